Background: an optimization exercise with open tools, aiming at small area and a short achievable clock period. Do not read the settings as production practice. Where RTL was checked, it was by simulation tests only, not by an equivalence proof against the original. The runs stand in the order in which they began. Some may have run side by side, so a run need not build on the results above it, and the first need not be the original design. Some runs may be left out. An edit can pass the tests and still lose a function that they never use. For runs 2, 6, 8 and 13, only the layout was checked, not whether the RTL still works.

==> flow/design.v <==
package coreriscv_axi4_tl_pkg;
  localparam int HDR_W = 2;
  localparam int ADDR_BLOCK_W = 26;
  localparam int XACT_ID_W = 1;
  localparam int ADDR_BEAT_W = 3;
  localparam int BUILTIN_W = 1;
  localparam int A_TYPE_W = 3;
  localparam int UNION_W = 12;
  localparam int DATA_W = 64;
  localparam logic [A_TYPE_W-1:0] ACQ_PUT_BLOCK = 3'h3;
  localparam int BEATS_PER_BLOCK = 8;
  localparam int BEAT_W = 2 * HDR_W + ADDR_BLOCK_W + XACT_ID_W + ADDR_BEAT_W
                        + BUILTIN_W + A_TYPE_W + UNION_W + DATA_W;
endpackage
module coreriscv_axi4_acquire_fifo_ram #(
  parameter int DEPTH = 16,
  parameter int AW = $clog2(DEPTH),
  parameter int W = coreriscv_axi4_tl_pkg::BEAT_W
) (
  input  logic clk,
  input  logic we_i,
  input  logic [AW-1:0] waddr_i,
  input  logic [W-1:0] wdata_i,
  input  logic [AW-1:0] raddr_i,
  output logic [W-1:0] rdata_o
);
  logic [W-1:0] mem [DEPTH];
  always_ff @(posedge clk) if (we_i) mem[waddr_i] <= wdata_i;
  assign rdata_o = mem[raddr_i];
endmodule
module coreriscv_axi4_acquire_saf_queue
#(
  parameter int DEPTH = 16,
  parameter int CNT_W = $clog2(DEPTH) + 1
) (
  input  logic clk,
  input  logic reset,
  output logic io_in_ready,
  input  logic io_in_valid,
  input  logic [1:0] io_in_bits_header_src,
  input  logic [1:0] io_in_bits_header_dst,
  input  logic [25:0] io_in_bits_payload_addr_block,
  input  logic [0:0] io_in_bits_payload_client_xact_id,
  input  logic [2:0] io_in_bits_payload_addr_beat,
  input  logic [0:0] io_in_bits_payload_is_builtin_type,
  input  logic [2:0] io_in_bits_payload_a_type,
  input  logic [11:0] io_in_bits_payload_union,
  input  logic [63:0] io_in_bits_payload_data,
  input  logic io_out_ready,
  output logic io_out_valid,
  output logic [1:0] io_out_bits_header_src,
  output logic [1:0] io_out_bits_header_dst,
  output logic [25:0] io_out_bits_payload_addr_block,
  output logic [0:0] io_out_bits_payload_client_xact_id,
  output logic [2:0] io_out_bits_payload_addr_beat,
  output logic [0:0] io_out_bits_payload_is_builtin_type,
  output logic [2:0] io_out_bits_payload_a_type,
  output logic [11:0] io_out_bits_payload_union,
  output logic [63:0] io_out_bits_payload_data,
  output logic [CNT_W-1:0] io_count,
  output logic [CNT_W-1:0] io_msgs
);
  localparam int AW = $clog2(DEPTH);
  localparam logic [2:0] LAST_BEAT = 3'(coreriscv_axi4_tl_pkg::BEATS_PER_BLOCK - 1);
  if (DEPTH < 8 || (DEPTH & (DEPTH - 1)) != 0) begin : g_bad_depth
    $error("DEPTH must be a power of 2 and at least 8");
  end
  logic [AW-1:0] wr_ptr_q, wr_ptr_d, rd_ptr_q, rd_ptr_d;
  logic [CNT_W-1:0] count_q, count_d, msgs_q, msgs_d;
  logic [2:0] in_beat_q, in_beat_d, out_beat_q, out_beat_d;
  logic enq, deq, in_multi, out_multi, in_last, out_last;
  logic [coreriscv_axi4_tl_pkg::BEAT_W-1:0] in_w, head_w;
  assign in_w = {
    io_in_bits_header_src,
    io_in_bits_header_dst,
    io_in_bits_payload_addr_block,
    io_in_bits_payload_client_xact_id,
    io_in_bits_payload_addr_beat,
    io_in_bits_payload_is_builtin_type,
    io_in_bits_payload_a_type,
    io_in_bits_payload_union,
    io_in_bits_payload_data
  };
  always_comb begin
    io_in_ready = count_q != CNT_W'(DEPTH);
    io_out_valid = count_q != '0 && msgs_q != '0;
    enq = io_in_valid && io_in_ready;
    deq = io_out_valid && io_out_ready;
    in_multi = in_w[79] && in_w[78:76] == coreriscv_axi4_tl_pkg::ACQ_PUT_BLOCK;
    out_multi = head_w[79] && head_w[78:76] == coreriscv_axi4_tl_pkg::ACQ_PUT_BLOCK;
    in_last = !in_multi || in_beat_q == LAST_BEAT;
    out_last = !out_multi || out_beat_q == LAST_BEAT;
    wr_ptr_d = enq ? wr_ptr_q + AW'(1) : wr_ptr_q;
    rd_ptr_d = deq ? rd_ptr_q + AW'(1) : rd_ptr_q;
    in_beat_d = enq && in_multi ? (in_last ? 3'd0 : in_beat_q + 3'd1) : in_beat_q;
    out_beat_d = deq && out_multi ? (out_last ? 3'd0 : out_beat_q + 3'd1) : out_beat_q;
    count_d = count_q + CNT_W'(enq) - CNT_W'(deq);
    msgs_d = msgs_q + CNT_W'(enq && in_last) - CNT_W'(deq && out_last);
  end
  always_ff @(posedge clk or posedge reset) begin
    if (reset) begin
      wr_ptr_q <= '0;
      rd_ptr_q <= '0;
      count_q <= '0;
      msgs_q <= '0;
      in_beat_q <= '0;
      out_beat_q <= '0;
    end else begin
      wr_ptr_q <= wr_ptr_d;
      rd_ptr_q <= rd_ptr_d;
      count_q <= count_d;
      msgs_q <= msgs_d;
      in_beat_q <= in_beat_d;
      out_beat_q <= out_beat_d;
    end
  end
  coreriscv_axi4_acquire_fifo_ram #(.DEPTH(DEPTH), .AW(AW)) u_ram (
    .clk(clk),
    .we_i(enq),
    .waddr_i(wr_ptr_q),
    .wdata_i(in_w),
    .raddr_i(rd_ptr_q),
    .rdata_o(head_w)
  );
  assign io_out_bits_header_src = head_w[113:112];
  assign io_out_bits_header_dst = head_w[111:110];
  assign io_out_bits_payload_addr_block = head_w[109:84];
  assign io_out_bits_payload_client_xact_id = head_w[83];
  assign io_out_bits_payload_addr_beat = head_w[82:80];
  assign io_out_bits_payload_is_builtin_type = head_w[79];
  assign io_out_bits_payload_a_type = head_w[78:76];
  assign io_out_bits_payload_union = head_w[75:64];
  assign io_out_bits_payload_data = head_w[63:0];
  assign io_count = count_q;
  assign io_msgs = msgs_q;
endmodule
==> flow/run.sh <==
#!/bin/bash
# synth_recipe.tcl (not shown) runs the flow's synth.tcl, then flattens the netlist and writes it again
# the make line also repeats each setting of config.mk as NAME=value (left out here)
make -C /OpenROAD-flow-scripts/flow DESIGN_CONFIG=/design/flow/config.mk WORK_HOME=/design/flow/orfs CLKGATE_MAP_FILE= SYNTH_SCRIPT=/design/flow/synth_recipe.tcl finish
==> flow/config.mk <==
export PLATFORM = sky130hd
export DESIGN_NAME = coreriscv_axi4_acquire_saf_queue
export DESIGN_NICKNAME = coreriscv_axi4_acquire_saf_queue
export VERILOG_FILES = /design/flow/design.v
export SDC_FILE = /design/flow/constraint.sdc
export NUM_CORES = 4
export LEC_CHECK = 0
export CAP_MARGIN = 20
export CORE_MARGIN = 2
export CORE_UTILIZATION = 40
export SLEW_MARGIN = 20
==> flow/constraint.sdc <==
create_clock -name core_clock -period 5.0 [get_ports {clk}]
set_input_delay 1.0000 -clock core_clock [delete_from_list [all_inputs] [get_ports {clk}]]
set_output_delay 1.0000 -clock core_clock [all_outputs]
set_load 0.01 [all_outputs]
==> reports/qor.yml, run 1 <==
synth_top_area_share: 0.7857
wirelength_um: 161000
synth_cells: 2690
area_growth_pct: 17.38
start_util: 0.4020
fin_util: 0.4718
fmax_mhz: 209.3
finClkSkew_ns: 0.02898
grt_pass1_wl_um: 231300
port_buffers: 243
grt_max_degree: 69
routedWlPerCell_um: 28.98
drtPass1Iterations: 5
overflow: 0
drc_errors: 0
final_nets: 3213
maxCapViolCount: 0
routabilityCongestion: 0.7103
period_share: 0.9557
cp_cell_sequence: "buf_4 > buf_12 > mux4_2 > mux4_2 > clkdlybuf4s50_1"
cts_resized: 0
avgViaCountPerCell: 5.498
clk_pin_slew_ns: 0.06
core_area_sq_um: 173400
drt_iter0_drc: 2413
yosys-top-cells-area: "edfxtp_1 (79%), mux4_2 (18%), dfrtp_1 (0.86%)"
hold_buffers: 0
run_status: "complete, no violations"
ys.flop_type: "edfxtp_1"
critical-path-max-stage-delay_ns: 0.70
cts_max_path_buffers: 3
drive_gt1_frac: 0.2878
clock_latency_ns: 0.83
clock-sinks: 1848
critPathMaxFanout: 26
synth_warnings: 2
ys_seq_elements: 1848
yosysSeqAreaShare: 0.7943
cp-end-kind: "output pin"
htree_num_levels: 4
tightest_slew_ns: 0.9292
path_class: "flop to output pin"
antenna_found_initial: 22
io_pins: 244
min_path_type: "flop to flop"
synth-edff-count: 1824
hold_violations: 0
rows: 153
worstPathRequired_ns: 4.00
cp_slowest_cell: "dfrtp_4"
crit_top_cell: "mux4_2"
synth_area_sq_um: 69720
ys_types: 36
slew_headroom: 0.3767
synth_area_per_cell_sq_um: 25.92
die_w_um: 421.5
die_y_um: 421.5
hpwl_um: 78830
async_reset_ff_frac: 0.01299
cts_buffers: 185
cts_root_buf: "clkbuf_16"
finalCriticalPeriod_ns: 4.778
nFillCells: 13911
setup_viol: 0
rsz0062_at_grt: "false"
syn_nets: 2831
synth_top_cell_by_area: "edfxtp_1"
grtUsageTotal: 0.1812
startpoint_type: "flop"
arrival_ns: 3.78
drtAntennaViolNets: 0
die_area_sq_um: 177600
vias: 30534
grt_pass1_vias: 32727
slew_viol_final: 0
cts_tree: "built"
[cells in the final DEF, fill, tap and decap left out, drive strengths merged, types with 5 or more instances in the layout]
cell and instances:
buf 83, bufinv 17, clkbuf 226, clkdlybuf4s50 243
clkinv 72, clkinvlp 10, dfrtp 24, diode 11
edfxtp 1824, ha 21, inv 30, mux4 566
nand2 15, nand3 9, nor2 23, o21ai 5
xnor2 11
[cell usage after synthesis, drive strengths merged, types with 3 or more instances]
| master | count |
|---|---|
| mux4 | 566 |
| a21oi | 4 |
| dfrtp | 24 |
| buf | 65 |
| edfxtp | 1824 |
| nor3 | 4 |
| xnor2 | 11 |
| inv | 22 |
| nor2b | 4 |
| ha | 21 |
| clkbuf | 66 |
| nand2 | 15 |
| mux2 | 3 |
| a22oi | 4 |
| o21ai | 5 |
| nor2 | 23 |
| nand3 | 9 |
| xor2 | 3 |
[worst max-delay path: cells and delay by family (launching register included)]
kind | cells | cell delay [ns]
buf+inv | 3 | 1.12
flops | 1 | 0.70
mux | 2 | 1.10
[final cells by class]
type                            instances  area [sq um]  area share
Sequential cell                      1848         55390      0.6768
Multi-Input combinational cell        689         13780      0.1684
Clock buffer                          226          4805     0.05871
Timing Repair Buffer                  326          3739     0.04569
Tap cell                             2325          2909     0.03555
Clock inverter                        107          1099     0.01342
Inverter                               22         82.58    0.001009
Antenna cell                           11         27.53   0.0003364
[per-stage QoR]
step           hold slack [ns]  setup slack, ns  area (sq um)  std cells  TNS (ns)
2_1_floorplan           0.4441           -1.912         69740       2690  -3226.89
3_3_place_gp            0.4610           0.9311         75850       5208         0
3_5_place_dp            0.4698           0.8830         75850       5208         0
4_1_cts                 0.4795          0.06038         81780       5542         0
5_1_grt                 0.5072          0.07107         81830       5552         0
6_report                0.4763           0.2217         81830       5554         0
[routing by layer]
metal	routed length, um	share of wire	global-route usage	vias up
li1	-	-	-	12523
met1	65840	0.41	0.2414	16745
met2	81570	0.51	0.3013	1010
met3	8940	0.056	0.03337	248
met4	4561	0.028	0.06195	8
met5	54	0.00034	0	-
[worst paths after layout]
| check | depth (start not counted) | start | slack (ns) | end |
|---|---|---|---|---|
| worst max register to register | 15 | rd_ptr_q[0] | 1.14 | msgs_q[4] |
| worst min-delay path | 1 | out_beat_q[0] | 0.48 | out_beat_q[0] |
| worst min register to register | 1 | out_beat_q[0] | 0.48 | out_beat_q[0] |
| max in group asynchronous | 2 | reset | 3.91 | rd_ptr_q[0] |
| worst max-delay path | 5 | rd_ptr_q[0] | 0.22 | io_out_bits_payload_addr_block[9] |
| min in group asynchronous | 2 | reset | 0.58 | msgs_q[4] |
[sequential cells by signal, indices dropped and copies added, names as in the netlist]
register / flops
rd_ptr_q: 4
in_beat_q: 3
u_ram.mem: 1824
msgs_q: 5
out_beat_q: 3
wr_ptr_q: 4
count_q: 5
[logic make-up (layout without fill, tap and decap cells)]
group | Yosys count | count (layout) | share of synthesized area
AO/OA/AOI/OAI | 18 | 18 | 0.001705
buffers and inverters | 153 | 681 | 0.009961
XOR/XNOR | 14 | 14 | 0.001759
flip-flops | 1848 | 1848 | 0.7943
multiplexers | 569 | 569 | 0.1833
AND/OR/NAND/NOR | 65 | 65 | 0.004630
other | 0 | 11 | 0
adder cells (fa/ha/maj) | 23 | 23 | 0.004343
[repair_timing]
item	in CTS	in global routing
hold endpoints to repair	0	0
endpoints found under the setup margin	11	1
cloned	0	0
setup buffers	1	1
Power of run 1 is not shown: the default activity estimate is doubtful for this run.
==> inputs of run 2 (changes only) <==
--- a/flow/design.v
+++ b/flow/design.v
@@ -15,3 +15,3 @@
 module coreriscv_axi4_acquire_fifo_ram #(
-  parameter int DEPTH = 16,
+  parameter int DEPTH = 15,
   parameter int AW = $clog2(DEPTH),
@@ -62,3 +62,5 @@
 );
-  localparam int AW = $clog2(DEPTH);
+  localparam int RING = DEPTH - 1;
+  localparam int RW = $clog2(RING);
+  localparam int W = coreriscv_axi4_tl_pkg::BEAT_W;
   localparam logic [2:0] LAST_BEAT = 3'(coreriscv_axi4_tl_pkg::BEATS_PER_BLOCK - 1);
@@ -67,7 +69,9 @@
   end
-  logic [AW-1:0] wr_ptr_q, wr_ptr_d, rd_ptr_q, rd_ptr_d;
+  logic [RW-1:0] wr_ptr_q, wr_ptr_d, rd_ptr_q, rd_ptr_d;
   logic [CNT_W-1:0] count_q, count_d, msgs_q, msgs_d;
   logic [2:0] in_beat_q, in_beat_d, out_beat_q, out_beat_d;
+  logic in_ready_q, in_ready_d, out_valid_q, out_valid_d;
   logic enq, deq, in_multi, out_multi, in_last, out_last;
-  logic [coreriscv_axi4_tl_pkg::BEAT_W-1:0] in_w, head_w;
+  logic empty, one, ring_we, wr_adv, rd_adv;
+  logic [W-1:0] in_w, head_q, head_d, ring_w, hold_w, take_w;
   assign in_w = {
@@ -84,12 +88,18 @@
   always_comb begin
-    io_in_ready = count_q != CNT_W'(DEPTH);
-    io_out_valid = count_q != '0 && msgs_q != '0;
-    enq = io_in_valid && io_in_ready;
-    deq = io_out_valid && io_out_ready;
+    empty = count_q == '0;
+    one = count_q == CNT_W'(1);
+    enq = io_in_valid && in_ready_q;
+    deq = out_valid_q && io_out_ready;
     in_multi = in_w[79] && in_w[78:76] == coreriscv_axi4_tl_pkg::ACQ_PUT_BLOCK;
-    out_multi = head_w[79] && head_w[78:76] == coreriscv_axi4_tl_pkg::ACQ_PUT_BLOCK;
+    out_multi = head_q[79] && head_q[78:76] == coreriscv_axi4_tl_pkg::ACQ_PUT_BLOCK;
     in_last = !in_multi || in_beat_q == LAST_BEAT;
     out_last = !out_multi || out_beat_q == LAST_BEAT;
-    wr_ptr_d = enq ? wr_ptr_q + AW'(1) : wr_ptr_q;
-    rd_ptr_d = deq ? rd_ptr_q + AW'(1) : rd_ptr_q;
+    ring_we = in_ready_q;
+    wr_adv = enq && !empty && !(deq && one);
+    rd_adv = deq && !one;
+    wr_ptr_d = wr_adv ? (wr_ptr_q == RW'(RING - 1) ? '0 : wr_ptr_q + RW'(1)) : wr_ptr_q;
+    rd_ptr_d = rd_adv ? (rd_ptr_q == RW'(RING - 1) ? '0 : rd_ptr_q + RW'(1)) : rd_ptr_q;
+    take_w = one ? in_w : ring_w;
+    hold_w = empty ? in_w : head_q;
+    head_d = deq ? take_w : hold_w;
     in_beat_d = enq && in_multi ? (in_last ? 3'd0 : in_beat_q + 3'd1) : in_beat_q;
@@ -98,2 +108,4 @@
     msgs_d = msgs_q + CNT_W'(enq && in_last) - CNT_W'(deq && out_last);
+    in_ready_d = count_d != CNT_W'(DEPTH);
+    out_valid_d = count_d != '0 && msgs_d != '0;
   end
@@ -107,2 +119,4 @@
       out_beat_q <= '0;
+      in_ready_q <= 1'b1;
+      out_valid_q <= 1'b0;
     end else begin
@@ -114,7 +128,10 @@
       out_beat_q <= out_beat_d;
+      in_ready_q <= in_ready_d;
+      out_valid_q <= out_valid_d;
     end
   end
-  coreriscv_axi4_acquire_fifo_ram #(.DEPTH(DEPTH), .AW(AW)) u_ram (
+  always_ff @(posedge clk) head_q <= head_d;
+  coreriscv_axi4_acquire_fifo_ram #(.DEPTH(RING), .AW(RW)) u_ram (
     .clk(clk),
-    .we_i(enq),
+    .we_i(ring_we),
     .waddr_i(wr_ptr_q),
@@ -122,13 +139,15 @@
     .raddr_i(rd_ptr_q),
-    .rdata_o(head_w)
+    .rdata_o(ring_w)
   );
-  assign io_out_bits_header_src = head_w[113:112];
-  assign io_out_bits_header_dst = head_w[111:110];
-  assign io_out_bits_payload_addr_block = head_w[109:84];
-  assign io_out_bits_payload_client_xact_id = head_w[83];
-  assign io_out_bits_payload_addr_beat = head_w[82:80];
-  assign io_out_bits_payload_is_builtin_type = head_w[79];
-  assign io_out_bits_payload_a_type = head_w[78:76];
-  assign io_out_bits_payload_union = head_w[75:64];
-  assign io_out_bits_payload_data = head_w[63:0];
+  assign io_in_ready = in_ready_q;
+  assign io_out_valid = out_valid_q;
+  assign io_out_bits_header_src = head_q[113:112];
+  assign io_out_bits_header_dst = head_q[111:110];
+  assign io_out_bits_payload_addr_block = head_q[109:84];
+  assign io_out_bits_payload_client_xact_id = head_q[83];
+  assign io_out_bits_payload_addr_beat = head_q[82:80];
+  assign io_out_bits_payload_is_builtin_type = head_q[79];
+  assign io_out_bits_payload_a_type = head_q[78:76];
+  assign io_out_bits_payload_union = head_q[75:64];
+  assign io_out_bits_payload_data = head_q[63:0];
   assign io_count = count_q;
==> run 2 against run 1 <==
Wire length is 9.4% higher. Largest cell class unchanged. Worst hold slack better by 0.032 ns. Core utilization is 0.49 points lower. Synthesized cell count is 36% higher. Setup slack better by 1.5 ns. Via count is 16% higher. Die area is 1.6% higher.
==> reports/qor.yml, run 2 <==
run_status: "complete, no violations"
design_area_sq_um: 82230
crit_cells: 5
fmax_mhz: 305.4
synth_top_area_share: 0.7728
crit_top_cell: "buf_4"
area_growth_pct: 16.01
die_w_um: 424.9
htree_num_levels: 4
drtAntennaViolNets: 0
cts_root_buf: "clkbuf_16"
cts_max_path_buffers: 3
synth_area_sq_um: 70880
yosysSeqAreaShare: 0.7820
hpwl_um: 87050
slew_viol_final: 0
whs_path_depth: 1
wirelength_um: 176200
startpoint_type: "flop"
synth_cells: 3648
top_register: "u_ram.mem"
period_share: 0.6548
path_class: "flop to flop"
io_pins: 244
cp_slowest_cell: "buf_4"
syn_nets: 3783
finClkSkew_ns: 0.03423
yosys-top-cells-area: "edfxtp_1 (77%), mux2i_1 (6.5%), mux4_2 (5.1%)"
avgViaCountPerCell: 5.497
routabilityCongestion: 0.7385
grtUsageTotal: 0.1933
layout_commonest_cell: "edfxtp_1"
drc_errors: 0
cts_tree: "built"
final_nets: 4104
ys.flop_type: "edfxtp_1"
synth_most_common_cell: "edfxtp_1"
clock-sinks: 1850
antenna_found_initial: 30
drt_iter0_drc: 3444
worstPathRequired_ns: 5.56
critPathMaxFanout: 42
drive_gt1_frac: 0.1446
cp_cell_sequence: "buf_4 > buf_4 > mux4_2 > a221oi_2 > a21oi_1"
tightest_slew_ns: 1.127
clk_pin_slew_ns: 0.06
synth-edff-count: 1824
async_reset_ff_frac: 0.01405
core_area_sq_um: 176100
port_buffers: 243
synth_warnings: 2
hold_buffers: 0
postCtsSetupBuffers: 0
finalCriticalPeriod_ns: 3.274
maxCapViolCount: 0
start_util: 0.4024
clock_latency_ns: 0.82
die_y_um: 424.9
grt_pass1_vias: 36158
cp-end-kind: "flop"
rsz0062_at_grt: "false"
cpLargestDelayFamily: "buffers and inverters"
reg2regPathDepth: 5
critPathBufInv: 2
grt_pass1_wl_um: 253900
dpl_cell_area_sq_um: 76390
setup_viol: 0
fin_util: 0.4669
rows: 154
synth_area_per_cell_sq_um: 19.43
grt_max_degree: 144
reg.largest.list: "u_ram.mem (1710), head_q (114)"
min_path_type: "flop to flop"
synth_top_cell_by_area: "edfxtp_1"
ys_types: 58
die_area_sq_um: 180600
largest_register_ffs: 1710
routedWlPerCell_um: 27.23
overflow: 0
mostFrequentLayoutCells: "edfxtp_1 (1824), mux2i_1 (459), clkdlybuf4s50_1 (243)"
nFillCells: 14719
cts_buffers: 188
vias: 35563
arrival_ns: 3.84
hold_violations: 0
critical-path-max-stage-delay_ns: 0.85
cts_resized: 0
ys_seq_elements: 1850
drtPass1Iterations: 5
netlist_top_cells_count: "edfxtp_1 (1824), mux2i_1 (459), mux4_2 (162)"
slew_headroom: 0.2489
-- run 2: changes by cell type in the layout (fill, tap and decap cells not counted), moves of 30 or more --
| cell | previous run | this run |
|---|---|---|
| o2111ai_1 | 0 | 33 |
| o221ai_1 | 0 | 30 |
| a21oi_1 | 4 | 72 |
| a22oi_1 | 3 | 46 |
| nor3_1 | 0 | 67 |
| o21ai_0 | 4 | 51 |
| nor2_1 | 11 | 152 |
| o22ai_1 | 0 | 152 |
| mux4_2 | 566 | 162 |
| nand2_1 | 15 | 97 |
| a221oi_2 | 0 | 56 |
| mux2i_1 | 0 | 459 |
| buf_4 | 29 | 64 |
-- run 2: stage by stage --
| stage | setup WS [ns] | hold WS (ns) | instances | setup TNS, ns |
|---|---|---|---|---|
| after global routing | 1.420 | 0.5394 | 6468 | 0 |
| after floorplan | -2.601 | 0.4570 | 3648 | -1964.20 |
| after global placement | 0.8853 | 0.4817 | 6119 | 0 |
| final | 1.726 | 0.5084 | 6470 | 0 |
| after detailed placement | 0.8618 | 0.5003 | 6119 | 0 |
| after CTS | 1.614 | 0.5052 | 6461 | 0 |
-- run 2: final timing paths --
check | from | endpoint | slack, ns
min in group asynchronous | reset | rd_ptr_q[1] | 0.61
setup / recovery | rd_ptr_q[0] | head_q[55] | 1.73
setup reg to reg | rd_ptr_q[0] | head_q[55] | 1.73
max in group asynchronous | reset | rd_ptr_q[3] | 3.97
hold reg to reg | out_beat_q[0] | out_beat_q[0] | 0.51
hold / removal | out_beat_q[0] | out_beat_q[0] | 0.51
-- run 2: kinds of logic (layout without fill, tap and decap cells) --
group                      count (synthesis)  after routing  share of synthesized area
adders and majority gates                 17             17                   0.003213
DFF                                     1850           1850                     0.7820
muxes                                    622            622                     0.1165
other                                      0              9                          0
xor gates and xnor gates                   8              8                  0.0009886
buffers and inverters                    245            718                    0.01931
AOI/OAI and AO/OA                        523            523                    0.05439
and+or+nand+nor                          383            383                    0.02366
-- run 2: worst register-to-register path: stages, from the launching register on --
cell and delay, ns:
dfrtp_4 0.44, buf_4 0.68, buf_4 0.89, mux4_2 0.64, a221oi_2 0.29, a21oi_1 0.10
-- run 2: cell type report --
type / instances / area (sq um) / area share
sequential: 1850 / 55440 / 0.6742
clock inverter: 98 / 752.0 / 0.009145
antenna: 9 / 22.52 / 0.0002739
multi-input combinational: 1553 / 14310 / 0.1741
timing repair buffer: 340 / 3573 / 0.04346
inverter: 36 / 135.1 / 0.001643
clock buffer: 244 / 5064 / 0.06158
tap: 2340 / 2928 / 0.03561
-- run 2: metal layers --
layer / GRT usage / vias to the layer above / routed length, um
li1: - / 15545 / -
met1: 0.2656 / 18783 / 77130
met5: 0 / - / 120
met2: 0.3152 / 970 / 85320
met4: 0.05774 / 20 / 4191
met3: 0.03469 / 245 / 9397
Power of run 2 is not shown: the default activity estimate is doubtful for this run.
==> inputs of run 3 (changes only) <==
--- a/flow/design.v
+++ b/flow/design.v
@@ -28,3 +28,7 @@
   always_ff @(posedge clk) if (we_i) mem[waddr_i] <= wdata_i;
-  assign rdata_o = mem[raddr_i];
+  always_comb begin
+    rdata_o = '0;
+    for (int i = 0; i < DEPTH; i++)
+      rdata_o = rdata_o | (mem[i] & {W{raddr_i == AW'(i)}});
+  end
 endmodule
--- a/flow/config.mk
+++ b/flow/config.mk
@@ -10,2 +10,5 @@
 export CORE_UTILIZATION = 40
+export CTS_BUF_LIST = sky130_fd_sc_hd__clkbuf_8
+export CTS_CLUSTER_SIZE = 30
+export SETUP_SLACK_MARGIN = 2.6
 export SLEW_MARGIN = 20
==> run 3 against run 2 <==
Still clean on timing, DRC and antenna. Cell count increased by 9.4%. Count of clock-buffer cells in the layout up 76. Global-route usage is 3.9 points higher. Fmax up 12%. Critical path depth grew 8. Wire length rose by 28%. Core utilization grew 2.3 points. First-iteration DRC count rose by 56%. Non-clock buffer count up 280. Synthesized cell count up 6.4%. Critical endpoint is now out_valid_q.
==> reports/qor.yml, run 3 <==
synth-edff-count: 1824
area_growth_pct: 21.62
clock_latency_ns: 1.06
antenna_found_initial: 29
synth_top_cell_by_area: "edfxtp_1"
min_path_type: "primary input to async pin"
overflow: 0
die_area_sq_um: 178500
dpl_cell_area_sq_um: 75720
critical-path-max-stage-delay_ns: 0.52
cts_buffers: 314
yosysSeqAreaShare: 0.7911
finClkSkew_ns: 0.1249
cp_cell_sequence: "buf_6 > nand4b_1 > buf_6 > nor2_4 > nor2_2 > ha_1 > inv_1 > ha_2 > inv_2 > fa_2 > inv_1 > or3_1 > o32a_1"
wirelength_um: 226100
hpwl_um: 107100
io_pins: 244
syn_nets: 4016
synth_area_per_cell_sq_um: 18.05
setup-tns-final_ns: 0
synth_area_sq_um: 70060
grt_pass1_vias: 41389
slew_viol_final: 0
clock-sinks: 1850
cp-end-kind: "flop"
ys_seq_elements: 1850
layout_commonest_cell: "edfxtp_1"
run_status: "complete, no violations"
path_class: "flop to flop"
synth_top_area_share: 0.7818
cp_slowest_cell: "fa_2"
clk_pin_slew_ns: 0.06
critPathBufInv: 5
top_register: "u_ram.mem"
routabilityCongestion: 0.7772
grt_max_degree: 84
finalCriticalPeriod_ns: 2.916
async_reset_ff_frac: 0.01405
drtAntennaViolNets: 0
final_nets: 4684
htree_num_levels: 5
grtUsageTotal: 0.2320
hold_violations: 0
port_buffers: 243
die_y_um: 422.5
tightest_slew_ns: 0.7298
largest_register_ffs: 1710
synth_cells: 3881
cts_max_path_buffers: 4
drc_errors: 0
maxCapViolCount: 0
synth_most_common_cell: "edfxtp_1"
core_area_sq_um: 174000
mostFrequentLayoutCells: "edfxtp_1 (1824), a22oi_1 (375), clkbuf_8 (320)"
drive_gt1_frac: 0.2376
drtPass1Iterations: 6
rsz0062_at_grt: "true"
ys_types: 67
reg.largest.list: "u_ram.mem (1710), head_q (114)"
design_area_sq_um: 85210
synth_warnings: 2
arrival_ns: 3.79
startpoint_type: "flop"
cts_root_buf: "clkbuf_8"
cts_tree: "built"
grt_pass1_wl_um: 300100
ys.flop_type: "edfxtp_1"
cpLargestDelayFamily: "adder cells"
setup_viol: 0
start_util: 0.4026
netlist_top_cells_count: "edfxtp_1 (1824), a22oi_1 (375), nor2_1 (148)"
avgViaCountPerCell: 6.052
slew_headroom: 0.5120
worstPathRequired_ns: 5.88
fmax_mhz: 342.9
drt_iter0_drc: 5366
routedWlPerCell_um: 31.96
vias: 42831
rows: 153
yosys-top-cells-area: "edfxtp_1 (78%), a22oi_1 (4.0%), a22o_1 (1.8%)"
critPathMaxFanout: 3
period_share: 0.5832
die_w_um: 422.5
run 3: cell count changes after synthesis, moves of 42 or more:
cell      change
mux2i_1     -343
a22oi_1     +329
a22o_1      +143
mux4_2      -122
a221oi_1     +90
nor3_1       -64
a21oi_1      +59
a221oi_2     -56
buf_2        +55
mux2_2       +55
nand2_1      -54
clkbuf_1     +42
run 3: cells by family (layout without fill, tap and decap cells):
kind of cell    after synthesis  in the layout  share of synthesized area
xor+xnor                      8              8                   0.001000
compound gates             1195           1195                     0.1256
fa+ha+maj                    17             17                   0.003250
other cells                   0              9                          0
flops                      1850           1850                     0.7911
buf+inv                     301           1153                    0.02027
simple gates                297            307                    0.02013
mux                         213            213                    0.03864
run 3: final cells by class:
cell class / count / area [sq um]
timing repair buffer: 620 / 7229
inverter: 23 / 93.84
tap: 2325 / 2909
clock inverter: 190 / 857.1
multi-input combinational: 1740 / 14250
antenna: 9 / 22.52
sequential: 1850 / 55440
fill: 14258 / 88800
clock buffer: 320 / 4404
run 3: what timing repair did:
action	CTS	global route
gates cloned	24	40
setup buffers	122	69
setup endpoints to repair	1454	833
hold buffers	0	0
gates resized for setup	699	223
pin swaps	28	55
run 3: worst reg2reg max path: cells and delay by family, from the launching register on:
kind                       cells  cell delay, ns
AOI/OAI and AO/OA              1            0.29
adders and majority gates      3            0.97
buffers and inverters          5            0.48
DFF                            1            0.38
and+or+nand+nor                4            0.65
run 3: path summary, 6_finish.rpt:
| kind | to | slack [ns] | from | cells past startpoint |
|---|---|---|---|---|
| min in group core_clock | in_beat_q[1] | 0.51 | in_beat_q[1] | 2 |
| setup / recovery | out_valid_q | 2.08 | head_q[77] | 13 |
| setup reg to reg | out_valid_q | 2.08 | head_q[77] | 13 |
| max in group asynchronous | wr_ptr_q[0] | 4.21 | reset | 3 |
| hold reg to reg | in_beat_q[1] | 0.51 | in_beat_q[1] | 2 |
| hold / removal | rd_ptr_q[3] | 0.39 | reset | 3 |
run 3: stage by stage:
step | setup WS, ns | utilization | hold WS [ns] | std cells
floorplan | 0.7571 | - | 0.4690 | 3881
global placement | 0.7440 | 0.4350 | 0.4898 | 6302
detailed placement | 0.7083 | 0.4351 | 0.5057 | 6303
CTS | 2.092 | 0.4761 | 0.3356 | 6959
global route | 2.038 | 0.4896 | 0.3851 | 7073
finish | 2.084 | 0.4897 | 0.3872 | 7077
run 3: metal layers:
layer  up-vias  wire (um)  GRT usage
li1      17582          -          -
met5         -        116          0
met2      2628     107300     0.3761
met3       472      23780    0.05058
met1     22131      86460     0.3064
met4        18       8457    0.08744
Power of run 3 is not shown: the default activity estimate is doubtful for this run.
==> inputs of run 4 (changes only) <==
--- a/flow/config.mk
+++ b/flow/config.mk
@@ -10,5 +10,4 @@
 export CORE_UTILIZATION = 40
-export CTS_BUF_LIST = sky130_fd_sc_hd__clkbuf_8
 export CTS_CLUSTER_SIZE = 30
-export SETUP_SLACK_MARGIN = 2.6
+export SETUP_SLACK_MARGIN = 2.0
 export SLEW_MARGIN = 20
==> run 4 against run 3 <==
Still clean. Critical path depth shrank 6. Synthesized area did not move. Non-clock buffer count fell by 229. Largest cell class unchanged. Highest routed layer unchanged.
==> reports/qor.yml, run 4 <==
run_status: "complete, no violations"
cts_max_path_buffers: 3
synth_cells: 3881
netlist_top_cells_count: "edfxtp_1 (1824), a22oi_1 (375), nor2_1 (148)"
vias: 39626
yosysSeqAreaShare: 0.7911
grt_max_degree: 115
grt_pass1_wl_um: 282600
grt_pass1_vias: 39314
synth_top_area_share: 0.7818
min_path_type: "flop to flop"
muxShareOfSynthArea: 0.03864
routedWlPerCell_um: 29.61
drtAntennaViolNets: 0
drtPass1Iterations: 5
hold_buffers: 0
slew_viol_final: 0
finalCriticalPeriod_ns: 2.974
cts_root_buf: "clkbuf_16"
core_area_sq_um: 174000
slew_headroom: 0.2359
cp_slowest_cell: "dfrtp_4"
hpwl_um: 107100
die_w_um: 422.5
grt.busiest_layer: "met2"
critical-path-max-stage-delay_ns: 0.74
syn_nets: 4016
cts_tree: "built"
die_area_sq_um: 178500
clock_latency_ns: 0.84
critPathMaxFanout: 27
synth_simple_gate_area_share: 0.02013
drc_errors: 0
synth_area_per_cell_sq_um: 18.05
synth_compound_area_frac: 0.1256
synth_top_cell_by_area: "edfxtp_1"
met3_usage: 0.03981
critPathBufInv: 2
synth_comb_area_leader: "compound AO/OA/AOI/OAI gates"
fmax_mhz: 336.2
clk_pin_slew_ns: 0.06
overflow: 0
largest_register_ffs: 1710
rows: 153
area_growth_pct: 16.82
finClkSkew_ns: 0.06372
drt_iter0_drc: 4477
cp_cell_sequence: "buf_6 > nor4b_4 > buf_4 > a32oi_1 > o21ai_0 > a2111oi_0 > a21oi_1"
setup-tns-final_ns: 0
ys_seq_elements: 1850
cpLargestDelayFamily: "compound AO/OA/AOI/OAI gates"
io_pins: 244
ys.flop_type: "edfxtp_1"
synth-edff-count: 1824
rsz0062_at_grt: "true"
reg.largest.list: "u_ram.mem (1710), head_q (114)"
async_reset_ff_frac: 0.01405
top_register: "u_ram.mem"
use_met1: 0.2894
worstPathRequired_ns: 5.53
start_util: 0.4026
period_share: 0.5948
avgViaCountPerCell: 5.957
die_y_um: 422.5
mostFrequentLayoutCells: "edfxtp_1 (1824), a22oi_1 (375), clkdlybuf4s50_1 (237)"
path_class: "flop to flop"
nFillCells: 14446
synth_xor_area_frac: 0.001000
arrival_ns: 3.50
drive_gt1_frac: 0.1311
routabilityCongestion: 0.7772
layout_commonest_cell: "edfxtp_1"
cts_buffers: 186
maxCapViolCount: 0
tightest_slew_ns: 1.146
hold_violations: 0
startpoint_type: "flop"
htree_num_levels: 4
synth_warnings: 2
synth_area_sq_um: 70060
setup_viol: 0
use_met2: 0.3607
synthAdderAreaFrac: 0.003250
port_buffers: 243
ys_types: 67
final_nets: 4320
yosys-top-cells-area: "edfxtp_1 (78%), a22oi_1 (4.0%), a22o_1 (1.8%)"
grtUsageTotal: 0.2162
antenna_found_initial: 24
clock-sinks: 1850
wirelength_um: 197000
cp-end-kind: "flop"
synth_most_common_cell: "edfxtp_1"
run 4: cell counts after synthesis:
No cell type changed its count.
run 4: cells by family (layout without fill, tap and decap cells):
kind of cell / count (synthesis) / count (layout)
simple gates: 297 / 300
fa+ha+maj: 17 / 17
buf+inv: 301 / 741
other cells: 0 / 3
flops: 1850 / 1850
xor+xnor: 8 / 8
compound gates: 1195 / 1195
mux: 213 / 213
run 4: timing repair:
| item | in CTS | in global routing |
|---|---|---|
| endpoints found under the setup margin | 126 | 142 |
| cloned | 1 | 2 |
| pin swaps | 2 | 4 |
| setup buffers | 10 | 6 |
| endpoints found under the hold margin | 0 | 0 |
| gates resized for setup | 16 | 22 |
run 4: stage by stage:
| stage | util | instances | worst slack [ns] | instance area [sq um] | hold slack (ns) |
|---|---|---|---|---|---|
| finish | 0.4704 | 6652 | 2.026 | 81850 | 0.5114 |
| global route | 0.4704 | 6652 | 1.948 | 81850 | 0.5462 |
| global placement | 0.4350 | 6302 | 0.7440 | 75690 | 0.4898 |
| CTS | 0.4694 | 6641 | 2.004 | 81690 | 0.5133 |
| floorplan | - | 3881 | 0.7571 | 70210 | 0.4690 |
| detailed placement | 0.4351 | 6303 | 0.7083 | 75720 | 0.5057 |
run 4: area by class of cell:
cell class,instances,area [sq um],area share
multi-input combinational,1733,13580,0.1660
clock buffer,226,4847,0.05922
timing repair buffer,391,4041,0.04938
antenna,3,7.507,0.00009172
inverter,23,86.33,0.001055
tap,2325,2909,0.03554
clock inverter,101,933.4,0.01140
sequential,1850,55440,0.6774
run 4: final timing paths:
| check | startpoint | to | slack [ns] | cells past startpoint |
|---|---|---|---|---|
| worst min-delay path | in_beat_q[1] | in_beat_q[1] | 0.51 | 2 |
| worst max register to register | rd_ptr_q[2] | head_q[109] | 2.03 | 7 |
| worst max-delay path | rd_ptr_q[2] | head_q[109] | 2.03 | 7 |
| worst min register to register | in_beat_q[1] | in_beat_q[1] | 0.51 | 2 |
| min in group asynchronous | reset | count_q[3] | 0.58 | 3 |
| max in group asynchronous | reset | rd_ptr_q[3] | 4.06 | 3 |
run 4: tightest hold or removal path: stages, from the launching register on:
cell and delay [ns]:
dfrtp_1 0.34, o21ai_0 0.08, nand2_1 0.05
run 4: metal layers:
layer	part of all wire	up-vias
li1	-	16816
met3	0.076	295
met2	0.50	1779
met5	0.00048	-
met4	0.024	16
met1	0.40	20720
Power of run 4 is not shown: the default activity estimate is doubtful for this run.
==> inputs of run 5 (changes only) <==
--- a/flow/design.v
+++ b/flow/design.v
@@ -16,3 +16,2 @@
   parameter int DEPTH = 15,
-  parameter int AW = $clog2(DEPTH),
   parameter int W = coreriscv_axi4_tl_pkg::BEAT_W
@@ -20,6 +19,5 @@
   input  logic clk,
-  input  logic we_i,
-  input  logic [AW-1:0] waddr_i,
+  input  logic [DEPTH-1:0] we_i,
   input  logic [W-1:0] wdata_i,
-  input  logic [AW-1:0] raddr_i,
+  input  logic [DEPTH-1:0] rsel_i,
   output logic [W-1:0] rdata_o
@@ -27,3 +25,5 @@
   logic [W-1:0] mem [DEPTH];
-  always_ff @(posedge clk) if (we_i) mem[waddr_i] <= wdata_i;
+  for (genvar i = 0; i < DEPTH; i++) begin : g_row
+    always_ff @(posedge clk) if (we_i[i]) mem[i] <= wdata_i;
+  end
   always_comb begin
@@ -31,3 +31,3 @@
     for (int i = 0; i < DEPTH; i++)
-      rdata_o = rdata_o | (mem[i] & {W{raddr_i == AW'(i)}});
+      rdata_o = rdata_o | (mem[i] & {W{rsel_i[i]}});
   end
@@ -67,3 +67,2 @@
   localparam int RING = DEPTH - 1;
-  localparam int RW = $clog2(RING);
   localparam int W = coreriscv_axi4_tl_pkg::BEAT_W;
@@ -73,3 +72,3 @@
   end
-  logic [RW-1:0] wr_ptr_q, wr_ptr_d, rd_ptr_q, rd_ptr_d;
+  logic [RING-1:0] wr_oh_q, wr_oh_d, rd_oh_q, rd_oh_d, ring_we, ring_rsel;
   logic [CNT_W-1:0] count_q, count_d, msgs_q, msgs_d;
@@ -77,5 +76,6 @@
   logic in_ready_q, in_ready_d, out_valid_q, out_valid_d;
-  logic enq, deq, in_multi, out_multi, in_last, out_last;
-  logic empty, one, ring_we, wr_adv, rd_adv;
-  logic [W-1:0] in_w, head_q, head_d, ring_w, hold_w, take_w;
+  logic empty_q, empty_d, one_q, one_d;
+  logic enq, deq, in_multi, out_multi, in_last, out_last, msg_in, msg_out;
+  logic wr_adv, rd_adv, head_en, cnt_nz, msg_nz;
+  logic [W-1:0] in_w, head_q, head_d, ring_w, take_w;
   assign in_w = {
@@ -92,6 +92,4 @@
   always_comb begin
-    empty = count_q == '0;
-    one = count_q == CNT_W'(1);
     enq = io_in_valid && in_ready_q;
-    deq = out_valid_q && io_out_ready;
+    deq = io_out_ready && out_valid_q;
     in_multi = in_w[79] && in_w[78:76] == coreriscv_axi4_tl_pkg::ACQ_PUT_BLOCK;
@@ -100,16 +98,53 @@
     out_last = !out_multi || out_beat_q == LAST_BEAT;
-    ring_we = in_ready_q;
-    wr_adv = enq && !empty && !(deq && one);
-    rd_adv = deq && !one;
-    wr_ptr_d = wr_adv ? (wr_ptr_q == RW'(RING - 1) ? '0 : wr_ptr_q + RW'(1)) : wr_ptr_q;
-    rd_ptr_d = rd_adv ? (rd_ptr_q == RW'(RING - 1) ? '0 : rd_ptr_q + RW'(1)) : rd_ptr_q;
-    take_w = one ? in_w : ring_w;
-    hold_w = empty ? in_w : head_q;
-    head_d = deq ? take_w : hold_w;
+    msg_in = enq && in_last;
+    msg_out = deq && out_last;
+    ring_we = wr_oh_q & {RING{in_ready_q}};
+    ring_rsel = rd_oh_q & {RING{!one_q && !empty_q}};
+    wr_adv = enq && !empty_q && !(deq && one_q);
+    rd_adv = deq && !one_q;
+    wr_oh_d = wr_adv ? {wr_oh_q[RING-2:0], wr_oh_q[RING-1]} : wr_oh_q;
+    rd_oh_d = rd_adv ? {rd_oh_q[RING-2:0], rd_oh_q[RING-1]} : rd_oh_q;
+    take_w = ring_w | (in_w & {W{one_q || empty_q}});
+    head_en = deq || empty_q;
+    head_d = io_out_ready ? take_w : in_w;
     in_beat_d = enq && in_multi ? (in_last ? 3'd0 : in_beat_q + 3'd1) : in_beat_q;
     out_beat_d = deq && out_multi ? (out_last ? 3'd0 : out_beat_q + 3'd1) : out_beat_q;
-    count_d = count_q + CNT_W'(enq) - CNT_W'(deq);
-    msgs_d = msgs_q + CNT_W'(enq && in_last) - CNT_W'(deq && out_last);
-    in_ready_d = count_d != CNT_W'(DEPTH);
-    out_valid_d = count_d != '0 && msgs_d != '0;
+    case ({enq, deq})
+      2'b10: begin
+        count_d = count_q + CNT_W'(1);
+        in_ready_d = count_q != CNT_W'(DEPTH - 1);
+        cnt_nz = 1'b1;
+        empty_d = 1'b0;
+        one_d = empty_q;
+      end
+      2'b01: begin
+        count_d = count_q - CNT_W'(1);
+        in_ready_d = 1'b1;
+        cnt_nz = !one_q;
+        empty_d = one_q;
+        one_d = count_q == CNT_W'(2);
+      end
+      default: begin
+        count_d = count_q;
+        in_ready_d = in_ready_q;
+        cnt_nz = !empty_q;
+        empty_d = empty_q;
+        one_d = one_q;
+      end
+    endcase
+    case ({msg_in, msg_out})
+      2'b10: begin
+        msgs_d = msgs_q + CNT_W'(1);
+        msg_nz = 1'b1;
+      end
+      2'b01: begin
+        msgs_d = msgs_q - CNT_W'(1);
+        msg_nz = msgs_q != CNT_W'(1);
+      end
+      default: begin
+        msgs_d = msgs_q;
+        msg_nz = msgs_q != '0;
+      end
+    endcase
+    out_valid_d = cnt_nz && msg_nz;
   end
@@ -117,4 +152,4 @@
     if (reset) begin
-      wr_ptr_q <= '0;
-      rd_ptr_q <= '0;
+      wr_oh_q <= RING'(1);
+      rd_oh_q <= RING'(1);
       count_q <= '0;
@@ -125,5 +160,7 @@
       out_valid_q <= 1'b0;
+      empty_q <= 1'b1;
+      one_q <= 1'b0;
     end else begin
-      wr_ptr_q <= wr_ptr_d;
-      rd_ptr_q <= rd_ptr_d;
+      wr_oh_q <= wr_oh_d;
+      rd_oh_q <= rd_oh_d;
       count_q <= count_d;
@@ -134,11 +171,12 @@
       out_valid_q <= out_valid_d;
+      empty_q <= empty_d;
+      one_q <= one_d;
     end
   end
-  always_ff @(posedge clk) head_q <= head_d;
-  coreriscv_axi4_acquire_fifo_ram #(.DEPTH(RING), .AW(RW)) u_ram (
+  always_ff @(posedge clk) if (head_en) head_q <= head_d;
+  coreriscv_axi4_acquire_fifo_ram #(.DEPTH(RING)) u_ram (
     .clk(clk),
     .we_i(ring_we),
-    .waddr_i(wr_ptr_q),
     .wdata_i(in_w),
-    .raddr_i(rd_ptr_q),
+    .rsel_i(ring_rsel),
     .rdata_o(ring_w)
--- a/flow/config.mk
+++ b/flow/config.mk
@@ -9,5 +9,6 @@
 export CORE_MARGIN = 2
-export CORE_UTILIZATION = 40
-export CTS_CLUSTER_SIZE = 30
-export SETUP_SLACK_MARGIN = 2.0
+export CORE_UTILIZATION = 60
+export CTS_CLUSTER_DIAMETER = 250
+export CTS_CLUSTER_SIZE = 25
+export SETUP_SLACK_MARGIN = 2.8
 export SLEW_MARGIN = 20
==> run 5 against run 4 <==
Still clean. First-iteration DRC count is 48% higher. Non-clock buffer count rose by 13. Flip-flop and latch count up 24. Synthesized cell count is 6.5% lower. Global-route usage increased by 13 points. Wire length increased by 2.0%. Cell count fell by 18%. Sequential share of layout area rose by 6.9 points. Fmax grew 20%. Count of clock-buffer cells in the layout down 120. Critical path type is now flop to output pin. Largest cell class unchanged.
==> reports/qor.yml, run 5 <==
mostFrequentLayoutCells: "edfxtp_1 (1824), a22oi_1 (684), nor2_1 (229)"
cpLargestDelayFamily: "flip-flops"
cp_cell_sequence: "buf_6"
dpl_cell_area_sq_um: 71580
reg.largest.list: "u_ram.mem (1710), head_q (114)"
grtUsageTotal: 0.3438
finClkSkew_ns: 0.02360
routabilityCongestion: 0.7768
maxCapViolCount: 0
fin_ws_ns: 2.523
yosysSeqAreaShare: 0.8309
setup_viol: 0
drtPass1Iterations: 7
path_class: "flop to output pin"
cts_buffers: 84
grt_max_degree: 125
dp_worst_setup_slack_ns: 1.632
wirelength_um: 200900
cts_root_buf: "clkbuf_16"
cp_slowest_cell: "dfstp_4"
die_w_um: 339.2
synth_area_per_cell_sq_um: 18.59
synth-edff-count: 1824
final_nets: 4045
run_status: "complete, no violations"
routedWlPerCell_um: 37.00
grt_pass1_wl_um: 278400
critPathBufInv: 1
cts_max_path_buffers: 3
synth_warnings: 3
avgViaCountPerCell: 7.130
finalCriticalPeriod_ns: 2.477
layout_commonest_cell: "edfxtp_1"
antenna_found_initial: 12
htree_num_levels: 3
whs_path_depth: 1
area_growth_pct: 11.44
core_area_sq_um: 111100
period_share: 0.4953
setup-tns-final_ns: 0
clock_latency_ns: 0.70
synth_top_area_share: 0.8122
synth_area_sq_um: 67430
arrival_ns: 1.48
ys_seq_elements: 1874
min_path_type: "flop to flop"
hold_end: "wr_oh_q[11]"
drive_gt1_frac: 0.1224
reg2regPathDepth: 3
drt_iter0_drc: 6618
syn_nets: 3761
tightest_slew_ns: 0.9809
hp-start: "wr_oh_q[11]"
drtAntennaViolNets: 0
drc_errors: 0
r2r-start: "in_ready_q"
die_area_sq_um: 115100
top_register: "u_ram.mem"
ys.flop_type: "edfxtp_1"
largest_register_ffs: 1710
netlist_top_cells_count: "edfxtp_1 (1824), a22oi_1 (684), nor2_1 (236)"
rows: 122
cts_tree: "built"
die_y_um: 339.2
critical-path-max-stage-delay_ns: 0.66
yosys-top-cells-area: "edfxtp_1 (81%), a22oi_1 (7.6%), dfrtp_1 (1.7%)"
overflow: 0
worstPathRequired_ns: 4.00
ys_types: 51
slew_viol_final: 0
fmax_mhz: 403.8
grt_pass1_vias: 37558
clock-sinks: 1874
synth_top_cell_by_area: "edfxtp_1"
start_util: 0.6068
rsz0062_at_grt: "true"
fin_util: 0.6762
vias: 38716
io_pins: 244
nFillCells: 7293
design_area_sq_um: 75150
worstReg2RegEnd: "u_ram.mem[11][25]"
cp-end-kind: "output pin"
async_reset_ff_frac: 0.02668
hpwl_um: 85720
synth_cells: 3627
port_buffers: 243
slew_headroom: 0.3461
rrSetupSlack_ns: 2.53
startpoint_type: "flop"
synth_most_common_cell: "edfxtp_1"
clk_pin_slew_ns: 0.10
critPathMaxFanout: 2
hold_violations: 0
==> run 5: cell count changes after synthesis, moves of 100 or more <==
cell	previous run	this run
a22oi_1	375	684
nand4_1	0	115
a221oi_1	100	0
mux2i_1	116	1
a222oi_1	1	114
nand3_1	16	116
a22o_1	143	0
o22ai_1	111	0
==> run 5: cell type report <==
type | count | area (sq um) | share of cell area
antenna | 11 | 27.53 | 0.0003663
clock buffer | 106 | 2291 | 0.03049
inverter | 15 | 62.56 | 0.0008325
multi-input combinational | 1532 | 10510 | 0.1398
sequential | 1874 | 56100 | 0.7465
tap | 1488 | 1862 | 0.02478
timing repair buffer | 404 | 4302 | 0.05724
==> run 5: stage by stage <==
stage	hold slack, ns	instances
detailed placement	0.5034	5197
finish	0.5430	5430
global placement	0.4906	5196
CTS	0.5396	5390
floorplan	0.4681	3627
global route	0.5525	5421
==> run 5: cell families after synthesis <==
logic type	Yosys count	synth area share
xor gates and xnor gates	8	0.001039
buffers and inverters	242	0.01774
muxes	32	0.005882
AOI/OAI and AO/OA	943	0.1046
and+or+nand+nor	512	0.03679
adders and majority gates	16	0.003080
DFF	1874	0.8309
==> run 5: routing by layer <==
| metal | up-vias | global-route usage | part of all wire |
|---|---|---|---|
| li1 | 15598 | - | - |
| met5 | - | 0 | 0.00026 |
| met3 | 391 | 0.06144 | 0.11 |
| met1 | 20017 | 0.4789 | 0.37 |
| met2 | 2702 | 0.5533 | 0.48 |
| met4 | 8 | 0.1263 | 0.038 |
==> run 5: what timing repair did <==
action	in CTS	in global routing
setup buffers	63	27
hold buffers	0	0
cloned	24	2
setup endpoints to repair	1384	398
resized for setup	589	23
pin swaps	12	6
==> run 5: how the worst max path moves through the flow <==
stage | startpoint | end | slack (ns) | cells past startpoint
after detailed placement | io_in_bits_payload_a_type[2] | msgs_q[4] | 1.63 | 7
final | in_ready_q | io_in_ready | 2.52 | 1
after floorplan | in_ready_q | u_ram.mem[10][0] | 2.28 | 2
after CTS | in_ready_q | io_in_ready | 2.50 | 1
after global placement | io_in_bits_payload_a_type[2] | msgs_q[2] | 1.74 | 7
after global routing | in_ready_q | count_q[4] | 2.48 | 9
Power of run 5 is not shown: the default activity estimate is doubtful for this run.
==> inputs of run 6 (changes only) <==
--- a/flow/design.v
+++ b/flow/design.v
@@ -72,6 +72,6 @@
   end
-  logic [RING-1:0] wr_oh_q, wr_oh_d, rd_oh_q, rd_oh_d, ring_we, ring_rsel;
+  logic [RING-1:0] wr_oh_q, wr_oh_d, rd_oh_q, rd_oh_d, we_q, we_d, ring_rsel;
   logic [CNT_W-1:0] count_q, count_d, msgs_q, msgs_d;
   logic [2:0] in_beat_q, in_beat_d, out_beat_q, out_beat_d;
-  logic in_ready_q, in_ready_d, out_valid_q, out_valid_d;
+  logic full_q, full_d, out_valid_q, out_valid_d;
   logic empty_q, empty_d, one_q, one_d;
@@ -80,2 +80,19 @@
   logic [W-1:0] in_w, head_q, head_d, ring_w, take_w;
+  logic [CNT_W-1:0] count_inc, count_dec, msgs_inc, msgs_dec;
+  function automatic logic [CNT_W-1:0] incr(input logic [CNT_W-1:0] v);
+    logic c;
+    c = 1'b1;
+    for (int i = 0; i < CNT_W; i++) begin
+      incr[i] = v[i] ^ c;
+      c = c & v[i];
+    end
+  endfunction
+  function automatic logic [CNT_W-1:0] decr(input logic [CNT_W-1:0] v);
+    logic b;
+    b = 1'b1;
+    for (int i = 0; i < CNT_W; i++) begin
+      decr[i] = v[i] ^ b;
+      b = b & !v[i];
+    end
+  endfunction
   assign in_w = {
@@ -92,3 +109,3 @@
   always_comb begin
-    enq = io_in_valid && in_ready_q;
+    enq = io_in_valid && !full_q;
     deq = io_out_ready && out_valid_q;
@@ -100,3 +117,2 @@
     msg_out = deq && out_last;
-    ring_we = wr_oh_q & {RING{in_ready_q}};
     ring_rsel = rd_oh_q & {RING{!one_q && !empty_q}};
@@ -106,2 +122,6 @@
     rd_oh_d = rd_adv ? {rd_oh_q[RING-2:0], rd_oh_q[RING-1]} : rd_oh_q;
+    count_inc = incr(count_q);
+    count_dec = decr(count_q);
+    msgs_inc = incr(msgs_q);
+    msgs_dec = decr(msgs_q);
     take_w = ring_w | (in_w & {W{one_q || empty_q}});
@@ -113,4 +133,4 @@
       2'b10: begin
-        count_d = count_q + CNT_W'(1);
-        in_ready_d = count_q != CNT_W'(DEPTH - 1);
+        count_d = count_inc;
+        full_d = count_q == CNT_W'(DEPTH - 1);
         cnt_nz = 1'b1;
@@ -120,4 +140,4 @@
       2'b01: begin
-        count_d = count_q - CNT_W'(1);
-        in_ready_d = 1'b1;
+        count_d = count_dec;
+        full_d = 1'b0;
         cnt_nz = !one_q;
@@ -128,3 +148,3 @@
         count_d = count_q;
-        in_ready_d = in_ready_q;
+        full_d = full_q;
         cnt_nz = !empty_q;
@@ -136,3 +156,3 @@
       2'b10: begin
-        msgs_d = msgs_q + CNT_W'(1);
+        msgs_d = msgs_inc;
         msg_nz = 1'b1;
@@ -140,3 +160,3 @@
       2'b01: begin
-        msgs_d = msgs_q - CNT_W'(1);
+        msgs_d = msgs_dec;
         msg_nz = msgs_q != CNT_W'(1);
@@ -149,2 +169,3 @@
     out_valid_d = cnt_nz && msg_nz;
+    we_d = wr_oh_d & {RING{!full_d}};
   end
@@ -158,3 +179,4 @@
       out_beat_q <= '0;
-      in_ready_q <= 1'b1;
+      full_q <= 1'b0;
+      we_q <= RING'(1);
       out_valid_q <= 1'b0;
@@ -169,3 +191,4 @@
       out_beat_q <= out_beat_d;
-      in_ready_q <= in_ready_d;
+      full_q <= full_d;
+      we_q <= we_d;
       out_valid_q <= out_valid_d;
@@ -178,3 +201,3 @@
     .clk(clk),
-    .we_i(ring_we),
+    .we_i(we_q),
     .wdata_i(in_w),
@@ -183,3 +206,3 @@
   );
-  assign io_in_ready = in_ready_q;
+  assign io_in_ready = !full_q;
   assign io_out_valid = out_valid_q;
--- a/flow/config.mk
+++ b/flow/config.mk
@@ -9,6 +9,6 @@
 export CORE_MARGIN = 2
-export CORE_UTILIZATION = 60
+export CORE_UTILIZATION = 40
 export CTS_CLUSTER_DIAMETER = 250
 export CTS_CLUSTER_SIZE = 25
-export SETUP_SLACK_MARGIN = 2.8
+export SETUP_SLACK_MARGIN = 2.7
 export SLEW_MARGIN = 20
==> run 6 against run 5 <==
Worst hold slack worse by 0.012 ns. Design area is 0.20% higher. Die area is 50% higher. Setup slack worse by 0.040 ns. Count of clock-buffer cells in the layout is 12 higher. Cell count is 12% higher. Critical path type unchanged. Largest cell class unchanged.
==> reports/qor.yml, run 6 <==
syn_nets: 3746
cts_root_buf: "clkbuf_16"
worstPathRequired_ns: 4.00
rsz0062_at_grt: "true"
fin_cells: 6074
fin_ws_ns: 2.483
hold_violations: 0
clock-sinks: 1889
drt_iter0_drc: 5043
area_growth_pct: 11.51
grtUsageTotal: 0.2180
synth-edff-count: 1824
start_util: 0.4033
vias: 36856
top_register: "u_ram.mem"
path_class: "flop to output pin"
final_nets: 3950
yosysSeqAreaShare: 0.8353
ys_seq_elements: 1889
finClkSkew_ns: 0.03906
reg.largest.list: "u_ram.mem (1710), head_q (114)"
cts_buffers: 85
die_y_um: 414.9
io_pins: 244
routedWlPerCell_um: 32.13
hpwl_um: 87400
use_met2: 0.3606
use_met1: 0.3014
largest_register_ffs: 1710
grt_pass1_wl_um: 269700
critPathMaxFanout: 1
routabilityCongestion: 0.7231
synth_most_common_cell: "edfxtp_1"
tightest_slew_ns: 1.142
critPathBufInv: 1
maxCapViolCount: 0
cp_cell_sequence: "buf_2"
antenna_found_initial: 17
setup_viol: 0
min_path_type: "flop to flop"
fmax_mhz: 397.3
die_w_um: 414.9
cpLargestDelayFamily: "flip-flops"
netlist_top_cells_count: "edfxtp_1 (1824), a22oi_1 (684), nor2_1 (235)"
overflow: 0
slew_viol_final: 0
dp_worst_setup_slack_ns: 1.289
layout_commonest_cell: "edfxtp_1"
ys.flop_type: "edfxtp_1"
finalCriticalPeriod_ns: 2.517
core_area_sq_um: 167400
htree_num_levels: 3
synth_cells: 3620
yosys-top-cells-area: "edfxtp_1 (81%), a22oi_1 (7.6%), dfrtp_1 (2.3%)"
avgViaCountPerCell: 6.068
rrSetupSlack_ns: 2.76
drive_gt1_frac: 0.1113
grt_max_degree: 115
arrival_ns: 1.52
die_area_sq_um: 172100
cp_slowest_cell: "edfxtp_1"
drtAntennaViolNets: 0
grt_pass1_vias: 35942
cts_max_path_buffers: 3
period_share: 0.5034
cts_tree: "built"
critical-path-max-stage-delay_ns: 0.57
cp-end-kind: "output pin"
synth_warnings: 3
slew_headroom: 0.2389
run_status: "complete, no violations"
clock_latency_ns: 0.75
nFillCells: 14273
mostFrequentLayoutCells: "edfxtp_1 (1824), a22oi_1 (684), nor2_1 (228)"
grt.busiest_layer: "met2"
clk_pin_slew_ns: 0.11
met3_usage: 0.03777
synth_area_sq_um: 67520
synth_area_per_cell_sq_um: 18.65
synth_top_cell_by_area: "edfxtp_1"
wirelength_um: 195100
setup-tns-final_ns: 0
rows: 150
place_inst: 5901
ys_types: 49
drc_errors: 0
synth_top_area_share: 0.8112
port_buffers: 243
async_reset_ff_frac: 0.03441
drtPass1Iterations: 8
startpoint_type: "flop"
## run 6: changes by cell type after synthesis, sizes merged, moves of 7 or more
cell / before / now
dfrtp: 46 / 61
nor2b: 1 / 16
and2: 15 / 0
ha: 15 / 8
buf: 152 / 79
clkbuf: 75 / 149
## run 6: final cells by class
class / count / area [sq um] / area share
clock inverter: 8 / 118.9 / 0.001579
timing repair buffer: 344 / 3332 / 0.04425
clock buffer: 118 / 2251 / 0.02989
multi-input combinational: 1495 / 10250 / 0.1362
tap: 2204 / 2758 / 0.03662
inverter: 9 / 40.04 / 0.0005317
antenna: 7 / 17.52 / 0.0002326
sequential: 1889 / 56530 / 0.7507
## run 6: logic make-up (layout without fill, tap and decap cells)
logic type      Yosys count  in the layout  synth area share
fa+ha+maj                 8              8          0.001482
mux                      32             32          0.005874
compound gates          934            934            0.1037
other cells               0              7                 0
xor+xnor                 12             12          0.001556
buf+inv                 237            479           0.01440
simple gates            508            509           0.03771
flops                  1889           1889            0.8353
## run 6: layer usage
metal	wire length, um	part of all wire
met2	94930	0.49
met1	79040	0.41
met4	3475	0.018
met3	17640	0.090
met5	68	0.00035
## run 6: worst min-delay path: stages, from the launching register on
cell and delay, ns:
dfrtp_1 0.37, o21ai_0 0.08, nand2_1 0.06
## run 6: repair_timing
action                     4_1_cts  5_1_grt
cloned                           1        0
hold buffers                     0        0
setup endpoints to repair      323      183
pin swaps                        1        1
setup buffers                   27       12
resized for setup              547       26
## run 6: worst paths after layout
kind / to / cells after the start / start
setup / recovery: io_out_bits_payload_data[3] / 1 / head_q[3]
hold / removal: out_beat_q[2] / 2 / out_beat_q[2]
setup reg to reg: head_q[110] / 5 / rd_oh_q[2]
hold reg to reg: out_beat_q[2] / 2 / out_beat_q[2]
max in group asynchronous: rd_oh_q[12] / 3 / reset
min in group asynchronous: count_q[4] / 2 / reset
## run 6: through the flow
| step | hold slack (ns) | instance area [sq um] | utilization |
|---|---|---|---|
| after floorplan | 0.4687 | 67620 | - |
| after detailed placement | 0.5015 | 72720 | 0.4344 |
| after global routing | 0.5545 | 75290 | 0.4497 |
| after CTS | 0.5339 | 75030 | 0.4482 |
| final | 0.5311 | 75300 | 0.4498 |
| after global placement | 0.4919 | 72720 | 0.4344 |
Power of run 6 is not shown: the default activity estimate is doubtful for this run.
==> inputs of run 7 (changes only) <==
==> flow/design.v: back to that of run 5 <==
--- a/flow/config.mk
+++ b/flow/config.mk
@@ -12,3 +12,3 @@
 export CTS_CLUSTER_SIZE = 25
-export SETUP_SLACK_MARGIN = 2.7
+export SETUP_SLACK_MARGIN = 2.5
 export SLEW_MARGIN = 20
==> run 7 against run 6 <==
Via count is 0.84% higher. Synthesized area decreased by 0.13%. Global-route usage rose by 0.29 points. Critical path type unchanged. Worst hold slack improved by 0.011 ns. Design area barely moved. Register-to-register slack lost 0.28 ns. First-iteration DRC count rose by 1.5%. Still clean on timing, DRC and antenna. Largest cell class unchanged.
==> reports/qor.yml, run 7 <==
run_status: "complete, no violations"
routedWlPerCell_um: 32.49
ys_types: 51
ys.flop_type: "edfxtp_1"
core_area_sq_um: 167200
hpwl_um: 89460
synth_area_sq_um: 67430
wirelength_um: 197700
synth-edff-count: 1824
worstPathRequired_ns: 4.00
critPathMaxFanout: 2
arrival_ns: 1.54
overflow: 0
final-seq-area_sq_um: 56090
setup_viol: 0
grt_pass1_vias: 36037
die_y_um: 414.6
cts_max_path_buffers: 3
yosysSeqAreaShare: 0.8309
finalCriticalPeriod_ns: 2.542
drc_errors: 0
start_util: 0.4033
setup-tns-final_ns: 0
top_register: "u_ram.mem"
die_area_sq_um: 171900
cts_tree: "built"
cp_cell_sequence: "buf_2"
reg.largest.list: "u_ram.mem (1710), head_q (114)"
async_reset_ff_frac: 0.02668
avgViaCountPerCell: 6.108
min_path_type: "flop to flop"
maxCapViolCount: 0
htree_num_levels: 3
path_class: "flop to output pin"
nFillCells: 14235
hold_violations: 0
synth_top_cell_by_area: "edfxtp_1"
mostFrequentLayoutCells: "edfxtp_1 (1824), a22oi_1 (684), nor2_1 (234)"
grt_max_degree: 95
area_growth_pct: 11.71
grtUsageTotal: 0.2209
clk_pin_slew_ns: 0.11
drive_gt1_frac: 0.08482
cts_root_buf: "clkbuf_16"
cp-end-kind: "output pin"
rsz0062_at_grt: "true"
die_w_um: 414.6
clock-sinks: 1874
tightest_slew_ns: 1.077
synth_cells: 3627
rows: 150
fmax_mhz: 393.3
largest_register_ffs: 1710
drtPass1Iterations: 9
critPathBufInv: 1
slew_headroom: 0.2819
yosys-top-cells-area: "edfxtp_1 (81%), a22oi_1 (7.6%), dfrtp_1 (1.7%)"
synth_top_area_share: 0.8122
startpoint_type: "flop"
port_buffers: 243
syn_nets: 3761
crit_cells: 1
critical-path-max-stage-delay_ns: 0.66
ys_seq_elements: 1874
synth_area_per_cell_sq_um: 18.59
whs_path_depth: 2
clock_latency_ns: 0.75
period_share: 0.5085
vias: 37167
slew_viol_final: 0
layout_commonest_cell: "edfxtp_1"
antenna_found_initial: 17
final_nets: 3999
synth_warnings: 3
netlist_top_cells_count: "edfxtp_1 (1824), a22oi_1 (684), nor2_1 (236)"
synth_most_common_cell: "edfxtp_1"
finClkSkew_ns: 0.05015
routabilityCongestion: 0.7293
grt_pass1_wl_um: 273600
reg2regPathDepth: 8
cts_buffers: 84
cp_slowest_cell: "dfstp_4"
io_pins: 244
multiInputGateArea_sq_um: 10450
cpLargestDelayFamily: "flip-flops"
drt_iter0_drc: 5121
drtAntennaViolNets: 0
run 7: cell count changes in the layout (fill, tap and decap cells not counted), sizes merged, moves of 7 or more:
cell	previous run	this run
buf	227	133
clkdlybuf4s15	0	38
clkbuf	122	105
ha	8	15
inv	11	18
dlygate4sd2	0	62
and2	0	37
dfrtp	61	46
nor2b	16	1
run 7: repair_timing:
item | in CTS | in global routing
pin swaps | 14 | 0
cloned | 23 | 1
hold buffers | 0 | 0
setup endpoints to repair | 1028 | 608
resized for setup | 243 | 30
setup buffers | 35 | 9
run 7: final timing paths:
| kind | startpoint | end | slack (ns) |
|---|---|---|---|
| max reg2reg | in_ready_q | count_q[4] | 2.48 |
| min | in_beat_q[1] | in_beat_q[1] | 0.54 |
| max in group asynchronous | reset | rd_oh_q[0] | 3.42 |
| min reg2reg | in_beat_q[1] | in_beat_q[1] | 0.54 |
| min in group asynchronous | reset | count_q[3] | 0.73 |
| max | in_ready_q | io_in_ready | 2.46 |
run 7: stage by stage:
| stage | cells | hold slack [ns] | setup slack [ns] | utilization | area [sq um] |
|---|---|---|---|---|---|
| after CTS | 6073 | 0.5381 | 2.291 | 0.4496 | 75180 |
| after global routing | 6084 | 0.5559 | 2.375 | 0.4505 | 75330 |
| after detailed placement | 5915 | 0.5042 | 1.619 | 0.4334 | 72470 |
| after floorplan | 3627 | 0.4687 | 2.501 | - | 67480 |
| after global placement | 5915 | 0.4949 | 1.609 | 0.4334 | 72470 |
| final | 6085 | 0.5419 | 2.458 | 0.4505 | 75330 |
run 7: cells by family after synthesis:
group | Yosys count | share of synthesized area
buf+inv | 242 | 0.01774
compound gates | 943 | 0.1046
fa+ha+maj | 16 | 0.003080
xor+xnor | 8 | 0.001039
flops | 1874 | 0.8309
mux | 32 | 0.005882
simple gates | 512 | 0.03679
run 7: layout make-up:
class	instances	share of cell area
Clock buffer	96	0.02907
Timing Repair Buffer	356	0.04950
Multi-Input combinational cell	1534	0.1387
Inverter	15	0.0007474
Sequential cell	1874	0.7446
Clock inverter	4	0.0007142
Tap cell	2204	0.03661
Antenna cell	2	0.00006644
run 7: layer usage:
metal,part of all wire,up-vias,global-route usage,routed length (um)
met5,0.00053,-,0,104
met2,0.48,1819,0.3628,94450
li1,-,15466,-,-
met4,0.022,18,0.04700,4269
met1,0.41,19651,0.3108,81540
met3,0.088,213,0.03625,17340
Power of run 7 is not shown: the default activity estimate is doubtful for this run.
==> inputs of run 8 (changes only) <==
--- a/flow/design.v
+++ b/flow/design.v
@@ -72,6 +72,6 @@
   end
-  logic [RING-1:0] wr_oh_q, wr_oh_d, rd_oh_q, rd_oh_d, ring_we, ring_rsel;
+  logic [RING-1:0] wr_oh_q, wr_oh_d, rd_oh_q, rd_oh_d, we_q, we_d, ring_rsel;
   logic [CNT_W-1:0] count_q, count_d, msgs_q, msgs_d;
   logic [2:0] in_beat_q, in_beat_d, out_beat_q, out_beat_d;
-  logic in_ready_q, in_ready_d, out_valid_q, out_valid_d;
+  logic full_q, full_d, out_valid_q, out_valid_d;
   logic empty_q, empty_d, one_q, one_d;
@@ -80,2 +80,19 @@
   logic [W-1:0] in_w, head_q, head_d, ring_w, take_w;
+  logic [CNT_W-1:0] count_inc, count_dec, msgs_inc, msgs_dec;
+  function automatic logic [CNT_W-1:0] incr(input logic [CNT_W-1:0] v);
+    logic c;
+    c = 1'b1;
+    for (int i = 0; i < CNT_W; i++) begin
+      incr[i] = v[i] ^ c;
+      c = c & v[i];
+    end
+  endfunction
+  function automatic logic [CNT_W-1:0] decr(input logic [CNT_W-1:0] v);
+    logic b;
+    b = 1'b1;
+    for (int i = 0; i < CNT_W; i++) begin
+      decr[i] = v[i] ^ b;
+      b = b & !v[i];
+    end
+  endfunction
   assign in_w = {
@@ -92,3 +109,3 @@
   always_comb begin
-    enq = io_in_valid && in_ready_q;
+    enq = io_in_valid && !full_q;
     deq = io_out_ready && out_valid_q;
@@ -100,3 +117,2 @@
     msg_out = deq && out_last;
-    ring_we = wr_oh_q & {RING{in_ready_q}};
     ring_rsel = rd_oh_q & {RING{!one_q && !empty_q}};
@@ -106,5 +122,11 @@
     rd_oh_d = rd_adv ? {rd_oh_q[RING-2:0], rd_oh_q[RING-1]} : rd_oh_q;
+    count_inc = incr(count_q);
+    count_dec = decr(count_q);
+    msgs_inc = incr(msgs_q);
+    msgs_dec = decr(msgs_q);
     take_w = ring_w | (in_w & {W{one_q || empty_q}});
     head_en = deq || empty_q;
-    head_d = io_out_ready ? take_w : in_w;
+    head_d = (take_w & {W{io_out_ready && head_en}})
+           | (in_w & {W{!io_out_ready && empty_q}})
+           | (head_q & {W{!head_en}});
     in_beat_d = enq && in_multi ? (in_last ? 3'd0 : in_beat_q + 3'd1) : in_beat_q;
@@ -113,4 +135,4 @@
       2'b10: begin
-        count_d = count_q + CNT_W'(1);
-        in_ready_d = count_q != CNT_W'(DEPTH - 1);
+        count_d = count_inc;
+        full_d = count_q == CNT_W'(DEPTH - 1);
         cnt_nz = 1'b1;
@@ -120,4 +142,4 @@
       2'b01: begin
-        count_d = count_q - CNT_W'(1);
-        in_ready_d = 1'b1;
+        count_d = count_dec;
+        full_d = 1'b0;
         cnt_nz = !one_q;
@@ -128,3 +150,3 @@
         count_d = count_q;
-        in_ready_d = in_ready_q;
+        full_d = full_q;
         cnt_nz = !empty_q;
@@ -136,3 +158,3 @@
       2'b10: begin
-        msgs_d = msgs_q + CNT_W'(1);
+        msgs_d = msgs_inc;
         msg_nz = 1'b1;
@@ -140,3 +162,3 @@
       2'b01: begin
-        msgs_d = msgs_q - CNT_W'(1);
+        msgs_d = msgs_dec;
         msg_nz = msgs_q != CNT_W'(1);
@@ -149,2 +171,3 @@
     out_valid_d = cnt_nz && msg_nz;
+    we_d = wr_oh_d & {RING{!full_d}};
   end
@@ -158,3 +181,4 @@
       out_beat_q <= '0;
-      in_ready_q <= 1'b1;
+      full_q <= 1'b0;
+      we_q <= RING'(1);
       out_valid_q <= 1'b0;
@@ -169,3 +193,4 @@
       out_beat_q <= out_beat_d;
-      in_ready_q <= in_ready_d;
+      full_q <= full_d;
+      we_q <= we_d;
       out_valid_q <= out_valid_d;
@@ -175,6 +200,6 @@
   end
-  always_ff @(posedge clk) if (head_en) head_q <= head_d;
+  always_ff @(posedge clk) head_q <= head_d;
   coreriscv_axi4_acquire_fifo_ram #(.DEPTH(RING)) u_ram (
     .clk(clk),
-    .we_i(ring_we),
+    .we_i(we_q),
     .wdata_i(in_w),
@@ -183,3 +208,3 @@
   );
-  assign io_in_ready = in_ready_q;
+  assign io_in_ready = !full_q;
   assign io_out_valid = out_valid_q;
--- a/flow/config.mk
+++ b/flow/config.mk
@@ -9,6 +9,6 @@
 export CORE_MARGIN = 2
-export CORE_UTILIZATION = 40
+export CORE_UTILIZATION = 60
 export CTS_CLUSTER_DIAMETER = 250
 export CTS_CLUSTER_SIZE = 25
-export SETUP_SLACK_MARGIN = 2.5
+export SETUP_SLACK_MARGIN = 2.8
 export SLEW_MARGIN = 20
==> run 8 against run 7 <==
Critical path type unchanged. Setup slack better by 0.24 ns. Core utilization is 22 points higher. Still clean. Register-to-register slack better by 0.31 ns. Via count is 10% higher. Synthesized cell count up 10%. Non-clock buffer count grew 10. Count of clock-buffer cells in the layout is 51 higher. Critical path depth did not move. Worst hold slack worse by 0.038 ns.
==> reports/qor.yml, run 8 <==
ys_types: 49
hold_violations: 0
period_share: 0.4610
area_growth_pct: 11.49
overflow: 0
synth_top_area_share: 0.7458
htree_num_levels: 3
die_y_um: 342.7
cts_max_path_buffers: 3
critical-path-max-stage-delay_ns: 0.47
drtPass1Iterations: 6
core_area_sq_um: 114000
synth_cells: 4004
cp_slowest_cell: "dfrtp_2"
async_reset_ff_frac: 0.03441
drive_gt1_frac: 0.1330
min_path_type: "flop to flop"
routabilityCongestion: 0.7579
tightest_slew_ns: 1.100
hold_buffers: 0
fin_util: 0.6732
clock-sinks: 1889
finClkSkew_ns: 0.02719
ys_seq_elements: 1889
startpoint_type: "flop"
yosys-top-cells-area: "edfxtp_1 (75%), a22oi_1 (9.9%), dfxtp_1 (3.3%)"
cts_buffers: 85
cts_root_buf: "clkbuf_16"
io_pins: 244
ys.flop_type: "edfxtp_1"
run_status: "complete, no violations"
setup-tns-final_ns: 0
wirelength_um: 205500
drc_errors: 0
cp-end-kind: "output pin"
vias: 40985
synth_area_sq_um: 68850
top_register: "u_ram.mem"
maxCapViolCount: 0
largest_register_ffs: 1710
fmax_mhz: 433.9
critPathMaxFanout: 3
grt_max_degree: 116
layout_commonest_cell: "edfxtp_1"
slew_headroom: 0.2669
yosysSeqAreaShare: 0.8027
grtUsageTotal: 0.3399
routedWlPerCell_um: 35.57
netlist_top_cells_count: "edfxtp_1 (1710), a22oi_1 (912), nand2_1 (236)"
clock_latency_ns: 0.72
finalCriticalPeriod_ns: 2.305
antenna_found_initial: 21
port_buffers: 243
rsz0062_at_grt: "true"
synth_top_cell_by_area: "edfxtp_1"
final-seq-area_sq_um: 55610
whs_ns: 0.5043
avgViaCountPerCell: 7.096
grt_pass1_wl_um: 283100
reg.largest.list: "u_ram.mem (1710), head_q (114)"
drt_iter0_drc: 5934
rows: 124
drtAntennaViolNets: 0
final_nets: 4318
synth-edff-count: 1710
multiInputGateArea_sq_um: 12590
synth_area_per_cell_sq_um: 17.20
start_util: 0.6038
slew_viol_final: 0
cts_tree: "built"
worstPathRequired_ns: 4.00
setup_viol: 0
arrival_ns: 1.30
die_w_um: 342.7
critPathBufInv: 1
nFillCells: 7471
cpLargestDelayFamily: "flip-flops"
clk_pin_slew_ns: 0.10
grt_pass1_vias: 39941
die_area_sq_um: 117500
hpwl_um: 86670
path_class: "flop to output pin"
synth_most_common_cell: "edfxtp_1"
syn_nets: 4130
cp_cell_sequence: "buf_6"
mostFrequentLayoutCells: "edfxtp_1 (1710), a22oi_1 (912), nand2_1 (235)"
synth_warnings: 3
## run 8: changes by cell type after synthesis, sizes merged, moves of 13 or more
cell    before   now
a22oi      684   912
a21oi      119     5
and2        15     0
dfrtp       46    61
edfxtp    1824  1710
dfxtp        0   114
a222oi     114     0
o211ai       1   228
buf        152    84
nor2       237     7
clkbuf      75   181
nand2       13   237
nor3         3   114
nor2b        1    14
## run 8: logic make-up after synthesis
group,Yosys count,share of synthesized area
AO/OA/AOI/OAI,1164,0.1268
buffers and inverters,277,0.01659
multiplexers,32,0.005761
XOR/XNOR,12,0.001527
adder cells (fa/ha/maj),8,0.001454
flip-flops,1889,0.8027
AND/OR/NAND/NOR,622,0.04518
## run 8: cell type report
cell class,instances,area share
clock inverters,5,0.0007661
multi-input cells,1838,0.1640
well taps,1512,0.02464
inverters,12,0.0007009
clock buffers,147,0.03157
diodes,7,0.0002282
repair buffers,366,0.05371
flip-flops and latches,1889,0.7244
## run 8: stage by stage
step | instances | cell area (sq um) | setup WS [ns]
floorplan | 4004 | 68970 | 2.627
global placement | 5552 | 73170 | 1.489
detailed placement | 5552 | 73170 | 1.510
CTS | 5753 | 76460 | 2.599
global route | 5773 | 76760 | 2.668
finish | 5776 | 76760 | 2.695
## run 8: worst paths after layout
kind / startpoint / endpoint / slack (ns) / depth (start not counted)
max in group asynchronous: reset / we_q[11] / 3.48 / 3
worst max register to register: we_q[10] / u_ram.mem[10][79] / 2.79 / 1
worst min-delay path: head_q[63] / head_q[63] / 0.50 / 2
worst min register to register: head_q[63] / head_q[63] / 0.50 / 2
worst max-delay path: out_valid_q / io_out_valid / 2.70 / 1
min in group asynchronous: reset / rd_oh_q[6] / 0.90 / 3
## run 8: metal layers
layer,part of all wire,global-route usage
met5,0.00089,0
met4,0.027,0.09740
met3,0.11,0.06843
met2,0.49,0.5589
met1,0.37,0.4670
## run 8: what timing repair did
action,in CTS,in global routing
setup buffers,49,13
resized for setup,790,36
pin swaps,3,5
setup endpoints to repair,404,191
endpoints found under the hold margin,0,0
cloned,0,3
Power of run 8 is not shown: the default activity estimate is doubtful for this run.
==> inputs of run 9 (changes only) <==
--- a/flow/design.v
+++ b/flow/design.v
@@ -72,3 +72,3 @@
   end
-  logic [RING-1:0] wr_oh_q, wr_oh_d, rd_oh_q, rd_oh_d, we_q, we_d, ring_rsel;
+  logic [RING-1:0] wr_oh, wr_oh_d, rd_oh_q, rd_oh_d, we_q, we_d, ring_rsel;
   logic [CNT_W-1:0] count_q, count_d, msgs_q, msgs_d;
@@ -120,3 +120,4 @@
     rd_adv = deq && !one_q;
-    wr_oh_d = wr_adv ? {wr_oh_q[RING-2:0], wr_oh_q[RING-1]} : wr_oh_q;
+    wr_oh = full_q ? rd_oh_q : we_q;
+    wr_oh_d = wr_adv ? {wr_oh[RING-2:0], wr_oh[RING-1]} : wr_oh;
     rd_oh_d = rd_adv ? {rd_oh_q[RING-2:0], rd_oh_q[RING-1]} : rd_oh_q;
@@ -175,3 +176,2 @@
     if (reset) begin
-      wr_oh_q <= RING'(1);
       rd_oh_q <= RING'(1);
@@ -187,3 +187,2 @@
     end else begin
-      wr_oh_q <= wr_oh_d;
       rd_oh_q <= rd_oh_d;
==> flow/flow/run.sh (new file) <==
#!/bin/bash
# The standard layout (standard.sh), with ports buffered by buf_2 cells instead
# of ORFS's default choice (a delay cell). Each step's full output is in orfs/logs/;
# make's own output is in standard.log.
set -euo pipefail
cat >> config.mk <<'EOC'
export BUFFER_PORTS_ARGS = -buffer_cell sky130_fd_sc_hd__buf_2
EOC
bash standard.sh > standard.log 2>&1
==> flow/standard.sh (new file) <==
#!/bin/bash
# synth_recipe.tcl (not shown) runs the flow's synth.tcl, then flattens the netlist and writes it again
# the make line also repeats each setting of config.mk as NAME=value (left out here)
make -C /OpenROAD-flow-scripts/flow DESIGN_CONFIG=/design/flow/config.mk WORK_HOME=/design/flow/orfs CLKGATE_MAP_FILE= SYNTH_SCRIPT=/design/flow/synth_recipe.tcl "${@:-finish}"
--- a/flow/config.mk
+++ b/flow/config.mk
@@ -14 +14,2 @@
 export SLEW_MARGIN = 20
+export BUFFER_PORTS_ARGS = -buffer_cell sky130_fd_sc_hd__buf_2
removed: flow/run.sh
==> run 9 against run 8 <==
Still clean. Design area shrank 1.2%. Cell count shrank 0.10%. Global-route usage grew 0.27 points. Flip-flop and latch count shrank 15. Sequential share of layout area grew 0.42 points. Fmax shrank 0.47%. Non-clock buffer count shrank 5.
==> reports/qor.yml, run 9 <==
cts_tree: "built"
largest_register_ffs: 1710
ys_types: 47
synth_xor_area_frac: 0.001408
fmax_mhz: 431.8
synth_most_common_cell: "edfxtp_1"
clk_pin_slew_ns: 0.10
reg.largest.list: "u_ram.mem (1710), head_q (114)"
layout_commonest_cell: "edfxtp_1"
clock-sinks: 1874
worstPathRequired_ns: 4.00
synth-edff-count: 1710
avgViaCountPerCell: 7.113
setup_viol: 0
die_w_um: 341.7
synth_warnings: 3
clock_latency_ns: 0.71
mostFrequentLayoutCells: "edfxtp_1 (1710), a22oi_1 (912), nand2_1 (237)"
wirelength_um: 204000
drtAntennaViolNets: 0
path_class: "flop to output pin"
die_y_um: 341.7
yosys-top-cells-area: "edfxtp_1 (75%), a22oi_1 (10%), dfxtp_1 (3.3%)"
start_util: 0.6065
synth_area_per_cell_sq_um: 17.10
slew_headroom: 0.3473
period_share: 0.4632
drtPass1Iterations: 6
core_area_sq_um: 112800
routedWlPerCell_um: 35.35
port_buffers: 243
grt.busiest_layer: "met2"
slew_viol_final: 0
drc_errors: 0
synth_area_sq_um: 68410
drt_iter0_drc: 5348
nFillCells: 7584
startpoint: "full_q"
synth_top_area_share: 0.7506
overflow: 0
synth_comb_area_leader: "compound AO/OA/AOI/OAI gates"
cp-end-kind: "output pin"
hpwl_um: 86240
place_inst: 5532
use_met2: 0.5578
synth_compound_area_frac: 0.1286
synth_top_cell_by_area: "edfxtp_1"
grt_max_degree: 115
arrival_ns: 1.32
startpoint_type: "flop"
r2r-start: "rd_oh_q[3]"
finalCriticalPeriod_ns: 2.316
rows: 123
tightest_slew_ns: 0.9790
min_path_type: "primary input to async pin"
hold_violations: 0
htree_num_levels: 3
use_met1: 0.4689
critPathMaxFanout: 2
vias: 41043
final_nets: 4313
synth_simple_gate_area_share: 0.04415
die_area_sq_um: 116700
rsz0062_at_grt: "true"
cts_buffers: 84
muxShareOfSynthArea: 0.005871
maxCapViolCount: 0
synth_cells: 4002
netlist_top_cells_count: "edfxtp_1 (1710), a22oi_1 (912), nand2_1 (239)"
syn_nets: 4128
fin_cells: 5770
async_reset_ff_frac: 0.02668
io_pins: 244
synthAdderAreaFrac: 0.001463
whs_ns: 0.4582
cts_max_path_buffers: 3
area_growth_pct: 10.81
ys.flop_type: "edfxtp_1"
run_status: "complete, no violations"
ys_seq_elements: 1874
finClkSkew_ns: 0.02962
drive_gt1_frac: 0.1525
antenna_found_initial: 29
setup-tns-final_ns: 0
met3_usage: 0.06344
grtUsageTotal: 0.3426
yosysSeqAreaShare: 0.8023
cts_root_buf: "clkbuf_16"
grt_pass1_wl_um: 284800
routabilityCongestion: 0.7849
top_register: "u_ram.mem"
grt_pass1_vias: 40334
## run 9: changes by cell type in the layout (fill, tap and decap cells not counted), sizes merged, moves of 4 or more
| cell | change |
|---|---|
| mux2i | +11 |
| a211oi | +11 |
| clkdlybuf4s50 | -112 |
| mux2 | -14 |
| nor2 | +15 |
| mux4 | +4 |
| nor2b | -8 |
| buf | +111 |
| nand2 | +4 |
| diode | +7 |
| dfrtp | -14 |
## run 9: worst paths after layout
kind / depth (start not counted) / slack (ns) / to
min: 3 / 0.46 / count_q[0]
min reg2reg: 2 / 0.51 / head_q[18]
min in group core_clock: 2 / 0.51 / head_q[18]
max reg2reg: 5 / 2.80 / head_q[71]
max in group asynchronous: 3 / 3.96 / rd_oh_q[3]
max: 2 / 2.68 / io_in_ready
## run 9: area by class of cell
class	instances	area, sq um	share of cell area
timing repair inverter	1	3.754	0.00004951
clock buffer	149	2389	0.03151
sequential	1874	55240	0.7286
antenna	14	35.03	0.0004621
multi-input combinational	1855	12540	0.1654
timing repair buffer	361	3618	0.04773
tap	1500	1877	0.02476
clock inverter	6	68.82	0.0009077
inverter	10	45.04	0.0005941
## run 9: stage by stage
step | cell area, sq um | worst slack [ns] | utilization
floorplan | 68480 | 2.616 | -
global placement | 71390 | 1.692 | 0.6328
detailed placement | 71390 | 1.654 | 0.6328
CTS | 75520 | 2.647 | 0.6695
global route | 75800 | 2.653 | 0.6719
finish | 75810 | 2.684 | 0.6720
## run 9: what timing repair did
action | in CTS | in global routing
pin swaps | 4 | 1
hold buffers | 0 | 0
gates resized for setup | 293 | 18
setup buffers | 52 | 10
cloned | 5 | 1
endpoints found under the setup margin | 248 | 221
## run 9: cell families (layout without fill, tap and decap cells)
group	count (synthesis)	count (layout)
mux	33	33
buf+inv	276	527
fa+ha+maj	8	8
compound gates	1172	1172
simple gates	628	631
xor+xnor	11	11
other cells	0	14
flops	1874	1874
## run 9: routing by layer
layer / up-vias / wire length [um]
met4: 30 / 6966
met1: 21215 / 77010
li1: 16867 / -
met2: 2495 / 98170
met3: 436 / 21630
met5: - / 172
## run 9: worst max-delay path: stages, from the launching register on
cell,delay (ns)
dfrtp_2,0.46
inv_8,0.06
buf_6,0.09
Power of run 9 is not shown: the default activity estimate is doubtful for this run.
==> inputs of run 10 (changes only) <==
==> flow/run.sh (new file) <==
#!/bin/bash
# synth_recipe.tcl (not shown) runs the flow's synth.tcl, then flattens the netlist and writes it again
# the make line also repeats each setting of config.mk as NAME=value (left out here)
make -C /OpenROAD-flow-scripts/flow DESIGN_CONFIG=/design/flow/config.mk WORK_HOME=/design/flow/orfs CLKGATE_MAP_FILE= SYNTH_SCRIPT=/design/flow/synth_recipe.tcl finish
--- a/flow/config.mk
+++ b/flow/config.mk
@@ -14,2 +14 @@
 export SLEW_MARGIN = 20
-export BUFFER_PORTS_ARGS = -buffer_cell sky130_fd_sc_hd__buf_2
removed: flow/flow/run.sh
removed: flow/standard.sh
==> run 10 against run 9 <==
Critical endpoint unchanged. Synthesized cell count unchanged. Clock skew decreased by 0.011 ns. Synthesized area unchanged. Fmax increased by 0.31%. Via count decreased by 0.97%. Sequential share of layout area decreased by 0.32 points.
==> reports/qor.yml, run 10 <==
run_status: "complete, no violations"
synth_area_sq_um: 68410
cts_max_path_buffers: 3
reg2regPathDepth: 1
cts_buffers: 84
avgViaCountPerCell: 7.068
grt_pass1_vias: 38750
area_growth_pct: 11.31
grtUsageTotal: 0.3281
clock_latency_ns: 0.70
drtAntennaViolNets: 0
yosysSeqAreaShare: 0.8023
drive_gt1_frac: 0.1244
largest_register_ffs: 1710
rsz0062_at_grt: "true"
io_pins: 244
synth_top_area_share: 0.7506
arrival_ns: 1.31
wirelength_um: 197900
rrSetupSlack_ns: 2.82
cp_slowest_cell: "dfrtp_2"
core_area_sq_um: 112800
worstReg2RegEnd: "u_ram.mem[5][49]"
clk_pin_slew_ns: 0.10
synth_warnings: 3
ys_types: 47
dp_worst_setup_slack_ns: 1.160
syn_nets: 4128
slew_viol_final: 0
r2r-start: "we_q[5]"
critPathMaxFanout: 2
min_path_type: "flop to flop"
port_buffers: 243
hp-start: "head_q[46]"
path_class: "flop to output pin"
place_inst: 5526
hpwl_um: 81530
whs_path_depth: 2
hold_buffers: 0
synth_top_cell_by_area: "edfxtp_1"
fin_ws_ns: 2.691
antenna_found_initial: 15
worstPathRequired_ns: 4.00
die_y_um: 341.7
top_register: "u_ram.mem"
tightest_slew_ns: 1.216
netlist_top_cells_count: "edfxtp_1 (1710), a22oi_1 (912), nand2_1 (239)"
drc_errors: 0
layout_commonest_cell: "edfxtp_1"
vias: 40646
ys.flop_type: "edfxtp_1"
yosys-top-cells-area: "edfxtp_1 (75%), a22oi_1 (10%), dfxtp_1 (3.3%)"
synth_cells: 4002
die_area_sq_um: 116700
routabilityCongestion: 0.7453
cts_root_buf: "clkbuf_16"
maxCapViolCount: 0
synth_area_per_cell_sq_um: 17.10
setup-tns-final_ns: 0
cp_cell_sequence: "inv_8 > buf_6"
finClkSkew_ns: 0.01844
final_nets: 4309
period_share: 0.4617
rows: 123
start_util: 0.6065
die_w_um: 341.7
clock-sinks: 1874
fmax_mhz: 433.1
mostFrequentLayoutCells: "edfxtp_1 (1710), a22oi_1 (912), nand2_1 (237)"
synth_most_common_cell: "edfxtp_1"
cts_tree: "built"
overflow: 0
startpoint_type: "flop"
grt_pass1_wl_um: 274600
hold_end: "head_q[46]"
async_reset_ff_frac: 0.02668
critical-path-max-stage-delay_ns: 0.46
finalCriticalPeriod_ns: 2.309
drtPass1Iterations: 6
reg.largest.list: "u_ram.mem (1710), head_q (114)"
slew_headroom: 0.1894
grt_max_degree: 118
htree_num_levels: 3
drt_iter0_drc: 5864
fin_cells: 5751
hold_violations: 0
synth-edff-count: 1710
cp-end-kind: "output pin"
routedWlPerCell_um: 34.41
ys_seq_elements: 1874
setup_viol: 0
[run 10: changes by cell type in the layout (fill, tap and decap cells not counted), sizes merged]
cell,previous run,this run
and2b,3,2
clkdlybuf4s50,0,112
clkbuf,150,148
buf,359,242
diode,14,7
clkdlybuf4s15,0,1
clkinv,1,0
inv,15,12
bufinv,1,0
[run 10: final cells by class]
cell class / count / area (sq um)
Timing Repair Buffer: 358 / 4058
Clock inverter: 1 / 8.758
Timing Repair inverter: 1 / 3.754
Fill cell: 7573 / 36650
Sequential cell: 1874 / 55240
Tap cell: 1500 / 1877
Antenna cell: 7 / 17.52
Multi-Input combinational cell: 1854 / 12500
Clock buffer: 146 / 2400
Inverter: 10 / 45.04
[run 10: worst max-delay path by stage]
| stage | start | endpoint | slack (ns) |
|---|---|---|---|
| after floorplan | reset | we_q[11] | 2.62 |
| after global placement | io_in_bits_payload_is_builtin_type[0] | msgs_q[4] | 1.17 |
| after detailed placement | io_in_bits_payload_is_builtin_type[0] | msgs_q[4] | 1.16 |
| after CTS | full_q | io_in_ready | 2.66 |
| after global routing | full_q | io_in_ready | 2.65 |
| final | full_q | io_in_ready | 2.69 |
[run 10: cells by family (layout without fill, tap and decap cells)]
logic type / count (synthesis) / count (layout) / share of synthesized area
AO/OA/AOI/OAI: 1172 / 1172 / 0.1286
XOR/XNOR: 11 / 11 / 0.001408
adder cells (fa/ha/maj): 8 / 8 / 0.001463
AND/OR/NAND/NOR: 628 / 630 / 0.04415
multiplexers: 33 / 33 / 0.005871
flip-flops: 1874 / 1874 / 0.8023
buffers and inverters: 276 / 516 / 0.01620
other: 0 / 7 / 0
[run 10: critical path: cells and delay by family (launching register included)]
| family | cells | cell delay, ns |
|---|---|---|
| buffers and inverters | 2 | 0.16 |
| DFF | 1 | 0.46 |
[run 10: what timing repair did]
item,in CTS,in global routing
setup buffers,50,14
gates cloned,5,2
gates resized for setup,780,18
pin swaps,4,1
endpoints found under the setup margin,378,161
[run 10: per-stage QoR]
step / cell area [sq um] / util / hold WS, ns
3_5_place_dp: 72560 / 0.6432 / 0.4889
5_1_grt: 76150 / 0.6750 / 0.5269
4_1_cts: 75930 / 0.6731 / 0.5081
3_3_place_gp: 72560 / 0.6432 / 0.4823
2_1_floorplan: 68480 / - / 0.4687
6_report: 76150 / 0.6751 / 0.5027
[run 10: layer usage]
metal,track usage,routed length (um),up-vias
li1,-,-,16834
met1,0.4616,75940,21142
met2,0.5407,96260,2350
met3,0.04972,20560,302
met4,0.09187,5027,18
met5,0,116,-
Power of run 10 is not shown: the default activity estimate is doubtful for this run.
==> inputs of run 11 (changes only) <==
--- a/flow/config.mk
+++ b/flow/config.mk
@@ -9,3 +9,3 @@
 export CORE_MARGIN = 2
-export CORE_UTILIZATION = 60
+export CORE_UTILIZATION = 70
 export CTS_CLUSTER_DIAMETER = 250
==> run 11 against run 10 <==
Synthesized area did not move. Highest routed layer unchanged. Still clean on timing, DRC and antenna. Cell count fell by 3.7%. Global-route usage rose by 5.7 points. Design area fell by 0.35%. Die area fell by 14%. Sequential share of layout area rose by 0.24 points. Core utilization rose by 11 points. Wire length fell by 1.9%. Non-clock buffer count rose by 1. First-iteration DRC count rose by 16%.
==> reports/qor.yml, run 11 <==
grt_max_degree: 118
hold_buffers: 0
slew_viol_final: 0
rsz0062_at_grt: "true"
largest_register_ffs: 1710
die_y_um: 316.6
overflow: 0
run_status: "complete, no violations"
startpoint_type: "flop"
hpwl_um: 83210
drtAntennaViolNets: 0
finClkSkew_ns: 0.02528
cp-end-kind: "output pin"
port_buffers: 243
hold_violations: 0
syn_nets: 4128
drive_gt1_frac: 0.1257
core_area_sq_um: 96710
synth_warnings: 3
tightest_slew_ns: 1.179
cp_slowest_cell: "dfrtp_2"
layout_commonest_cell: "edfxtp_1"
routedWlPerCell_um: 35.06
cts_buffers: 84
async_reset_ff_frac: 0.02668
reg.largest.list: "u_ram.mem (1710), head_q (114)"
worstPathRequired_ns: 4.00
min_path_type: "flop to flop"
yosys-top-cells-area: "edfxtp_1 (75%), a22oi_1 (10%), dfxtp_1 (3.3%)"
avgViaCountPerCell: 7.534
synth_area_sq_um: 68410
synth_top_area_share: 0.7506
start_util: 0.7074
cts_tree: "built"
vias: 41714
drt_iter0_drc: 6805
synth_area_per_cell_sq_um: 17.10
reg2regPathDepth: 5
whs_path_depth: 2
synth_cells: 4002
area_growth_pct: 10.92
die_area_sq_um: 100300
netlist_top_cells_count: "edfxtp_1 (1710), a22oi_1 (912), nand2_1 (239)"
synth_top_cell_by_area: "edfxtp_1"
final_nets: 4310
drc_errors: 0
io_pins: 244
critical-path-max-stage-delay_ns: 0.46
ys_seq_elements: 1874
setup_viol: 0
ys_types: 47
period_share: 0.4606
clock_latency_ns: 0.70
maxCapViolCount: 0
antenna_found_initial: 18
slew_headroom: 0.2140
wirelength_um: 194100
mostFrequentLayoutCells: "edfxtp_1 (1710), a22oi_1 (912), nand2_1 (237)"
clk_pin_slew_ns: 0.10
drtPass1Iterations: 9
yosysSeqAreaShare: 0.8023
finalCriticalPeriod_ns: 2.303
top_register: "u_ram.mem"
synth_most_common_cell: "edfxtp_1"
cts_max_path_buffers: 3
setup-tns-final_ns: 0
grt_pass1_wl_um: 274200
fmax_mhz: 434.2
rows: 114
synth-edff-count: 1710
htree_num_levels: 3
path_class: "flop to output pin"
critPathMaxFanout: 2
cts_root_buf: "clkbuf_16"
ys.flop_type: "edfxtp_1"
clock-sinks: 1874
grt_pass1_vias: 40603
arrival_ns: 1.30
grtUsageTotal: 0.3852
die_w_um: 316.6
routabilityCongestion: 0.7844
cp_cell_sequence: "inv_8 > buf_6"
[run 11: timing repair]
item,in CTS,in global routing
gates cloned,5,0
setup endpoints to repair,266,95
pin swaps,4,1
resized for setup,771,22
setup buffers,56,7
[run 11: path summary, 6_finish.rpt]
kind,startpoint,endpoint,slack [ns]
hold reg to reg,head_q[67],head_q[67],0.51
min in group asynchronous,reset,count_q[1],0.79
hold / removal,head_q[67],head_q[67],0.51
max in group asynchronous,reset,rd_oh_q[10],3.56
setup reg to reg,one_q,head_q[48],2.80
setup / recovery,full_q,io_in_ready,2.70
[run 11: layer usage]
metal	global-route usage	routed length [um]	share of wire	vias up
met4	0.1564	8096	0.042	18
met5	0	115	0.00059	-
met3	0.08522	26930	0.14	531
met2	0.6172	92850	0.48	3452
li1	-	-	-	16861
met1	0.5238	66150	0.34	20852
[run 11: cell families after synthesis]
kind of cell / Yosys count / share of synthesized area
XOR/XNOR: 11 / 0.001408
multiplexers: 33 / 0.005871
AND/OR/NAND/NOR: 628 / 0.04415
adder cells (fa/ha/maj): 8 / 0.001463
buffers and inverters: 276 / 0.01620
AO/OA/AOI/OAI: 1172 / 0.1286
flip-flops: 1874 / 0.8023
[run 11: stage by stage]
step / std cells / cell area, sq um / util / setup WS (ns) / hold slack [ns]
after floorplan: 4002 / 68480 / - / 2.616 / 0.4687
after global placement: 5303 / 72280 / 0.7475 / 1.281 / 0.4863
after detailed placement: 5304 / 72310 / 0.7477 / 1.209 / 0.5058
after CTS: 5516 / 75680 / 0.7826 / 2.669 / 0.5189
after global routing: 5532 / 75870 / 0.7846 / 2.669 / 0.5298
final: 5537 / 75890 / 0.7847 / 2.697 / 0.5143
[run 11: area by class of cell]
cell class | instances | area [sq um]
inverter | 10 | 46.29
fill | 5203 | 20820
timing repair inverter | 1 | 3.754
multi-input combinational | 1854 | 12530
antenna | 12 | 30.03
clock buffer | 151 | 2460
sequential | 1874 | 55230
timing repair buffer | 359 | 3991
tap | 1276 | 1597
[run 11: worst max-delay path: cells and delay by family (launching register included)]
family                 cells  cell delay (ns)
buffers and inverters      2             0.15
flip-flops                 1             0.46
Power of run 11 is not shown: the default activity estimate is doubtful for this run.
==> inputs of run 12 (changes only) <==
--- a/flow/config.mk
+++ b/flow/config.mk
@@ -9,6 +9,6 @@
 export CORE_MARGIN = 2
-export CORE_UTILIZATION = 70
+export CORE_UTILIZATION = 60
 export CTS_CLUSTER_DIAMETER = 250
 export CTS_CLUSTER_SIZE = 25
-export SETUP_SLACK_MARGIN = 2.8
+export SETUP_SLACK_MARGIN = 3.1
 export SLEW_MARGIN = 20
==> run 12 against run 11 <==
Global-route usage down 3.4 points. Core utilization down 9.5 points. Critical path type unchanged. Still clean. Highest routed layer unchanged. Design area up 2.5%. Via count up 0.66%. Worst hold slack worse by 0.0013 ns. Clock skew up 0.0022 ns. Register-to-register slack better by 0.11 ns. Synthesized area unchanged. Synthesized cell count unchanged.
==> reports/qor.yml, run 12 <==
run_status: "complete, no violations"
drc_errors: 0
met3_usage: 0.06144
grtUsageTotal: 0.3516
overflow: 0
hold_violations: 0
area_growth_pct: 13.65
grt_pass1_wl_um: 289500
fmax_mhz: 428.4
vias: 41990
maxCapViolCount: 0
routabilityCongestion: 0.7422
cp_slowest_cell: "dfrtp_2"
die_w_um: 341.7
final_nets: 4397
reg.largest.list: "u_ram.mem (1710), head_q (114)"
setup-tns-final_ns: 0
largest_register_ffs: 1710
synth_cells: 4002
setup_viol: 0
cpLargestDelayFamily: "flip-flops"
worstPathRequired_ns: 4.00
cts_buffers: 84
async_reset_ff_frac: 0.02668
grt.busiest_layer: "met2"
mostFrequentLayoutCells: "edfxtp_1 (1710), a22oi_1 (912), nand2_1 (237)"
rsz0062_at_grt: "true"
netlist_top_cells_count: "edfxtp_1 (1710), a22oi_1 (912), nand2_1 (239)"
ys.flop_type: "edfxtp_1"
drtAntennaViolNets: 0
hpwl_um: 81690
synth_area_per_cell_sq_um: 17.10
cts_root_buf: "clkbuf_16"
die_area_sq_um: 116700
path_class: "flop to output pin"
io_pins: 244
drt_iter0_drc: 6564
slew_headroom: 0.3446
drtPass1Iterations: 6
synth_top_cell_by_area: "edfxtp_1"
cp_cell_sequence: "inv_8 > buf_6"
grt_pass1_vias: 39380
clock-sinks: 1874
top_register: "u_ram.mem"
period_share: 0.4669
layout_commonest_cell: "edfxtp_1"
ys_seq_elements: 1874
routedWlPerCell_um: 36.41
clock_latency_ns: 0.71
start_util: 0.6065
syn_nets: 4128
wirelength_um: 212600
use_met2: 0.5558
slew_viol_final: 0
grt_max_degree: 117
yosys-top-cells-area: "edfxtp_1 (75%), a22oi_1 (10%), dfxtp_1 (3.3%)"
finClkSkew_ns: 0.02744
core_area_sq_um: 112800
synth_top_area_share: 0.7506
rows: 123
antenna_found_initial: 14
port_buffers: 243
critical-path-max-stage-delay_ns: 0.47
critPathMaxFanout: 2
startpoint_type: "flop"
arrival_ns: 1.33
cts_tree: "built"
cp-end-kind: "output pin"
hold_buffers: 0
synth_area_sq_um: 68410
tightest_slew_ns: 0.9831
clk_pin_slew_ns: 0.10
critPathBufInv: 2
use_met1: 0.4997
synth_warnings: 3
synth_most_common_cell: "edfxtp_1"
finalCriticalPeriod_ns: 2.334
min_path_type: "flop to flop"
avgViaCountPerCell: 7.191
drive_gt1_frac: 0.1475
cts_max_path_buffers: 3
yosysSeqAreaShare: 0.8023
die_y_um: 341.7
synth-edff-count: 1710
htree_num_levels: 3
ys_types: 47
-- run 12: cell families after synthesis --
| kind of cell | share of synthesized area |
|---|---|
| AO/OA/AOI/OAI | 0.1286 |
| AND/OR/NAND/NOR | 0.04415 |
| flip-flops | 0.8023 |
| multiplexers | 0.005871 |
| adder cells (fa/ha/maj) | 0.001463 |
| XOR/XNOR | 0.001408 |
| buffers and inverters | 0.01620 |
-- run 12: worst paths after layout --
kind,startpoint,to,slack [ns],cells past startpoint
max,full_q,io_in_ready,2.67,2
min,in_beat_q[1],in_beat_q[1],0.51,2
min reg2reg,in_beat_q[1],in_beat_q[1],0.51,2
max reg2reg,full_q,msgs_q[2],2.91,10
max in group asynchronous,reset,rd_oh_q[13],3.55,3
min in group asynchronous,reset,count_q[4],0.59,2
-- run 12: per-layer routing --
| metal | vias up | share of wire |
|---|---|---|
| met4 | 12 | 0.034 |
| li1 | 17033 | - |
| met3 | 366 | 0.11 |
| met1 | 21860 | 0.38 |
| met5 | - | 0.00037 |
| met2 | 2719 | 0.47 |
-- run 12: cell type report --
type,instances,area (sq um)
repair inverters,1,6.256
fillers,7391,35060
clock buffers,145,2395
repair buffers,442,5391
diodes,8,20.02
flip-flops and latches,1874,55230
multi-input cells,1858,12770
inverters,10,56.30
clock inverters,1,8.758
well taps,1500,1877
-- run 12: timing repair --
action                                  CTS  global route
endpoints found under the setup margin  728           247
setup buffers                            92            36
resized for setup                       860            30
gates cloned                             13             9
pin swaps                                 9             9
-- run 12: worst min-delay path: stages (launching register included) --
cell and delay, ns:
dfrtp_1 0.36, o21ai_0 0.08, nand2_1 0.05
-- run 12: stage by stage --
stage	setup WS (ns)	utilization	area (sq um)	instances	hold slack, ns
floorplan	2.747	-	68790	4002	0.4687
global placement	1.243	0.6445	72700	5533	0.4931
detailed placement	1.211	0.6448	72740	5535	0.4904
CTS	2.659	0.6835	77110	5786	0.5127
global route	2.637	0.6892	77750	5837	0.5428
finish	2.666	0.6892	77750	5839	0.5131
Power of run 12 is not shown: the default activity estimate is doubtful for this run.
==> inputs of run 13 (changes only) <==
--- a/flow/design.v
+++ b/flow/design.v
@@ -75,3 +75,3 @@
   logic [2:0] in_beat_q, in_beat_d, out_beat_q, out_beat_d;
-  logic full_q, full_d, out_valid_q, out_valid_d;
+  logic full_q, full_d, in_ready_q, out_valid_q, out_valid_d, out_idle_q;
   logic empty_q, empty_d, one_q, one_d;
@@ -110,3 +110,3 @@
     enq = io_in_valid && !full_q;
-    deq = io_out_ready && out_valid_q;
+    deq = io_out_ready && !out_idle_q;
     in_multi = in_w[79] && in_w[78:76] == coreriscv_axi4_tl_pkg::ACQ_PUT_BLOCK;
@@ -182,2 +182,4 @@
       full_q <= 1'b0;
+      in_ready_q <= 1'b1;
+      out_idle_q <= 1'b1;
       we_q <= RING'(1);
@@ -193,2 +195,4 @@
       full_q <= full_d;
+      in_ready_q <= !full_d;
+      out_idle_q <= !out_valid_d;
       we_q <= we_d;
@@ -207,3 +211,3 @@
   );
-  assign io_in_ready = !full_q;
+  assign io_in_ready = in_ready_q;
   assign io_out_valid = out_valid_q;
--- a/flow/config.mk
+++ b/flow/config.mk
@@ -12,3 +12,3 @@
 export CTS_CLUSTER_SIZE = 25
-export SETUP_SLACK_MARGIN = 3.1
+export SETUP_SLACK_MARGIN = 2.8
 export SLEW_MARGIN = 20
==> run 13 against run 12 <==
Still clean. Clock skew up 0.0055 ns. First-iteration DRC count down 14%. Worst hold slack worse by 0.0096 ns. Via count down 3.4%. Non-clock buffer count down 88. Design area down 1.8%. Synthesized cell count up 0.35%. Die area about the same. Wire length down 6.0%. Global-route usage down 1.3 points. Register-to-register slack worse by 0.11 ns. Critical endpoint unchanged.
==> reports/qor.yml, run 13 <==
run_status: "complete, no violations"
clock_latency_ns: 0.71
drc_errors: 0
synth_top_area_share: 0.7499
layout_commonest_cell: "edfxtp_1"
grt_pass1_vias: 38947
ys_types: 50
reg.largest.list: "u_ram.mem (1710), head_q (114)"
critPathBufInv: 1
wirelength_um: 199800
critPathMaxFanout: 1
fmax_mhz: 418.2
drtAntennaViolNets: 0
cpLargestDelayFamily: "flip-flops"
critical-path-max-stage-delay_ns: 0.59
slew_viol_final: 0
routedWlPerCell_um: 34.72
routabilityCongestion: 0.7582
r2r-start: "we_q[2]"
slew_headroom: 0.2660
maxCapViolCount: 0
largest_register_ffs: 1710
finClkSkew_ns: 0.03296
antenna_found_initial: 18
synth_warnings: 3
area_growth_pct: 11.51
hold_end: "in_beat_q[0]"
netlist_top_cells_count: "edfxtp_1 (1710), a22oi_1 (912), nand2_1 (236)"
synth_comb_area_leader: "compound AO/OA/AOI/OAI gates"
clk_pin_slew_ns: 0.10
drt_iter0_drc: 5633
synth_top_cell_by_area: "edfxtp_1"
synth_compound_area_frac: 0.1290
synth_simple_gate_area_share: 0.04420
cts_max_path_buffers: 3
hp-start: "in_beat_q[0]"
rrSetupSlack_ns: 2.80
synth_area_sq_um: 68470
fin_cells: 5756
ys.flop_type: "edfxtp_1"
fin_util: 0.6768
path_class: "flop to output pin"
mostFrequentLayoutCells: "edfxtp_1 (1710), a22oi_1 (912), nand2_1 (235)"
muxShareOfSynthArea: 0.005208
io_pins: 244
overflow: 0
avgViaCountPerCell: 7.044
final_nets: 4315
design_area_sq_um: 76350
grt_pass1_wl_um: 280100
drtPass1Iterations: 6
synth_most_common_cell: "edfxtp_1"
grtUsageTotal: 0.3388
cts_root_buf: "clkbuf_16"
cts_buffers: 85
vias: 40545
startpoint: "in_ready_q"
clock-sinks: 1876
hpwl_um: 83690
die_y_um: 341.8
core_area_sq_um: 112800
cts_tree: "built"
setup-tns-final_ns: 0
worstPathRequired_ns: 4.00
cp_slowest_cell: "dfstp_2"
min_path_type: "flop to flop"
setup_viol: 0
start_util: 0.6070
reg2regPathDepth: 1
synth_cells: 4016
ys_seq_elements: 1876
yosys-top-cells-area: "edfxtp_1 (75%), a22oi_1 (10%), dfxtp_1 (3.3%)"
place_inst: 5546
top_register: "u_ram.mem"
hold_violations: 0
worstReg2RegEnd: "u_ram.mem[2][24]"
nFillCells: 7599
syn_nets: 4142
synth_area_per_cell_sq_um: 17.05
cp_cell_sequence: "buf_6"
whs_path_depth: 1
tightest_slew_ns: 1.101
port_buffers: 243
yosysSeqAreaShare: 0.8024
htree_num_levels: 3
rows: 123
rsz0062_at_grt: "true"
synthAdderAreaFrac: 0.001462
finalCriticalPeriod_ns: 2.391
drive_gt1_frac: 0.1234
arrival_ns: 1.39
die_w_um: 341.8
period_share: 0.4782
synth_xor_area_frac: 0.001407
hold_buffers: 0
async_reset_ff_frac: 0.02772
grt_max_degree: 89
synth-edff-count: 1710
die_area_sq_um: 116800
startpoint_type: "flop"
dpl_cell_area_sq_um: 72750
cp-end-kind: "output pin"
==> run 13: metal layers <==
metal / up-vias / wire length (um) / global-route usage
met1: 20947 / 76720 / 0.4808
met2: 2370 / 94980 / 0.5361
met4: 20 / 6034 / 0.09930
met3: 355 / 21970 / 0.07256
li1: 16853 / - / -
met5: - / 124 / 0
==> run 13: layout make-up <==
| type | count | area (sq um) | area share |
|---|---|---|---|
| flip-flops and latches | 1876 | 55300 | 0.7243 |
| clock buffers | 144 | 2370 | 0.03104 |
| clock inverters | 2 | 46.29 | 0.0006063 |
| inverters | 12 | 48.80 | 0.0006391 |
| well taps | 1500 | 1877 | 0.02458 |
| multi-input cells | 1860 | 12560 | 0.1646 |
| diodes | 8 | 20.02 | 0.0002622 |
| repair buffers | 354 | 4126 | 0.05405 |
==> run 13: cells by family (layout without fill, tap and decap cells) <==
group / Yosys count / after routing
AO/OA/AOI/OAI: 1180 / 1180
XOR/XNOR: 11 / 11
adder cells (fa/ha/maj): 8 / 8
buffers and inverters: 281 / 512
flip-flops: 1876 / 1876
multiplexers: 31 / 31
other: 0 / 8
AND/OR/NAND/NOR: 629 / 630
==> run 13: how the worst max path moves through the flow <==
stage                   to  cells past startpoint  slack [ns]
2_1_floorplan    msgs_q[4]                      7        2.63
3_3_place_gp     msgs_q[4]                      8        1.21
3_5_place_dp     msgs_q[4]                      8        1.13
4_1_cts        io_in_ready                      1        2.57
5_1_grt        io_in_ready                      1        2.58
6_report       io_in_ready                      1        2.61
==> run 13: metrics by stage <==
step / setup slack, ns / hold slack [ns]
floorplan: 2.630 / 0.4569
global route: 2.580 / 0.5070
detailed placement: 1.125 / 0.4869
finish: 2.609 / 0.5035
global placement: 1.209 / 0.4813
CTS: 2.567 / 0.5013
==> run 13: what timing repair did <==
item / in CTS / in global routing
setup buffers: 46 / 6
cloned: 3 / 1
setup endpoints to repair: 276 / 177
gates resized for setup: 791 / 40
pin swaps: 3 / 5
Power of run 13 is not shown: the default activity estimate is doubtful for this run.
==> inputs of run 14 (changes only) <==
--- a/flow/design.v
+++ b/flow/design.v
@@ -75,3 +75,3 @@
   logic [2:0] in_beat_q, in_beat_d, out_beat_q, out_beat_d;
-  logic full_q, full_d, in_ready_q, out_valid_q, out_valid_d, out_idle_q;
+  logic full_q, full_d, out_valid_q, out_valid_d;
   logic empty_q, empty_d, one_q, one_d;
@@ -110,3 +110,3 @@
     enq = io_in_valid && !full_q;
-    deq = io_out_ready && !out_idle_q;
+    deq = io_out_ready && out_valid_q;
     in_multi = in_w[79] && in_w[78:76] == coreriscv_axi4_tl_pkg::ACQ_PUT_BLOCK;
@@ -182,4 +182,2 @@
       full_q <= 1'b0;
-      in_ready_q <= 1'b1;
-      out_idle_q <= 1'b1;
       we_q <= RING'(1);
@@ -195,4 +193,2 @@
       full_q <= full_d;
-      in_ready_q <= !full_d;
-      out_idle_q <= !out_valid_d;
       we_q <= we_d;
@@ -211,3 +207,3 @@
   );
-  assign io_in_ready = in_ready_q;
+  assign io_in_ready = !full_q;
   assign io_out_valid = out_valid_q;
--- a/flow/config.mk
+++ b/flow/config.mk
@@ -12,3 +12,3 @@
 export CTS_CLUSTER_SIZE = 25
-export SETUP_SLACK_MARGIN = 2.8
+export SETUP_SLACK_MARGIN = 2.7
 export SLEW_MARGIN = 20
==> run 14 against run 13 <==
Still clean. First-iteration DRC count is 7.5% higher. Cell count hardly changed. Synthesized cell count is 0.35% lower. Clock skew is 0.0069 ns lower. Fmax is 2.9% higher. Core utilization is 0.62 points lower. Global-route usage is 0.19 points lower. Via count is 1.8% higher. Synthesized area hardly changed. Wire length is 1.5% higher. Setup slack better by 0.068 ns. Flip-flop and latch count is 2 lower.
==> reports/qor.yml, run 14 <==
cpLargestDelayFamily: "flip-flops"
nFillCells: 7494
worstReg2RegEnd: "head_q[87]"
grt_pass1_wl_um: 279800
grt_max_degree: 115
port_buffers: 243
synth_warnings: 3
drtPass1Iterations: 8
grtUsageTotal: 0.3369
hold_violations: 0
htree_num_levels: 3
critPathBufInv: 2
die_area_sq_um: 116700
avgViaCountPerCell: 7.176
die_y_um: 341.7
dpl_cell_area_sq_um: 72630
final_nets: 4306
async_reset_ff_frac: 0.02668
setup-tns-final_ns: 0
finalCriticalPeriod_ns: 2.323
grt_pass1_vias: 40015
mostFrequentLayoutCells: "edfxtp_1 (1710), a22oi_1 (912), nand2_1 (238)"
area_growth_pct: 10.57
clock_latency_ns: 0.71
run_status: "complete, no violations"
final-seq-area_sq_um: 55150
arrival_ns: 1.32
yosysSeqAreaShare: 0.8023
met3_usage: 0.06133
fmax_mhz: 430.5
drt_iter0_drc: 6058
wirelength_um: 202800
drc_errors: 0
startpoint_type: "flop"
routedWlPerCell_um: 35.26
netlist_top_cells_count: "edfxtp_1 (1710), a22oi_1 (912), nand2_1 (239)"
whs_path_depth: 2
drtAntennaViolNets: 0
cp_cell_sequence: "clkinv_4 > buf_6"
layout_commonest_cell: "edfxtp_1"
die_w_um: 341.7
synth_most_common_cell: "edfxtp_1"
period_share: 0.4646
multiInputGateArea_sq_um: 12490
slew_viol_final: 0
crit_cells: 2
reg.largest.list: "u_ram.mem (1710), head_q (114)"
reg2regPathDepth: 6
endpoint: "io_in_ready"
clk_pin_slew_ns: 0.10
routabilityCongestion: 0.7793
cts_max_path_buffers: 3
clock-sinks: 1874
overflow: 0
min_path_type: "flop to flop"
rows: 123
drive_gt1_frac: 0.1173
ys_types: 47
maxCapViolCount: 0
synth_area_sq_um: 68410
critical-path-max-stage-delay_ns: 0.44
cts_tree: "built"
ys.flop_type: "edfxtp_1"
synth_top_area_share: 0.7506
critPathMaxFanout: 2
cp-end-kind: "output pin"
vias: 41283
synth_cells: 4002
setup_viol: 0
hpwl_um: 88170
hold_buffers: 0
tightest_slew_ns: 1.080
grt.busiest_layer: "met2"
synth-edff-count: 1710
use_met2: 0.5389
cp_slowest_cell: "dfrtp_2"
synth_area_per_cell_sq_um: 17.10
ys_seq_elements: 1874
slew_headroom: 0.2801
synth_top_cell_by_area: "edfxtp_1"
worstPathRequired_ns: 4.00
cts_root_buf: "clkbuf_16"
design_area_sq_um: 75650
cts_buffers: 84
largest_register_ffs: 1710
finClkSkew_ns: 0.02608
rrSetupSlack_ns: 2.73
yosys-top-cells-area: "edfxtp_1 (75%), a22oi_1 (10%), dfxtp_1 (3.3%)"
io_pins: 244
syn_nets: 4128
startpoint: "full_q"
core_area_sq_um: 112800
r2r-start: "empty_q"
path_class: "flop to output pin"
top_register: "u_ram.mem"
antenna_found_initial: 23
start_util: 0.6065
use_met1: 0.4721
rsz0062_at_grt: "true"
run 14: cell families after synthesis:
kind of cell,after synthesis,synth area share
AOI/OAI and AO/OA,1172,0.1286
xor gates and xnor gates,11,0.001408
muxes,33,0.005871
buffers and inverters,276,0.01620
and+or+nand+nor,628,0.04415
adders and majority gates,8,0.001463
DFF,1874,0.8023
run 14: what timing repair did:
item / in CTS / in global routing
resized for setup: 619 / 24
pin swaps: 4 / 0
cloned: 3 / 0
setup endpoints to repair: 263 / 133
setup buffers: 32 / 16
run 14: per-stage QoR:
step | cells | setup slack (ns) | util | hold WS (ns)
3_3_place_gp | 5542 | 1.321 | 0.6436 | 0.4895
6_report | 5753 | 2.677 | 0.6706 | 0.5142
4_1_cts | 5730 | 2.606 | 0.6681 | 0.5167
2_1_floorplan | 4002 | 2.698 | - | 0.4687
5_1_grt | 5752 | 2.651 | 0.6706 | 0.5359
3_5_place_dp | 5543 | 1.340 | 0.6439 | 0.4995
run 14: area by class of cell:
type	instances	area share
antenna	7	0.0002316
clock buffer	152	0.03257
inverter	10	0.0005789
multi-input combinational	1853	0.1651
sequential	1874	0.7290
tap	1500	0.02481
timing repair buffer	356	0.04758
timing repair inverter	1	0.00004962
run 14: metal layers:
metal  up-vias  share of wire  wire length [um]
li1      16826              -                 -
met3       442           0.12             23400
met5         -        0.00077               157
met1     21336           0.38             76910
met4        24          0.032              6529
met2      2655           0.47             95850
run 14: worst min-delay path: stages, from the launching register on:
cell and delay [ns]:
dfxtp_1 0.33, a22oi_1 0.08, o211ai_1 0.07
run 14: worst min path at each step:
stage                       start       endpoint
finish                 head_q[34]     head_q[34]
global placement       head_q[36]     head_q[36]
global route           head_q[53]     head_q[53]
floorplan           out_beat_q[1]  out_beat_q[1]
CTS                    head_q[90]     head_q[90]
detailed placement     head_q[34]     head_q[34]
Power of run 14 is not shown: the default activity estimate is doubtful for this run.
==> inputs of run 15 (changes only) <==
--- a/flow/config.mk
+++ b/flow/config.mk
@@ -12,3 +12,4 @@
 export CTS_CLUSTER_SIZE = 25
-export SETUP_SLACK_MARGIN = 2.7
+export PLACE_DENSITY = 0.8
+export SETUP_SLACK_MARGIN = 2.8
 export SLEW_MARGIN = 20
==> run 15 against run 14 <==
Register-to-register slack better by 0.06 ns. Wire length down 5.4%. Synthesized cell count unchanged. Fmax up 0.78%. Largest cell class unchanged. Highest routed layer unchanged.
==> reports/qor.yml, run 15 <==
syn_nets: 4128
clock-sinks: 1874
synth_area_sq_um: 68410
synth_top_cell_by_area: "edfxtp_1"
port_buffers: 243
synth_area_per_cell_sq_um: 17.10
fmax_mhz: 433.9
avgViaCountPerCell: 7.228
drtPass1Iterations: 8
rrSetupSlack_ns: 2.79
critPathMaxFanout: 2
layout_commonest_cell: "edfxtp_1"
cts_root_buf: "clkbuf_16"
finClkSkew_ns: 0.03021
yosysSeqAreaShare: 0.8023
grtUsageTotal: 0.3224
ys_types: 47
overflow: 0
netlist_top_cells_count: "edfxtp_1 (1710), a22oi_1 (912), nand2_1 (239)"
synth_cells: 4002
cp_cell_sequence: "clkinv_4 > buf_6"
yosys-top-cells-area: "edfxtp_1 (75%), a22oi_1 (10%), dfxtp_1 (3.3%)"
ys.flop_type: "edfxtp_1"
synth_top_area_share: 0.7506
path_class: "flop to output pin"
critPathBufInv: 2
routabilityCongestion: 0.7625
arrival_ns: 1.30
start_util: 0.6065
slew_viol_final: 0
cts_buffers: 84
grt_pass1_vias: 40701
cp_slowest_cell: "dfrtp_2"
ys_seq_elements: 1874
synth_most_common_cell: "edfxtp_1"
final_nets: 4315
die_area_sq_um: 116700
tightest_slew_ns: 1.090
cts_tree: "built"
die_y_um: 341.7
rows: 123
min_path_type: "flop to flop"
reg.largest.list: "u_ram.mem (1710), head_q (114)"
async_reset_ff_frac: 0.02668
drtAntennaViolNets: 0
cpLargestDelayFamily: "flip-flops"
hpwl_um: 83950
htree_num_levels: 3
die_w_um: 341.7
mostFrequentLayoutCells: "edfxtp_1 (1710), a22oi_1 (912), nand2_1 (237)"
cp-end-kind: "output pin"
drt_iter0_drc: 7102
finalCriticalPeriod_ns: 2.305
run_status: "complete, no violations"
cts_max_path_buffers: 3
vias: 41682
critical-path-max-stage-delay_ns: 0.44
setup-tns-final_ns: 0
wirelength_um: 191800
routedWlPerCell_um: 33.26
top_register: "u_ram.mem"
largest_register_ffs: 1710
drive_gt1_frac: 0.1268
slew_headroom: 0.2730
grt_pass1_wl_um: 272400
grt_max_degree: 118
clk_pin_slew_ns: 0.10
hold_buffers: 0
area_growth_pct: 11.50
antenna_found_initial: 27
clock_latency_ns: 0.71
hold_violations: 0
io_pins: 244
synth-edff-count: 1710
setup_viol: 0
maxCapViolCount: 0
period_share: 0.4610
rsz0062_at_grt: "true"
worstPathRequired_ns: 4.00
synth_warnings: 3
startpoint_type: "flop"
drc_errors: 0
core_area_sq_um: 112800
-- run 15: worst paths after layout --
check / from / endpoint / cells past startpoint
worst max-delay path: full_q / io_in_ready / 2
worst min-delay path: head_q[9] / head_q[9] / 2
worst max register to register: we_q[11] / u_ram.mem[11][8] / 1
worst min register to register: head_q[9] / head_q[9] / 2
max in group asynchronous: reset / rd_oh_q[7] / 2
min in group asynchronous: reset / msgs_q[3] / 2
-- run 15: what timing repair did --
| action | CTS | global route |
|---|---|---|
| cloned | 6 | 0 |
| endpoints found under the setup margin | 333 | 157 |
| setup buffers | 55 | 10 |
| gates resized for setup | 793 | 38 |
| pin swaps | 3 | 0 |
-- run 15: tightest hold or removal path: stages, from the launching register on --
cell and delay (ns):
dfxtp_2 0.33, a22oi_1 0.07, o211ai_1 0.07
-- run 15: metal layers --
metal  share of wire  vias to the layer above  track usage
li1                -                    16866            -
met1            0.34                    20705       0.4264
met2            0.48                     3486       0.5192
met3            0.14                      595      0.07172
met4           0.047                       30       0.1421
met5         0.00096                        -            0
-- run 15: final cells by class --
cell class / instances / area [sq um]
sequential: 1874 / 55270
fill: 6985 / 36520
multi-input combinational: 1854 / 12510
timing repair buffer: 364 / 4116
clock buffer: 149 / 2389
tap: 1500 / 1877
clock inverter: 5 / 51.30
inverter: 10 / 43.79
antenna: 10 / 25.02
timing repair inverter: 1 / 3.754
-- run 15: logic make-up (layout without fill, tap and decap cells) --
| logic type | count (synthesis) | in the layout | synth area share |
|---|---|---|---|
| other | 0 | 10 | 0 |
| AOI/OAI and AO/OA | 1172 | 1172 | 0.1286 |
| buffers and inverters | 276 | 529 | 0.01620 |
| muxes | 33 | 33 | 0.005871 |
| DFF | 1874 | 1874 | 0.8023 |
| and+or+nand+nor | 628 | 630 | 0.04415 |
| adders and majority gates | 8 | 8 | 0.001463 |
| xor gates and xnor gates | 11 | 11 | 0.001408 |
-- run 15: stage by stage --
| stage | hold slack [ns] | instance area, sq um | utilization | setup slack, ns | std cells |
|---|---|---|---|---|---|
| 3_5_place_dp | 0.5020 | 72520 | 0.6429 | 1.214 | 5531 |
| 6_report | 0.5064 | 76280 | 0.6762 | 2.695 | 5767 |
| 5_1_grt | 0.5340 | 76280 | 0.6762 | 2.656 | 5765 |
| 3_3_place_gp | 0.4928 | 72520 | 0.6429 | 1.243 | 5531 |
| 4_1_cts | 0.5085 | 76010 | 0.6738 | 2.649 | 5746 |
| 2_1_floorplan | 0.4687 | 68480 | - | 2.616 | 4002 |
Power of run 15 is not shown: the default activity estimate is doubtful for this run.
==> inputs of run 16 (changes only) <==
--- a/flow/design.v
+++ b/flow/design.v
@@ -78,4 +78,4 @@
   logic enq, deq, in_multi, out_multi, in_last, out_last, msg_in, msg_out;
-  logic wr_adv, rd_adv, head_en, cnt_nz, msg_nz;
-  logic [W-1:0] in_w, head_q, head_d, ring_w, take_w;
+  logic wr_adv, rd_adv, cnt_nz, msg_nz;
+  logic [W-1:0] in_w, head_q, head_d, ring_w;
   logic [CNT_W-1:0] count_inc, count_dec, msgs_inc, msgs_dec;
@@ -127,7 +127,5 @@
     msgs_dec = decr(msgs_q);
-    take_w = ring_w | (in_w & {W{one_q || empty_q}});
-    head_en = deq || empty_q;
-    head_d = (take_w & {W{io_out_ready && head_en}})
-           | (in_w & {W{!io_out_ready && empty_q}})
-           | (head_q & {W{!head_en}});
+    head_d = (ring_w & {W{deq}})
+           | (in_w & {W{empty_q || (deq && one_q)}})
+           | (head_q & {W{!deq && !empty_q}});
     in_beat_d = enq && in_multi ? (in_last ? 3'd0 : in_beat_q + 3'd1) : in_beat_q;
--- a/flow/config.mk
+++ b/flow/config.mk
@@ -12,3 +12,2 @@
 export CTS_CLUSTER_SIZE = 25
-export PLACE_DENSITY = 0.8
 export SETUP_SLACK_MARGIN = 2.8
==> run 16 against run 15 <==
Still clean on timing, DRC and antenna. Count of clock-buffer cells in the layout is 3 higher. Cell count is 6.1% lower. Flip-flop and latch count stayed put. Non-clock buffer count stayed put. Clock skew hardly changed. First-iteration DRC count is 18% lower. Via count is 8.0% lower. Design area is 2.7% lower.
==> reports/qor.yml, run 16 <==
dpl_cell_area_sq_um: 70830
synth_most_common_cell: "edfxtp_1"
htree_num_levels: 3
grt_pass1_wl_um: 265800
antenna_found_initial: 20
top_register: "u_ram.mem"
area_growth_pct: 11.47
async_reset_ff_frac: 0.02668
ys_seq_elements: 1874
die_area_sq_um: 113700
hp-start: "head_q[57]"
synth_xor_area_frac: 0.001446
finalCriticalPeriod_ns: 2.365
vias: 38332
synth_area_sq_um: 66620
clock_latency_ns: 0.72
overflow: 0
synth-edff-count: 1710
tightest_slew_ns: 1.056
setup_viol: 0
routedWlPerCell_um: 35.36
hold_violations: 0
setup-tns-final_ns: 0
grtUsageTotal: 0.3305
muxShareOfSynthArea: 0.005278
critPathMaxFanout: 2
synth_comb_area_leader: "compound AO/OA/AOI/OAI gates"
drt_iter0_drc: 5848
path_class: "flop to output pin"
layout_commonest_cell: "edfxtp_1"
slew_viol_final: 0
r2r-start: "we_q[0]"
slew_headroom: 0.2960
cts_tree: "built"
hold_buffers: 0
io_pins: 244
ys_types: 48
synth_area_per_cell_sq_um: 18.31
clock-sinks: 1874
arrival_ns: 1.36
cp-end-kind: "output pin"
worstReg2RegEnd: "u_ram.mem[0][22]"
worstPathRequired_ns: 4.00
reg.largest.list: "u_ram.mem (1710), head_q (114)"
start_util: 0.6036
run_status: "complete, no violations"
wirelength_um: 191400
die_y_um: 337.2
hpwl_um: 82660
grt_max_degree: 116
ys.flop_type: "edfxtp_1"
synth_compound_area_frac: 0.1202
mostFrequentLayoutCells: "edfxtp_1 (1710), a22oi_1 (798), nor2_1 (125)"
min_path_type: "flop to flop"
maxCapViolCount: 0
synth_simple_gate_area_share: 0.03097
largest_register_ffs: 1710
avgViaCountPerCell: 7.080
startpoint_type: "flop"
drive_gt1_frac: 0.1390
nFillCells: 7254
drtAntennaViolNets: 0
syn_nets: 3765
die_w_um: 337.2
cts_root_buf: "clkbuf_16"
rrSetupSlack_ns: 2.78
rows: 122
fin_util: 0.6729
core_area_sq_um: 110400
final_nets: 3973
cts_buffers: 84
fmax_mhz: 422.9
yosysSeqAreaShare: 0.8239
rsz0062_at_grt: "true"
synth_cells: 3639
period_share: 0.4730
hold_end: "head_q[57]"
synth_top_area_share: 0.7708
whs_ns: 0.4793
port_buffers: 243
synth_warnings: 3
yosys-top-cells-area: "edfxtp_1 (77%), a22oi_1 (9.0%), dfxtp_1 (3.4%)"
whs_path_depth: 2
drc_errors: 0
reg2regPathDepth: 1
routabilityCongestion: 0.7635
clk_pin_slew_ns: 0.10
synth_top_cell_by_area: "edfxtp_1"
finClkSkew_ns: 0.03056
netlist_top_cells_count: "edfxtp_1 (1710), a22oi_1 (798), clkbuf_1 (141)"
cts_max_path_buffers: 3
grt_pass1_vias: 37393
design_area_sq_um: 74260
synthAdderAreaFrac: 0.001503
drtPass1Iterations: 8
-- run 16: what timing repair did --
action,in CTS,in global routing
endpoints found under the setup margin,264,104
pin swaps,2,3
cloned,1,1
setup buffers,50,10
gates resized for setup,779,18
-- run 16: stage by stage --
stage	setup WS [ns]	cells
finish	2.635	5414
global route	2.606	5411
CTS	2.604	5391
detailed placement	1.549	5187
global placement	1.657	5187
floorplan	2.662	3639
-- run 16: final cells by class --
type	count	area (sq um)	share of cell area
Antenna cell	12	30.03	0.0004044
Clock buffer	152	2425	0.03265
Clock inverter	1	8.758	0.0001179
Inverter	8	36.28	0.0004886
Multi-Input combinational cell	1515	10730	0.1445
Sequential cell	1874	55210	0.7434
Tap cell	1488	1862	0.02507
Timing Repair Buffer	364	3960	0.05333
-- run 16: worst max-delay path by stage --
stage | start | endpoint | slack (ns) | cells after the start
floorplan | we_q[13] | we_q[14] | 2.66 | 3
detailed placement | io_in_bits_payload_a_type[0] | msgs_q[2] | 1.55 | 7
finish | full_q | io_in_ready | 2.64 | 2
global route | full_q | io_in_ready | 2.61 | 2
CTS | full_q | io_in_ready | 2.60 | 2
global placement | io_in_bits_payload_a_type[0] | msgs_q[4] | 1.66 | 8
-- run 16: critical path, cell delays in order (launching register included) --
cell and delay [ns]:
dfrtp_4 0.51, inv_2 0.07, buf_6 0.09
-- run 16: cell families (layout without fill, tap and decap cells) --
family | Yosys count | in the layout
flops | 1874 | 1874
compound gates | 1060 | 1060
simple gates | 401 | 403
buf+inv | 252 | 525
mux | 33 | 33
xor+xnor | 11 | 11
fa+ha+maj | 8 | 8
other cells | 0 | 12
-- run 16: routing by layer --
metal  GRT usage  wire (um)
met3     0.05306      20940
met2      0.5438      92660
met4     0.09328       4904
met1      0.4642      72820
met5           0        115
Power of run 16 is not shown: the default activity estimate is doubtful for this run.
==> inputs of run 17 (changes only) <==
--- a/flow/design.v
+++ b/flow/design.v
@@ -72,3 +72,3 @@
   end
-  logic [RING-1:0] wr_oh, wr_oh_d, rd_oh_q, rd_oh_d, we_q, we_d, ring_rsel;
+  logic [RING-1:0] wr_oh, wr_oh_d, rd_oh_q, rd_oh_d, we_q, we_d;
   logic [CNT_W-1:0] count_q, count_d, msgs_q, msgs_d;
@@ -117,3 +117,2 @@
     msg_out = deq && out_last;
-    ring_rsel = rd_oh_q & {RING{!one_q && !empty_q}};
     wr_adv = enq && !empty_q && !(deq && one_q);
@@ -127,3 +126,3 @@
     msgs_dec = decr(msgs_q);
-    head_d = (ring_w & {W{deq}})
+    head_d = (ring_w & {W{deq && !one_q}})
            | (in_w & {W{empty_q || (deq && one_q)}})
@@ -202,3 +201,3 @@
     .wdata_i(in_w),
-    .rsel_i(ring_rsel),
+    .rsel_i(rd_oh_q),
     .rdata_o(ring_w)
==> run 17 against run 16 <==
First-iteration DRC count grew 4.9%. Critical path type unchanged. Wire length grew 4.6%. Fmax shrank 2.0%. Design area grew 0.42%. Via count grew 1.1%.
==> reports/qor.yml, run 17 <==
slew_headroom: 0.3102
reg.largest.list: "u_ram.mem (1710), head_q (114)"
synth_cells: 3638
synth-edff-count: 1710
synth_area_per_cell_sq_um: 18.29
cp_cell_sequence: "inv_2 > buf_6"
syn_nets: 3764
cts_max_path_buffers: 3
cts_tree: "built"
cp_slowest_cell: "dfrtp_1"
synth_warnings: 3
yosys-top-cells-area: "edfxtp_1 (77%), a22oi_1 (9.0%), dfxtp_1 (3.4%)"
setup_viol: 0
ys.flop_type: "edfxtp_1"
period_share: 0.4828
startpoint_type: "flop"
maxCapViolCount: 0
top_register: "u_ram.mem"
wirelength_um: 200300
drtPass1Iterations: 9
setup-tns-final_ns: 0
die_y_um: 337.1
async_reset_ff_frac: 0.02668
cts_buffers: 84
critPathMaxFanout: 2
routabilityCongestion: 0.7867
finClkSkew_ns: 0.02287
design_area_sq_um: 74570
cts_root_buf: "clkbuf_16"
synth_most_common_cell: "edfxtp_1"
clock_latency_ns: 0.71
critical-path-max-stage-delay_ns: 0.44
nFillCells: 7217
ys_seq_elements: 1874
synth_top_cell_by_area: "edfxtp_1"
rows: 122
area_growth_pct: 12.05
grt_pass1_vias: 37080
avgViaCountPerCell: 7.147
arrival_ns: 1.41
drtAntennaViolNets: 0
port_buffers: 243
worstPathRequired_ns: 4.00
largest_register_ffs: 1710
die_area_sq_um: 113600
drc_errors: 0
dp_worst_setup_slack_ns: 1.210
finalCriticalPeriod_ns: 2.414
final_nets: 3984
clock-sinks: 1874
fmax_mhz: 414.3
synth_area_sq_um: 66560
fin_ws_ns: 2.586
cpLargestDelayFamily: "flip-flops"
yosysSeqAreaShare: 0.8247
rsz0062_at_grt: "true"
run_status: "complete, no violations"
critPathBufInv: 2
path_class: "flop to output pin"
start_util: 0.6031
slew_viol_final: 0
routedWlPerCell_um: 36.93
synth_top_area_share: 0.7715
layout_commonest_cell: "edfxtp_1"
mostFrequentLayoutCells: "edfxtp_1 (1710), a22oi_1 (798), nor2_1 (125)"
drive_gt1_frac: 0.1380
vias: 38764
io_pins: 244
dpl_cell_area_sq_um: 70780
min_path_type: "flop to flop"
grtUsageTotal: 0.3449
drt_iter0_drc: 6136
antenna_found_initial: 17
netlist_top_cells_count: "edfxtp_1 (1710), a22oi_1 (798), clkbuf_1 (145)"
tightest_slew_ns: 1.035
grt_max_degree: 105
ys_types: 47
core_area_sq_um: 110400
grt_pass1_wl_um: 274200
die_w_um: 337.1
overflow: 0
cp-end-kind: "output pin"
hpwl_um: 83990
hold_violations: 0
clk_pin_slew_ns: 0.10
htree_num_levels: 3
## run 17: cell types whose count changed in the layout (fill, tap and decap cells not counted), moves of 5 or more
| cell | previous run | this run |
|---|---|---|
| a211oi_1 | 6 | 15 |
| dfxtp_4 | 21 | 33 |
| buf_4 | 63 | 74 |
| buf_16 | 3 | 8 |
| dfxtp_2 | 93 | 81 |
| a211oi_2 | 10 | 1 |
| o21ai_0 | 76 | 118 |
| buf_2 | 36 | 15 |
| o21ai_1 | 42 | 1 |
| buf_6 | 101 | 115 |
## run 17: tightest hold or removal path, cell delays in order, from the launching register on
cell	delay [ns]
dfxtp_2	0.34
a22oi_1	0.05
o21ai_0	0.06
## run 17: cell type report
type                       count  area (sq um)  share of cell area
antenna                        9         22.52           0.0003020
clock buffer                 154          2429             0.03257
clock inverter                 1         8.758           0.0001174
inverter                       8         38.79           0.0005201
multi-input combinational   1515         10710              0.1436
sequential                  1874         55230              0.7406
tap                         1488          1862             0.02497
timing repair buffer         375          4274             0.05731
## run 17: metrics by stage
| step | hold WS (ns) | instances | util |
|---|---|---|---|
| after floorplan | 0.4687 | 3638 | - |
| after global placement | 0.4618 | 5186 | 0.6411 |
| after detailed placement | 0.4675 | 5187 | 0.6413 |
| after CTS | 0.4600 | 5400 | 0.6726 |
| after global routing | 0.4691 | 5420 | 0.6756 |
| final | 0.4769 | 5424 | 0.6757 |
## run 17: cells by family (layout without fill, tap and decap cells)
kind of cell	count (synthesis)	count (layout)	share of synthesized area
other cells	0	9	0
flops	1874	1874	0.8247
xor+xnor	11	11	0.001447
compound gates	1060	1060	0.1196
simple gates	400	403	0.03087
buf+inv	252	538	0.01666
mux	33	33	0.005282
fa+ha+maj	8	8	0.001504
## run 17: metal layers
metal / routed length, um / global-route usage / vias up / share of wire
met5: 130 / 0 / - / 0.00065
met4: 5033 / 0.09271 / 20 / 0.025
met2: 96150 / 0.5535 / 2696 / 0.48
li1: - / - / 15622 / -
met1: 74780 / 0.4920 / 20090 / 0.37
met3: 24230 / 0.06585 / 336 / 0.12
## run 17: worst paths after layout
kind                       startpoint           to  slack [ns]  depth (start not counted)
max                            full_q  io_in_ready        2.59                          2
min reg2reg                head_q[30]   head_q[30]        0.48                          2
min                        head_q[30]   head_q[30]        0.48                          2
max reg2reg                    full_q     we_q[13]        2.70                          6
min in group asynchronous       reset    msgs_q[2]        0.50                          2
max in group asynchronous       reset  rd_oh_q[10]        3.56                          3
## run 17: timing repair
item                                    4_1_cts  5_1_grt
setup buffers                                53       15
pin swaps                                     5        0
hold buffers                                  0        0
cloned                                        5        0
resized for setup                           791       19
endpoints found under the setup margin      329      166
Power of run 17 is not shown: the default activity estimate is doubtful for this run.
==> inputs of run 18 (changes only) <==
--- a/flow/design.v
+++ b/flow/design.v
@@ -75,3 +75,3 @@
   logic [2:0] in_beat_q, in_beat_d, out_beat_q, out_beat_d;
-  logic full_q, full_d, out_valid_q, out_valid_d;
+  logic full_q, full_d, in_ready_q, out_valid_q, out_valid_d;
   logic empty_q, empty_d, one_q, one_d;
@@ -109,3 +109,3 @@
   always_comb begin
-    enq = io_in_valid && !full_q;
+    enq = io_in_valid && in_ready_q;
     deq = io_out_ready && out_valid_q;
@@ -119,3 +119,3 @@
     rd_adv = deq && !one_q;
-    wr_oh = full_q ? rd_oh_q : we_q;
+    wr_oh = in_ready_q ? we_q : rd_oh_q;
     wr_oh_d = wr_adv ? {wr_oh[RING-2:0], wr_oh[RING-1]} : wr_oh;
@@ -148,3 +148,3 @@
         count_d = count_q;
-        full_d = full_q;
+        full_d = !in_ready_q;
         cnt_nz = !empty_q;
@@ -179,2 +179,3 @@
       full_q <= 1'b0;
+      in_ready_q <= 1'b1;
       we_q <= RING'(1);
@@ -190,2 +191,3 @@
       full_q <= full_d;
+      in_ready_q <= !full_d;
       we_q <= we_d;
==> run 18 against run 17 <==
Die area hardly changed. Largest cell class unchanged. Wire length is 2.5% lower. Via count is 0.60% lower. Flip-flop and latch count is 1 higher. Critical path depth is 1 lower. Cell count hardly changed. Fmax is 6.4% higher. Synthesized area hardly changed. Setup slack better by 0.14 ns. Core utilization is 0.25 points lower.
==> reports/qor.yml, run 18 <==
run_status: "complete, no violations"
place_inst: 5190
path_class: "flop to output pin"
die_y_um: 337.2
drt_iter0_drc: 5968
setup-tns-final_ns: 0
multiInputGateArea_sq_um: 10670
whs_path_depth: 2
grt_pass1_vias: 37275
nFillCells: 7184
grtUsageTotal: 0.3368
mostFrequentLayoutCells: "edfxtp_1 (1710), a22oi_1 (798), nor2_1 (131)"
slew_headroom: 0.2504
area_growth_pct: 11.53
critPathMaxFanout: 2
netlist_top_cells_count: "edfxtp_1 (1710), a22oi_1 (798), clkbuf_1 (141)"
synth_cells: 3648
clock_latency_ns: 0.70
ys_seq_elements: 1875
syn_nets: 3774
fmax_mhz: 440.7
io_pins: 244
worstPathRequired_ns: 4.00
synth_compound_area_frac: 0.1193
synth_warnings: 3
htree_num_levels: 3
finalCriticalPeriod_ns: 2.269
reg.largest.list: "u_ram.mem (1710), head_q (114)"
routabilityCongestion: 0.7642
critPathBufInv: 1
synth_top_cell_by_area: "edfxtp_1"
avgViaCountPerCell: 7.109
overflow: 0
ys_types: 48
final_nets: 3981
yosys-top-cells-area: "edfxtp_1 (77%), a22oi_1 (9.0%), dfxtp_1 (3.4%)"
min_path_type: "flop to flop"
start_util: 0.6036
rows: 122
maxCapViolCount: 0
cp_slowest_cell: "dfrtp_2"
drive_gt1_frac: 0.1366
cts_tree: "built"
critical-path-max-stage-delay_ns: 0.45
synth_comb_area_leader: "compound AO/OA/AOI/OAI gates"
antenna_found_initial: 17
final-seq-area_sq_um: 55250
startpoint_type: "flop"
slew_viol_final: 0
hold_violations: 0
async_reset_ff_frac: 0.02720
vias: 38530
crit_cells: 1
r2r-start: "we_q[0]"
die_w_um: 337.2
synthAdderAreaFrac: 0.001503
startpoint: "count_q[4]"
largest_register_ffs: 1710
fin_cells: 5420
hp-start: "head_q[43]"
wirelength_um: 195300
synth_xor_area_frac: 0.001446
hpwl_um: 82560
cp_cell_sequence: "buf_6"
grt_pass1_wl_um: 270300
synth_top_area_share: 0.7708
synth_area_sq_um: 66620
finClkSkew_ns: 0.02052
clock-sinks: 1875
synth_most_common_cell: "edfxtp_1"
muxShareOfSynthArea: 0.005747
cts_root_buf: "clkbuf_16"
setup_viol: 0
die_area_sq_um: 113700
top_register: "u_ram.mem"
synth_area_per_cell_sq_um: 18.26
clk_pin_slew_ns: 0.10
ys.flop_type: "edfxtp_1"
drc_errors: 0
cpLargestDelayFamily: "flip-flops"
hold_buffers: 0
rsz0062_at_grt: "true"
period_share: 0.4538
arrival_ns: 1.27
synth-edff-count: 1710
synth_simple_gate_area_share: 0.03063
cts_buffers: 84
routedWlPerCell_um: 36.03
cp-end-kind: "output pin"
port_buffers: 243
layout_commonest_cell: "edfxtp_1"
grt_max_degree: 115
tightest_slew_ns: 1.124
core_area_sq_um: 110400
drtPass1Iterations: 6
drtAntennaViolNets: 0
yosysSeqAreaShare: 0.8243
cts_max_path_buffers: 3
reg2regPathDepth: 1
-- run 18: changes by cell type in the layout (fill, tap and decap cells not counted), moves of 6 or more --
cell,change
buf_2,+17
buf_6,-15
nor2b_1,-15
a211oi_1,-8
or3_1,+8
mux2i_1,-7
a21oi_1,+6
dfxtp_2,+6
dfxtp_4,-6
mux2_4,+6
nor2_1,+6
-- run 18: worst paths after layout --
| path | endpoint | slack (ns) |
|---|---|---|
| hold / removal | head_q[43] | 0.47 |
| setup reg to reg | u_ram.mem[0][17] | 2.79 |
| max in group asynchronous | rd_oh_q[5] | 3.53 |
| hold reg to reg | head_q[43] | 0.47 |
| setup / recovery | io_count[4] | 2.73 |
| min in group asynchronous | msgs_q[4] | 0.88 |
-- run 18: cell families after synthesis --
kind of cell,after synthesis
XOR/XNOR,11
adder cells (fa/ha/maj),8
AND/OR/NAND/NOR,402
flip-flops,1875
AO/OA/AOI/OAI,1063
buffers and inverters,256
multiplexers,33
-- run 18: area by class of cell --
class | instances | share of cell area
flip-flops and latches | 1875 | 0.7436
multi-input cells | 1517 | 0.1436
repair buffers | 365 | 0.05394
clock buffers | 153 | 0.03264
well taps | 1488 | 0.02506
inverters | 12 | 0.0007578
diodes | 9 | 0.0003031
clock inverters | 1 | 0.0001179
-- run 18: through the flow --
step | setup WS (ns) | instance area (sq um) | hold WS, ns | utilization
floorplan | 2.648 | 66740 | 0.4570 | -
global placement | 1.500 | 70810 | 0.4609 | 0.6416
detailed placement | 1.461 | 70810 | 0.4673 | 0.6416
CTS | 2.699 | 74000 | 0.4792 | 0.6705
global route | 2.707 | 74290 | 0.5014 | 0.6732
finish | 2.731 | 74300 | 0.4749 | 0.6732
-- run 18: routing by layer --
metal	part of all wire	wire length, um	global-route usage	vias to the layer above
met3	0.11	21270	0.05082	289
li1	-	-	-	15632
met1	0.38	74380	0.4813	20082
met4	0.024	4641	0.09033	16
met5	0.00056	109	0	-
met2	0.49	94880	0.5500	2511
-- run 18: what timing repair did --
action / in CTS / in global routing
endpoints found under the setup margin: 277 / 74
setup buffers: 46 / 20
gates cloned: 0 / 1
resized for setup: 787 / 20
pin swaps: 2 / 1
endpoints found under the hold margin: 0 / 0
Power of run 18 is not shown: the default activity estimate is doubtful for this run.

==> re-timing with driven ports <==
In the flow no input, the clock included, has a driving cell. The finished layouts below were timed again as built, in two steps.
Step 1: set_driving_cell puts a clkbuf_16 on clk and a buf_2 on each other input, an assumption about the parent block.
Step 2 moves the port delays by t, midway between the first and last clock arrival at a register: inputs arrive t later, outputs are due t later. That takes back most of the time a late clock gives input paths.
Slacks: ideal ports / drivers / drivers and shift; pairs: ideal ports / drivers.
run | t, ns | setup slack, ns | worst setup path after step 2
run 1 | 0.889 | 0.222 / 0.146 / 1.036 | register to output
run 2 | 0.881 | 1.726 / 1.726 / 0.938 | input to register
run 3 | 1.081 | 2.084 / 1.998 / 1.005 | input to register
run 4 | 0.899 | 2.026 / 1.966 / 1.253 | input to register
run 5 | 0.774 | 2.523 / 2.443 / 1.996 | input to register
run 6 | 0.810 | 2.483 / 2.400 / 2.167 | input to register
run 7 | 0.807 | 2.458 / 2.377 / 1.787 | input to register
run 8 | 0.778 | 2.695 / 2.619 / 2.117 | input to register
run 9 | 0.774 | 2.684 / 2.610 / 2.126 | input to register
run 10 | 0.772 | 2.691 / 2.611 / 2.141 | input to register
run 11 | 0.766 | 2.697 / 2.620 / 2.094 | input to register
run 12 | 0.776 | 2.666 / 2.589 / 2.263 | input to register
run 13 | 0.767 | 2.609 / 2.532 / 2.149 | input to register
run 14 | 0.780 | 2.677 / 2.596 / 1.973 | input to register
run 15 | 0.768 | 2.695 / 2.625 / 2.094 | input to register
run 16 | 0.774 | 2.635 / 2.563 / 2.127 | input to register
run 17 | 0.780 | 2.586 / 2.508 / 2.011 | input to register
run 18 | 0.770 | 2.731 / 2.650 / 2.215 | input to register
After both steps setup and hold are still met in every run listed. For run 3, which loses most, drivers alone change the setup slack by -0.086 ns; drivers and shift together by -1.079 ns.
